Source: an optimization exercise on an open RTL-to-GDS flow (aim: small area, a short achievable clock period and few clock cycles). Production flows keep margins and buffers that such runs may drop.
At most, simulation tests tie the RTL to the original design; equivalence was not proved.
The runs stand in the order in which they began. Some may have run side by side, so a run need not build on the results above it, and the first need not be the original design.
Not every run is shown, and edits may drop behaviour that the tests do not exercise.
Only the layout flow was run in runs 2, 8 and 9; the RTL was not checked for function there.
Power and IR drop assume default switching activity.

==> flow/design.v <==
package ex_pkg;
    localparam int REG_ADDR_W = 5;
    localparam int DATA_W_DEF = 32;
    typedef logic [REG_ADDR_W-1:0] reg_addr_t;
    typedef enum logic [4:0] {
        OP_OR,
        OP_AND,
        OP_NOR,
        OP_XOR,
        OP_SLL,
        OP_SRL,
        OP_SRA,
        OP_ADD,
        OP_ADDU,
        OP_SUB,
        OP_SUBU,
        OP_SLT,
        OP_SLTU,
        OP_CLZ,
        OP_CLO,
        OP_MULT,
        OP_MULTU,
        OP_MUL,
        OP_MFHI,
        OP_MFLO,
        OP_MTHI,
        OP_MTLO
    } alu_op_t;
    typedef enum logic [1:0] {
        RES_LOGIC_SHIFT,
        RES_ARITH,
        RES_MOVE,
        RES_MUL
    } res_sel_t;
endpackage
`timescale 1ns/1ns
module ex_logic_shift #(
    parameter int DATA_W = ex_pkg::DATA_W_DEF
) (
    input  ex_pkg::alu_op_t   op_i,
    input  logic [DATA_W-1:0] opa_i,
    input  logic [DATA_W-1:0] opb_i,
    output logic [DATA_W-1:0] logic_o,
    output logic [DATA_W-1:0] shift_o
);
    localparam int SH_W = $clog2(DATA_W);
    logic [SH_W-1:0]   shamt;
    logic              left;
    logic              fill;
    logic [DATA_W-1:0] src;
    logic [DATA_W-1:0] rsh;
    function automatic logic [DATA_W-1:0] reverse(input logic [DATA_W-1:0] v);
        for (int i = 0; i < DATA_W; i++)
            reverse[i] = v[DATA_W-1-i];
    endfunction
    always_comb
    begin
        case (op_i[1:0])
            2'd0:    logic_o = opa_i | opb_i;
            2'd1:    logic_o = opa_i & opb_i;
            2'd2:    logic_o = ~(opa_i | opb_i);
            default: logic_o = opa_i ^ opb_i;
        endcase
    end
    assign shamt   = opa_i[SH_W-1:0];
    assign left    = (op_i == ex_pkg::OP_SLL);
    assign fill    = (op_i == ex_pkg::OP_SRA) && opb_i[DATA_W-1];
    assign src     = left ? reverse(opb_i) : opb_i;
    assign rsh     = DATA_W'($signed({fill, src}) >>> shamt);
    assign shift_o = left ? reverse(rsh) : rsh;
endmodule
`timescale 1ns/1ns
module ex_arith #(
    parameter int DATA_W = ex_pkg::DATA_W_DEF
) (
    input  ex_pkg::alu_op_t   op_i,
    input  logic [DATA_W-1:0] opa_i,
    input  logic [DATA_W-1:0] opb_i,
    output logic [DATA_W-1:0] sum_o,
    output logic              lt_o,
    output logic [5:0]        clz_o,
    output logic              ovf_o
);
    localparam int MSB = DATA_W - 1;
    logic              sub_en;
    logic [DATA_W-1:0] addend;
    logic [DATA_W:0]   sum_full;
    logic              ovf_raw;
    logic [DATA_W-1:0] clz_src;
    function automatic logic [5:0] lzc32(input logic [31:0] v);
        logic [4:0] n;
        logic [31:0] x;
        x = v;
        n = '0;
        if (x[31:16] == '0) begin n[4] = 1'b1; x = {x[15:0], 16'd0}; end
        if (x[31:24] == '0) begin n[3] = 1'b1; x = {x[23:0], 8'd0}; end
        if (x[31:28] == '0) begin n[2] = 1'b1; x = {x[27:0], 4'd0}; end
        if (x[31:30] == '0) begin n[1] = 1'b1; x = {x[29:0], 2'd0}; end
        if (!x[31])         begin n[0] = 1'b1; end
        lzc32 = (v == '0) ? 6'd32 : {1'b0, n};
    endfunction
    assign sub_en = (op_i == ex_pkg::OP_SUB) || (op_i == ex_pkg::OP_SUBU) ||
                    (op_i == ex_pkg::OP_SLT) || (op_i == ex_pkg::OP_SLTU);
    assign addend   = sub_en ? ~opb_i : opb_i;
    assign sum_full = {1'b0, opa_i} + {1'b0, addend} + {{DATA_W{1'b0}}, sub_en};
    assign sum_o    = sum_full[MSB:0];
    assign ovf_raw = (opa_i[MSB] == addend[MSB]) && (sum_o[MSB] != opa_i[MSB]);
    assign lt_o = (op_i == ex_pkg::OP_SLT) ? (sum_o[MSB] ^ ovf_raw) : !sum_full[DATA_W];
    assign ovf_o = ((op_i == ex_pkg::OP_ADD) || (op_i == ex_pkg::OP_SUB)) && ovf_raw;
    assign clz_src = (op_i == ex_pkg::OP_CLO) ? ~opa_i : opa_i;
    assign clz_o   = lzc32(clz_src);
endmodule
`timescale 1ns/1ns
module ex_mul_iter #(
    parameter int DATA_W = ex_pkg::DATA_W_DEF
) (
    input  logic [DATA_W-1:0] a_i,       
    input  logic              signed_i,  
    input  logic [3:0]        one_i,     
    input  logic [3:0]        two_i,     
    input  logic [3:0]        neg_i,     
    input  logic              first_i,   
    input  logic              corr_i,    
    input  logic [31:0]       acc_i,     
    output logic [39:0]       v_o
);
    logic [32:0] a33;
    logic [31:0] accg;
    logic [3:0]  neg;
    logic [39:0] row [6];
    logic [39:0] s1, c1, s2, c2, s3, c3, s4, c4, s5, c5;
    function automatic logic [33:0] booth_pp(input logic one, input logic two, input logic n, input logic [32:0] a);
        logic [33:0] sel;
        sel = two ? {a, 1'b0} : (one ? {a[32], a} : 34'd0);
        booth_pp = n ? ~sel : sel;
    endfunction
    assign a33  = {signed_i & a_i[DATA_W-1], a_i};
    assign accg = first_i ? 32'd0 : acc_i;
    assign neg  = neg_i;
    always_comb
    begin
        logic [33:0] p;
        for (int j = 0; j < 4; j++)
        begin
            p = booth_pp(one_i[j], two_i[j], neg_i[j], a33);
            row[j] = 40'({~p[33], p[32:0]}) << (2 * j);
        end
        row[4] = 40'({~accg[31], accg[30:0]});
        row[5] = {corr_i ? a_i : 32'd0, 1'b0, neg[3], 1'b0, neg[2], 1'b0, neg[1], 1'b0, neg[0]};
    end
    localparam logic [39:0] K = 40'h55_8000_0000;
    assign s1 = row[0] ^ row[1] ^ row[2];
    assign c1 = ((row[0] & row[1]) | (row[0] & row[2]) | (row[1] & row[2])) << 1;
    assign s2 = row[3] ^ row[4] ^ K;
    assign c2 = ((row[3] & row[4]) | (row[3] & K) | (row[4] & K)) << 1;
    assign s3 = s1 ^ c1 ^ s2;
    assign c3 = ((s1 & c1) | (s1 & s2) | (c1 & s2)) << 1;
    assign s4 = s3 ^ c3 ^ c2;
    assign c4 = ((s3 & c3) | (s3 & c2) | (c3 & c2)) << 1;
    assign s5 = s4 ^ c4 ^ row[5];
    assign c5 = ((s4 & c4) | (s4 & row[5]) | (c4 & row[5])) << 1;
    assign v_o = s5 + c5;
endmodule
`timescale 1ns/1ns
module ex_ctrl #(
    parameter int DATA_W = ex_pkg::DATA_W_DEF
) (
    input  logic                clk,
    input  logic                reset_i,
    input  logic                in_valid_i,
    output logic                in_ready_o,
    input  ex_pkg::alu_op_t     aluop_i,
    input  logic [DATA_W-1:0]   reg1_i,
    input  logic [DATA_W-1:0]   reg2_i,
    input  ex_pkg::reg_addr_t   wd_i,
    input  logic                wreg_i,
    output logic                out_valid_o,
    input  logic                out_ready_i,
    output ex_pkg::reg_addr_t   wd_o,
    output logic                wreg_o,
    output logic [DATA_W-1:0]   wdata_o,
    output logic                overflow_o,
    output ex_pkg::alu_op_t     op_o,
    output logic [DATA_W-1:0]   opa_o,
    output logic [DATA_W-1:0]   opb_o,
    input  logic [DATA_W-1:0]   logic_i,
    input  logic [DATA_W-1:0]   shift_i,
    input  logic [DATA_W-1:0]   sum_i,
    input  logic                lt_i,
    input  logic [5:0]          clz_i,
    input  logic                ovf_i,
    output logic                mul_signed_o,
    output logic [3:0]          mul_one_o,
    output logic [3:0]          mul_two_o,
    output logic [3:0]          mul_neg_o,
    output logic                mul_first_o,
    output logic                mul_corr_o,
    output logic [31:0]         mul_acc_o,
    input  logic [39:0]         mul_v_i
);
    localparam int RW = DATA_W + 7;    
    logic              in_v;
    ex_pkg::alu_op_t   op_q;
    logic [DATA_W-1:0] a_q;
    logic [DATA_W-1:0] b_q;
    ex_pkg::reg_addr_t wd_q;
    logic              wreg_q;
    logic [1:0]        cnt_q;
    logic [11:0]       bsel_q;      
    logic              in_ready_q;
    logic              sk_v;
    logic [RW-1:0]     sk_q;
    logic [RW-1:0]     out_q;
    logic [DATA_W-1:0] hi_q;
    logic [DATA_W-1:0] lo_q;
    logic              accept;
    logic              is_mul;
    logic              mul_last;
    logic              done;
    logic              fire;
    logic              out_free;
    logic              in_v_next;
    logic              sk_v_next;
    logic              done_next;
    logic              step;
    logic [DATA_W-1:0] mul_lo;
    logic [DATA_W-1:0] res;
    logic [RW-1:0]     res_w;
    function automatic logic [11:0] booth_enc(input logic [7:0] c, input logic prev);
        logic [2:0] t;
        for (int j = 0; j < 4; j++)
        begin
            t = {c[2*j+1], c[2*j], (j == 0) ? prev : c[2*j-1]};
            booth_enc[j]     = t[1] ^ t[0];
            booth_enc[4 + j] = (t[2] & ~t[1] & ~t[0]) | (~t[2] & t[1] & t[0]);
            booth_enc[8 + j] = t[2];
        end
    endfunction
    function automatic logic op_is_mul(input ex_pkg::alu_op_t op);
        op_is_mul = (op == ex_pkg::OP_MULT) || (op == ex_pkg::OP_MULTU) || (op == ex_pkg::OP_MUL);
    endfunction
    assign in_ready_o = in_ready_q;
    assign accept     = in_valid_i && in_ready_q;
    assign is_mul   = op_is_mul(op_q);
    assign mul_last = (cnt_q == 2'd3);
    assign done     = !is_mul || mul_last;
    assign fire     = in_v && done && !sk_v;
    assign step     = in_v && is_mul && !mul_last && !sk_v;
    assign out_free = !out_valid_o || out_ready_i;
    assign op_o  = op_q;
    assign opa_o = a_q;
    assign opb_o = b_q;
    assign mul_signed_o = (op_q != ex_pkg::OP_MULTU);
    assign {mul_neg_o, mul_two_o, mul_one_o} = bsel_q;
    assign mul_first_o  = (cnt_q == 2'd0);
    assign mul_corr_o   = mul_last && (op_q == ex_pkg::OP_MULTU) && b_q[7];
    assign mul_acc_o    = sk_q[32:1];
    assign mul_lo       = {mul_v_i[7:0], b_q[DATA_W-1:8]};
    always_comb
    begin
        case (op_q)
            ex_pkg::OP_OR, ex_pkg::OP_AND, ex_pkg::OP_NOR, ex_pkg::OP_XOR:
                res = logic_i;
            ex_pkg::OP_SLL, ex_pkg::OP_SRL, ex_pkg::OP_SRA:
                res = shift_i;
            ex_pkg::OP_ADD, ex_pkg::OP_ADDU, ex_pkg::OP_SUB, ex_pkg::OP_SUBU:
                res = sum_i;
            ex_pkg::OP_SLT, ex_pkg::OP_SLTU:
                res = {{(DATA_W-1){1'b0}}, lt_i};
            ex_pkg::OP_CLZ, ex_pkg::OP_CLO:
                res = {{(DATA_W-6){1'b0}}, clz_i};
            ex_pkg::OP_MULT, ex_pkg::OP_MULTU, ex_pkg::OP_MUL:
                res = mul_last ? mul_lo : mul_v_i[39:8];
            ex_pkg::OP_MFHI:
                res = hi_q;
            ex_pkg::OP_MFLO:
                res = lo_q;
            default:
                res = '0;
        endcase
    end
    assign res_w = {wd_q, wreg_q && !ovf_i, res, ovf_i};
    assign {wd_o, wreg_o, wdata_o, overflow_o} = out_q;
    assign in_v_next = accept || (in_v && !fire);
    assign sk_v_next = sk_v ? !out_free : (fire && !out_free);
    assign done_next = accept ? !op_is_mul(aluop_i) : (!is_mul || mul_last || (cnt_q == 2'd2 && step));
    always_ff @(posedge clk)
    begin
        if (reset_i)
        begin
            in_v        <= 1'b0;
            in_ready_q  <= 1'b1;
            out_valid_o <= 1'b0;
            sk_v        <= 1'b0;
        end
        else
        begin
            in_v        <= in_v_next;
            in_ready_q  <= !in_v_next || (done_next && !sk_v_next);
            out_valid_o <= sk_v || fire || (out_valid_o && !out_ready_i);
            sk_v        <= sk_v_next;
        end
    end
    always_ff @(posedge clk)
    begin
        if (accept)
        begin
            op_q    <= aluop_i;
            a_q     <= reg1_i;
            wd_q    <= wd_i;
            wreg_q  <= wreg_i;
        end
    end
    always_ff @(posedge clk)
    begin
        if (accept)
        begin
            b_q     <= reg2_i;
            cnt_q   <= 2'd0;
            bsel_q  <= booth_enc(reg2_i[7:0], 1'b0);
        end
        else if (step)
        begin
            b_q     <= mul_lo;
            cnt_q   <= cnt_q + 2'd1;
            bsel_q  <= booth_enc(b_q[15:8], b_q[7]);
        end
    end
    always_ff @(posedge clk)
    begin
        if (out_free)
            out_q <= sk_v ? sk_q : res_w;
        if (!sk_v)
            sk_q <= res_w;
    end
    always_ff @(posedge clk)
    begin
        if (reset_i)
        begin
            hi_q <= '0;
            lo_q <= '0;
        end
        else if (fire)
        begin
            case (op_q)
                ex_pkg::OP_MTHI: hi_q <= a_q;
                ex_pkg::OP_MTLO: lo_q <= a_q;
                ex_pkg::OP_MULT, ex_pkg::OP_MULTU:
                begin
                    hi_q <= mul_v_i[39:8];
                    lo_q <= mul_lo;
                end
                default: ;
            endcase
        end
    end
endmodule
`timescale 1ns/1ns
module ex_top #(
    parameter int DATA_W = ex_pkg::DATA_W_DEF
) (
    input  logic              clk,
    input  logic              reset_i,
    input  logic              in_valid_i,
    output logic              in_ready_o,
    input  ex_pkg::alu_op_t   aluop_i,
    input  logic [DATA_W-1:0] reg1_i,
    input  logic [DATA_W-1:0] reg2_i,
    input  ex_pkg::reg_addr_t wd_i,
    input  logic              wreg_i,
    output logic              out_valid_o,
    input  logic              out_ready_i,
    output ex_pkg::reg_addr_t wd_o,
    output logic              wreg_o,
    output logic [DATA_W-1:0] wdata_o,
    output logic              overflow_o
);
    ex_pkg::alu_op_t     op;
    logic [DATA_W-1:0]   opa;
    logic [DATA_W-1:0]   opb;
    logic [DATA_W-1:0]   logic_res;
    logic [DATA_W-1:0]   shift_res;
    logic [DATA_W-1:0]   sum;
    logic                lt;
    logic [5:0]          clz;
    logic                ovf;
    logic                mul_signed;
    logic [3:0]          mul_one;
    logic [3:0]          mul_two;
    logic [3:0]          mul_neg;
    logic                mul_first;
    logic                mul_corr;
    logic [31:0]         mul_acc;
    logic [39:0]         mul_v;
    ex_ctrl #(.DATA_W(DATA_W)) u_ctrl (
        .clk          (clk),
        .reset_i      (reset_i),
        .in_valid_i   (in_valid_i),
        .in_ready_o   (in_ready_o),
        .aluop_i      (aluop_i),
        .reg1_i       (reg1_i),
        .reg2_i       (reg2_i),
        .wd_i         (wd_i),
        .wreg_i       (wreg_i),
        .out_valid_o  (out_valid_o),
        .out_ready_i  (out_ready_i),
        .wd_o         (wd_o),
        .wreg_o       (wreg_o),
        .wdata_o      (wdata_o),
        .overflow_o   (overflow_o),
        .op_o         (op),
        .opa_o        (opa),
        .opb_o        (opb),
        .logic_i      (logic_res),
        .shift_i      (shift_res),
        .sum_i        (sum),
        .lt_i         (lt),
        .clz_i        (clz),
        .ovf_i        (ovf),
        .mul_signed_o (mul_signed),
        .mul_one_o    (mul_one),
        .mul_two_o    (mul_two),
        .mul_neg_o    (mul_neg),
        .mul_first_o  (mul_first),
        .mul_corr_o   (mul_corr),
        .mul_acc_o    (mul_acc),
        .mul_v_i      (mul_v)
    );
    ex_logic_shift #(.DATA_W(DATA_W)) u_logic_shift (
        .op_i    (op),
        .opa_i   (opa),
        .opb_i   (opb),
        .logic_o (logic_res),
        .shift_o (shift_res)
    );
    ex_arith #(.DATA_W(DATA_W)) u_arith (
        .op_i  (op),
        .opa_i (opa),
        .opb_i (opb),
        .sum_o (sum),
        .lt_o  (lt),
        .clz_o (clz),
        .ovf_o (ovf)
    );
    ex_mul_iter #(.DATA_W(DATA_W)) u_mul (
        .a_i      (opa),
        .signed_i (mul_signed),
        .one_i    (mul_one),
        .two_i    (mul_two),
        .neg_i    (mul_neg),
        .first_i  (mul_first),
        .corr_i   (mul_corr),
        .acc_i    (mul_acc),
        .v_o      (mul_v)
    );
endmodule
==> flow/run.sh <==
#!/bin/bash
# synth_recipe.tcl (not shown) runs the flow's synth.tcl, then flattens the netlist and writes it again
# the make line also repeats each setting of config.mk as NAME=value (left out here)
make -C /OpenROAD-flow-scripts/flow DESIGN_CONFIG=/design/flow/config.mk WORK_HOME=/design/flow/orfs CLKGATE_MAP_FILE= SYNTH_SCRIPT=/design/flow/synth_recipe.tcl finish
==> flow/config.mk <==
export PLATFORM = sky130hd
export DESIGN_NAME = ex_top
export DESIGN_NICKNAME = ex_top
export VERILOG_FILES = /design/flow/design.v
export SDC_FILE = /design/flow/constraint.sdc
export NUM_CORES = 4
export LEC_CHECK = 0
export CAP_MARGIN = 20
export CORE_MARGIN = 2
export CORE_UTILIZATION = 40
export SLEW_MARGIN = 20
==> flow/constraint.sdc <==
create_clock -name core_clock -period 25.0 [get_ports {clk}]
set_input_delay 5.0000 -clock core_clock [delete_from_list [all_inputs] [get_ports {clk}]]
set_output_delay 5.0000 -clock core_clock [all_outputs]
set_load 0.01 [all_outputs]
==> flow_summary.json, run 1 <==
{
  "finalNetCount": 3421,
  "die_h_um": 257.1,
  "synth_compound_area_share_pct": 22.09,
  "rsz0062_at_grt": "no",
  "synth_comb_area_leader": "compound AO/OA/AOI/OAI gates",
  "via_count": 25174,
  "synth-warning-count": 5,
  "drt-initial-drc-count": 3674,
  "htreeDepth": 1,
  "grt_max_degree": 82,
  "cp_max_fo": 29,
  "fin_area_mm2": 0.02879,
  "portBuffers": 119,
  "startpoint_type": "flop",
  "layout_common_cells": "298 x nand2_1, 286 x inv_1, 205 x xnor2_1",
  "final_common_cell": "nand2_1",
  "grt_pass1_vias": 24180,
  "synth_nets": 3409,
  "layout-drive-gt1-share_pct": 7.627,
  "syn_avg_cell_area_um2": 8.487,
  "power.density_mw_per_mm2": 140.8,
  "syn_to_final_growth_pct": 12.36,
  "num_rows": 92,
  "leakage_nw": 11.51,
  "clkSinkCount": 231,
  "vias_per_cell": 6.450,
  "slew_headroom_pct": 20.15,
  "wl_per_cell_um": 31.16,
  "fin_crit_ns": 7.334,
  "critPathMaxStageDelay_ns": 0.87,
  "post_cts_buffers": 0,
  "root_buffer": "clkbuf_16",
  "yosys_most_used_dff": "edfxtp_1",
  "ant_nets": 0,
  "yosys.area_share.adder_pct": 18.94,
  "drv_cap": 0,
  "fin_worst_skew_ns": 0.02758,
  "worst_path_most_repeated_cell": "fa_1",
  "dieArea_mm2": 0.06610,
  "status": "complete, no violations",
  "drt_wl_total_um": 121600,
  "ys_seq_elements": 231,
  "antenna_found_initial": 7,
  "cts_buffer_depth": 3,
  "setup_viol": 0,
  "synth_mux_area_share_pct": 6.739,
  "worst_pin_slew_ns": 1.198,
  "finalCritPeriodShare_pct": 29.33,
  "critPathSlowestCell": "a2111oi_0",
  "numCtsBuffers": 30,
  "synth_area_leader_cell": "edfxtp_1",
  "slew_viol_final": 0,
  "synthSimpleGateAreaFrac_pct": 13.66,
  "synth-seq-area-share_pct": 22.81,
  "grt.total_usage_pct": 35.96,
  "cts_tree": "built",
  "hp-class": "flop to flop",
  "fmax_mhz": 136.4,
  "crit_chain": "nor2b_2, buf_4, a22oi_1, xnor2_1, fa_1, inv_1, fa_1, fa_1, fa_1, inv_1, ha_1, a21oi_1, o211ai_1, nand3_1, a21oi_1, o21a_1, nor2_1, xor2_1, o21ai_0, a2111oi_0, nor2_1",
  "die_w_um": 257.1,
  "worstSkewPairLatency_ns": 0.62,
  "ys_async_sr_fraction_pct": 0,
  "drtPass1Iterations": 10,
  "synthDistinctLibCells": 88,
  "synth_edf_count": 122,
  "floorplan.initialDensity_pct": 40.54,
  "synth_cells": 3019,
  "worstSetupPathType": "flop to flop",
  "cts_hold_buf": 0,
  "gp_congestion": 1.061,
  "worst_ep_required_time_ns": 25.31,
  "synth-xor-area-share_pct": 7.999,
  "drc": 0,
  "syn_area_mm2": 0.02562,
  "final_hold_viol_count": 0,
  "vdd_drop_max_uv": 127.4,
  "worstSetupEndpointType": "flop",
  "ys_top_cells_by_area": "edfxtp_1 14%, fa_1 10%, ha_1 8.9%",
  "fin_tns_setup_ns": 0,
  "cts-resized-gates": 0,
  "io-pin-count": 120,
  "cp.arrival_ns": 7.64,
  "hpwl_um": 90010,
  "overflow": 0,
  "place_area_mm2": 0.02776,
  "clkTransAtPathRegs_ns": 0.06,
  "core-area_mm2": 0.06320,
  "grt_pass1_wl_um": 172800,
  "synth_top_area_share_pct": 14.30
}
[synthesized netlist by cell type (34+ instances only)]
master,instances
mux4_2,45
clkbuf_1,189
o211ai_1,38
a22oi_1,127
mux2i_1,60
edfxtp_1,122
nor2b_1,83
nor2_1,183
a211oi_1,34
o21ai_0,166
ha_1,183
nand2_1,299
a21oi_1,198
a21o_1,42
dfxtp_1,109
inv_1,287
a222oi_1,34
xnor2_1,206
a311oi_1,40
nor3_1,43
fa_1,128
[metrics by stage]
step / power (mW) / setup slack (ns) / std cells / hold WS (ns) / util (%)
after floorplan: 2.392 / 17.58 / 3019 / 0.4364 / -
after global placement: 3.480 / 17.53 / 3845 / 0.4517 / 43.91
after detailed placement: 3.483 / 17.46 / 3845 / 0.4626 / 43.92
after CTS: 3.969 / 17.84 / 3901 / 0.4764 / 45.55
after global routing: 4.311 / 17.41 / 3901 / 0.4889 / 45.55
final: 4.054 / 17.67 / 3903 / 0.4720 / 45.56
[power breakdown]
| group | switching, mW | internal [mW] |
|---|---|---|
| logic | 1.97 | 1.05 |
| registers | 0.0886 | 0.474 |
| clock network | 0.192 | 0.276 |
| total | 2.25 | 1.80 |
[final cells by class]
| type | instances | area (um2) |
|---|---|---|
| sequential | 231 | 5847 |
| timing repair buffer | 210 | 1869 |
| antenna | 2 | 5.005 |
| tap | 846 | 1059 |
| inverter | 296 | 1114 |
| clock buffer | 35 | 790.8 |
| multi-input combinational | 2262 | 17870 |
| fill | 6109 | 34410 |
| clock inverter | 21 | 237.7 |
[per-layer routing]
layer / wire length [um] / track usage (%) / vias to the layer above
li1: - / - / 10728
met1: 47490 / 47.06 / 12278
met2: 51080 / 53.83 / 1746
met3: 15000 / 9.821 / 416
met4: 8016 / 19.38 / 6
met5: 29 / 0 / -
[final timing paths]
path | startpoint | endpoint | slack [ns] | cells past startpoint
worst max-delay path | u_ctrl.bsel_q[1] | u_ctrl.out_q[12] | 17.67 | 21
worst min-delay path | u_ctrl.sk_q[38] | u_ctrl.sk_q[38] | 0.47 | 1
worst max register to register | u_ctrl.bsel_q[1] | u_ctrl.out_q[12] | 17.67 | 21
worst min register to register | u_ctrl.sk_q[38] | u_ctrl.sk_q[38] | 0.47 | 1
[logic make-up after synthesis]
| logic type | after synthesis |
|---|---|
| flops | 231 |
| fa+ha+maj | 311 |
| mux | 115 |
| xor+xnor | 234 |
| buf+inv | 526 |
| simple gates | 754 |
| compound gates | 848 |
[sequential cells by signal (all words and copies together), names as in the netlist, 2 cells and up]
name and flops:
u_ctrl.b_q 29, u_ctrl.op_q 5, u_ctrl.a_q 32, u_ctrl.sk_q 39
u_ctrl.wd_q 5, u_ctrl.out_q 39, u_ctrl.lo_q 32, u_ctrl.bsel_q 11
u_ctrl.cnt_q 2, u_ctrl.hi_q 32
[worst max-delay path: cells and delay by family (launching register included)]
kind | cells | cell delay (ns)
fa+ha+maj | 5 | 2.31
compound gates | 7 | 2.17
xor+xnor | 2 | 0.62
simple gates | 4 | 0.74
buf+inv | 3 | 0.48
flops | 1 | 0.70
Testbench counts, summed over its fixed seeds: cycles 6,532.
==> run 2: changes to the inputs <==
--- a/flow/design.v
+++ b/flow/design.v
@@ -304,5 +304,5 @@
     always_ff @(posedge clk)
     begin
-        if (accept)
+        if (in_ready_q)
         begin
             op_q    <= aluop_i;
@@ -314,5 +314,5 @@
     always_ff @(posedge clk)
     begin
-        if (accept)
+        if (in_ready_q)
         begin
             b_q     <= reg2_i;
==> flow/flow/run.sh (new file) <==
#!/bin/bash
# The standard layout, with repair_timing aiming at a shorter path than the
# 25 ns clock needs (a larger setup slack margin); constraints are unchanged.
set -euo pipefail
bash standard.sh SETUP_SLACK_MARGIN=18.5 finish > standard_flow.log 2>&1
==> flow/standard.sh (new file) <==
#!/bin/bash
# synth_recipe.tcl (not shown) runs the flow's synth.tcl, then flattens the netlist and writes it again
# the make line also repeats each setting of config.mk as NAME=value (left out here)
make -C /OpenROAD-flow-scripts/flow DESIGN_CONFIG=/design/flow/config.mk WORK_HOME=/design/flow/orfs CLKGATE_MAP_FILE= SYNTH_SCRIPT=/design/flow/synth_recipe.tcl "${@:-finish}"
removed: flow/run.sh
==> run 2 against run 1 <==
Effect of this change: still clean on timing, DRC and antenna; clock skew fell by 0.014 ns; register-to-register slack improved by 0.86 ns; synthesized area is 0.65% lower; count of clock-buffer cells in the layout decreased by 2; routed wire length up 0.89%; synthesized cell count down 2.2%; sequential share of layout area is 0.44 points lower; first-iteration DRC count down 5.5%; critical path depth shrank 6; global-route usage up 0.13 points; via count decreased by 0.51%; largest cell class unchanged; highest routed layer unchanged.
==> flow_summary.json, run 2 <==
{
  "status": "complete, no violations",
  "reg2reg_depth": 15,
  "ant_nets": 0,
  "crit_chain": "buf_12, o21a_1, or3_2, buf_4, xnor2_1, ha_1, a21o_1, a31o_2, a2111oi_0, a31oi_1, a41oi_1, a21oi_1, a211oi_1, nand3b_1, a41oi_1",
  "layout_common_cells": "286 x nand2_1, 281 x inv_1, 205 x xnor2_1",
  "drc": 0,
  "core-area_mm2": 0.06297,
  "worst_path_most_repeated_cell": "a41oi_1",
  "synth_top_area_share_pct": 14.39,
  "holdPathStages": 1,
  "drtPass1Iterations": 10,
  "cp_max_fo": 108,
  "netlist_top_cells_count": "287 x nand2_1, 282 x inv_1, 212 x xnor2_1",
  "root_buffer": "clkbuf_16",
  "numCtsBuffers": 31,
  "die_w_um": 256.3,
  "fin_worst_skew_ns": 0.01340,
  "wl_per_cell_um": 31.67,
  "syn_area_mm2": 0.02546,
  "grt.total_usage_pct": 36.09,
  "floorplan.initialDensity_pct": 40.43,
  "synth_nets": 3342,
  "crit_start": "u_ctrl.op_q[0]",
  "yosys_most_used_dff": "edfxtp_1",
  "regToRegSetupSlack_ns": 18.52,
  "num_rows": 92,
  "final_common_cell": "nand2_1",
  "rr_startpoint": "u_ctrl.op_q[0]",
  "syn_avg_cell_area_um2": 8.623,
  "fin_crit_ns": 6.478,
  "slew_viol_final": 0,
  "synth_edf_count": 122,
  "worst_pin_slew_ns": 1.133,
  "finalCritPeriodShare_pct": 25.91,
  "hpwl_um": 89700,
  "gp_congestion": 1.062,
  "portBuffers": 119,
  "cp.arrival_ns": 6.79,
  "post-synth-top-count-cell": "nand2_1",
  "ys_top_cells_by_area": "edfxtp_1 14%, fa_1 10%, ha_1 9.0%",
  "drt_wl_total_um": 122700,
  "cts_tree": "built",
  "drt-initial-drc-count": 3471,
  "vias_per_cell": 6.465,
  "critPathSlowestCell": "a2111oi_0",
  "finalNetCount": 3390,
  "hp-class": "flop to flop",
  "rsz0062_at_grt": "yes",
  "critPathMaxStageDelay_ns": 0.92,
  "grt_pass1_vias": 24393,
  "reg2reg_to": "u_ctrl.out_q[1]",
  "worst_ep_required_time_ns": 25.31,
  "grt_max_degree": 109,
  "io-pin-count": 120,
  "min_from": "u_ctrl.sk_q[34]",
  "cts_buffer_depth": 3,
  "synth_area_leader_cell": "edfxtp_1",
  "synth-warning-count": 5,
  "clkTransAtPathRegs_ns": 0.06,
  "grt_pass1_wl_um": 173700,
  "setup_viol": 0,
  "via_count": 25045,
  "clkSinkCount": 231,
  "antenna_found_initial": 6,
  "layout-drive-gt1-share_pct": 11.18,
  "synth_cells": 2952,
  "hold_end": "u_ctrl.sk_q[34]",
  "worstSetupEndpointType": "flop",
  "synthDistinctLibCells": 83,
  "startpoint_type": "flop",
  "worstSkewPairLatency_ns": 0.60,
  "fmax_mhz": 154.4,
  "dieArea_mm2": 0.06567,
  "slew_headroom_pct": 23.67,
  "top_regs": "u_ctrl.out_q (39), u_ctrl.sk_q (39)",
  "ys_async_sr_fraction_pct": 0,
  "syn_to_final_growth_pct": 15.69,
  "fin_tns_setup_ns": 0,
  "final_hold_viol_count": 0,
  "htreeDepth": 1,
  "drv_cap": 0,
  "synth-seq-area-share_pct": 22.96,
  "overflow": 0,
  "ys_seq_elements": 231,
  "die_h_um": 256.3,
  "worstSetupPathType": "flop to flop"
}
[run 2: final cells by class]
type / count / area (um2)
Timing Repair Buffer: 243 / 2346
Tap cell: 846 / 1059
Fill cell: 6102 / 33520
Clock buffer: 33 / 793.3
Antenna cell: 4 / 10.01
Sequential cell: 231 / 5851
Multi-Input combinational cell: 2204 / 18100
Clock inverter: 24 / 198.9
Inverter: 289 / 1092
[run 2: through the flow]
stage | std cells | util [%] | cell area (um2) | hold WS, ns | setup slack [ns]
3_5_place_dp | 3783 | 43.85 | 27610 | 0.4643 | 17.50
2_1_floorplan | 2952 | - | 25460 | 0.4364 | 18.56
5_1_grt | 3870 | 46.76 | 29440 | 0.4870 | 18.40
3_3_place_gp | 3783 | 43.85 | 27610 | 0.4521 | 17.51
4_1_cts | 3856 | 46.04 | 28990 | 0.4779 | 18.43
6_report | 3874 | 46.77 | 29450 | 0.4738 | 18.52
[run 2: worst max-delay path by stage]
stage,slack [ns],endpoint,depth (start not counted)
3_5_place_dp,17.50,u_ctrl.out_q[32],18
6_report,18.52,u_ctrl.out_q[1],15
5_1_grt,18.40,u_ctrl.out_q[32],23
2_1_floorplan,18.56,u_ctrl.out_q[32],23
3_3_place_gp,17.51,u_ctrl.out_q[32],18
4_1_cts,18.43,u_ctrl.out_q[32],22
[run 2: logic make-up after synthesis]
family	synth area share, %
buffers and inverters	7.712
and+or+nand+nor	13.17
muxes	7.181
adders and majority gates	19.06
AOI/OAI and AO/OA	21.59
xor gates and xnor gates	8.326
DFF	22.96
[run 2: metal layers]
metal  track usage [%]  share of wire, %  up-vias  wire length (um)
met5                 0             0.015        -                18
li1                  -                 -    10597                 -
met4             20.66               7.1        2              8699
met2             54.20                43     1749             52270
met3             10.41                12      370             14810
met1             46.29                38    12327             46900
[run 2: what timing repair did]
item                                   4_1_cts  5_1_grt
setup endpoints to repair                  100       63
pin swaps                                    3       15
resized for setup                           68       72
cloned                                       0        2
setup buffers                               16       12
hold buffers                                 0        0
endpoints found under the hold margin        0        0
[run 2: critical path: cells and delay by family (launching register included)]
kind / cells / cell delay, ns
AOI/OAI and AO/OA: 9 / 3.72
and+or+nand+nor: 2 / 0.76
buffers and inverters: 2 / 0.55
DFF: 1 / 0.41
adders and majority gates: 1 / 0.39
xor gates and xnor gates: 1 / 0.20
Power of run 2 is not shown: the default activity estimate is doubtful for this run.
==> run 3: changes to the inputs <==
--- a/flow/design.v
+++ b/flow/design.v
@@ -54,18 +54,29 @@
             reverse[i] = v[DATA_W-1-i];
     endfunction
+    logic [3:0] tt;
     always_comb
     begin
         case (op_i[1:0])
-            2'd0:    logic_o = opa_i | opb_i;
-            2'd1:    logic_o = opa_i & opb_i;
-            2'd2:    logic_o = ~(opa_i | opb_i);
-            default: logic_o = opa_i ^ opb_i;
+            2'd0:    tt = 4'b1110;
+            2'd1:    tt = 4'b1000;
+            2'd2:    tt = 4'b0001;
+            default: tt = 4'b0110;
         endcase
+        for (int i = 0; i < DATA_W; i++)
+            logic_o[i] = tt[{opa_i[i], opb_i[i]}];
+    end
+    assign shamt = opa_i[SH_W-1:0];
+    assign left  = (op_i == ex_pkg::OP_SLL);
+    assign fill  = (op_i == ex_pkg::OP_SRA) && opb_i[DATA_W-1];
+    assign src   = left ? reverse(opb_i) : opb_i;
+    always_comb
+    begin
+        logic [DATA_W-1:0] r;
+        r = src;
+        for (int k = 0; k < SH_W; k++)
+            if (shamt[k])
+                r = (r >> (1 << k)) | (fill ? ~({DATA_W{1'b1}} >> (1 << k)) : '0);
+        rsh = r;
     end
-    assign shamt   = opa_i[SH_W-1:0];
-    assign left    = (op_i == ex_pkg::OP_SLL);
-    assign fill    = (op_i == ex_pkg::OP_SRA) && opb_i[DATA_W-1];
-    assign src     = left ? reverse(opb_i) : opb_i;
-    assign rsh     = DATA_W'($signed({fill, src}) >>> shamt);
     assign shift_o = left ? reverse(rsh) : rsh;
 endmodule
@@ -127,38 +138,441 @@
     logic [32:0] a33;
     logic [31:0] accg;
-    logic [3:0]  neg;
-    logic [39:0] row [6];
-    logic [39:0] s1, c1, s2, c2, s3, c3, s4, c4, s5, c5;
-    function automatic logic [33:0] booth_pp(input logic one, input logic two, input logic n, input logic [32:0] a);
-        logic [33:0] sel;
-        sel = two ? {a, 1'b0} : (one ? {a[32], a} : 34'd0);
-        booth_pp = n ? ~sel : sel;
-    endfunction
-    assign a33  = {signed_i & a_i[DATA_W-1], a_i};
-    assign accg = first_i ? 32'd0 : acc_i;
-    assign neg  = neg_i;
+    logic [31:0] corr_a;
+    logic [33:0] pp [4];
+    logic [39:0] row_a, row_b;
+    assign a33    = {signed_i & a_i[DATA_W-1], a_i};
+    assign accg   = first_i ? 32'd0 : acc_i;
+    assign corr_a = corr_i ? a_i : 32'd0;
     always_comb
     begin
-        logic [33:0] p;
         for (int j = 0; j < 4; j++)
-        begin
-            p = booth_pp(one_i[j], two_i[j], neg_i[j], a33);
-            row[j] = 40'({~p[33], p[32:0]}) << (2 * j);
-        end
-        row[4] = 40'({~accg[31], accg[30:0]});
-        row[5] = {corr_i ? a_i : 32'd0, 1'b0, neg[3], 1'b0, neg[2], 1'b0, neg[1], 1'b0, neg[0]};
+            pp[j] = (two_i[j] ? {a33, 1'b0} : (one_i[j] ? {a33[32], a33} : 34'd0)) ^ {34{neg_i[j]}};
     end
-    localparam logic [39:0] K = 40'h55_8000_0000;
-    assign s1 = row[0] ^ row[1] ^ row[2];
-    assign c1 = ((row[0] & row[1]) | (row[0] & row[2]) | (row[1] & row[2])) << 1;
-    assign s2 = row[3] ^ row[4] ^ K;
-    assign c2 = ((row[3] & row[4]) | (row[3] & K) | (row[4] & K)) << 1;
-    assign s3 = s1 ^ c1 ^ s2;
-    assign c3 = ((s1 & c1) | (s1 & s2) | (c1 & s2)) << 1;
-    assign s4 = s3 ^ c3 ^ c2;
-    assign c4 = ((s3 & c3) | (s3 & c2) | (c3 & c2)) << 1;
-    assign s5 = s4 ^ c4 ^ row[5];
-    assign c5 = ((s4 & c4) | (s4 & row[5]) | (c4 & row[5])) << 1;
-    assign v_o = s5 + c5;
+    logic fs0, fc0, hs0, hc0;
+    logic fs1, fc1, hs1, hc1;
+    logic fs2, fc2, hs2, hc2;
+    logic fs3, fc3, hs3, hc3;
+    logic fs4, fc4, hs4, hc4;
+    logic fs5, fc5, hs5, hc5;
+    logic fs6, fc6, hs6, hc6;
+    logic fs7, fc7, hs7, hc7;
+    logic fs8, fc8, hs8, hc8;
+    logic fs9, fc9, hs9, hc9;
+    logic fs10, fc10, hs10, hc10;
+    logic fs11, fc11, hs11, hc11;
+    logic fs12, fc12, hs12, hc12;
+    logic fs13, fc13, hs13, hc13;
+    logic fs14, fc14, hs14, hc14;
+    logic fs15, fc15, hs15, hc15;
+    logic fs16, fc16, hs16, hc16;
+    logic fs17, fc17, hs17, hc17;
+    logic fs18, fc18, hs18, hc18;
+    logic fs19, fc19, hs19, hc19;
+    logic fs20, fc20, hs20, hc20;
+    logic fs21, fc21, hs21, hc21;
+    logic fs22, fc22, hs22, hc22;
+    logic fs23, fc23, hs23, hc23;
+    logic fs24, fc24, hs24, hc24;
+    logic fs25, fc25, hs25, hc25;
+    logic fs26, fc26, hs26, hc26;
+    logic fs27, fc27, hs27, hc27;
+    logic fs28, fc28, hs28, hc28;
+    logic fs29, fc29, hs29, hc29;
+    logic fs30, fc30, hs30, hc30;
+    logic fs31, fc31, hs31, hc31;
+    logic fs32, fc32, hs32, hc32;
+    logic fs33, fc33, hs33, hc33;
+    logic fs34, fc34, hs34, hc34;
+    logic fs35, fc35, hs35, hc35;
+    logic fs36, fc36, hs36, hc36;
+    logic fs37, fc37, hs37, hc37;
+    logic fs38, fc38, hs38, hc38;
+    logic fs39, fc39, hs39, hc39;
+    logic fs40, fc40, hs40, hc40;
+    logic fs41, fc41, hs41, hc41;
+    logic fs42, fc42, hs42, hc42;
+    logic fs43, fc43, hs43, hc43;
+    logic fs44, fc44, hs44, hc44;
+    logic fs45, fc45, hs45, hc45;
+    logic fs46, fc46, hs46, hc46;
+    logic fs47, fc47, hs47, hc47;
+    logic fs48, fc48, hs48, hc48;
+    logic fs49, fc49, hs49, hc49;
+    logic fs50, fc50, hs50, hc50;
+    logic fs51, fc51, hs51, hc51;
+    logic fs52, fc52, hs52, hc52;
+    logic fs53, fc53, hs53, hc53;
+    logic fs54, fc54, hs54, hc54;
+    logic fs55, fc55, hs55, hc55;
+    logic fs56, fc56, hs56, hc56;
+    logic fs57, fc57, hs57, hc57;
+    logic fs58, fc58, hs58, hc58;
+    logic fs59, fc59, hs59, hc59;
+    logic fs60, fc60, hs60, hc60;
+    logic fs61, fc61, hs61, hc61;
+    logic fs62, fc62, hs62, hc62;
+    logic fs63, fc63, hs63, hc63;
+    logic fs64, fc64, hs64, hc64;
+    logic fs65, fc65, hs65, hc65;
+    logic fs66, fc66, hs66, hc66;
+    logic fs67, fc67, hs67, hc67;
+    logic fs68, fc68, hs68, hc68;
+    logic fs69, fc69, hs69, hc69;
+    logic fs70, fc70, hs70, hc70;
+    logic fs71, fc71, hs71, hc71;
+    logic fs72, fc72, hs72, hc72;
+    logic fs73, fc73, hs73, hc73;
+    logic fs74, fc74, hs74, hc74;
+    logic fs75, fc75, hs75, hc75;
+    logic fs76, fc76, hs76, hc76;
+    logic fs77, fc77, hs77, hc77;
+    logic fs78, fc78, hs78, hc78;
+    logic fs79, fc79, hs79, hc79;
+    logic fs80, fc80, hs80, hc80;
+    logic fs81, fc81, hs81, hc81;
+    logic fs82, fc82, hs82, hc82;
+    logic fs83, fc83, hs83, hc83;
+    logic fs84, fc84, hs84, hc84;
+    logic fs85, fc85, hs85, hc85;
+    logic fs86, fc86, hs86, hc86;
+    logic fs87, fc87, hs87, hc87;
+    logic fs88, fc88, hs88, hc88;
+    logic fs89, fc89, hs89, hc89;
+    logic fs90, fc90, hs90, hc90;
+    logic fs91, fc91, hs91, hc91;
+    logic fs92, fc92, hs92, hc92;
+    logic fs93, fc93, hs93, hc93;
+    logic fs94, fc94, hs94, hc94;
+    logic fs95, fc95, hs95, hc95;
+    logic fs96, fc96, hs96, hc96;
+    logic fs97, fc97, hs97, hc97;
+    logic fs98, fc98, hs98, hc98;
+    logic fs99, fc99, hs99, hc99;
+    logic fs100, fc100, hs100, hc100;
+    logic fs101, fc101, hs101, hc101;
+    logic fs102, fc102, hs102, hc102;
+    logic fs103, fc103, hs103, hc103;
+    logic fs104, fc104, hs104, hc104;
+    logic fs105, fc105, hs105, hc105;
+    logic fs106, fc106, hs106, hc106;
+    logic fs107, fc107, hs107, hc107;
+    logic fs108, fc108, hs108, hc108;
+    logic fs109, fc109, hs109, hc109;
+    logic fs110, fc110, hs110, hc110;
+    logic fs111, fc111, hs111, hc111;
+    logic fs112, fc112, hs112, hc112;
+    logic fs113, fc113, hs113, hc113;
+    logic fs114, fc114, hs114, hc114;
+    logic fs115, fc115, hs115, hc115;
+    logic fs116, fc116, hs116, hc116;
+    logic fs117, fc117, hs117, hc117;
+    logic fs118, fc118, hs118, hc118;
+    logic fs119, fc119, hs119, hc119;
+    logic fs120, fc120, hs120, hc120;
+    logic fs121, fc121, hs121, hc121;
+    logic fs122, fc122, hs122, hc122;
+    logic fs123, fc123, hs123, hc123;
+    logic fs124, fc124, hs124, hc124;
+    logic fs125, fc125, hs125, hc125;
+    logic fs126, fc126, hs126, hc126;
+    logic fs127, fc127, hs127, hc127;
+    logic fs128, fc128, hs128, hc128;
+    logic fs129, fc129, hs129, hc129;
+    logic fs130, fc130, hs130, hc130;
+    logic fs131, fc131, hs131, hc131;
+    logic fs132, fc132, hs132, hc132;
+    logic fs133, fc133, hs133, hc133;
+    logic fs134, fc134, hs134, hc134;
+    logic fs135, fc135, hs135, hc135;
+    logic fs136, fc136, hs136, hc136;
+    logic fs137, fc137, hs137, hc137;
+    logic fs138, fc138, hs138, hc138;
+    logic fs139, fc139, hs139, hc139;
+    logic fs140, fc140, hs140, hc140;
+    assign hs0 = pp[0][31] ^ pp[1][29];
+    assign hc0 = pp[0][31] & pp[1][29];
+    assign hs1 = pp[0][32] ^ pp[1][30];
+    assign hc1 = pp[0][32] & pp[1][30];
+    assign hs2 = pp[0][4] ^ pp[1][2];
+    assign hc2 = pp[0][4] & pp[1][2];
+    assign hs3 = pp[0][5] ^ pp[1][3];
+    assign hc3 = pp[0][5] & pp[1][3];
+    assign fs4 = pp[0][6] ^ pp[1][4] ^ pp[2][2];
+    assign fc4 = (pp[0][6] & pp[1][4]) | (pp[0][6] & pp[2][2]) | (pp[1][4] & pp[2][2]);
+    assign hs5 = pp[3][0] ^ accg[6];
+    assign hc5 = pp[3][0] & accg[6];
+    assign fs6 = pp[0][7] ^ pp[1][5] ^ pp[2][3];
+    assign fc6 = (pp[0][7] & pp[1][5]) | (pp[0][7] & pp[2][3]) | (pp[1][5] & pp[2][3]);
+    assign hs7 = pp[3][1] ^ accg[7];
+    assign hc7 = pp[3][1] & accg[7];
+    assign fs8 = pp[0][8] ^ pp[1][6] ^ pp[2][4];
+    assign fc8 = (pp[0][8] & pp[1][6]) | (pp[0][8] & pp[2][4]) | (pp[1][6] & pp[2][4]);
+    assign fs9 = pp[3][2] ^ accg[8] ^ corr_a[0];
+    assign fc9 = (pp[3][2] & accg[8]) | (pp[3][2] & corr_a[0]) | (accg[8] & corr_a[0]);
+    assign fs10 = pp[0][9] ^ pp[1][7] ^ pp[2][5];
+    assign fc10 = (pp[0][9] & pp[1][7]) | (pp[0][9] & pp[2][5]) | (pp[1][7] & pp[2][5]);
+    assign fs11 = pp[3][3] ^ accg[9] ^ corr_a[1];
+    assign fc11 = (pp[3][3] & accg[9]) | (pp[3][3] & corr_a[1]) | (accg[9] & corr_a[1]);
+    assign fs12 = pp[0][10] ^ pp[1][8] ^ pp[2][6];
+    assign fc12 = (pp[0][10] & pp[1][8]) | (pp[0][10] & pp[2][6]) | (pp[1][8] & pp[2][6]);
+    assign fs13 = pp[3][4] ^ accg[10] ^ corr_a[2];
+    assign fc13 = (pp[3][4] & accg[10]) | (pp[3][4] & corr_a[2]) | (accg[10] & corr_a[2]);
+    assign fs14 = pp[0][11] ^ pp[1][9] ^ pp[2][7];
+    assign fc14 = (pp[0][11] & pp[1][9]) | (pp[0][11] & pp[2][7]) | (pp[1][9] & pp[2][7]);
+    assign fs15 = pp[3][5] ^ accg[11] ^ corr_a[3];
+    assign fc15 = (pp[3][5] & accg[11]) | (pp[3][5] & corr_a[3]) | (accg[11] & corr_a[3]);
+    assign fs16 = pp[0][12] ^ pp[1][10] ^ pp[2][8];
+    assign fc16 = (pp[0][12] & pp[1][10]) | (pp[0][12] & pp[2][8]) | (pp[1][10] & pp[2][8]);
+    assign fs17 = pp[3][6] ^ accg[12] ^ corr_a[4];
+    assign fc17 = (pp[3][6] & accg[12]) | (pp[3][6] & corr_a[4]) | (accg[12] & corr_a[4]);
+    assign fs18 = pp[0][13] ^ pp[1][11] ^ pp[2][9];
+    assign fc18 = (pp[0][13] & pp[1][11]) | (pp[0][13] & pp[2][9]) | (pp[1][11] & pp[2][9]);
+    assign fs19 = pp[3][7] ^ accg[13] ^ corr_a[5];
+    assign fc19 = (pp[3][7] & accg[13]) | (pp[3][7] & corr_a[5]) | (accg[13] & corr_a[5]);
+    assign fs20 = pp[0][14] ^ pp[1][12] ^ pp[2][10];
+    assign fc20 = (pp[0][14] & pp[1][12]) | (pp[0][14] & pp[2][10]) | (pp[1][12] & pp[2][10]);
+    assign fs21 = pp[3][8] ^ accg[14] ^ corr_a[6];
+    assign fc21 = (pp[3][8] & accg[14]) | (pp[3][8] & corr_a[6]) | (accg[14] & corr_a[6]);
+    assign fs22 = pp[0][15] ^ pp[1][13] ^ pp[2][11];
+    assign fc22 = (pp[0][15] & pp[1][13]) | (pp[0][15] & pp[2][11]) | (pp[1][13] & pp[2][11]);
+    assign fs23 = pp[3][9] ^ accg[15] ^ corr_a[7];
+    assign fc23 = (pp[3][9] & accg[15]) | (pp[3][9] & corr_a[7]) | (accg[15] & corr_a[7]);
+    assign fs24 = pp[0][16] ^ pp[1][14] ^ pp[2][12];
+    assign fc24 = (pp[0][16] & pp[1][14]) | (pp[0][16] & pp[2][12]) | (pp[1][14] & pp[2][12]);
+    assign fs25 = pp[3][10] ^ accg[16] ^ corr_a[8];
+    assign fc25 = (pp[3][10] & accg[16]) | (pp[3][10] & corr_a[8]) | (accg[16] & corr_a[8]);
+    assign fs26 = pp[0][17] ^ pp[1][15] ^ pp[2][13];
+    assign fc26 = (pp[0][17] & pp[1][15]) | (pp[0][17] & pp[2][13]) | (pp[1][15] & pp[2][13]);
+    assign fs27 = pp[3][11] ^ accg[17] ^ corr_a[9];
+    assign fc27 = (pp[3][11] & accg[17]) | (pp[3][11] & corr_a[9]) | (accg[17] & corr_a[9]);
+    assign fs28 = pp[0][18] ^ pp[1][16] ^ pp[2][14];
+    assign fc28 = (pp[0][18] & pp[1][16]) | (pp[0][18] & pp[2][14]) | (pp[1][16] & pp[2][14]);
+    assign fs29 = pp[3][12] ^ accg[18] ^ corr_a[10];
+    assign fc29 = (pp[3][12] & accg[18]) | (pp[3][12] & corr_a[10]) | (accg[18] & corr_a[10]);
+    assign fs30 = pp[0][19] ^ pp[1][17] ^ pp[2][15];
+    assign fc30 = (pp[0][19] & pp[1][17]) | (pp[0][19] & pp[2][15]) | (pp[1][17] & pp[2][15]);
+    assign fs31 = pp[3][13] ^ accg[19] ^ corr_a[11];
+    assign fc31 = (pp[3][13] & accg[19]) | (pp[3][13] & corr_a[11]) | (accg[19] & corr_a[11]);
+    assign fs32 = pp[0][20] ^ pp[1][18] ^ pp[2][16];
+    assign fc32 = (pp[0][20] & pp[1][18]) | (pp[0][20] & pp[2][16]) | (pp[1][18] & pp[2][16]);
+    assign fs33 = pp[3][14] ^ accg[20] ^ corr_a[12];
+    assign fc33 = (pp[3][14] & accg[20]) | (pp[3][14] & corr_a[12]) | (accg[20] & corr_a[12]);
+    assign fs34 = pp[0][21] ^ pp[1][19] ^ pp[2][17];
+    assign fc34 = (pp[0][21] & pp[1][19]) | (pp[0][21] & pp[2][17]) | (pp[1][19] & pp[2][17]);
+    assign fs35 = pp[3][15] ^ accg[21] ^ corr_a[13];
+    assign fc35 = (pp[3][15] & accg[21]) | (pp[3][15] & corr_a[13]) | (accg[21] & corr_a[13]);
+    assign fs36 = pp[0][22] ^ pp[1][20] ^ pp[2][18];
+    assign fc36 = (pp[0][22] & pp[1][20]) | (pp[0][22] & pp[2][18]) | (pp[1][20] & pp[2][18]);
+    assign fs37 = pp[3][16] ^ accg[22] ^ corr_a[14];
+    assign fc37 = (pp[3][16] & accg[22]) | (pp[3][16] & corr_a[14]) | (accg[22] & corr_a[14]);
+    assign fs38 = pp[0][23] ^ pp[1][21] ^ pp[2][19];
+    assign fc38 = (pp[0][23] & pp[1][21]) | (pp[0][23] & pp[2][19]) | (pp[1][21] & pp[2][19]);
+    assign fs39 = pp[3][17] ^ accg[23] ^ corr_a[15];
+    assign fc39 = (pp[3][17] & accg[23]) | (pp[3][17] & corr_a[15]) | (accg[23] & corr_a[15]);
+    assign fs40 = pp[0][24] ^ pp[1][22] ^ pp[2][20];
+    assign fc40 = (pp[0][24] & pp[1][22]) | (pp[0][24] & pp[2][20]) | (pp[1][22] & pp[2][20]);
+    assign fs41 = pp[3][18] ^ accg[24] ^ corr_a[16];
+    assign fc41 = (pp[3][18] & accg[24]) | (pp[3][18] & corr_a[16]) | (accg[24] & corr_a[16]);
+    assign fs42 = pp[0][25] ^ pp[1][23] ^ pp[2][21];
+    assign fc42 = (pp[0][25] & pp[1][23]) | (pp[0][25] & pp[2][21]) | (pp[1][23] & pp[2][21]);
+    assign fs43 = pp[3][19] ^ accg[25] ^ corr_a[17];
+    assign fc43 = (pp[3][19] & accg[25]) | (pp[3][19] & corr_a[17]) | (accg[25] & corr_a[17]);
+    assign fs44 = pp[0][26] ^ pp[1][24] ^ pp[2][22];
+    assign fc44 = (pp[0][26] & pp[1][24]) | (pp[0][26] & pp[2][22]) | (pp[1][24] & pp[2][22]);
+    assign fs45 = pp[3][20] ^ accg[26] ^ corr_a[18];
+    assign fc45 = (pp[3][20] & accg[26]) | (pp[3][20] & corr_a[18]) | (accg[26] & corr_a[18]);
+    assign fs46 = pp[0][27] ^ pp[1][25] ^ pp[2][23];
+    assign fc46 = (pp[0][27] & pp[1][25]) | (pp[0][27] & pp[2][23]) | (pp[1][25] & pp[2][23]);
+    assign fs47 = pp[3][21] ^ accg[27] ^ corr_a[19];
+    assign fc47 = (pp[3][21] & accg[27]) | (pp[3][21] & corr_a[19]) | (accg[27] & corr_a[19]);
+    assign fs48 = pp[0][28] ^ pp[1][26] ^ pp[2][24];
+    assign fc48 = (pp[0][28] & pp[1][26]) | (pp[0][28] & pp[2][24]) | (pp[1][26] & pp[2][24]);
+    assign fs49 = pp[3][22] ^ accg[28] ^ corr_a[20];
+    assign fc49 = (pp[3][22] & accg[28]) | (pp[3][22] & corr_a[20]) | (accg[28] & corr_a[20]);
+    assign fs50 = pp[0][29] ^ pp[1][27] ^ pp[2][25];
+    assign fc50 = (pp[0][29] & pp[1][27]) | (pp[0][29] & pp[2][25]) | (pp[1][27] & pp[2][25]);
+    assign fs51 = pp[3][23] ^ accg[29] ^ corr_a[21];
+    assign fc51 = (pp[3][23] & accg[29]) | (pp[3][23] & corr_a[21]) | (accg[29] & corr_a[21]);
+    assign fs52 = pp[0][30] ^ pp[1][28] ^ pp[2][26];
+    assign fc52 = (pp[0][30] & pp[1][28]) | (pp[0][30] & pp[2][26]) | (pp[1][28] & pp[2][26]);
+    assign fs53 = pp[3][24] ^ accg[30] ^ corr_a[22];
+    assign fc53 = (pp[3][24] & accg[30]) | (pp[3][24] & corr_a[22]) | (accg[30] & corr_a[22]);
+    assign fs54 = hs0 ^ pp[2][27] ^ pp[3][25];
+    assign fc54 = (hs0 & pp[2][27]) | (hs0 & pp[3][25]) | (pp[2][27] & pp[3][25]);
+    assign fs55 = ~accg[31] ^ corr_a[23] ^ 1'b1;
+    assign fc55 = (~accg[31] & corr_a[23]) | (~accg[31] & 1'b1) | (corr_a[23] & 1'b1);
+    assign fs56 = hs1 ^ pp[2][28] ^ pp[3][26];
+    assign fc56 = (hs1 & pp[2][28]) | (hs1 & pp[3][26]) | (pp[2][28] & pp[3][26]);
+    assign fs57 = corr_a[24] ^ 1'b1 ^ hc0;
+    assign fc57 = (corr_a[24] & 1'b1) | (corr_a[24] & hc0) | (1'b1 & hc0);
+    assign fs58 = ~pp[0][33] ^ pp[1][31] ^ pp[2][29];
+    assign fc58 = (~pp[0][33] & pp[1][31]) | (~pp[0][33] & pp[2][29]) | (pp[1][31] & pp[2][29]);
+    assign fs59 = pp[3][27] ^ corr_a[25] ^ hc1;
+    assign fc59 = (pp[3][27] & corr_a[25]) | (pp[3][27] & hc1) | (corr_a[25] & hc1);
+    assign fs60 = pp[1][32] ^ pp[2][30] ^ pp[3][28];
+    assign fc60 = (pp[1][32] & pp[2][30]) | (pp[1][32] & pp[3][28]) | (pp[2][30] & pp[3][28]);
+    assign hs61 = corr_a[26] ^ 1'b1;
+    assign hc61 = corr_a[26] & 1'b1;
+    assign fs62 = ~pp[1][33] ^ pp[2][31] ^ pp[3][29];
+    assign fc62 = (~pp[1][33] & pp[2][31]) | (~pp[1][33] & pp[3][29]) | (pp[2][31] & pp[3][29]);
+    assign hs63 = pp[2][32] ^ pp[3][30];
+    assign hc63 = pp[2][32] & pp[3][30];
+    assign hs64 = pp[0][2] ^ pp[1][0];
+    assign hc64 = pp[0][2] & pp[1][0];
+    assign hs65 = pp[0][3] ^ pp[1][1];
+    assign hc65 = pp[0][3] & pp[1][1];
+    assign fs66 = hs2 ^ pp[2][0] ^ accg[4];
+    assign fc66 = (hs2 & pp[2][0]) | (hs2 & accg[4]) | (pp[2][0] & accg[4]);
+    assign fs67 = hs3 ^ pp[2][1] ^ accg[5];
+    assign fc67 = (hs3 & pp[2][1]) | (hs3 & accg[5]) | (pp[2][1] & accg[5]);
+    assign fs68 = fs4 ^ hs5 ^ neg_i[3];
+    assign fc68 = (fs4 & hs5) | (fs4 & neg_i[3]) | (hs5 & neg_i[3]);
+    assign fs69 = fs6 ^ hs7 ^ fc4;
+    assign fc69 = (fs6 & hs7) | (fs6 & fc4) | (hs7 & fc4);
+    assign fs70 = fs8 ^ fs9 ^ fc6;
+    assign fc70 = (fs8 & fs9) | (fs8 & fc6) | (fs9 & fc6);
+    assign fs71 = fs10 ^ fs11 ^ fc8;
+    assign fc71 = (fs10 & fs11) | (fs10 & fc8) | (fs11 & fc8);
+    assign fs72 = fs12 ^ fs13 ^ fc10;
+    assign fc72 = (fs12 & fs13) | (fs12 & fc10) | (fs13 & fc10);
+    assign fs73 = fs14 ^ fs15 ^ fc12;
+    assign fc73 = (fs14 & fs15) | (fs14 & fc12) | (fs15 & fc12);
+    assign fs74 = fs16 ^ fs17 ^ fc14;
+    assign fc74 = (fs16 & fs17) | (fs16 & fc14) | (fs17 & fc14);
+    assign fs75 = fs18 ^ fs19 ^ fc16;
+    assign fc75 = (fs18 & fs19) | (fs18 & fc16) | (fs19 & fc16);
+    assign fs76 = fs20 ^ fs21 ^ fc18;
+    assign fc76 = (fs20 & fs21) | (fs20 & fc18) | (fs21 & fc18);
+    assign fs77 = fs22 ^ fs23 ^ fc20;
+    assign fc77 = (fs22 & fs23) | (fs22 & fc20) | (fs23 & fc20);
+    assign fs78 = fs24 ^ fs25 ^ fc22;
+    assign fc78 = (fs24 & fs25) | (fs24 & fc22) | (fs25 & fc22);
+    assign fs79 = fs26 ^ fs27 ^ fc24;
+    assign fc79 = (fs26 & fs27) | (fs26 & fc24) | (fs27 & fc24);
+    assign fs80 = fs28 ^ fs29 ^ fc26;
+    assign fc80 = (fs28 & fs29) | (fs28 & fc26) | (fs29 & fc26);
+    assign fs81 = fs30 ^ fs31 ^ fc28;
+    assign fc81 = (fs30 & fs31) | (fs30 & fc28) | (fs31 & fc28);
+    assign fs82 = fs32 ^ fs33 ^ fc30;
+    assign fc82 = (fs32 & fs33) | (fs32 & fc30) | (fs33 & fc30);
+    assign fs83 = fs34 ^ fs35 ^ fc32;
+    assign fc83 = (fs34 & fs35) | (fs34 & fc32) | (fs35 & fc32);
+    assign fs84 = fs36 ^ fs37 ^ fc34;
+    assign fc84 = (fs36 & fs37) | (fs36 & fc34) | (fs37 & fc34);
+    assign fs85 = fs38 ^ fs39 ^ fc36;
+    assign fc85 = (fs38 & fs39) | (fs38 & fc36) | (fs39 & fc36);
+    assign fs86 = fs40 ^ fs41 ^ fc38;
+    assign fc86 = (fs40 & fs41) | (fs40 & fc38) | (fs41 & fc38);
+    assign fs87 = fs42 ^ fs43 ^ fc40;
+    assign fc87 = (fs42 & fs43) | (fs42 & fc40) | (fs43 & fc40);
+    assign fs88 = fs44 ^ fs45 ^ fc42;
+    assign fc88 = (fs44 & fs45) | (fs44 & fc42) | (fs45 & fc42);
+    assign fs89 = fs46 ^ fs47 ^ fc44;
+    assign fc89 = (fs46 & fs47) | (fs46 & fc44) | (fs47 & fc44);
+    assign fs90 = fs48 ^ fs49 ^ fc46;
+    assign fc90 = (fs48 & fs49) | (fs48 & fc46) | (fs49 & fc46);
+    assign fs91 = fs50 ^ fs51 ^ fc48;
+    assign fc91 = (fs50 & fs51) | (fs50 & fc48) | (fs51 & fc48);
+    assign fs92 = fs52 ^ fs53 ^ fc50;
+    assign fc92 = (fs52 & fs53) | (fs52 & fc50) | (fs53 & fc50);
+    assign fs93 = fs54 ^ fs55 ^ fc52;
+    assign fc93 = (fs54 & fs55) | (fs54 & fc52) | (fs55 & fc52);
+    assign fs94 = fs56 ^ fs57 ^ fc54;
+    assign fc94 = (fs56 & fs57) | (fs56 & fc54) | (fs57 & fc54);
+    assign fs95 = fs58 ^ fs59 ^ fc56;
+    assign fc95 = (fs58 & fs59) | (fs58 & fc56) | (fs59 & fc56);
+    assign fs96 = fs60 ^ hs61 ^ fc58;
+    assign fc96 = (fs60 & hs61) | (fs60 & fc58) | (hs61 & fc58);
+    assign fs97 = fs62 ^ corr_a[27] ^ fc60;
+    assign fc97 = (fs62 & corr_a[27]) | (fs62 & fc60) | (corr_a[27] & fc60);
+    assign fs98 = hs63 ^ corr_a[28] ^ 1'b1;
+    assign fc98 = (hs63 & corr_a[28]) | (hs63 & 1'b1) | (corr_a[28] & 1'b1);
+    assign fs99 = ~pp[2][33] ^ pp[3][31] ^ corr_a[29];
+    assign fc99 = (~pp[2][33] & pp[3][31]) | (~pp[2][33] & corr_a[29]) | (pp[3][31] & corr_a[29]);
+    assign hs100 = pp[3][32] ^ corr_a[30];
+    assign hc100 = pp[3][32] & corr_a[30];
+    assign hs101 = pp[0][0] ^ accg[0];
+    assign hc101 = pp[0][0] & accg[0];
+    assign hs102 = pp[0][1] ^ accg[1];
+    assign hc102 = pp[0][1] & accg[1];
+    assign fs103 = hs64 ^ accg[2] ^ neg_i[1];
+    assign fc103 = (hs64 & accg[2]) | (hs64 & neg_i[1]) | (accg[2] & neg_i[1]);
+    assign fs104 = hs65 ^ accg[3] ^ hc64;
+    assign fc104 = (hs65 & accg[3]) | (hs65 & hc64) | (accg[3] & hc64);
+    assign fs105 = fs66 ^ neg_i[2] ^ hc65;
+    assign fc105 = (fs66 & neg_i[2]) | (fs66 & hc65) | (neg_i[2] & hc65);
+    assign fs106 = fs67 ^ hc2 ^ fc66;
+    assign fc106 = (fs67 & hc2) | (fs67 & fc66) | (hc2 & fc66);
+    assign fs107 = fs68 ^ hc3 ^ fc67;
+    assign fc107 = (fs68 & hc3) | (fs68 & fc67) | (hc3 & fc67);
+    assign fs108 = fs69 ^ hc5 ^ fc68;
+    assign fc108 = (fs69 & hc5) | (fs69 & fc68) | (hc5 & fc68);
+    assign fs109 = fs70 ^ hc7 ^ fc69;
+    assign fc109 = (fs70 & hc7) | (fs70 & fc69) | (hc7 & fc69);
+    assign fs110 = fs71 ^ fc9 ^ fc70;
+    assign fc110 = (fs71 & fc9) | (fs71 & fc70) | (fc9 & fc70);
+    assign fs111 = fs72 ^ fc11 ^ fc71;
+    assign fc111 = (fs72 & fc11) | (fs72 & fc71) | (fc11 & fc71);
+    assign fs112 = fs73 ^ fc13 ^ fc72;
+    assign fc112 = (fs73 & fc13) | (fs73 & fc72) | (fc13 & fc72);
+    assign fs113 = fs74 ^ fc15 ^ fc73;
+    assign fc113 = (fs74 & fc15) | (fs74 & fc73) | (fc15 & fc73);
+    assign fs114 = fs75 ^ fc17 ^ fc74;
+    assign fc114 = (fs75 & fc17) | (fs75 & fc74) | (fc17 & fc74);
+    assign fs115 = fs76 ^ fc19 ^ fc75;
+    assign fc115 = (fs76 & fc19) | (fs76 & fc75) | (fc19 & fc75);
+    assign fs116 = fs77 ^ fc21 ^ fc76;
+    assign fc116 = (fs77 & fc21) | (fs77 & fc76) | (fc21 & fc76);
+    assign fs117 = fs78 ^ fc23 ^ fc77;
+    assign fc117 = (fs78 & fc23) | (fs78 & fc77) | (fc23 & fc77);
+    assign fs118 = fs79 ^ fc25 ^ fc78;
+    assign fc118 = (fs79 & fc25) | (fs79 & fc78) | (fc25 & fc78);
+    assign fs119 = fs80 ^ fc27 ^ fc79;
+    assign fc119 = (fs80 & fc27) | (fs80 & fc79) | (fc27 & fc79);
+    assign fs120 = fs81 ^ fc29 ^ fc80;
+    assign fc120 = (fs81 & fc29) | (fs81 & fc80) | (fc29 & fc80);
+    assign fs121 = fs82 ^ fc31 ^ fc81;
+    assign fc121 = (fs82 & fc31) | (fs82 & fc81) | (fc31 & fc81);
+    assign fs122 = fs83 ^ fc33 ^ fc82;
+    assign fc122 = (fs83 & fc33) | (fs83 & fc82) | (fc33 & fc82);
+    assign fs123 = fs84 ^ fc35 ^ fc83;
+    assign fc123 = (fs84 & fc35) | (fs84 & fc83) | (fc35 & fc83);
+    assign fs124 = fs85 ^ fc37 ^ fc84;
+    assign fc124 = (fs85 & fc37) | (fs85 & fc84) | (fc37 & fc84);
+    assign fs125 = fs86 ^ fc39 ^ fc85;
+    assign fc125 = (fs86 & fc39) | (fs86 & fc85) | (fc39 & fc85);
+    assign fs126 = fs87 ^ fc41 ^ fc86;
+    assign fc126 = (fs87 & fc41) | (fs87 & fc86) | (fc41 & fc86);
+    assign fs127 = fs88 ^ fc43 ^ fc87;
+    assign fc127 = (fs88 & fc43) | (fs88 & fc87) | (fc43 & fc87);
+    assign fs128 = fs89 ^ fc45 ^ fc88;
+    assign fc128 = (fs89 & fc45) | (fs89 & fc88) | (fc45 & fc88);
+    assign fs129 = fs90 ^ fc47 ^ fc89;
+    assign fc129 = (fs90 & fc47) | (fs90 & fc89) | (fc47 & fc89);
+    assign fs130 = fs91 ^ fc49 ^ fc90;
+    assign fc130 = (fs91 & fc49) | (fs91 & fc90) | (fc49 & fc90);
+    assign fs131 = fs92 ^ fc51 ^ fc91;
+    assign fc131 = (fs92 & fc51) | (fs92 & fc91) | (fc51 & fc91);
+    assign fs132 = fs93 ^ fc53 ^ fc92;
+    assign fc132 = (fs93 & fc53) | (fs93 & fc92) | (fc53 & fc92);
+    assign fs133 = fs94 ^ fc55 ^ fc93;
+    assign fc133 = (fs94 & fc55) | (fs94 & fc93) | (fc55 & fc93);
+    assign fs134 = fs95 ^ fc57 ^ fc94;
+    assign fc134 = (fs95 & fc57) | (fs95 & fc94) | (fc57 & fc94);
+    assign fs135 = fs96 ^ fc59 ^ fc95;
+    assign fc135 = (fs96 & fc59) | (fs96 & fc95) | (fc59 & fc95);
+    assign fs136 = fs97 ^ hc61 ^ fc96;
+    assign fc136 = (fs97 & hc61) | (fs97 & fc96) | (hc61 & fc96);
+    assign fs137 = fs98 ^ fc62 ^ fc97;
+    assign fc137 = (fs98 & fc62) | (fs98 & fc97) | (fc62 & fc97);
+    assign fs138 = fs99 ^ hc63 ^ fc98;
+    assign fc138 = (fs99 & hc63) | (fs99 & fc98) | (hc63 & fc98);
+    assign fs139 = hs100 ^ 1'b1 ^ fc99;
+    assign fc139 = (hs100 & 1'b1) | (hs100 & fc99) | (1'b1 & fc99);
+    assign fs140 = ~pp[3][33] ^ corr_a[31] ^ hc100;
+    assign fc140 = (~pp[3][33] & corr_a[31]) | (~pp[3][33] & hc100) | (corr_a[31] & hc100);
+    assign row_a = {fs140, fs139, fs138, fs137, fs136, fs135, fs134, fs133, fs132, fs131, fs130, fs129, fs128, fs127, fs126, fs125, fs124, fs123, fs122, fs121, fs120, fs119, fs118, fs117, fs116, fs115, fs114, fs113, fs112, fs111, fs110, fs109, fs108, fs107, fs106, fs105, fs104, fs103, hs102, hs101};
+    assign row_b = {fc139, fc138, fc137, fc136, fc135, fc134, fc133, fc132, fc131, fc130, fc129, fc128, fc127, fc126, fc125, fc124, fc123, fc122, fc121, fc120, fc119, fc118, fc117, fc116, fc115, fc114, fc113, fc112, fc111, fc110, fc109, fc108, fc107, fc106, fc105, fc104, fc103, hc102, hc101, neg_i[0]};
+    assign v_o = row_a + row_b;
 endmodule
 `timescale 1ns/1ns
==> flow/flow/run.sh (replaced) <==
#!/bin/bash
# The standard layout, with repair_timing aiming at a shorter path than the
# 25 ns clock needs (a larger setup slack margin); constraints are unchanged.
set -euo pipefail
bash standard.sh SETUP_SLACK_MARGIN=19 finish > standard_flow.log 2>&1
--- a/flow/config.mk
+++ b/flow/config.mk
@@ -8,4 +8,4 @@
 export CAP_MARGIN = 20
 export CORE_MARGIN = 2
-export CORE_UTILIZATION = 40
+export CORE_UTILIZATION = 60
 export SLEW_MARGIN = 20
==> run 3 against run 2 <==
Effect of this change: synthesized area shrank 2.0%; die area decreased by 34%; sequential share of layout area increased by 1.2 points; global-route usage increased by 11 points; fmax rose by 3.7%; worst hold slack gained 0.0015 ns; still clean; clock skew decreased by 0.00062 ns; first-iteration DRC count up 21%; critical path type is now flop to output pin; design area fell by 5.7%; via count grew 2.1%; routed wire length fell by 13%; largest cell class unchanged.
==> flow_summary.json, run 3 <==
{
  "synth-warning-count": 5,
  "wl_per_cell_um": 30.82,
  "dp_worst_setup_slack_ns": 18.31,
  "die_h_um": 207.9,
  "power.density_mw_per_mm2": 133.3,
  "netlist_top_cells_count": "284 x nand2_1, 233 x clkbuf_1, 203 x nor2_1",
  "synth_cells": 2930,
  "die_w_um": 207.9,
  "top_regs": "u_ctrl.out_q (39), u_ctrl.sk_q (39)",
  "syn_area_mm2": 0.02494,
  "min_from": "u_ctrl.hi_q[12]",
  "numCtsBuffers": 25,
  "synth_mux_area_share_pct": 8.138,
  "hold_end": "u_ctrl.hi_q[12]",
  "worstSkewPairLatency_ns": 0.57,
  "layout.cells.non_filler": 3468,
  "grt.total_usage_pct": 47.52,
  "gp_congestion": 1.088,
  "synth_edf_count": 122,
  "drtPass1Iterations": 11,
  "regToRegSetupSlack_ns": 19.09,
  "drt-initial-drc-count": 4194,
  "portBuffers": 119,
  "slew_headroom_pct": 7.916,
  "yosys.area_share.adder_pct": 14.80,
  "cts_tree": "built",
  "ys_seq_elements": 231,
  "grt_pass1_wl_um": 154600,
  "syn_to_final_growth_pct": 11.31,
  "vdd_drop_max_uv": 118.2,
  "synthDistinctLibCells": 90,
  "worst_pin_slew_ns": 1.367,
  "dieArea_mm2": 0.04321,
  "hp-class": "flop to flop",
  "hold_slack_ns": 0.4754,
  "crit_chain": "buf_2",
  "place_inst": 3386,
  "synth_area_leader_cell": "edfxtp_1",
  "worstSetupPathType": "flop to output pin",
  "reg2reg_to": "u_ctrl.out_q[25]",
  "fin_crit_ns": 6.245,
  "fin_tns_setup_ns": 0,
  "cp_top_family": "flip-flops",
  "path_buf_inv": 1,
  "worstSetupEndpointType": "output pin",
  "ys_async_sr_fraction_pct": 0,
  "register_area_mm2": 0.005854,
  "startpoint_type": "flop",
  "critPathSlowestCell": "edfxtp_1",
  "setup_viol": 0,
  "worst_ep_required_time_ns": 20.00,
  "fillCellCount": 3307,
  "ys_top_cells_by_area": "edfxtp_1 15%, fa_1 10%, dfxtp_1 8.8%",
  "p_total_mw": 3.700,
  "reg2reg_depth": 17,
  "multiInputGateArea_mm2": 0.01751,
  "layout_setup_ws_ns": 18.76,
  "cp_max_fo": 1,
  "synth_comb_area_leader": "compound AO/OA/AOI/OAI gates",
  "via_count": 25567,
  "core-area_mm2": 0.04092,
  "io-pin-count": 120,
  "leakage_nw": 10.94,
  "rr_startpoint": "u_ctrl.a_q[8]",
  "status": "complete, no violations",
  "synthSimpleGateAreaFrac_pct": 14.36,
  "clkSinkCount": 231,
  "drc": 0,
  "grt_pass1_vias": 24095,
  "synth-seq-area-share_pct": 23.44,
  "clkTransAtPathRegs_ns": 0.07,
  "finalNetCount": 3215,
  "synth_nets": 3229,
  "fin_worst_skew_ns": 0.01278,
  "final_common_cell": "nand2_1",
  "synth-xor-area-share_pct": 8.465,
  "cp.arrival_ns": 1.24,
  "cts_buffer_depth": 3,
  "yosys_most_used_dff": "edfxtp_1",
  "hpwl_um": 74010,
  "holdPathStages": 2,
  "vias_per_cell": 7.372,
  "critPathMaxStageDelay_ns": 0.49,
  "slew_viol_final": 0,
  "drv_cap": 0,
  "drt_wl_total_um": 106900,
  "htreeDepth": 1,
  "final_hold_viol_count": 0,
  "floorplan.initialDensity_pct": 60.93,
  "fmax_mhz": 160.1,
  "post-synth-top-count-cell": "nand2_1",
  "grt_max_degree": 69,
  "syn_avg_cell_area_um2": 8.511,
  "layout-drive-gt1-share_pct": 12.17,
  "synth_top_area_share_pct": 14.69,
  "antenna_found_initial": 3,
  "finalCritPeriodShare_pct": 24.98,
  "ant_nets": 0,
  "overflow": 0,
  "num_rows": 74,
  "root_buffer": "clkbuf_16",
  "rsz0062_at_grt": "yes",
  "synth_compound_area_share_pct": 23.56,
  "layout_common_cells": "282 x nand2_1, 200 x nor2_1, 179 x inv_1, 179 x xnor2_1, 153 x a21oi_1"
}
==> run 3: cell count changes after synthesis, sizes merged, moves of 38 or more <==
cell	before	now
inv	287	181
ha	183	95
nor2b	80	28
clkbuf	188	233
nor2	164	203
o21ai	180	142
==> run 3: report_power, final <==
group / internal, mW / switching, mW
Combinational: 0.980 / 1.82
Sequential: 0.463 / 0.0574
Clock: 0.216 / 0.169
Total: 1.66 / 2.04
==> run 3: repair_timing <==
action / 4_1_cts / 5_1_grt
setup buffers: 9 / 22
gates cloned: 0 / 4
resized for setup: 185 / 64
endpoints found under the setup margin: 121 / 97
hold buffers: 0 / 0
pin swaps: 1 / 9
==> run 3: metrics by stage <==
stage          cell area (um2)  util, %
2_1_floorplan            24950        -
3_3_place_gp             26430    64.59
3_5_place_dp             26430    64.59
4_1_cts                  27220    66.51
5_1_grt                  27750    67.82
6_report                 27760    67.83
==> run 3: how the worst max path moves through the flow <==
stage | endpoint | depth (start not counted) | startpoint
after detailed placement | u_ctrl.hi_q[29] | 20 | u_ctrl.op_q[4]
after CTS | wdata_o[14] | 1 | u_ctrl.out_q[15]
after global placement | u_ctrl.hi_q[29] | 20 | u_ctrl.op_q[2]
after floorplan | u_ctrl.out_q[25] | 22 | u_ctrl.a_q[3]
after global routing | wdata_o[14] | 1 | u_ctrl.out_q[15]
final | wdata_o[14] | 1 | u_ctrl.out_q[15]
==> run 3: cell type report <==
cell class / count / share of cell area [%]
Antenna cell: 2 / 0.01803
Clock buffer: 33 / 2.475
Tap cell: 532 / 2.398
Inverter: 182 / 2.461
Sequential cell: 231 / 21.09
Timing Repair Buffer: 245 / 8.028
Clock inverter: 12 / 0.4553
Multi-Input combinational cell: 2231 / 63.07
==> run 3: routing by layer <==
metal | share of wire, % | vias to the layer above | global-route usage, %
met3 | 16 | 640 | 16.91
met4 | 9.5 | 4 | 32.97
met1 | 34 | 12151 | 60.54
met5 | 0.022 | - | 0.4449
met2 | 40 | 2200 | 67.16
li1 | - | 10572 | -
==> run 3: logic make-up (layout without fill, tap and decap cells) <==
| group | count (synthesis) | after routing |
|---|---|---|
| AO/OA/AOI/OAI | 845 | 845 |
| XOR/XNOR | 241 | 241 |
| adder cells (fa/ha/maj) | 220 | 220 |
| buffers and inverters | 469 | 472 |
| flip-flops | 231 | 231 |
| multiplexers | 151 | 151 |
| other | 0 | 2 |
| AND/OR/NAND/NOR | 773 | 774 |
Testbench counts for the RTL of run 3, summed over its fixed seeds: cycles 6,532.
==> run 4: changes to the inputs <==
--- a/flow/config.mk
+++ b/flow/config.mk
@@ -8,4 +8,4 @@
 export CAP_MARGIN = 20
 export CORE_MARGIN = 2
-export CORE_UTILIZATION = 60
+export CORE_UTILIZATION = 40
 export SLEW_MARGIN = 20
==> run 4 against run 3 <==
Effect of this change: non-clock buffer count grew 29; die area grew 49%; clock power grew 5%; core utilization shrank 21 points; count of clock-buffer cells in the layout shrank 5; critical path depth is the same; clock skew grew 0.023 ns; worst hold slack is essentially flat; first-iteration DRC count shrank 21%; design area grew 3.1%; critical endpoint is now wdata_o[31]; largest cell class unchanged; largest power group unchanged.
==> flow_summary.json, run 4 <==
{
  "synth_nets": 3229,
  "path_buf_inv": 1,
  "cp_max_fo": 1,
  "clkSinkCount": 231,
  "grt_pass1_wl_um": 167500,
  "antenna_found_initial": 4,
  "cp.arrival_ns": 1.23,
  "synth_mux_area_share_pct": 8.138,
  "yosys.area_share.adder_pct": 14.80,
  "portBuffers": 119,
  "status": "complete, no violations",
  "synth_compound_area_share_pct": 23.56,
  "rsz0062_at_grt": "yes",
  "layout-drive-gt1-share_pct": 13.99,
  "syn_avg_cell_area_um2": 8.511,
  "finalNetCount": 3246,
  "critPathMaxStageDelay_ns": 0.47,
  "fin_crit_ns": 6.228,
  "wl_per_cell_um": 31.00,
  "clkTransAtPathRegs_ns": 0.07,
  "gp_congestion": 1.035,
  "worstSetupPathType": "flop to output pin",
  "hp-class": "flop to flop",
  "floorplan.initialDensity_pct": 40.41,
  "worstSetupEndpointType": "output pin",
  "layout_common_cells": "282 x nand2_1, 199 x nor2_1, 177 x inv_1, 177 x xnor2_1, 150 x a21oi_1",
  "synth_cells": 2930,
  "regToRegSetupSlack_ns": 19.06,
  "drc": 0,
  "ys_seq_elements": 231,
  "die_w_um": 253.7,
  "leakage_nw": 11.16,
  "grt.total_usage_pct": 35.62,
  "top_regs": "u_ctrl.out_q (39), u_ctrl.sk_q (39)",
  "hpwl_um": 82880,
  "fin_tns_setup_ns": 0,
  "via_count": 24986,
  "overflow": 0,
  "numCtsBuffers": 26,
  "syn_area_mm2": 0.02494,
  "drv_cap": 0,
  "htreeDepth": 1,
  "worst_ep_required_time_ns": 20.00,
  "worst_pin_slew_ns": 1.211,
  "synth_top_area_share_pct": 14.69,
  "io-pin-count": 120,
  "synth-xor-area-share_pct": 8.465,
  "netlist_top_cells_count": "284 x nand2_1, 233 x clkbuf_1, 203 x nor2_1",
  "ys_async_sr_fraction_pct": 0,
  "root_buffer": "clkbuf_16",
  "synth-warning-count": 5,
  "synth-seq-area-share_pct": 23.44,
  "yosys_most_used_dff": "edfxtp_1",
  "drt-initial-drc-count": 3299,
  "synthSimpleGateAreaFrac_pct": 14.36,
  "cp_top_family": "flip-flops",
  "cts_tree": "built",
  "synth_area_leader_cell": "edfxtp_1",
  "synth_edf_count": 122,
  "fmax_mhz": 160.6,
  "core-area_mm2": 0.06171,
  "vias_per_cell": 6.568,
  "cts_buffer_depth": 3,
  "syn_to_final_growth_pct": 14.72,
  "grt_pass1_vias": 23990,
  "synthDistinctLibCells": 90,
  "ant_nets": 0,
  "post-synth-top-count-cell": "nand2_1",
  "startpoint_type": "flop",
  "drt_wl_total_um": 117900,
  "grt_max_degree": 69,
  "die_h_um": 253.7,
  "final_hold_viol_count": 0,
  "antenna_cells": 0,
  "vdd_drop_max_uv": 104.2,
  "ys_top_cells_by_area": "edfxtp_1 15%, fa_1 10%, dfxtp_1 8.8%",
  "worstSkewPairLatency_ns": 0.60,
  "fillCellCount": 6081,
  "critPathSlowestCell": "edfxtp_1",
  "num_rows": 91,
  "slew_viol_final": 0,
  "finalCritPeriodShare_pct": 24.91,
  "power.density_mw_per_mm2": 134.9,
  "crit_chain": "buf_2",
  "dieArea_mm2": 0.06435,
  "final_common_cell": "nand2_1",
  "p_total_mw": 3.858,
  "slew_headroom_pct": 19.26,
  "synth_comb_area_leader": "compound AO/OA/AOI/OAI gates",
  "setup_viol": 0,
  "fin_worst_skew_ns": 0.03551,
  "drtPass1Iterations": 9
}
## run 4: cell counts after synthesis
Identical to the previous run, type by type.
## run 4: where the power goes
part	switching, mW	internal (mW)
sequential	0.0490	0.462
clock	0.185	0.219
combinational	1.88	1.06
total	2.12	1.74
## run 4: worst paths after layout
kind                                    endpoint  cells after the start             start
worst max-delay path                 wdata_o[31]                      1  u_ctrl.out_q[32]
worst max register to register  u_ctrl.out_q[25]                     21    u_ctrl.op_q[3]
worst min-delay path             u_ctrl.hi_q[12]                      2   u_ctrl.hi_q[12]
worst min register to register   u_ctrl.hi_q[12]                      2   u_ctrl.hi_q[12]
## run 4: cell type report
cell class,count,area (um2),area share (%)
well taps,837,1047,3.661
clock inverters,20,196.4,0.6867
inverters,182,686.9,2.401
flip-flops and latches,231,5856,20.47
repair buffers,274,2489,8.700
clock buffers,28,668.1,2.336
multi-input cells,2232,17660,61.75
## run 4: through the flow
step	std cells	util, %	setup WS [ns]	hold WS, ns	cell area [um2]
floorplan	2930	-	19.03	0.4313	24950
global placement	3699	43.58	18.23	0.4396	26890
detailed placement	3699	43.58	18.21	0.4604	26890
CTS	3769	45.30	18.77	0.4729	27950
global route	3804	46.35	18.76	0.4985	28610
finish	3804	46.35	18.77	0.4757	28610
## run 4: repair_timing
| action | 4_1_cts | 5_1_grt |
|---|---|---|
| gates cloned | 3 | 4 |
| endpoints found under the setup margin | 143 | 94 |
| setup buffers | 19 | 31 |
| pin swaps | 3 | 32 |
| hold buffers | 0 | 0 |
| gates resized for setup | 203 | 71 |
## run 4: logic make-up (layout without fill, tap and decap cells)
family,count (synthesis),in the layout
AND/OR/NAND/NOR,773,775
adder cells (fa/ha/maj),220,220
multiplexers,151,151
AO/OA/AOI/OAI,845,845
buffers and inverters,469,504
flip-flops,231,231
XOR/XNOR,241,241
## run 4: layer usage
layer | global-route usage (%) | share of wire (%) | vias to the layer above
met5 | 0 | 0.0093 | -
met4 | 21.53 | 7.0 | 2
met3 | 8.102 | 11 | 364
met2 | 53.95 | 43 | 1664
met1 | 46.28 | 38 | 12307
li1 | - | - | 10649
==> run 5: changes to the inputs <==
--- a/flow/config.mk
+++ b/flow/config.mk
@@ -6,4 +6,5 @@
 export NUM_CORES = 4
 export LEC_CHECK = 0
+export ABC_AREA = 1
 export CAP_MARGIN = 20
 export CORE_MARGIN = 2
==> run 5 against run 4 <==
Effect of this change: global-route usage grew 2.4 points; synthesized area fell by 2.6%; synthesized cell count increased by 19%; sequential power is 2% higher; largest cell class unchanged; still clean on timing, DRC and antenna; cell count grew 16%; highest routed layer unchanged; core utilization increased by 2.6 points; count of clock-buffer cells in the layout rose by 15; routed wire length is 6.4% higher; fmax decreased by 0.32%; clock skew barely moved; worst hold slack got worse by 0.023 ns; non-clock buffer count up 24.
==> flow_summary.json, run 5 <==
{
  "hp-class": "flop to flop",
  "fin_worst_skew_ns": 0.03530,
  "final_common_cell": "nand2_1",
  "rsz0062_at_grt": "yes",
  "drt-initial-drc-count": 4071,
  "crit_start": "u_ctrl.out_q[26]",
  "cts_tree": "built",
  "num_rows": 90,
  "finalCritPeriodShare_pct": 24.99,
  "final_hold_viol_count": 0,
  "post-synth-top-count-cell": "nand2_1",
  "cp_top_family": "flip-flops",
  "synth-seq-area-share_pct": 24.06,
  "worst_ep_required_time_ns": 20.00,
  "critPathSlowestCell": "edfxtp_1",
  "place_area_mm2": 0.02619,
  "slew_headroom_pct": 17.07,
  "fillCellCount": 6085,
  "top_regs": "u_ctrl.out_q (39), u_ctrl.sk_q (39)",
  "synth_top_area_share_pct": 15.08,
  "ys_async_sr_fraction_pct": 0,
  "antenna_found_initial": 6,
  "fin_crit_ns": 6.248,
  "vias_per_cell": 6.118,
  "vdd_drop_max_uv": 126.9,
  "startpoint_type": "flop",
  "synth_nets": 3783,
  "worstSkewPairLatency_ns": 0.58,
  "synthDistinctLibCells": 55,
  "layout_common_cells": "790 x nand2_1, 381 x o21ai_0, 358 x inv_1",
  "ys_top_cells_by_area": "edfxtp_1 15%, nand2_1 13%, fa_1 10%",
  "drtPass1Iterations": 7,
  "io-pin-count": 120,
  "cp_max_fo": 1,
  "grt_max_degree": 62,
  "clkSinkCount": 231,
  "netlist_top_cells_count": "820 x nand2_1, 397 x o21ai_0, 382 x inv_1",
  "fin_tns_setup_ns": 0,
  "slew_viol_final": 0,
  "synth_area_leader_cell": "edfxtp_1",
  "drv_cap": 0,
  "crit_chain": "buf_6",
  "core-area_mm2": 0.06025,
  "fin_area_mm2": 0.02952,
  "critPathMaxStageDelay_ns": 0.52,
  "synth_cells": 3484,
  "clkTransAtPathRegs_ns": 0.06,
  "regToRegSetupSlack_ns": 18.80,
  "htreeDepth": 1,
  "worst_pin_slew_ns": 1.239,
  "cts_buffer_depth": 3,
  "grt_pass1_wl_um": 172200,
  "die_h_um": 250.4,
  "cp.arrival_ns": 1.25,
  "drc": 0,
  "via_count": 27095,
  "fmax_mhz": 160.1,
  "ant_nets": 0,
  "synth-warning-count": 5,
  "setup_viol": 0,
  "root_buffer": "clkbuf_16",
  "worstSetupEndpointType": "output pin",
  "status": "complete, no violations",
  "drt_wl_total_um": 125500,
  "overflow": 0,
  "die_w_um": 250.4,
  "worstSetupPathType": "flop to output pin",
  "synth_edf_count": 122,
  "p_total_mw": 4.246,
  "layout-drive-gt1-share_pct": 13.70,
  "rr_startpoint": "u_ctrl.bsel_q[4]",
  "min_from": "u_ctrl.sk_q[34]",
  "leakage_nw": 13.09,
  "finalNetCount": 3920,
  "numCtsBuffers": 28,
  "syn_avg_cell_area_um2": 6.973,
  "fin_util_pct": 49.00,
  "syn_to_final_growth_pct": 21.51,
  "syn_area_mm2": 0.02429,
  "hpwl_um": 88320,
  "portBuffers": 119,
  "cts_hold_buf": 0,
  "yosys_most_used_dff": "edfxtp_1",
  "gp_congestion": 1.087,
  "dieArea_mm2": 0.06272,
  "grt.total_usage_pct": 37.99,
  "floorplan.initialDensity_pct": 40.33,
  "grt_pass1_vias": 24665,
  "power.density_mw_per_mm2": 143.8,
  "wl_per_cell_um": 28.33,
  "ys_seq_elements": 231,
  "path_buf_inv": 1,
  "hold_slack_ns": 0.4528
}
==> run 5: final cells by class <==
class	count	area [um2]	area share, %
timing repair buffer	298	3010	10.20
clock inverter	9	53.80	0.1822
tap	782	978.4	3.314
clock buffer	43	859.6	2.912
multi-input combinational	2649	17110	57.95
inverter	411	1632	5.527
timing repair inverter	2	15.01	0.05086
antenna	4	10.01	0.03391
sequential	231	5854	19.83
==> run 5: cells by family after synthesis <==
logic type      synth area share [%]
compound gates                 22.49
xor+xnor                       7.643
fa+ha+maj                      15.19
buf+inv                        9.435
flops                          24.06
mux                           0.3296
simple gates                   20.85
==> run 5: power breakdown <==
group          internal [mW]  switching, mW
Sequential             0.467         0.0521
Combinational           1.14           2.17
Clock                  0.237          0.177
==> run 5: what timing repair did <==
item                       4_1_cts  5_1_grt
pin swaps                        8       65
setup endpoints to repair      194      163
setup buffers                   24       81
cloned                           7       12
gates resized for setup        267      213
==> run 5: path summary, 6_finish.rpt <==
check | end | depth (start not counted)
max | wdata_o[25] | 1
max reg2reg | u_ctrl.out_q[27] | 26
min reg2reg | u_ctrl.sk_q[34] | 2
min | u_ctrl.sk_q[34] | 2
==> run 5: routing by layer <==
layer  vias up  GRT usage, %  wire length [um]
met5         -        0.1544                79
li1      11983             -                 -
met1     12712         47.97             46280
met2      1911         54.55             50370
met4         8         28.50             12160
met3       481         11.36             16600
==> run 5: stage by stage <==
| stage | std cells | worst slack [ns] |
|---|---|---|
| detailed placement | 4248 | 17.74 |
| CTS | 4331 | 18.63 |
| global placement | 4247 | 17.77 |
| floorplan | 3484 | 18.95 |
| global route | 4425 | 18.75 |
| finish | 4429 | 18.75 |
==> run 6: changes to the inputs <==
==> flow/flow/run.sh (replaced) <==
#!/bin/bash
# The standard layout, with repair_timing aiming at a shorter path than the
# 25 ns clock needs (a larger setup slack margin) and plain buffers (not delay
# cells) on the ports; constraints are unchanged.
set -euo pipefail
bash standard.sh SETUP_SLACK_MARGIN=19 "BUFFER_PORTS_ARGS=-buffer_cell sky130_fd_sc_hd__buf_2" finish > standard_flow.log 2>&1
--- a/flow/config.mk
+++ b/flow/config.mk
@@ -6,7 +6,6 @@
 export NUM_CORES = 4
 export LEC_CHECK = 0
-export ABC_AREA = 1
 export CAP_MARGIN = 20
 export CORE_MARGIN = 2
-export CORE_UTILIZATION = 40
+export CORE_UTILIZATION = 50
 export SLEW_MARGIN = 20
==> run 6 against run 5 <==
Effect of this change: sequential power about the same; critical endpoint is now wdata_o[14]; cell count down 19%; global-route usage up 3.7 points; routed wire length down 12%; combinational power down 14%; largest cell class unchanged; still clean; clock skew down 0.015 ns; largest power group unchanged; sequential cell count unchanged; worst hold slack better by 0.019 ns; register-to-register slack better by 0.31 ns; critical path depth unchanged; design area down 6.5%; highest routed layer is now met4; die area down 18%.
==> flow_summary.json, run 6 <==
{
  "p_sw_share_pct": 55.57,
  "grt_pass1_vias": 23767,
  "antenna_cells": 0,
  "fin_worst_skew_ns": 0.02064,
  "io-pin-count": 120,
  "cp.arrival_ns": 1.23,
  "clkPwrFrac_pct": 11.4,
  "power.density_mw_per_mm2": 138.0,
  "worstSetupEndpointType": "output pin",
  "clkTransAtPathRegs_ns": 0.07,
  "die_w_um": 227.3,
  "vdd_drop_max_uv": 137.3,
  "drv_cap": 0,
  "fin_crit_ns": 6.233,
  "htreeDepth": 1,
  "fin_tns_setup_ns": 0,
  "synth_top_area_share_pct": 14.69,
  "finalCritPeriodShare_pct": 24.93,
  "synthDistinctLibCells": 90,
  "p_sw_mw": 2.116,
  "layout_setup_ws_ns": 18.77,
  "synth_cells": 2930,
  "final_hold_viol_count": 0,
  "setup_viol": 0,
  "antenna_found_initial": 0,
  "synth-seq-area-share_pct": 23.44,
  "place_inst": 3524,
  "top_regs": "u_ctrl.out_q (39), u_ctrl.sk_q (39)",
  "synth_nets": 3229,
  "seq_power_share_pct": 13.6,
  "drc": 0,
  "intPower_mw": 1.692,
  "post-synth-top-count-cell": "nand2_1",
  "fillCellCount": 4556,
  "cts_buffer_depth": 3,
  "synth_area_leader_cell": "edfxtp_1",
  "syn_area_mm2": 0.02494,
  "slew_headroom_pct": 18.48,
  "comb_power_share_pct": 75.1,
  "core-area_mm2": 0.04905,
  "startpoint_type": "flop",
  "layout.cells.non_filler": 3602,
  "layout-drive-gt1-share_pct": 15.18,
  "syn_to_final_growth_pct": 10.70,
  "critPathSlowestCell": "edfxtp_1",
  "synth-warning-count": 5,
  "cp_max_fo": 1,
  "vias_per_cell": 6.933,
  "worstSetupPathType": "flop to output pin",
  "critPathMaxStageDelay_ns": 0.47,
  "overflow": 0,
  "wl_per_cell_um": 30.52,
  "multiInputGateArea_mm2": 0.01751,
  "dp_worst_setup_slack_ns": 18.29,
  "drt_wl_total_um": 109900,
  "cp_top_family": "flip-flops",
  "hpwl_um": 78590,
  "grt_max_degree": 69,
  "synth_edf_count": 122,
  "syn_avg_cell_area_um2": 8.511,
  "leakage_nw": 10.95,
  "numCtsBuffers": 27,
  "portBuffers": 119,
  "netlist_top_cells_count": "284 x nand2_1, 233 x clkbuf_1, 203 x nor2_1",
  "path_buf_inv": 1,
  "ys_seq_elements": 231,
  "worstSkewPairLatency_ns": 0.58,
  "grt_pass1_wl_um": 157400,
  "crit_chain": "buf_2",
  "drt-initial-drc-count": 3297,
  "grt.total_usage_pct": 41.73,
  "status": "complete, no violations",
  "worst_pin_slew_ns": 1.210,
  "final_common_cell": "nand2_1",
  "die_h_um": 227.3,
  "finalNetCount": 3216,
  "cts_tree": "built",
  "ys_async_sr_fraction_pct": 0,
  "slew_viol_final": 0,
  "root_buffer": "clkbuf_16",
  "ys_top_cells_by_area": "edfxtp_1 15%, fa_1 10%, dfxtp_1 8.8%",
  "hp-class": "flop to flop",
  "yosys_most_used_dff": "edfxtp_1",
  "rsz0062_at_grt": "yes",
  "floorplan.initialDensity_pct": 50.84,
  "num_rows": 81,
  "clkSinkCount": 231,
  "fmax_mhz": 160.4,
  "via_count": 24972,
  "layout_common_cells": "282 x nand2_1, 200 x nor2_1, 177 x inv_1, 177 x xnor2_1, 153 x a21oi_1",
  "dieArea_mm2": 0.05167,
  "ant_nets": 0,
  "gp_congestion": 1.061,
  "register_area_mm2": 0.005853,
  "worst_ep_required_time_ns": 20.00,
  "drtPass1Iterations": 6
}
[run 6: power by group through the flow]
stage	clock, mW	combinational [mW]	sequential (mW)
finish	0.433	2.86	0.516
global route	0.447	3.05	0.517
CTS	0.433	2.66	0.513
detailed placement	0	2.63	0.522
global placement	0	2.61	0.522
floorplan	0	1.74	0.501
[run 6: cell type report]
| cell class | count | area share, % |
|---|---|---|
| clock buffer | 39 | 3.096 |
| tap | 664 | 3.010 |
| timing repair buffer | 244 | 6.359 |
| inverter | 182 | 2.488 |
| sequential | 231 | 21.20 |
| multi-input combinational | 2231 | 63.44 |
| clock inverter | 11 | 0.4034 |
[run 6: what timing repair did]
action	CTS	global route
pin swaps	0	12
hold buffers	0	0
cloned	1	3
setup endpoints to repair	124	104
setup buffers	6	18
gates resized for setup	28	48
[run 6: tightest hold or removal path, stage by stage, from the launching register on]
cell and delay (ns):
dfxtp_1 0.32, nand2_1 0.06, a21oi_1 0.05
[run 6: per-stage QoR]
step,instance area [um2],util [%],hold WS [ns],power [mW]
6_report,27600,56.27,0.4722,3.808
5_1_grt,27600,56.27,0.4887,4.011
4_1_cts,27200,55.46,0.4603,3.606
3_5_place_dp,26050,53.11,0.4515,3.149
3_3_place_gp,26050,53.11,0.4386,3.131
2_1_floorplan,24950,-,0.4313,2.237
[run 6: path summary, 6_finish.rpt]
path	slack, ns	depth (start not counted)	to	from
worst max-delay path	18.77	1	wdata_o[14]	u_ctrl.out_q[15]
worst min-delay path	0.47	2	u_ctrl.hi_q[12]	u_ctrl.hi_q[12]
worst min register to register	0.47	2	u_ctrl.hi_q[12]	u_ctrl.hi_q[12]
worst max register to register	19.11	19	u_ctrl.out_q[29]	u_ctrl.op_q[2]
[run 6: metal layers]
layer,track usage (%),vias to the layer above,part of all wire [%]
met5,0,-,0
met4,25.51,0,7.4
met3,10.61,420,13
met2,61.92,1830,42
met1,54.64,12122,38
li1,-,10600,-
[run 6: logic make-up after synthesis]
| kind of cell | Yosys count | share of synthesized area (%) |
|---|---|---|
| compound gates | 845 | 23.56 |
| simple gates | 773 | 14.36 |
| fa+ha+maj | 220 | 14.80 |
| buf+inv | 469 | 7.235 |
| mux | 151 | 8.138 |
| xor+xnor | 241 | 8.465 |
| flops | 231 | 23.44 |
==> run 7: changes to the inputs <==
--- a/flow/config.mk
+++ b/flow/config.mk
@@ -8,4 +8,4 @@
 export CAP_MARGIN = 20
 export CORE_MARGIN = 2
-export CORE_UTILIZATION = 50
+export CORE_UTILIZATION = 40
 export SLEW_MARGIN = 20
==> run 7 against run 6 <==
Effect of this change: still clean on timing, DRC and antenna; routed wire length increased by 5.4%; synthesized cell count stayed put; cell count increased by 4.9%; sequential share of layout area decreased by 0.29 points; first-iteration DRC count shrank 1.7%; clock skew increased by 0.0036 ns; synthesized area did not move; critical path depth unchanged; combinational power about the same; global-route usage fell by 6.4 points; sequential cell count did not move.
==> flow_summary.json, run 7 <==
{
  "status": "complete, no violations",
  "drtPass1Iterations": 9,
  "critPathMaxStageDelay_ns": 0.46,
  "vias_per_cell": 6.583,
  "cp_max_fo": 1,
  "hp-class": "flop to flop",
  "synth_cells": 2930,
  "syn_to_final_growth_pct": 12.23,
  "ys_async_sr_fraction_pct": 0,
  "drt_wl_total_um": 115900,
  "clkSinkCount": 231,
  "root_buffer": "clkbuf_16",
  "p_total_mw": 3.802,
  "core-area_mm2": 0.06171,
  "grt_pass1_vias": 23938,
  "die_h_um": 253.7,
  "io-pin-count": 120,
  "clkTransAtPathRegs_ns": 0.08,
  "yosys_most_used_dff": "edfxtp_1",
  "post-synth-top-count-cell": "nand2_1",
  "fin_worst_skew_ns": 0.02425,
  "layout_common_cells": "283 x nand2_1, 200 x nor2_1, 177 x inv_1, 177 x xnor2_1, 151 x a21oi_1",
  "gp_congestion": 1.058,
  "worst_ep_required_time_ns": 20.00,
  "grt_pass1_wl_um": 166000,
  "place_area_mm2": 0.02626,
  "finalNetCount": 3220,
  "antenna_found_initial": 1,
  "final_hold_viol_count": 0,
  "cts_tree": "built",
  "synthDistinctLibCells": 90,
  "syn_area_mm2": 0.02494,
  "via_count": 24871,
  "regToRegSetupSlack_ns": 19.02,
  "top_regs": "u_ctrl.out_q (39), u_ctrl.sk_q (39)",
  "slew_headroom_pct": 17.32,
  "cp_top_family": "flip-flops",
  "synth-warning-count": 5,
  "finalCritPeriodShare_pct": 24.82,
  "fin_tns_setup_ns": 0,
  "cp.arrival_ns": 1.21,
  "synth-seq-area-share_pct": 23.44,
  "power.density_mw_per_mm2": 135.8,
  "num_rows": 91,
  "critPathSlowestCell": "edfxtp_1",
  "floorplan.initialDensity_pct": 40.41,
  "cts_buffer_depth": 3,
  "path_buf_inv": 1,
  "startpoint_type": "flop",
  "worst_pin_slew_ns": 1.240,
  "fin_crit_ns": 6.206,
  "worstSetupEndpointType": "output pin",
  "syn_avg_cell_area_um2": 8.511,
  "fmax_mhz": 161.1,
  "layout-drive-gt1-share_pct": 15.48,
  "slew_viol_final": 0,
  "wl_per_cell_um": 30.68,
  "crit_chain": "buf_2",
  "synth_edf_count": 122,
  "ys_top_cells_by_area": "edfxtp_1 15%, fa_1 10%, dfxtp_1 8.8%",
  "portBuffers": 119,
  "synth_nets": 3229,
  "hpwl_um": 81050,
  "numCtsBuffers": 25,
  "cts_hold_buf": 0,
  "leakage_nw": 10.99,
  "vdd_drop_max_uv": 101.3,
  "dieArea_mm2": 0.06435,
  "drv_cap": 0,
  "die_w_um": 253.7,
  "synth_area_leader_cell": "edfxtp_1",
  "setup_viol": 0,
  "grt_max_degree": 71,
  "fin_area_mm2": 0.02799,
  "drc": 0,
  "worstSkewPairLatency_ns": 0.58,
  "netlist_top_cells_count": "284 x nand2_1, 233 x clkbuf_1, 203 x nor2_1",
  "rsz0062_at_grt": "yes",
  "hold_slack_ns": 0.4629,
  "ys_seq_elements": 231,
  "grt.total_usage_pct": 35.31,
  "worstSetupPathType": "flop to output pin",
  "overflow": 0,
  "synth_top_area_share_pct": 14.69,
  "drt-initial-drc-count": 3241,
  "ant_nets": 0,
  "final_common_cell": "nand2_1",
  "htreeDepth": 1
}
run 7: cell counts after synthesis:
No cell type changed its count.
run 7: cell type report:
type	instances	area (um2)
inverter	182	686.9
fill	6028	33730
antenna	1	2.502
tap	837	1047
timing repair buffer	250	1907
clock inverter	14	171.4
multi-input combinational	2231	17620
sequential	231	5853
clock buffer	32	693.2
run 7: cells by family after synthesis:
| group | synth area share [%] |
|---|---|
| AOI/OAI and AO/OA | 23.56 |
| and+or+nand+nor | 14.36 |
| buffers and inverters | 7.235 |
| xor gates and xnor gates | 8.465 |
| DFF | 23.44 |
| adders and majority gates | 14.80 |
| muxes | 8.138 |
run 7: per-layer routing:
metal	track usage (%)	routed length [um]
met1	45.80	44110
met2	53.50	50010
met3	7.825	13510
met4	21.80	8296
met5	0	0
run 7: per-stage QoR:
| step | std cells | utilization (%) | setup WS (ns) |
|---|---|---|---|
| floorplan | 2930 | - | 19.03 |
| global placement | 3695 | 42.56 | 18.40 |
| detailed placement | 3695 | 42.56 | 18.39 |
| CTS | 3759 | 44.49 | 18.78 |
| global route | 3777 | 45.34 | 18.73 |
| finish | 3778 | 45.35 | 18.79 |
run 7: what timing repair did:
item                       4_1_cts  5_1_grt
pin swaps                        1       14
resized for setup               30       70
gates cloned                     2        3
hold endpoints to repair         0        0
setup buffers                   16       15
setup endpoints to repair      110       88
run 7: worst min-delay path: cells and delay by family (launching register included):
kind               cells  cell delay [ns]
DFF                    1             0.32
and+or+nand+nor        1             0.05
AOI/OAI and AO/OA      1             0.05
run 7: worst paths after layout:
path,startpoint,to,cells past startpoint
worst max-delay path,u_ctrl.out_q[28],wdata_o[27],1
worst min-delay path,u_ctrl.hi_q[12],u_ctrl.hi_q[12],2
worst max register to register,u_ctrl.op_q[2],u_ctrl.out_q[25],21
worst min register to register,u_ctrl.hi_q[12],u_ctrl.hi_q[12],2
run 7: report_power, final:
part | internal [mW] | leakage (nW) | switching [mW]
Combinational | 1.03 | 8.35 | 1.85
Clock | 0.230 | 0.422 | 0.176
Sequential | 0.462 | 2.21 | 0.0515
Total | 1.72 | 11.0 | 2.08
==> run 8: changes to the inputs <==
--- a/flow/design.v
+++ b/flow/design.v
@@ -743,6 +743,11 @@
     always_ff @(posedge clk)
     begin
-        if (out_free)
+        if (reset_i)
+            out_q <= '0;
+        else if (out_free)
             out_q <= sk_v ? sk_q : res_w;
+    end
+    always_ff @(posedge clk)
+    begin
         if (!sk_v)
             sk_q <= res_w;
==> run 8 against run 7 <==
Effect of this change: die area grew 2.6%; clock power is 5.9% higher; highest routed layer unchanged; synthesized area grew 2.6%; count of clock-buffer cells in the layout rose by 9; first-iteration DRC count up 16%; cell count grew 5.3%; design area grew 4.1%; critical path type unchanged; combinational power increased by 5%.
==> flow_summary.json, run 8 <==
{
  "status": "complete, no violations",
  "cts_buffer_depth": 3,
  "drt_wl_total_um": 126800,
  "synthDistinctLibCells": 90,
  "worst_ep_required_time_ns": 20.00,
  "htreeDepth": 1,
  "layout.cells.non_filler": 3980,
  "fin_tns_setup_ns": 0,
  "reg2reg_depth": 18,
  "cp_top_family": "flip-flops",
  "crit_chain": "buf_6",
  "critPathSlowestCell": "dfxtp_4",
  "wl_per_cell_um": 31.86,
  "hpwl_um": 88790,
  "finalCritPeriodShare_pct": 24.41,
  "overflow": 0,
  "fin_area_mm2": 0.02913,
  "numCtsBuffers": 29,
  "antenna_found_initial": 1,
  "final_common_cell": "nand2_1",
  "synth_nets": 3419,
  "fin_worst_skew_ns": 0.02681,
  "drv_cap": 0,
  "root_buffer": "clkbuf_16",
  "layout-drive-gt1-share_pct": 17.76,
  "finalNetCount": 3406,
  "num_rows": 92,
  "floorplan.initialDensity_pct": 40.50,
  "ys_top_cells_by_area": "dfxtp_1 12%, fa_1 9.8%, edfxtp_1 9.7%",
  "fin_crit_ns": 6.102,
  "top_regs": "u_ctrl.out_q (39), u_ctrl.sk_q (39)",
  "die_w_um": 257.0,
  "io-pin-count": 120,
  "path_buf_inv": 1,
  "ant_nets": 0,
  "vias_per_cell": 6.703,
  "holdPathStages": 2,
  "vdd_drop_max_uv": 127.4,
  "drtPass1Iterations": 14,
  "gp_congestion": 1.039,
  "ys_seq_elements": 231,
  "worstSetupEndpointType": "output pin",
  "layout_common_cells": "333 x nand2_1, 239 x nor2_1, 172 x inv_1",
  "fillCellCount": 6172,
  "netlist_top_cells_count": "335 x nand2_1, 244 x nor2_1, 242 x clkbuf_1",
  "hp-class": "flop to flop",
  "layout_setup_ws_ns": 18.90,
  "grt_pass1_wl_um": 179200,
  "syn_avg_cell_area_um2": 8.204,
  "portBuffers": 119,
  "cts_tree": "built",
  "worst_pin_slew_ns": 1.365,
  "place_area_mm2": 0.02683,
  "worstSkewPairLatency_ns": 0.61,
  "grt_pass1_vias": 25237,
  "critPathMaxStageDelay_ns": 0.39,
  "grt.total_usage_pct": 36.79,
  "via_count": 26679,
  "syn_to_final_growth_pct": 13.78,
  "synth_area_leader_cell": "dfxtp_1",
  "grt_max_degree": 85,
  "clkSinkCount": 231,
  "fmax_mhz": 163.9,
  "synth_top_area_share_pct": 11.57,
  "core-area_mm2": 0.06320,
  "worstSetupPathType": "flop to output pin",
  "ys_async_sr_fraction_pct": 0,
  "final_hold_viol_count": 0,
  "synth-seq-area-share_pct": 21.31,
  "post-synth-top-count-cell": "nand2_1",
  "crit_cells": 1,
  "clkTransAtPathRegs_ns": 0.06,
  "leakage_nw": 11.59,
  "place_inst": 3874,
  "startpoint_type": "flop",
  "die_h_um": 257.0,
  "cp.arrival_ns": 1.10,
  "slew_viol_final": 0,
  "dp_worst_setup_slack_ns": 18.18,
  "setup_viol": 0,
  "synth_edf_count": 83,
  "syn_area_mm2": 0.02560,
  "cp_max_fo": 3,
  "hold_slack_ns": 0.4531,
  "rsz0062_at_grt": "yes",
  "power.density_mw_per_mm2": 134.8,
  "fin_util_pct": 46.09,
  "drc": 0,
  "drt-initial-drc-count": 3769,
  "dieArea_mm2": 0.06603,
  "synth-warning-count": 5,
  "p_total_mw": 3.925,
  "slew_headroom_pct": 8.147,
  "yosys_most_used_dff": "dfxtp_1",
  "synth_cells": 3120
}
run 8: cell count changes after synthesis, sizes merged, moves of 13 or more:
| cell | before | now |
|---|---|---|
| a21oi | 157 | 177 |
| xnor2 | 180 | 150 |
| nor2 | 203 | 245 |
| dfxtp | 109 | 148 |
| nand2 | 285 | 335 |
| edfxtp | 122 | 83 |
| o211ai | 69 | 49 |
| o21ai | 142 | 172 |
| o22ai | 23 | 10 |
| xor2 | 61 | 90 |
| nor3 | 41 | 56 |
| o21a | 9 | 24 |
run 8: area by class of cell:
type | count | area, um2 | area share [%]
diodes | 4 | 10.01 | 0.03437
flip-flops and latches | 231 | 5515 | 18.94
repair buffers | 257 | 2118 | 7.273
well taps | 846 | 1059 | 3.634
multi-input cells | 2409 | 18790 | 64.52
clock buffers | 41 | 863.3 | 2.964
inverters | 179 | 678.2 | 2.328
clock inverters | 13 | 91.34 | 0.3136
run 8: final timing paths:
path,from,endpoint,slack [ns]
max reg2reg,u_ctrl.a_q[1],u_ctrl.out_q[7],18.99
max,u_ctrl.out_valid_o,out_valid_o,18.90
min,u_ctrl.sk_q[0],u_ctrl.sk_q[0],0.45
min reg2reg,u_ctrl.sk_q[0],u_ctrl.sk_q[0],0.45
run 8: metal layers:
layer  GRT usage, %  up-vias  share of wire [%]
met5              0        -                  0
met3          11.05      468                 13
li1               -    11218                  -
met1          46.49    12975                 37
met4          25.53        0                8.4
met2          53.67     2018                 41
run 8: worst register-to-register path: stages, from the launching register on:
cell	delay (ns)
edfxtp_1	0.32
buf_4	0.56
a22oi_1	0.29
xnor2_1	0.21
fa_1	0.56
inv_1	0.07
fa_1	0.54
fa_1	0.45
ha_1	0.37
nand4_1	0.18
o221ai_2	0.23
o311ai_2	0.18
a21oi_2	0.34
buf_4	0.18
xor2_1	0.54
a221oi_1	0.27
a21oi_2	0.36
nand2_1	0.10
a21oi_1	0.15
run 8: where the power goes:
group / switching [mW] / leakage [nW] / internal [mW]
clock: 0.188 / 0.472 / 0.242
combinational: 1.96 / 9.02 / 1.05
sequential: 0.0518 / 2.10 / 0.430
total: 2.20 / 11.6 / 1.72
run 8: cell families after synthesis:
| family | Yosys count | synth area share [%] |
|---|---|---|
| AO/OA/AOI/OAI | 908 | 24.50 |
| XOR/XNOR | 240 | 8.212 |
| adder cells (fa/ha/maj) | 220 | 14.42 |
| buffers and inverters | 480 | 7.273 |
| flip-flops | 231 | 21.31 |
| multiplexers | 151 | 8.442 |
| AND/OR/NAND/NOR | 890 | 15.84 |
run 8: what timing repair did:
item,in CTS,in global routing
setup buffers,19,24
resized for setup,137,78
gates cloned,1,4
hold buffers,0,0
pin swaps,4,27
setup endpoints to repair,121,96
==> run 9: changes to the inputs <==
==> flow/design.v (replaced) <==
package ex_pkg;
    localparam int REG_ADDR_W = 5;
    localparam int DATA_W_DEF = 32;
    typedef logic [REG_ADDR_W-1:0] reg_addr_t;
    typedef enum logic [4:0] {
        OP_OR,
        OP_AND,
        OP_NOR,
        OP_XOR,
        OP_SLL,
        OP_SRL,
        OP_SRA,
        OP_ADD,
        OP_ADDU,
        OP_SUB,
        OP_SUBU,
        OP_SLT,
        OP_SLTU,
        OP_CLZ,
        OP_CLO,
        OP_MULT,
        OP_MULTU,
        OP_MUL,
        OP_MFHI,
        OP_MFLO,
        OP_MTHI,
        OP_MTLO
    } alu_op_t;
    typedef enum logic [1:0] {
        RES_LOGIC_SHIFT,
        RES_ARITH,
        RES_MOVE,
        RES_MUL
    } res_sel_t;
endpackage
`timescale 1ns/1ns
module ex_logic_shift #(
    parameter int DATA_W = ex_pkg::DATA_W_DEF
) (
    input  ex_pkg::alu_op_t   op_i,
    input  logic [DATA_W-1:0] opa_i,
    input  logic [DATA_W-1:0] opb_i,
    output logic [DATA_W-1:0] logic_o,
    output logic [DATA_W-1:0] shift_o
);
    localparam int SH_W = $clog2(DATA_W);
    logic [SH_W-1:0]   shamt;
    logic              left;
    logic              fill;
    logic [DATA_W-1:0] src;
    logic [DATA_W-1:0] rsh;
    function automatic logic [DATA_W-1:0] reverse(input logic [DATA_W-1:0] v);
        for (int i = 0; i < DATA_W; i++)
            reverse[i] = v[DATA_W-1-i];
    endfunction
    logic [3:0] tt;
    always_comb
    begin
        case (op_i[1:0])
            2'd0:    tt = 4'b1110;
            2'd1:    tt = 4'b1000;
            2'd2:    tt = 4'b0001;
            default: tt = 4'b0110;
        endcase
        for (int i = 0; i < DATA_W; i++)
            logic_o[i] = tt[{opa_i[i], opb_i[i]}];
    end
    assign shamt = opa_i[SH_W-1:0];
    assign left  = (op_i == ex_pkg::OP_SLL);
    assign fill  = (op_i == ex_pkg::OP_SRA) && opb_i[DATA_W-1];
    assign src   = left ? reverse(opb_i) : opb_i;
    always_comb
    begin
        logic [DATA_W-1:0] r;
        r = src;
        for (int k = 0; k < SH_W; k++)
            if (shamt[k])
                r = (r >> (1 << k)) | (fill ? ~({DATA_W{1'b1}} >> (1 << k)) : '0);
        rsh = r;
    end
    assign shift_o = left ? reverse(rsh) : rsh;
endmodule
`timescale 1ns/1ns
module ex_arith #(
    parameter int DATA_W = ex_pkg::DATA_W_DEF
) (
    input  ex_pkg::alu_op_t   op_i,
    input  logic [DATA_W-1:0] opa_i,
    input  logic [DATA_W-1:0] opb_i,
    output logic [DATA_W-1:0] sum_o,
    output logic              lt_o,
    output logic [5:0]        clz_o,
    output logic              ovf_o
);
    localparam int MSB = DATA_W - 1;
    logic              sub_en;
    logic [DATA_W-1:0] addend;
    logic [DATA_W:0]   sum_full;
    logic              ovf_raw;
    logic [DATA_W-1:0] clz_src;
    function automatic logic [5:0] lzc32(input logic [31:0] v);
        logic [4:0] n;
        logic [31:0] x;
        x = v;
        n = '0;
        if (x[31:16] == '0) begin n[4] = 1'b1; x = {x[15:0], 16'd0}; end
        if (x[31:24] == '0) begin n[3] = 1'b1; x = {x[23:0], 8'd0}; end
        if (x[31:28] == '0) begin n[2] = 1'b1; x = {x[27:0], 4'd0}; end
        if (x[31:30] == '0) begin n[1] = 1'b1; x = {x[29:0], 2'd0}; end
        if (!x[31])         begin n[0] = 1'b1; end
        lzc32 = (v == '0) ? 6'd32 : {1'b0, n};
    endfunction
    assign sub_en = (op_i == ex_pkg::OP_SUB) || (op_i == ex_pkg::OP_SUBU) ||
                    (op_i == ex_pkg::OP_SLT) || (op_i == ex_pkg::OP_SLTU);
    assign addend   = sub_en ? ~opb_i : opb_i;
    assign sum_full = {1'b0, opa_i} + {1'b0, addend} + {{DATA_W{1'b0}}, sub_en};
    assign sum_o    = sum_full[MSB:0];
    assign ovf_raw = (opa_i[MSB] == addend[MSB]) && (sum_o[MSB] != opa_i[MSB]);
    assign lt_o = (op_i == ex_pkg::OP_SLT) ? (sum_o[MSB] ^ ovf_raw) : !sum_full[DATA_W];
    assign ovf_o = ((op_i == ex_pkg::OP_ADD) || (op_i == ex_pkg::OP_SUB)) && ovf_raw;
    assign clz_src = (op_i == ex_pkg::OP_CLO) ? ~opa_i : opa_i;
    assign clz_o   = lzc32(clz_src);
endmodule
`timescale 1ns/1ns
module ex_mul_iter #(
    parameter int DATA_W = ex_pkg::DATA_W_DEF
) (
    input  logic [DATA_W-1:0] a_i,       
    input  logic              signed_i,  
    input  logic [5:0]        one_i,     
    input  logic [5:0]        two_i,     
    input  logic [5:0]        neg_i,     
    input  logic              first_i,   
    input  logic [31:0]       acc_i,     
    output logic [43:0]       v_o
);
    logic [32:0] a33;
    logic [31:0] accg;
    logic [33:0] pp [6];
    assign a33    = {signed_i & a_i[DATA_W-1], a_i};
    assign accg   = first_i ? 32'd0 : acc_i;
    always_comb
    begin
        for (int j = 0; j < 6; j++)
            pp[j] = (two_i[j] ? {a33, 1'b0} : (one_i[j] ? {a33[32], a33} : 34'd0)) ^ {34{neg_i[j]}};
    end
    logic fs0, fc0, hs0, hc0;
    logic fs1, fc1, hs1, hc1;
    logic fs2, fc2, hs2, hc2;
    logic fs3, fc3, hs3, hc3;
    logic fs4, fc4, hs4, hc4;
    logic fs5, fc5, hs5, hc5;
    logic fs6, fc6, hs6, hc6;
    logic fs7, fc7, hs7, hc7;
    logic fs8, fc8, hs8, hc8;
    logic fs9, fc9, hs9, hc9;
    logic fs10, fc10, hs10, hc10;
    logic fs11, fc11, hs11, hc11;
    logic fs12, fc12, hs12, hc12;
    logic fs13, fc13, hs13, hc13;
    logic fs14, fc14, hs14, hc14;
    logic fs15, fc15, hs15, hc15;
    logic fs16, fc16, hs16, hc16;
    logic fs17, fc17, hs17, hc17;
    logic fs18, fc18, hs18, hc18;
    logic fs19, fc19, hs19, hc19;
    logic fs20, fc20, hs20, hc20;
    logic fs21, fc21, hs21, hc21;
    logic fs22, fc22, hs22, hc22;
    logic fs23, fc23, hs23, hc23;
    logic fs24, fc24, hs24, hc24;
    logic fs25, fc25, hs25, hc25;
    logic fs26, fc26, hs26, hc26;
    logic fs27, fc27, hs27, hc27;
    logic fs28, fc28, hs28, hc28;
    logic fs29, fc29, hs29, hc29;
    logic fs30, fc30, hs30, hc30;
    logic fs31, fc31, hs31, hc31;
    logic fs32, fc32, hs32, hc32;
    logic fs33, fc33, hs33, hc33;
    logic fs34, fc34, hs34, hc34;
    logic fs35, fc35, hs35, hc35;
    logic fs36, fc36, hs36, hc36;
    logic fs37, fc37, hs37, hc37;
    logic fs38, fc38, hs38, hc38;
    logic fs39, fc39, hs39, hc39;
    logic fs40, fc40, hs40, hc40;
    logic fs41, fc41, hs41, hc41;
    logic fs42, fc42, hs42, hc42;
    logic fs43, fc43, hs43, hc43;
    logic fs44, fc44, hs44, hc44;
    logic fs45, fc45, hs45, hc45;
    logic fs46, fc46, hs46, hc46;
    logic fs47, fc47, hs47, hc47;
    logic fs48, fc48, hs48, hc48;
    logic fs49, fc49, hs49, hc49;
    logic fs50, fc50, hs50, hc50;
    logic fs51, fc51, hs51, hc51;
    logic fs52, fc52, hs52, hc52;
    logic fs53, fc53, hs53, hc53;
    logic fs54, fc54, hs54, hc54;
    logic fs55, fc55, hs55, hc55;
    logic fs56, fc56, hs56, hc56;
    logic fs57, fc57, hs57, hc57;
    logic fs58, fc58, hs58, hc58;
    logic fs59, fc59, hs59, hc59;
    logic fs60, fc60, hs60, hc60;
    logic fs61, fc61, hs61, hc61;
    logic fs62, fc62, hs62, hc62;
    logic fs63, fc63, hs63, hc63;
    logic fs64, fc64, hs64, hc64;
    logic fs65, fc65, hs65, hc65;
    logic fs66, fc66, hs66, hc66;
    logic fs67, fc67, hs67, hc67;
    logic fs68, fc68, hs68, hc68;
    logic fs69, fc69, hs69, hc69;
    logic fs70, fc70, hs70, hc70;
    logic fs71, fc71, hs71, hc71;
    logic fs72, fc72, hs72, hc72;
    logic fs73, fc73, hs73, hc73;
    logic fs74, fc74, hs74, hc74;
    logic fs75, fc75, hs75, hc75;
    logic fs76, fc76, hs76, hc76;
    logic fs77, fc77, hs77, hc77;
    logic fs78, fc78, hs78, hc78;
    logic fs79, fc79, hs79, hc79;
    logic fs80, fc80, hs80, hc80;
    logic fs81, fc81, hs81, hc81;
    logic fs82, fc82, hs82, hc82;
    logic fs83, fc83, hs83, hc83;
    logic fs84, fc84, hs84, hc84;
    logic fs85, fc85, hs85, hc85;
    logic fs86, fc86, hs86, hc86;
    logic fs87, fc87, hs87, hc87;
    logic fs88, fc88, hs88, hc88;
    logic fs89, fc89, hs89, hc89;
    logic fs90, fc90, hs90, hc90;
    logic fs91, fc91, hs91, hc91;
    logic fs92, fc92, hs92, hc92;
    logic fs93, fc93, hs93, hc93;
    logic fs94, fc94, hs94, hc94;
    logic fs95, fc95, hs95, hc95;
    logic fs96, fc96, hs96, hc96;
    logic fs97, fc97, hs97, hc97;
    logic fs98, fc98, hs98, hc98;
    logic fs99, fc99, hs99, hc99;
    logic fs100, fc100, hs100, hc100;
    logic fs101, fc101, hs101, hc101;
    logic fs102, fc102, hs102, hc102;
    logic fs103, fc103, hs103, hc103;
    logic fs104, fc104, hs104, hc104;
    logic fs105, fc105, hs105, hc105;
    logic fs106, fc106, hs106, hc106;
    logic fs107, fc107, hs107, hc107;
    logic fs108, fc108, hs108, hc108;
    logic fs109, fc109, hs109, hc109;
    logic fs110, fc110, hs110, hc110;
    logic fs111, fc111, hs111, hc111;
    logic fs112, fc112, hs112, hc112;
    logic fs113, fc113, hs113, hc113;
    logic fs114, fc114, hs114, hc114;
    logic fs115, fc115, hs115, hc115;
    logic fs116, fc116, hs116, hc116;
    logic fs117, fc117, hs117, hc117;
    logic fs118, fc118, hs118, hc118;
    logic fs119, fc119, hs119, hc119;
    logic fs120, fc120, hs120, hc120;
    logic fs121, fc121, hs121, hc121;
    logic fs122, fc122, hs122, hc122;
    logic fs123, fc123, hs123, hc123;
    logic fs124, fc124, hs124, hc124;
    logic fs125, fc125, hs125, hc125;
    logic fs126, fc126, hs126, hc126;
    logic fs127, fc127, hs127, hc127;
    logic fs128, fc128, hs128, hc128;
    logic fs129, fc129, hs129, hc129;
    logic fs130, fc130, hs130, hc130;
    logic fs131, fc131, hs131, hc131;
    logic fs132, fc132, hs132, hc132;
    logic fs133, fc133, hs133, hc133;
    logic fs134, fc134, hs134, hc134;
    logic fs135, fc135, hs135, hc135;
    logic fs136, fc136, hs136, hc136;
    logic fs137, fc137, hs137, hc137;
    logic fs138, fc138, hs138, hc138;
    logic fs139, fc139, hs139, hc139;
    logic fs140, fc140, hs140, hc140;
    logic fs141, fc141, hs141, hc141;
    logic fs142, fc142, hs142, hc142;
    logic fs143, fc143, hs143, hc143;
    logic fs144, fc144, hs144, hc144;
    logic fs145, fc145, hs145, hc145;
    logic fs146, fc146, hs146, hc146;
    logic fs147, fc147, hs147, hc147;
    logic fs148, fc148, hs148, hc148;
    logic fs149, fc149, hs149, hc149;
    logic fs150, fc150, hs150, hc150;
    logic fs151, fc151, hs151, hc151;
    logic fs152, fc152, hs152, hc152;
    logic fs153, fc153, hs153, hc153;
    logic fs154, fc154, hs154, hc154;
    logic fs155, fc155, hs155, hc155;
    logic fs156, fc156, hs156, hc156;
    logic fs157, fc157, hs157, hc157;
    logic fs158, fc158, hs158, hc158;
    logic fs159, fc159, hs159, hc159;
    logic fs160, fc160, hs160, hc160;
    logic fs161, fc161, hs161, hc161;
    logic fs162, fc162, hs162, hc162;
    logic fs163, fc163, hs163, hc163;
    logic fs164, fc164, hs164, hc164;
    logic fs165, fc165, hs165, hc165;
    logic fs166, fc166, hs166, hc166;
    logic fs167, fc167, hs167, hc167;
    logic fs168, fc168, hs168, hc168;
    logic fs169, fc169, hs169, hc169;
    logic fs170, fc170, hs170, hc170;
    logic fs171, fc171, hs171, hc171;
    logic fs172, fc172, hs172, hc172;
    logic fs173, fc173, hs173, hc173;
    logic fs174, fc174, hs174, hc174;
    logic fs175, fc175, hs175, hc175;
    logic fs176, fc176, hs176, hc176;
    logic fs177, fc177, hs177, hc177;
    logic fs178, fc178, hs178, hc178;
    logic fs179, fc179, hs179, hc179;
    logic fs180, fc180, hs180, hc180;
    logic fs181, fc181, hs181, hc181;
    logic fs182, fc182, hs182, hc182;
    logic fs183, fc183, hs183, hc183;
    logic fs184, fc184, hs184, hc184;
    logic fs185, fc185, hs185, hc185;
    logic fs186, fc186, hs186, hc186;
    logic fs187, fc187, hs187, hc187;
    logic fs188, fc188, hs188, hc188;
    logic fs189, fc189, hs189, hc189;
    logic fs190, fc190, hs190, hc190;
    logic fs191, fc191, hs191, hc191;
    logic fs192, fc192, hs192, hc192;
    logic fs193, fc193, hs193, hc193;
    logic fs194, fc194, hs194, hc194;
    logic fs195, fc195, hs195, hc195;
    logic fs196, fc196, hs196, hc196;
    logic fs197, fc197, hs197, hc197;
    assign hs0 = pp[0][8] ^ pp[1][6];
    assign hc0 = pp[0][8] & pp[1][6];
    assign hs1 = pp[0][9] ^ pp[1][7];
    assign hc1 = pp[0][9] & pp[1][7];
    assign fs2 = pp[0][10] ^ pp[1][8] ^ pp[2][6];
    assign fc2 = (pp[0][10] & pp[1][8]) | (pp[0][10] & pp[2][6]) | (pp[1][8] & pp[2][6]);
    assign hs3 = pp[3][4] ^ pp[4][2];
    assign hc3 = pp[3][4] & pp[4][2];
    assign fs4 = pp[0][11] ^ pp[1][9] ^ pp[2][7];
    assign fc4 = (pp[0][11] & pp[1][9]) | (pp[0][11] & pp[2][7]) | (pp[1][9] & pp[2][7]);
    assign hs5 = pp[3][5] ^ pp[4][3];
    assign hc5 = pp[3][5] & pp[4][3];
    assign fs6 = pp[0][12] ^ pp[1][10] ^ pp[2][8];
    assign fc6 = (pp[0][12] & pp[1][10]) | (pp[0][12] & pp[2][8]) | (pp[1][10] & pp[2][8]);
    assign hs7 = pp[3][6] ^ pp[4][4];
    assign hc7 = pp[3][6] & pp[4][4];
    assign fs8 = pp[0][13] ^ pp[1][11] ^ pp[2][9];
    assign fc8 = (pp[0][13] & pp[1][11]) | (pp[0][13] & pp[2][9]) | (pp[1][11] & pp[2][9]);
    assign hs9 = pp[3][7] ^ pp[4][5];
    assign hc9 = pp[3][7] & pp[4][5];
    assign fs10 = pp[0][14] ^ pp[1][12] ^ pp[2][10];
    assign fc10 = (pp[0][14] & pp[1][12]) | (pp[0][14] & pp[2][10]) | (pp[1][12] & pp[2][10]);
    assign hs11 = pp[3][8] ^ pp[4][6];
    assign hc11 = pp[3][8] & pp[4][6];
    assign fs12 = pp[0][15] ^ pp[1][13] ^ pp[2][11];
    assign fc12 = (pp[0][15] & pp[1][13]) | (pp[0][15] & pp[2][11]) | (pp[1][13] & pp[2][11]);
    assign hs13 = pp[3][9] ^ pp[4][7];
    assign hc13 = pp[3][9] & pp[4][7];
    assign fs14 = pp[0][16] ^ pp[1][14] ^ pp[2][12];
    assign fc14 = (pp[0][16] & pp[1][14]) | (pp[0][16] & pp[2][12]) | (pp[1][14] & pp[2][12]);
    assign hs15 = pp[3][10] ^ pp[4][8];
    assign hc15 = pp[3][10] & pp[4][8];
    assign fs16 = pp[0][17] ^ pp[1][15] ^ pp[2][13];
    assign fc16 = (pp[0][17] & pp[1][15]) | (pp[0][17] & pp[2][13]) | (pp[1][15] & pp[2][13]);
    assign hs17 = pp[3][11] ^ pp[4][9];
    assign hc17 = pp[3][11] & pp[4][9];
    assign fs18 = pp[0][18] ^ pp[1][16] ^ pp[2][14];
    assign fc18 = (pp[0][18] & pp[1][16]) | (pp[0][18] & pp[2][14]) | (pp[1][16] & pp[2][14]);
    assign hs19 = pp[3][12] ^ pp[4][10];
    assign hc19 = pp[3][12] & pp[4][10];
    assign fs20 = pp[0][19] ^ pp[1][17] ^ pp[2][15];
    assign fc20 = (pp[0][19] & pp[1][17]) | (pp[0][19] & pp[2][15]) | (pp[1][17] & pp[2][15]);
    assign hs21 = pp[3][13] ^ pp[4][11];
    assign hc21 = pp[3][13] & pp[4][11];
    assign fs22 = pp[0][20] ^ pp[1][18] ^ pp[2][16];
    assign fc22 = (pp[0][20] & pp[1][18]) | (pp[0][20] & pp[2][16]) | (pp[1][18] & pp[2][16]);
    assign hs23 = pp[3][14] ^ pp[4][12];
    assign hc23 = pp[3][14] & pp[4][12];
    assign fs24 = pp[0][21] ^ pp[1][19] ^ pp[2][17];
    assign fc24 = (pp[0][21] & pp[1][19]) | (pp[0][21] & pp[2][17]) | (pp[1][19] & pp[2][17]);
    assign hs25 = pp[3][15] ^ pp[4][13];
    assign hc25 = pp[3][15] & pp[4][13];
    assign fs26 = pp[0][22] ^ pp[1][20] ^ pp[2][18];
    assign fc26 = (pp[0][22] & pp[1][20]) | (pp[0][22] & pp[2][18]) | (pp[1][20] & pp[2][18]);
    assign hs27 = pp[3][16] ^ pp[4][14];
    assign hc27 = pp[3][16] & pp[4][14];
    assign fs28 = pp[0][23] ^ pp[1][21] ^ pp[2][19];
    assign fc28 = (pp[0][23] & pp[1][21]) | (pp[0][23] & pp[2][19]) | (pp[1][21] & pp[2][19]);
    assign hs29 = pp[3][17] ^ pp[4][15];
    assign hc29 = pp[3][17] & pp[4][15];
    assign fs30 = pp[0][24] ^ pp[1][22] ^ pp[2][20];
    assign fc30 = (pp[0][24] & pp[1][22]) | (pp[0][24] & pp[2][20]) | (pp[1][22] & pp[2][20]);
    assign hs31 = pp[3][18] ^ pp[4][16];
    assign hc31 = pp[3][18] & pp[4][16];
    assign fs32 = pp[0][25] ^ pp[1][23] ^ pp[2][21];
    assign fc32 = (pp[0][25] & pp[1][23]) | (pp[0][25] & pp[2][21]) | (pp[1][23] & pp[2][21]);
    assign hs33 = pp[3][19] ^ pp[4][17];
    assign hc33 = pp[3][19] & pp[4][17];
    assign fs34 = pp[0][26] ^ pp[1][24] ^ pp[2][22];
    assign fc34 = (pp[0][26] & pp[1][24]) | (pp[0][26] & pp[2][22]) | (pp[1][24] & pp[2][22]);
    assign hs35 = pp[3][20] ^ pp[4][18];
    assign hc35 = pp[3][20] & pp[4][18];
    assign fs36 = pp[0][27] ^ pp[1][25] ^ pp[2][23];
    assign fc36 = (pp[0][27] & pp[1][25]) | (pp[0][27] & pp[2][23]) | (pp[1][25] & pp[2][23]);
    assign hs37 = pp[3][21] ^ pp[4][19];
    assign hc37 = pp[3][21] & pp[4][19];
    assign fs38 = pp[0][28] ^ pp[1][26] ^ pp[2][24];
    assign fc38 = (pp[0][28] & pp[1][26]) | (pp[0][28] & pp[2][24]) | (pp[1][26] & pp[2][24]);
    assign hs39 = pp[3][22] ^ pp[4][20];
    assign hc39 = pp[3][22] & pp[4][20];
    assign fs40 = pp[0][29] ^ pp[1][27] ^ pp[2][25];
    assign fc40 = (pp[0][29] & pp[1][27]) | (pp[0][29] & pp[2][25]) | (pp[1][27] & pp[2][25]);
    assign hs41 = pp[3][23] ^ pp[4][21];
    assign hc41 = pp[3][23] & pp[4][21];
    assign fs42 = pp[0][30] ^ pp[1][28] ^ pp[2][26];
    assign fc42 = (pp[0][30] & pp[1][28]) | (pp[0][30] & pp[2][26]) | (pp[1][28] & pp[2][26]);
    assign hs43 = pp[3][24] ^ pp[4][22];
    assign hc43 = pp[3][24] & pp[4][22];
    assign fs44 = pp[0][31] ^ pp[1][29] ^ pp[2][27];
    assign fc44 = (pp[0][31] & pp[1][29]) | (pp[0][31] & pp[2][27]) | (pp[1][29] & pp[2][27]);
    assign fs45 = pp[3][25] ^ pp[4][23] ^ pp[5][21];
    assign fc45 = (pp[3][25] & pp[4][23]) | (pp[3][25] & pp[5][21]) | (pp[4][23] & pp[5][21]);
    assign fs46 = pp[0][32] ^ pp[1][30] ^ pp[2][28];
    assign fc46 = (pp[0][32] & pp[1][30]) | (pp[0][32] & pp[2][28]) | (pp[1][30] & pp[2][28]);
    assign hs47 = pp[3][26] ^ pp[4][24];
    assign hc47 = pp[3][26] & pp[4][24];
    assign fs48 = ~pp[0][33] ^ pp[1][31] ^ pp[2][29];
    assign fc48 = (~pp[0][33] & pp[1][31]) | (~pp[0][33] & pp[2][29]) | (pp[1][31] & pp[2][29]);
    assign hs49 = pp[1][32] ^ pp[2][30];
    assign hc49 = pp[1][32] & pp[2][30];
    assign hs50 = pp[0][4] ^ pp[1][2];
    assign hc50 = pp[0][4] & pp[1][2];
    assign hs51 = pp[0][5] ^ pp[1][3];
    assign hc51 = pp[0][5] & pp[1][3];
    assign fs52 = pp[0][6] ^ pp[1][4] ^ pp[2][2];
    assign fc52 = (pp[0][6] & pp[1][4]) | (pp[0][6] & pp[2][2]) | (pp[1][4] & pp[2][2]);
    assign hs53 = pp[3][0] ^ accg[6];
    assign hc53 = pp[3][0] & accg[6];
    assign fs54 = pp[0][7] ^ pp[1][5] ^ pp[2][3];
    assign fc54 = (pp[0][7] & pp[1][5]) | (pp[0][7] & pp[2][3]) | (pp[1][5] & pp[2][3]);
    assign hs55 = pp[3][1] ^ accg[7];
    assign hc55 = pp[3][1] & accg[7];
    assign fs56 = hs0 ^ pp[2][4] ^ pp[3][2];
    assign fc56 = (hs0 & pp[2][4]) | (hs0 & pp[3][2]) | (pp[2][4] & pp[3][2]);
    assign fs57 = pp[4][0] ^ accg[8] ^ neg_i[4];
    assign fc57 = (pp[4][0] & accg[8]) | (pp[4][0] & neg_i[4]) | (accg[8] & neg_i[4]);
    assign fs58 = hs1 ^ pp[2][5] ^ pp[3][3];
    assign fc58 = (hs1 & pp[2][5]) | (hs1 & pp[3][3]) | (pp[2][5] & pp[3][3]);
    assign fs59 = pp[4][1] ^ accg[9] ^ hc0;
    assign fc59 = (pp[4][1] & accg[9]) | (pp[4][1] & hc0) | (accg[9] & hc0);
    assign fs60 = fs2 ^ hs3 ^ pp[5][0];
    assign fc60 = (fs2 & hs3) | (fs2 & pp[5][0]) | (hs3 & pp[5][0]);
    assign fs61 = accg[10] ^ neg_i[5] ^ hc1;
    assign fc61 = (accg[10] & neg_i[5]) | (accg[10] & hc1) | (neg_i[5] & hc1);
    assign fs62 = fs4 ^ hs5 ^ pp[5][1];
    assign fc62 = (fs4 & hs5) | (fs4 & pp[5][1]) | (hs5 & pp[5][1]);
    assign fs63 = accg[11] ^ fc2 ^ hc3;
    assign fc63 = (accg[11] & fc2) | (accg[11] & hc3) | (fc2 & hc3);
    assign fs64 = fs6 ^ hs7 ^ pp[5][2];
    assign fc64 = (fs6 & hs7) | (fs6 & pp[5][2]) | (hs7 & pp[5][2]);
    assign fs65 = accg[12] ^ fc4 ^ hc5;
    assign fc65 = (accg[12] & fc4) | (accg[12] & hc5) | (fc4 & hc5);
    assign fs66 = fs8 ^ hs9 ^ pp[5][3];
    assign fc66 = (fs8 & hs9) | (fs8 & pp[5][3]) | (hs9 & pp[5][3]);
    assign fs67 = accg[13] ^ fc6 ^ hc7;
    assign fc67 = (accg[13] & fc6) | (accg[13] & hc7) | (fc6 & hc7);
    assign fs68 = fs10 ^ hs11 ^ pp[5][4];
    assign fc68 = (fs10 & hs11) | (fs10 & pp[5][4]) | (hs11 & pp[5][4]);
    assign fs69 = accg[14] ^ fc8 ^ hc9;
    assign fc69 = (accg[14] & fc8) | (accg[14] & hc9) | (fc8 & hc9);
    assign fs70 = fs12 ^ hs13 ^ pp[5][5];
    assign fc70 = (fs12 & hs13) | (fs12 & pp[5][5]) | (hs13 & pp[5][5]);
    assign fs71 = accg[15] ^ fc10 ^ hc11;
    assign fc71 = (accg[15] & fc10) | (accg[15] & hc11) | (fc10 & hc11);
    assign fs72 = fs14 ^ hs15 ^ pp[5][6];
    assign fc72 = (fs14 & hs15) | (fs14 & pp[5][6]) | (hs15 & pp[5][6]);
    assign fs73 = accg[16] ^ fc12 ^ hc13;
    assign fc73 = (accg[16] & fc12) | (accg[16] & hc13) | (fc12 & hc13);
    assign fs74 = fs16 ^ hs17 ^ pp[5][7];
    assign fc74 = (fs16 & hs17) | (fs16 & pp[5][7]) | (hs17 & pp[5][7]);
    assign fs75 = accg[17] ^ fc14 ^ hc15;
    assign fc75 = (accg[17] & fc14) | (accg[17] & hc15) | (fc14 & hc15);
    assign fs76 = fs18 ^ hs19 ^ pp[5][8];
    assign fc76 = (fs18 & hs19) | (fs18 & pp[5][8]) | (hs19 & pp[5][8]);
    assign fs77 = accg[18] ^ fc16 ^ hc17;
    assign fc77 = (accg[18] & fc16) | (accg[18] & hc17) | (fc16 & hc17);
    assign fs78 = fs20 ^ hs21 ^ pp[5][9];
    assign fc78 = (fs20 & hs21) | (fs20 & pp[5][9]) | (hs21 & pp[5][9]);
    assign fs79 = accg[19] ^ fc18 ^ hc19;
    assign fc79 = (accg[19] & fc18) | (accg[19] & hc19) | (fc18 & hc19);
    assign fs80 = fs22 ^ hs23 ^ pp[5][10];
    assign fc80 = (fs22 & hs23) | (fs22 & pp[5][10]) | (hs23 & pp[5][10]);
    assign fs81 = accg[20] ^ fc20 ^ hc21;
    assign fc81 = (accg[20] & fc20) | (accg[20] & hc21) | (fc20 & hc21);
    assign fs82 = fs24 ^ hs25 ^ pp[5][11];
    assign fc82 = (fs24 & hs25) | (fs24 & pp[5][11]) | (hs25 & pp[5][11]);
    assign fs83 = accg[21] ^ fc22 ^ hc23;
    assign fc83 = (accg[21] & fc22) | (accg[21] & hc23) | (fc22 & hc23);
    assign fs84 = fs26 ^ hs27 ^ pp[5][12];
    assign fc84 = (fs26 & hs27) | (fs26 & pp[5][12]) | (hs27 & pp[5][12]);
    assign fs85 = accg[22] ^ fc24 ^ hc25;
    assign fc85 = (accg[22] & fc24) | (accg[22] & hc25) | (fc24 & hc25);
    assign fs86 = fs28 ^ hs29 ^ pp[5][13];
    assign fc86 = (fs28 & hs29) | (fs28 & pp[5][13]) | (hs29 & pp[5][13]);
    assign fs87 = accg[23] ^ fc26 ^ hc27;
    assign fc87 = (accg[23] & fc26) | (accg[23] & hc27) | (fc26 & hc27);
    assign fs88 = fs30 ^ hs31 ^ pp[5][14];
    assign fc88 = (fs30 & hs31) | (fs30 & pp[5][14]) | (hs31 & pp[5][14]);
    assign fs89 = accg[24] ^ fc28 ^ hc29;
    assign fc89 = (accg[24] & fc28) | (accg[24] & hc29) | (fc28 & hc29);
    assign fs90 = fs32 ^ hs33 ^ pp[5][15];
    assign fc90 = (fs32 & hs33) | (fs32 & pp[5][15]) | (hs33 & pp[5][15]);
    assign fs91 = accg[25] ^ fc30 ^ hc31;
    assign fc91 = (accg[25] & fc30) | (accg[25] & hc31) | (fc30 & hc31);
    assign fs92 = fs34 ^ hs35 ^ pp[5][16];
    assign fc92 = (fs34 & hs35) | (fs34 & pp[5][16]) | (hs35 & pp[5][16]);
    assign fs93 = accg[26] ^ fc32 ^ hc33;
    assign fc93 = (accg[26] & fc32) | (accg[26] & hc33) | (fc32 & hc33);
    assign fs94 = fs36 ^ hs37 ^ pp[5][17];
    assign fc94 = (fs36 & hs37) | (fs36 & pp[5][17]) | (hs37 & pp[5][17]);
    assign fs95 = accg[27] ^ fc34 ^ hc35;
    assign fc95 = (accg[27] & fc34) | (accg[27] & hc35) | (fc34 & hc35);
    assign fs96 = fs38 ^ hs39 ^ pp[5][18];
    assign fc96 = (fs38 & hs39) | (fs38 & pp[5][18]) | (hs39 & pp[5][18]);
    assign fs97 = accg[28] ^ fc36 ^ hc37;
    assign fc97 = (accg[28] & fc36) | (accg[28] & hc37) | (fc36 & hc37);
    assign fs98 = fs40 ^ hs41 ^ pp[5][19];
    assign fc98 = (fs40 & hs41) | (fs40 & pp[5][19]) | (hs41 & pp[5][19]);
    assign fs99 = accg[29] ^ fc38 ^ hc39;
    assign fc99 = (accg[29] & fc38) | (accg[29] & hc39) | (fc38 & hc39);
    assign fs100 = fs42 ^ hs43 ^ pp[5][20];
    assign fc100 = (fs42 & hs43) | (fs42 & pp[5][20]) | (hs43 & pp[5][20]);
    assign fs101 = accg[30] ^ fc40 ^ hc41;
    assign fc101 = (accg[30] & fc40) | (accg[30] & hc41) | (fc40 & hc41);
    assign fs102 = fs44 ^ fs45 ^ ~accg[31];
    assign fc102 = (fs44 & fs45) | (fs44 & ~accg[31]) | (fs45 & ~accg[31]);
    assign fs103 = 1'b1 ^ fc42 ^ hc43;
    assign fc103 = (1'b1 & fc42) | (1'b1 & hc43) | (fc42 & hc43);
    assign fs104 = fs46 ^ hs47 ^ pp[5][22];
    assign fc104 = (fs46 & hs47) | (fs46 & pp[5][22]) | (hs47 & pp[5][22]);
    assign fs105 = 1'b1 ^ fc44 ^ fc45;
    assign fc105 = (1'b1 & fc44) | (1'b1 & fc45) | (fc44 & fc45);
    assign fs106 = fs48 ^ pp[3][27] ^ pp[4][25];
    assign fc106 = (fs48 & pp[3][27]) | (fs48 & pp[4][25]) | (pp[3][27] & pp[4][25]);
    assign fs107 = pp[5][23] ^ fc46 ^ hc47;
    assign fc107 = (pp[5][23] & fc46) | (pp[5][23] & hc47) | (fc46 & hc47);
    assign fs108 = hs49 ^ pp[3][28] ^ pp[4][26];
    assign fc108 = (hs49 & pp[3][28]) | (hs49 & pp[4][26]) | (pp[3][28] & pp[4][26]);
    assign fs109 = pp[5][24] ^ 1'b1 ^ fc48;
    assign fc109 = (pp[5][24] & 1'b1) | (pp[5][24] & fc48) | (1'b1 & fc48);
    assign fs110 = ~pp[1][33] ^ pp[2][31] ^ pp[3][29];
    assign fc110 = (~pp[1][33] & pp[2][31]) | (~pp[1][33] & pp[3][29]) | (pp[2][31] & pp[3][29]);
    assign fs111 = pp[4][27] ^ pp[5][25] ^ hc49;
    assign fc111 = (pp[4][27] & pp[5][25]) | (pp[4][27] & hc49) | (pp[5][25] & hc49);
    assign fs112 = pp[2][32] ^ pp[3][30] ^ pp[4][28];
    assign fc112 = (pp[2][32] & pp[3][30]) | (pp[2][32] & pp[4][28]) | (pp[3][30] & pp[4][28]);
    assign hs113 = pp[5][26] ^ 1'b1;
    assign hc113 = pp[5][26] & 1'b1;
    assign fs114 = ~pp[2][33] ^ pp[3][31] ^ pp[4][29];
    assign fc114 = (~pp[2][33] & pp[3][31]) | (~pp[2][33] & pp[4][29]) | (pp[3][31] & pp[4][29]);
    assign hs115 = pp[3][32] ^ pp[4][30];
    assign hc115 = pp[3][32] & pp[4][30];
    assign hs116 = pp[0][2] ^ pp[1][0];
    assign hc116 = pp[0][2] & pp[1][0];
    assign hs117 = pp[0][3] ^ pp[1][1];
    assign hc117 = pp[0][3] & pp[1][1];
    assign fs118 = hs50 ^ pp[2][0] ^ accg[4];
    assign fc118 = (hs50 & pp[2][0]) | (hs50 & accg[4]) | (pp[2][0] & accg[4]);
    assign fs119 = hs51 ^ pp[2][1] ^ accg[5];
    assign fc119 = (hs51 & pp[2][1]) | (hs51 & accg[5]) | (pp[2][1] & accg[5]);
    assign fs120 = fs52 ^ hs53 ^ neg_i[3];
    assign fc120 = (fs52 & hs53) | (fs52 & neg_i[3]) | (hs53 & neg_i[3]);
    assign fs121 = fs54 ^ hs55 ^ fc52;
    assign fc121 = (fs54 & hs55) | (fs54 & fc52) | (hs55 & fc52);
    assign fs122 = fs56 ^ fs57 ^ fc54;
    assign fc122 = (fs56 & fs57) | (fs56 & fc54) | (fs57 & fc54);
    assign fs123 = fs58 ^ fs59 ^ fc56;
    assign fc123 = (fs58 & fs59) | (fs58 & fc56) | (fs59 & fc56);
    assign fs124 = fs60 ^ fs61 ^ fc58;
    assign fc124 = (fs60 & fs61) | (fs60 & fc58) | (fs61 & fc58);
    assign fs125 = fs62 ^ fs63 ^ fc60;
    assign fc125 = (fs62 & fs63) | (fs62 & fc60) | (fs63 & fc60);
    assign fs126 = fs64 ^ fs65 ^ fc62;
    assign fc126 = (fs64 & fs65) | (fs64 & fc62) | (fs65 & fc62);
    assign fs127 = fs66 ^ fs67 ^ fc64;
    assign fc127 = (fs66 & fs67) | (fs66 & fc64) | (fs67 & fc64);
    assign fs128 = fs68 ^ fs69 ^ fc66;
    assign fc128 = (fs68 & fs69) | (fs68 & fc66) | (fs69 & fc66);
    assign fs129 = fs70 ^ fs71 ^ fc68;
    assign fc129 = (fs70 & fs71) | (fs70 & fc68) | (fs71 & fc68);
    assign fs130 = fs72 ^ fs73 ^ fc70;
    assign fc130 = (fs72 & fs73) | (fs72 & fc70) | (fs73 & fc70);
    assign fs131 = fs74 ^ fs75 ^ fc72;
    assign fc131 = (fs74 & fs75) | (fs74 & fc72) | (fs75 & fc72);
    assign fs132 = fs76 ^ fs77 ^ fc74;
    assign fc132 = (fs76 & fs77) | (fs76 & fc74) | (fs77 & fc74);
    assign fs133 = fs78 ^ fs79 ^ fc76;
    assign fc133 = (fs78 & fs79) | (fs78 & fc76) | (fs79 & fc76);
    assign fs134 = fs80 ^ fs81 ^ fc78;
    assign fc134 = (fs80 & fs81) | (fs80 & fc78) | (fs81 & fc78);
    assign fs135 = fs82 ^ fs83 ^ fc80;
    assign fc135 = (fs82 & fs83) | (fs82 & fc80) | (fs83 & fc80);
    assign fs136 = fs84 ^ fs85 ^ fc82;
    assign fc136 = (fs84 & fs85) | (fs84 & fc82) | (fs85 & fc82);
    assign fs137 = fs86 ^ fs87 ^ fc84;
    assign fc137 = (fs86 & fs87) | (fs86 & fc84) | (fs87 & fc84);
    assign fs138 = fs88 ^ fs89 ^ fc86;
    assign fc138 = (fs88 & fs89) | (fs88 & fc86) | (fs89 & fc86);
    assign fs139 = fs90 ^ fs91 ^ fc88;
    assign fc139 = (fs90 & fs91) | (fs90 & fc88) | (fs91 & fc88);
    assign fs140 = fs92 ^ fs93 ^ fc90;
    assign fc140 = (fs92 & fs93) | (fs92 & fc90) | (fs93 & fc90);
    assign fs141 = fs94 ^ fs95 ^ fc92;
    assign fc141 = (fs94 & fs95) | (fs94 & fc92) | (fs95 & fc92);
    assign fs142 = fs96 ^ fs97 ^ fc94;
    assign fc142 = (fs96 & fs97) | (fs96 & fc94) | (fs97 & fc94);
    assign fs143 = fs98 ^ fs99 ^ fc96;
    assign fc143 = (fs98 & fs99) | (fs98 & fc96) | (fs99 & fc96);
    assign fs144 = fs100 ^ fs101 ^ fc98;
    assign fc144 = (fs100 & fs101) | (fs100 & fc98) | (fs101 & fc98);
    assign fs145 = fs102 ^ fs103 ^ fc100;
    assign fc145 = (fs102 & fs103) | (fs102 & fc100) | (fs103 & fc100);
    assign fs146 = fs104 ^ fs105 ^ fc102;
    assign fc146 = (fs104 & fs105) | (fs104 & fc102) | (fs105 & fc102);
    assign fs147 = fs106 ^ fs107 ^ fc104;
    assign fc147 = (fs106 & fs107) | (fs106 & fc104) | (fs107 & fc104);
    assign fs148 = fs108 ^ fs109 ^ fc106;
    assign fc148 = (fs108 & fs109) | (fs108 & fc106) | (fs109 & fc106);
    assign fs149 = fs110 ^ fs111 ^ fc108;
    assign fc149 = (fs110 & fs111) | (fs110 & fc108) | (fs111 & fc108);
    assign fs150 = fs112 ^ hs113 ^ fc110;
    assign fc150 = (fs112 & hs113) | (fs112 & fc110) | (hs113 & fc110);
    assign fs151 = fs114 ^ pp[5][27] ^ fc112;
    assign fc151 = (fs114 & pp[5][27]) | (fs114 & fc112) | (pp[5][27] & fc112);
    assign fs152 = hs115 ^ pp[5][28] ^ 1'b1;
    assign fc152 = (hs115 & pp[5][28]) | (hs115 & 1'b1) | (pp[5][28] & 1'b1);
    assign fs153 = ~pp[3][33] ^ pp[4][31] ^ pp[5][29];
    assign fc153 = (~pp[3][33] & pp[4][31]) | (~pp[3][33] & pp[5][29]) | (pp[4][31] & pp[5][29]);
    assign hs154 = pp[4][32] ^ pp[5][30];
    assign hc154 = pp[4][32] & pp[5][30];
    assign hs155 = pp[0][0] ^ accg[0];
    assign hc155 = pp[0][0] & accg[0];
    assign hs156 = pp[0][1] ^ accg[1];
    assign hc156 = pp[0][1] & accg[1];
    assign fs157 = hs116 ^ accg[2] ^ neg_i[1];
    assign fc157 = (hs116 & accg[2]) | (hs116 & neg_i[1]) | (accg[2] & neg_i[1]);
    assign fs158 = hs117 ^ accg[3] ^ hc116;
    assign fc158 = (hs117 & accg[3]) | (hs117 & hc116) | (accg[3] & hc116);
    assign fs159 = fs118 ^ neg_i[2] ^ hc117;
    assign fc159 = (fs118 & neg_i[2]) | (fs118 & hc117) | (neg_i[2] & hc117);
    assign fs160 = fs119 ^ hc50 ^ fc118;
    assign fc160 = (fs119 & hc50) | (fs119 & fc118) | (hc50 & fc118);
    assign fs161 = fs120 ^ hc51 ^ fc119;
    assign fc161 = (fs120 & hc51) | (fs120 & fc119) | (hc51 & fc119);
    assign fs162 = fs121 ^ hc53 ^ fc120;
    assign fc162 = (fs121 & hc53) | (fs121 & fc120) | (hc53 & fc120);
    assign fs163 = fs122 ^ hc55 ^ fc121;
    assign fc163 = (fs122 & hc55) | (fs122 & fc121) | (hc55 & fc121);
    assign fs164 = fs123 ^ fc57 ^ fc122;
    assign fc164 = (fs123 & fc57) | (fs123 & fc122) | (fc57 & fc122);
    assign fs165 = fs124 ^ fc59 ^ fc123;
    assign fc165 = (fs124 & fc59) | (fs124 & fc123) | (fc59 & fc123);
    assign fs166 = fs125 ^ fc61 ^ fc124;
    assign fc166 = (fs125 & fc61) | (fs125 & fc124) | (fc61 & fc124);
    assign fs167 = fs126 ^ fc63 ^ fc125;
    assign fc167 = (fs126 & fc63) | (fs126 & fc125) | (fc63 & fc125);
    assign fs168 = fs127 ^ fc65 ^ fc126;
    assign fc168 = (fs127 & fc65) | (fs127 & fc126) | (fc65 & fc126);
    assign fs169 = fs128 ^ fc67 ^ fc127;
    assign fc169 = (fs128 & fc67) | (fs128 & fc127) | (fc67 & fc127);
    assign fs170 = fs129 ^ fc69 ^ fc128;
    assign fc170 = (fs129 & fc69) | (fs129 & fc128) | (fc69 & fc128);
    assign fs171 = fs130 ^ fc71 ^ fc129;
    assign fc171 = (fs130 & fc71) | (fs130 & fc129) | (fc71 & fc129);
    assign fs172 = fs131 ^ fc73 ^ fc130;
    assign fc172 = (fs131 & fc73) | (fs131 & fc130) | (fc73 & fc130);
    assign fs173 = fs132 ^ fc75 ^ fc131;
    assign fc173 = (fs132 & fc75) | (fs132 & fc131) | (fc75 & fc131);
    assign fs174 = fs133 ^ fc77 ^ fc132;
    assign fc174 = (fs133 & fc77) | (fs133 & fc132) | (fc77 & fc132);
    assign fs175 = fs134 ^ fc79 ^ fc133;
    assign fc175 = (fs134 & fc79) | (fs134 & fc133) | (fc79 & fc133);
    assign fs176 = fs135 ^ fc81 ^ fc134;
    assign fc176 = (fs135 & fc81) | (fs135 & fc134) | (fc81 & fc134);
    assign fs177 = fs136 ^ fc83 ^ fc135;
    assign fc177 = (fs136 & fc83) | (fs136 & fc135) | (fc83 & fc135);
    assign fs178 = fs137 ^ fc85 ^ fc136;
    assign fc178 = (fs137 & fc85) | (fs137 & fc136) | (fc85 & fc136);
    assign fs179 = fs138 ^ fc87 ^ fc137;
    assign fc179 = (fs138 & fc87) | (fs138 & fc137) | (fc87 & fc137);
    assign fs180 = fs139 ^ fc89 ^ fc138;
    assign fc180 = (fs139 & fc89) | (fs139 & fc138) | (fc89 & fc138);
    assign fs181 = fs140 ^ fc91 ^ fc139;
    assign fc181 = (fs140 & fc91) | (fs140 & fc139) | (fc91 & fc139);
    assign fs182 = fs141 ^ fc93 ^ fc140;
    assign fc182 = (fs141 & fc93) | (fs141 & fc140) | (fc93 & fc140);
    assign fs183 = fs142 ^ fc95 ^ fc141;
    assign fc183 = (fs142 & fc95) | (fs142 & fc141) | (fc95 & fc141);
    assign fs184 = fs143 ^ fc97 ^ fc142;
    assign fc184 = (fs143 & fc97) | (fs143 & fc142) | (fc97 & fc142);
    assign fs185 = fs144 ^ fc99 ^ fc143;
    assign fc185 = (fs144 & fc99) | (fs144 & fc143) | (fc99 & fc143);
    assign fs186 = fs145 ^ fc101 ^ fc144;
    assign fc186 = (fs145 & fc101) | (fs145 & fc144) | (fc101 & fc144);
    assign fs187 = fs146 ^ fc103 ^ fc145;
    assign fc187 = (fs146 & fc103) | (fs146 & fc145) | (fc103 & fc145);
    assign fs188 = fs147 ^ fc105 ^ fc146;
    assign fc188 = (fs147 & fc105) | (fs147 & fc146) | (fc105 & fc146);
    assign fs189 = fs148 ^ fc107 ^ fc147;
    assign fc189 = (fs148 & fc107) | (fs148 & fc147) | (fc107 & fc147);
    assign fs190 = fs149 ^ fc109 ^ fc148;
    assign fc190 = (fs149 & fc109) | (fs149 & fc148) | (fc109 & fc148);
    assign fs191 = fs150 ^ fc111 ^ fc149;
    assign fc191 = (fs150 & fc111) | (fs150 & fc149) | (fc111 & fc149);
    assign fs192 = fs151 ^ hc113 ^ fc150;
    assign fc192 = (fs151 & hc113) | (fs151 & fc150) | (hc113 & fc150);
    assign fs193 = fs152 ^ fc114 ^ fc151;
    assign fc193 = (fs152 & fc114) | (fs152 & fc151) | (fc114 & fc151);
    assign fs194 = fs153 ^ hc115 ^ fc152;
    assign fc194 = (fs153 & hc115) | (fs153 & fc152) | (hc115 & fc152);
    assign fs195 = hs154 ^ 1'b1 ^ fc153;
    assign fc195 = (hs154 & 1'b1) | (hs154 & fc153) | (1'b1 & fc153);
    assign fs196 = ~pp[4][33] ^ pp[5][31] ^ hc154;
    assign fc196 = (~pp[4][33] & pp[5][31]) | (~pp[4][33] & hc154) | (pp[5][31] & hc154);
    assign hs197 = pp[5][32] ^ 1'b1;
    assign hc197 = pp[5][32] & 1'b1;
    logic [43:0] row_a, row_b;
    assign row_a = {~pp[5][33], hs197, fs196, fs195, fs194, fs193, fs192, fs191, fs190, fs189, fs188, fs187, fs186, fs185, fs184, fs183, fs182, fs181, fs180, fs179, fs178, fs177, fs176, fs175, fs174, fs173, fs172, fs171, fs170, fs169, fs168, fs167, fs166, fs165, fs164, fs163, fs162, fs161, fs160, fs159, fs158, fs157, hs156, hs155};
    assign row_b = {hc197, fc196, fc195, fc194, fc193, fc192, fc191, fc190, fc189, fc188, fc187, fc186, fc185, fc184, fc183, fc182, fc181, fc180, fc179, fc178, fc177, fc176, fc175, fc174, fc173, fc172, fc171, fc170, fc169, fc168, fc167, fc166, fc165, fc164, fc163, fc162, fc161, fc160, fc159, fc158, fc157, hc156, hc155, neg_i[0]};
    assign v_o = row_a + row_b;
endmodule
`timescale 1ns/1ns
module ex_ctrl #(
    parameter int DATA_W = ex_pkg::DATA_W_DEF
) (
    input  logic                clk,
    input  logic                reset_i,
    input  logic                in_valid_i,
    output logic                in_ready_o,
    input  ex_pkg::alu_op_t     aluop_i,
    input  logic [DATA_W-1:0]   reg1_i,
    input  logic [DATA_W-1:0]   reg2_i,
    input  ex_pkg::reg_addr_t   wd_i,
    input  logic                wreg_i,
    output logic                out_valid_o,
    input  logic                out_ready_i,
    output ex_pkg::reg_addr_t   wd_o,
    output logic                wreg_o,
    output logic [DATA_W-1:0]   wdata_o,
    output logic                overflow_o,
    output ex_pkg::alu_op_t     op_o,
    output logic [DATA_W-1:0]   opa_o,
    output logic [DATA_W-1:0]   opb_o,
    input  logic [DATA_W-1:0]   logic_i,
    input  logic [DATA_W-1:0]   shift_i,
    input  logic [DATA_W-1:0]   sum_i,
    input  logic                lt_i,
    input  logic [5:0]          clz_i,
    input  logic                ovf_i,
    output logic                mul_signed_o,
    output logic [5:0]          mul_one_o,
    output logic [5:0]          mul_two_o,
    output logic [5:0]          mul_neg_o,
    output logic                mul_first_o,
    output logic [31:0]         mul_acc_o,
    input  logic [43:0]         mul_v_i
);
    localparam int RW = DATA_W + 7;    
    logic              in_v;
    ex_pkg::alu_op_t   op_q;
    logic [DATA_W-1:0] a_q;
    logic [DATA_W-1:0] b_q;
    ex_pkg::reg_addr_t wd_q;
    logic              wreg_q;
    logic [1:0]        cnt_q;
    logic [17:0]       bsel_q;      
    logic [11:0]       chunk_next;  
    logic              in_ready_q;
    logic              sk_v;
    logic [RW-1:0]     sk_q;
    logic [RW-1:0]     out_q;
    logic [DATA_W-1:0] hi_q;
    logic [DATA_W-1:0] lo_q;
    logic              accept;
    logic              is_mul;
    logic              mul_last;
    logic              done;
    logic              fire;
    logic              out_free;
    logic              in_v_next;
    logic              sk_v_next;
    logic              done_next;
    logic              step;
    logic [DATA_W-1:0] mul_lo;
    logic [DATA_W-1:0] res;
    logic [RW-1:0]     res_w;
    function automatic logic [17:0] booth_enc(input logic [11:0] c, input logic prev);
        logic [2:0] t;
        for (int j = 0; j < 6; j++)
        begin
            t = {c[2*j+1], c[2*j], (j == 0) ? prev : c[2*j-1]};
            booth_enc[j]      = t[1] ^ t[0];
            booth_enc[6 + j]  = (t[2] & ~t[1] & ~t[0]) | (~t[2] & t[1] & t[0]);
            booth_enc[12 + j] = t[2];
        end
    endfunction
    function automatic logic op_is_mul(input ex_pkg::alu_op_t op);
        op_is_mul = (op == ex_pkg::OP_MULT) || (op == ex_pkg::OP_MULTU) || (op == ex_pkg::OP_MUL);
    endfunction
    assign in_ready_o = in_ready_q;
    assign accept     = in_valid_i && in_ready_q;
    assign is_mul   = op_is_mul(op_q);
    assign mul_last = (cnt_q == 2'd2);
    assign done     = !is_mul || mul_last;
    assign fire     = in_v && done && !sk_v;
    assign step     = in_v && is_mul && !mul_last && !sk_v;
    assign out_free = !out_valid_o || out_ready_i;
    assign op_o  = op_q;
    assign opa_o = a_q;
    assign opb_o = b_q;
    assign mul_signed_o = (op_q != ex_pkg::OP_MULTU);
    assign {mul_neg_o, mul_two_o, mul_one_o} = bsel_q;
    assign mul_first_o  = (cnt_q == 2'd0);
    assign mul_acc_o    = sk_q[32:1];
    assign mul_lo       = {mul_v_i[7:0], b_q[DATA_W-1:8]};
    assign chunk_next   = (cnt_q == 2'd0) ? b_q[23:12] :
                          {{4{(op_q != ex_pkg::OP_MULTU) && b_q[19]}}, b_q[19:12]};
    always_comb
    begin
        case (op_q)
            ex_pkg::OP_OR, ex_pkg::OP_AND, ex_pkg::OP_NOR, ex_pkg::OP_XOR:
                res = logic_i;
            ex_pkg::OP_SLL, ex_pkg::OP_SRL, ex_pkg::OP_SRA:
                res = shift_i;
            ex_pkg::OP_ADD, ex_pkg::OP_ADDU, ex_pkg::OP_SUB, ex_pkg::OP_SUBU:
                res = sum_i;
            ex_pkg::OP_SLT, ex_pkg::OP_SLTU:
                res = {{(DATA_W-1){1'b0}}, lt_i};
            ex_pkg::OP_CLZ, ex_pkg::OP_CLO:
                res = {{(DATA_W-6){1'b0}}, clz_i};
            ex_pkg::OP_MULT, ex_pkg::OP_MULTU, ex_pkg::OP_MUL:
                res = mul_last ? mul_lo : mul_v_i[43:12];
            ex_pkg::OP_MFHI:
                res = hi_q;
            ex_pkg::OP_MFLO:
                res = lo_q;
            default:
                res = '0;
        endcase
    end
    assign res_w = {wd_q, wreg_q && !ovf_i, res, ovf_i};
    assign {wd_o, wreg_o, wdata_o, overflow_o} = out_q;
    assign in_v_next = accept || (in_v && !fire);
    assign sk_v_next = sk_v ? !out_free : (fire && !out_free);
    assign done_next = accept ? !op_is_mul(aluop_i) : (!is_mul || mul_last || (cnt_q == 2'd1 && step));
    always_ff @(posedge clk)
    begin
        if (reset_i)
        begin
            in_v        <= 1'b0;
            in_ready_q  <= 1'b1;
            out_valid_o <= 1'b0;
            sk_v        <= 1'b0;
        end
        else
        begin
            in_v        <= in_v_next;
            in_ready_q  <= !in_v_next || (done_next && !sk_v_next);
            out_valid_o <= sk_v || fire || (out_valid_o && !out_ready_i);
            sk_v        <= sk_v_next;
        end
    end
    always_ff @(posedge clk)
    begin
        if (in_ready_q)
        begin
            op_q    <= aluop_i;
            a_q     <= reg1_i;
            wd_q    <= wd_i;
            wreg_q  <= wreg_i;
        end
    end
    always_ff @(posedge clk)
    begin
        if (in_ready_q)
        begin
            b_q     <= reg2_i;
            cnt_q   <= 2'd0;
            bsel_q  <= booth_enc(reg2_i[11:0], 1'b0);
        end
        else if (step)
        begin
            b_q     <= {mul_v_i[11:0], b_q[DATA_W-1:12]};
            cnt_q   <= cnt_q + 2'd1;
            bsel_q  <= booth_enc(chunk_next, b_q[11]);
        end
    end
    always_ff @(posedge clk)
    begin
        if (out_free)
            out_q <= sk_v ? sk_q : res_w;
        if (!sk_v)
            sk_q <= res_w;
    end
    always_ff @(posedge clk)
    begin
        if (reset_i)
        begin
            hi_q <= '0;
            lo_q <= '0;
        end
        else if (fire)
        begin
            case (op_q)
                ex_pkg::OP_MTHI: hi_q <= a_q;
                ex_pkg::OP_MTLO: lo_q <= a_q;
                ex_pkg::OP_MULT, ex_pkg::OP_MULTU:
                begin
                    hi_q <= mul_v_i[39:8];
                    lo_q <= mul_lo;
                end
                default: ;
            endcase
        end
    end
endmodule
`timescale 1ns/1ns
module ex_top #(
    parameter int DATA_W = ex_pkg::DATA_W_DEF
) (
    input  logic              clk,
    input  logic              reset_i,
    input  logic              in_valid_i,
    output logic              in_ready_o,
    input  ex_pkg::alu_op_t   aluop_i,
    input  logic [DATA_W-1:0] reg1_i,
    input  logic [DATA_W-1:0] reg2_i,
    input  ex_pkg::reg_addr_t wd_i,
    input  logic              wreg_i,
    output logic              out_valid_o,
    input  logic              out_ready_i,
    output ex_pkg::reg_addr_t wd_o,
    output logic              wreg_o,
    output logic [DATA_W-1:0] wdata_o,
    output logic              overflow_o
);
    ex_pkg::alu_op_t     op;
    logic [DATA_W-1:0]   opa;
    logic [DATA_W-1:0]   opb;
    logic [DATA_W-1:0]   logic_res;
    logic [DATA_W-1:0]   shift_res;
    logic [DATA_W-1:0]   sum;
    logic                lt;
    logic [5:0]          clz;
    logic                ovf;
    logic                mul_signed;
    logic [5:0]          mul_one;
    logic [5:0]          mul_two;
    logic [5:0]          mul_neg;
    logic                mul_first;
    logic [31:0]         mul_acc;
    logic [43:0]         mul_v;
    ex_ctrl #(.DATA_W(DATA_W)) u_ctrl (
        .clk          (clk),
        .reset_i      (reset_i),
        .in_valid_i   (in_valid_i),
        .in_ready_o   (in_ready_o),
        .aluop_i      (aluop_i),
        .reg1_i       (reg1_i),
        .reg2_i       (reg2_i),
        .wd_i         (wd_i),
        .wreg_i       (wreg_i),
        .out_valid_o  (out_valid_o),
        .out_ready_i  (out_ready_i),
        .wd_o         (wd_o),
        .wreg_o       (wreg_o),
        .wdata_o      (wdata_o),
        .overflow_o   (overflow_o),
        .op_o         (op),
        .opa_o        (opa),
        .opb_o        (opb),
        .logic_i      (logic_res),
        .shift_i      (shift_res),
        .sum_i        (sum),
        .lt_i         (lt),
        .clz_i        (clz),
        .ovf_i        (ovf),
        .mul_signed_o (mul_signed),
        .mul_one_o    (mul_one),
        .mul_two_o    (mul_two),
        .mul_neg_o    (mul_neg),
        .mul_first_o  (mul_first),
        .mul_acc_o    (mul_acc),
        .mul_v_i      (mul_v)
    );
    ex_logic_shift #(.DATA_W(DATA_W)) u_logic_shift (
        .op_i    (op),
        .opa_i   (opa),
        .opb_i   (opb),
        .logic_o (logic_res),
        .shift_o (shift_res)
    );
    ex_arith #(.DATA_W(DATA_W)) u_arith (
        .op_i  (op),
        .opa_i (opa),
        .opb_i (opb),
        .sum_o (sum),
        .lt_o  (lt),
        .clz_o (clz),
        .ovf_o (ovf)
    );
    ex_mul_iter #(.DATA_W(DATA_W)) u_mul (
        .a_i      (opa),
        .signed_i (mul_signed),
        .one_i    (mul_one),
        .two_i    (mul_two),
        .neg_i    (mul_neg),
        .first_i  (mul_first),
        .acc_i    (mul_acc),
        .v_o      (mul_v)
    );
endmodule
==> run 9 against run 8 <==
Effect of this change: first-iteration DRC count is 2.4% lower; still clean on timing, DRC and antenna; highest routed layer is now met5; critical path depth up 23; non-clock buffer count grew 73; cell count up 6.5%; core utilization grew 1.5 points; register-to-register slack lost 0.37 ns; largest cell class unchanged.
==> flow_summary.json, run 9 <==
{
  "status": "complete, no violations",
  "drt_wl_total_um": 118700,
  "fin_tns_setup_ns": 0,
  "cts_tree": "built",
  "post-synth-top-count-cell": "nand2_1",
  "slew_headroom_pct": 11.02,
  "layout-drive-gt1-share_pct": 20.23,
  "critPathMaxStageDelay_ns": 0.54,
  "antenna_cells": 0,
  "num_rows": 96,
  "cp_top_family": "adder cells",
  "setup_viol": 0,
  "htreeDepth": 1,
  "fillCellCount": 6481,
  "crit_chain": "buf_12, nor2b_4, buf_6, buf_12, a22oi_2, xnor2_2, fa_1, inv_1, fa_1, fa_1, inv_2, fa_1, ha_4, nand4_1, buf_4, or4_4, a211o_1, o21a_4, a2111oi_4, buf_4, nor2_2, xnor2_2, o211ai_1, a22o_1",
  "regToRegSetupSlack_ns": 18.62,
  "hold_slack_ns": 0.4741,
  "overflow": 0,
  "drc": 0,
  "final_common_cell": "nand2_1",
  "fin_worst_skew_ns": 0.02353,
  "synth_top_area_share_pct": 13.89,
  "worstSetupPathType": "flop to flop",
  "worstSetupEndpointType": "flop",
  "synth_edf_count": 128,
  "root_buffer": "clkbuf_16",
  "clkSinkCount": 237,
  "die_h_um": 267.0,
  "synthDistinctLibCells": 94,
  "layout_setup_ws_ns": 18.62,
  "synth-seq-area-share_pct": 21.78,
  "yosys_most_used_dff": "edfxtp_1",
  "path_buf_inv": 7,
  "grt_pass1_vias": 25291,
  "worstSkewPairLatency_ns": 0.62,
  "cp_max_fo": 5,
  "vias_per_cell": 6.316,
  "synth-warning-count": 5,
  "portBuffers": 119,
  "worst_ep_required_time_ns": 25.32,
  "die_w_um": 267.0,
  "top_regs": "u_ctrl.out_q (39), u_ctrl.sk_q (39)",
  "via_count": 26767,
  "rsz0062_at_grt": "yes",
  "layout_common_cells": "259 x nand2_1, 239 x inv_1, 233 x xnor2_1",
  "crit_cells": 24,
  "drv_cap": 0,
  "syn_avg_cell_area_um2": 8.541,
  "reg2reg_depth": 24,
  "hp-class": "flop to flop",
  "dieArea_mm2": 0.07128,
  "ys_async_sr_fraction_pct": 0,
  "rr_startpoint": "u_ctrl.bsel_q[8]",
  "reg2reg_to": "u_ctrl.out_q[23]",
  "core-area_mm2": 0.06859,
  "startpoint_type": "flop",
  "finalCritPeriodShare_pct": 25.51,
  "finalNetCount": 3641,
  "wl_per_cell_um": 28.01,
  "hpwl_um": 81630,
  "numCtsBuffers": 31,
  "netlist_top_cells_count": "265 x nand2_1, 252 x xnor2_1, 247 x clkbuf_1",
  "synth_area_leader_cell": "edfxtp_1",
  "grt_max_degree": 68,
  "io-pin-count": 120,
  "drt-initial-drc-count": 3679,
  "cts_buffer_depth": 3,
  "gp_congestion": 1.065,
  "syn_area_mm2": 0.02766,
  "synth_nets": 3598,
  "dp_worst_setup_slack_ns": 17.99,
  "ys_top_cells_by_area": "edfxtp_1 14%, fa_1 11%, xnor2_1 8.0%",
  "worst_path_most_repeated_cell": "fa_1",
  "critPathSlowestCell": "fa_1",
  "fmax_mhz": 156.8,
  "critPathCapture": "u_ctrl.out_q[23]",
  "clkTransAtPathRegs_ns": 0.07,
  "worst_pin_slew_ns": 1.327,
  "drtPass1Iterations": 9,
  "grt.total_usage_pct": 32.41,
  "grt_pass1_wl_um": 171300,
  "ant_nets": 0,
  "crit_start": "u_ctrl.bsel_q[8]",
  "final_hold_viol_count": 0,
  "slew_viol_final": 0,
  "fin_crit_ns": 6.377,
  "synth_cells": 3239,
  "ys_seq_elements": 237,
  "floorplan.initialDensity_pct": 40.33,
  "syn_to_final_growth_pct": 17.95,
  "cp.arrival_ns": 6.70,
  "antenna_found_initial": 2
}
## run 9: timing repair
action | in CTS | in global routing
gates cloned | 5 | 2
hold buffers | 0 | 0
setup buffers | 58 | 40
pin swaps | 49 | 100
gates resized for setup | 168 | 140
setup endpoints to repair | 128 | 122
## run 9: cell families (layout without fill, tap and decap cells)
family | count (synthesis) | after routing | share of synthesized area (%)
DFF | 237 | 237 | 21.78
buffers and inverters | 567 | 635 | 7.870
muxes | 165 | 165 | 7.807
xor gates and xnor gates | 310 | 310 | 9.815
adders and majority gates | 280 | 280 | 16.93
AOI/OAI and AO/OA | 945 | 945 | 23.48
and+or+nand+nor | 735 | 735 | 12.32
## run 9: how the worst min path moves through the flow
stage               slack, ns            start               to  depth (start not counted)
floorplan                0.43   u_ctrl.sk_q[2]   u_ctrl.sk_q[2]                          2
global placement         0.45  u_ctrl.sk_q[37]  u_ctrl.sk_q[37]                          1
detailed placement       0.46  u_ctrl.sk_q[35]  u_ctrl.sk_q[35]                          1
CTS                      0.48  u_ctrl.sk_q[35]  u_ctrl.sk_q[35]                          1
global route             0.50  u_ctrl.sk_q[35]  u_ctrl.sk_q[35]                          1
finish                   0.47  u_ctrl.sk_q[35]  u_ctrl.sk_q[35]                          1
## run 9: worst reg2reg max path: cells and delay by family (launching register included)
family                   cells  cell delay (ns)
buffers and inverters        7             0.88
XOR/XNOR                     2             0.40
AND/OR/NAND/NOR              4             0.73
adder cells (fa/ha/maj)      5             2.31
flip-flops                   1             0.43
AO/OA/AOI/OAI                6             1.36
## run 9: cell type report
type | instances | area, um2 | share of cell area, %
inverters | 247 | 930.9 | 2.853
multi-input cells | 2435 | 20830 | 63.83
repair buffers | 330 | 2571 | 7.881
clock inverters | 19 | 224.0 | 0.6864
clock buffers | 39 | 879.6 | 2.696
well taps | 931 | 1165 | 3.570
flip-flops and latches | 237 | 6032 | 18.49
## run 9: metal layers
layer	track usage [%]	part of all wire [%]	vias to the layer above
met1	42.73	38	13009
met2	48.69	43	1707
li1	-	-	11684
met3	5.775	11	365
met5	0	0.011	-
met4	21.26	7.6	2
## run 9: per-stage QoR
stage	utilization (%)	cell area, um2	instances
after floorplan	-	27870	3239
after global placement	42.45	29120	4075
after detailed placement	42.45	29120	4075
after CTS	46.05	31590	4196
after global routing	47.57	32630	4238
final	47.57	32630	4238
Power of run 9 is left out: the tool's default activity adds up to more than one toggle a clock period on the data nets, which glitch-free logic cannot reach.
==> run 10: changes to the inputs <==
==> flow/design.v: back to that of run 3 <==
==> flow/flow/run.sh (replaced) <==
#!/bin/bash
# The standard layout, with repair_timing aiming at a shorter path than the
# 25 ns clock needs (a larger setup slack margin) and plain buffers (not delay
# cells) on the ports; constraints are unchanged.
set -euo pipefail
bash standard.sh SETUP_SLACK_MARGIN=18.85 "BUFFER_PORTS_ARGS=-buffer_cell sky130_fd_sc_hd__buf_2" finish > standard_flow.log 2>&1
==> run 10 against run 9 <==
Effect of this change: sequential cell count decreased by 6; non-clock buffer count fell by 85; synthesized area decreased by 9.9%; first-iteration DRC count shrank 7.3%; global-route usage up 2.1 points; worst setup slack better by 0.12 ns; clock skew down 0.0080 ns; synthesized cell count shrank 9.5%; critical path depth down 23; critical path type is now flop to output pin; largest cell class unchanged.
==> flow_summary.json, run 10 <==
{
  "grt_pass1_wl_um": 162500,
  "clkTransAtPathRegs_ns": 0.06,
  "yosys_most_used_dff": "edfxtp_1",
  "finalNetCount": 3218,
  "die_h_um": 253.7,
  "dp_worst_setup_slack_ns": 18.12,
  "ys_async_sr_fraction_pct": 0,
  "worst_pin_slew_ns": 1.169,
  "via_count": 24686,
  "p_sw_mw": 2.227,
  "p_sw_share_pct": 56.21,
  "synth_edf_count": 122,
  "root_buffer": "clkbuf_16",
  "hp-class": "flop to flop",
  "clkPwrFrac_pct": 10.6,
  "antenna_found_initial": 4,
  "io-pin-count": 120,
  "top_regs": "u_ctrl.out_q (39), u_ctrl.sk_q (39)",
  "syn_to_final_growth_pct": 11.14,
  "seq_power_share_pct": 12.9,
  "drt_wl_total_um": 113200,
  "startpoint_type": "flop",
  "worstSetupPathType": "flop to output pin",
  "grt_max_degree": 69,
  "num_rows": 91,
  "vias_per_cell": 6.532,
  "regToRegSetupSlack_ns": 18.84,
  "floorplan.initialDensity_pct": 40.41,
  "cts_hold_buf": 0,
  "portBuffers": 119,
  "hpwl_um": 81840,
  "slew_headroom_pct": 21.57,
  "clkSinkCount": 231,
  "syn_area_mm2": 0.02494,
  "cts_buffer_depth": 3,
  "comb_power_share_pct": 76.4,
  "netlist_top_cells_count": "284 x nand2_1, 233 x clkbuf_1, 203 x nor2_1",
  "core-area_mm2": 0.06171,
  "ant_nets": 0,
  "setup_viol": 0,
  "critPathSlowestCell": "edfxtp_1",
  "fin_worst_skew_ns": 0.01554,
  "synth_area_leader_cell": "edfxtp_1",
  "gp_congestion": 1.105,
  "grt_pass1_vias": 23511,
  "worstSetupEndpointType": "output pin",
  "status": "complete, no violations",
  "final_common_cell": "nand2_1",
  "synth-warning-count": 5,
  "slew_viol_final": 0,
  "finalCritPeriodShare_pct": 25.03,
  "fin_tns_setup_ns": 0,
  "cp_top_family": "flip-flops",
  "cp.arrival_ns": 1.26,
  "intPower_mw": 1.735,
  "synth_nets": 3229,
  "htreeDepth": 1,
  "rsz0062_at_grt": "yes",
  "layout_common_cells": "283 x nand2_1, 200 x nor2_1, 177 x inv_1",
  "die_w_um": 253.7,
  "post-synth-top-count-cell": "nand2_1",
  "crit_chain": "buf_2",
  "final_hold_viol_count": 0,
  "worstSkewPairLatency_ns": 0.58,
  "drtPass1Iterations": 6,
  "numCtsBuffers": 29,
  "synth_cells": 2930,
  "drc": 0,
  "worst_ep_required_time_ns": 20.00,
  "synth-seq-area-share_pct": 23.44,
  "syn_avg_cell_area_um2": 8.511,
  "path_buf_inv": 1,
  "critPathMaxStageDelay_ns": 0.49,
  "overflow": 0,
  "vdd_drop_max_uv": 119.7,
  "drv_cap": 0,
  "grt.total_usage_pct": 34.47,
  "cp_max_fo": 1,
  "leakage_nw": 10.92,
  "ys_top_cells_by_area": "edfxtp_1 15%, fa_1 10%, dfxtp_1 8.8%",
  "synth_top_area_share_pct": 14.69,
  "fin_crit_ns": 6.258,
  "wl_per_cell_um": 29.95,
  "ys_seq_elements": 231,
  "dieArea_mm2": 0.06435,
  "power.density_mw_per_mm2": 142.9,
  "synthDistinctLibCells": 90,
  "drt-initial-drc-count": 3411,
  "layout_setup_ws_ns": 18.74,
  "fmax_mhz": 159.8,
  "layout-drive-gt1-share_pct": 15.06,
  "cts_tree": "built"
}
[run 10: cell types whose count changed after synthesis, moves of 28 or more]
cell	before	now
xnor2_1	252	180
inv_1	245	180
a22oi_1	185	125
o21ai_0	180	137
fa_1	157	125
ha_1	123	95
[run 10: routing by layer]
| layer | up-vias | GRT usage [%] | wire length, um |
|---|---|---|---|
| met1 | 12041 | 45.08 | 43930 |
| met4 | 0 | 21.06 | 8606 |
| li1 | 10593 | - | - |
| met5 | - | 0 | 0 |
| met2 | 1672 | 51.44 | 47520 |
| met3 | 380 | 8.225 | 13130 |
[run 10: cells by family (layout without fill, tap and decap cells)]
| kind of cell | after synthesis | in the layout | share of synthesized area [%] |
|---|---|---|---|
| muxes | 151 | 151 | 8.138 |
| xor gates and xnor gates | 241 | 241 | 8.465 |
| DFF | 231 | 231 | 23.44 |
| other | 0 | 1 | 0 |
| and+or+nand+nor | 773 | 773 | 14.36 |
| buffers and inverters | 469 | 480 | 7.235 |
| adders and majority gates | 220 | 220 | 14.80 |
| AOI/OAI and AO/OA | 845 | 845 | 23.56 |
[run 10: power groups by stage]
stage          Combinational (mW)  Clock [mW]  Sequential (mW)
6_report                     3.03       0.420            0.513
4_1_cts                      2.78       0.425            0.510
5_1_grt                      3.22       0.439            0.515
2_1_floorplan                1.74           0            0.501
3_3_place_gp                 2.72           0            0.519
3_5_place_dp                 2.73           0            0.519
[run 10: metrics by stage]
step / total power [mW] / std cells / area, um2 / util, % / hold WS (ns)
floorplan: 2.236 / 2930 / 24940 / - / 0.4313
global placement: 3.237 / 3703 / 26310 / 42.63 / 0.4389
detailed placement: 3.249 / 3703 / 26320 / 42.64 / 0.4507
CTS: 3.716 / 3767 / 27440 / 44.46 / 0.4593
global route: 4.175 / 3778 / 27710 / 44.91 / 0.4936
finish: 3.962 / 3779 / 27720 / 44.91 / 0.4652
[run 10: timing repair]
action | in CTS | in global routing
pin swaps | 4 | 7
setup buffers | 10 | 11
cloned | 1 | 0
setup endpoints to repair | 65 | 69
hold endpoints to repair | 0 | 0
gates resized for setup | 16 | 38
[run 10: final cells by class]
class	count	area, um2
Fill cell	6095	34000
Multi-Input combinational cell	2230	17520
Sequential cell	231	5851
Timing Repair Buffer	245	1672
Tap cell	837	1047
Clock buffer	38	810.8
Inverter	182	686.9
Clock inverter	15	125.1
Antenna cell	1	2.502
[run 10: worst paths after layout]
check,cells past startpoint,startpoint,endpoint
max,1,u_ctrl.out_q[32],wdata_o[31]
min,2,u_ctrl.hi_q[12],u_ctrl.hi_q[12]
max reg2reg,21,u_ctrl.op_q[0],u_ctrl.out_q[24]
min reg2reg,2,u_ctrl.hi_q[12],u_ctrl.hi_q[12]
Testbench counts for the RTL of run 10, summed over its fixed seeds: cycles 6,532.
==> run 11: changes to the inputs <==
==> flow/flow/run.sh (replaced) <==
#!/bin/bash
# The standard layout, with repair_timing aiming at a shorter path than the
# 25 ns clock needs (a larger setup slack margin) and plain buffers (not delay
# cells) on the ports; constraints are unchanged.
set -euo pipefail
bash standard.sh SETUP_SLACK_MARGIN=19 "BUFFER_PORTS_ARGS=-buffer_cell sky130_fd_sc_hd__buf_2" finish > standard_flow.log 2>&1
--- a/flow/config.mk
+++ b/flow/config.mk
@@ -10,2 +10,3 @@
 export CORE_UTILIZATION = 40
 export SLEW_MARGIN = 20
+export TNS_END_PERCENT = 20
==> run 11 against run 10 <==
Effect of this change: die area stayed put; largest cell class unchanged; fmax fell by 0.40%; synthesized area unchanged; clock skew is 0.012 ns higher; clock power up 6.0%; still clean on timing, DRC and antenna; combinational power barely moved; largest power group unchanged.
==> flow_summary.json, run 11 <==
{
  "status": "complete, no violations",
  "grt_pass1_vias": 24538,
  "via_count": 25154,
  "portBuffers": 119,
  "holdPathStages": 1,
  "grt_max_degree": 72,
  "drtPass1Iterations": 7,
  "cp_top_family": "flip-flops",
  "grt.total_usage_pct": 35.51,
  "comb_power_share_pct": 76.0,
  "clkSinkCount": 231,
  "p_sw_share_pct": 54.67,
  "setup_viol": 0,
  "die_h_um": 253.7,
  "top_regs": "u_ctrl.out_q (39), u_ctrl.sk_q (39)",
  "p_sw_mw": 2.157,
  "fmax_mhz": 159.2,
  "reg2reg_depth": 19,
  "register_area_mm2": 0.005851,
  "reg2reg_to": "u_ctrl.out_q[26]",
  "crit_chain": "buf_2",
  "floorplan.initialDensity_pct": 40.41,
  "fin_worst_skew_ns": 0.02711,
  "core-area_mm2": 0.06171,
  "ant_nets": 0,
  "syn_avg_cell_area_um2": 8.511,
  "multiInputGateArea_mm2": 0.01766,
  "rr_startpoint": "u_ctrl.bsel_q[10]",
  "wl_per_cell_um": 30.47,
  "power.density_mw_per_mm2": 139.6,
  "intPower_mw": 1.788,
  "synth_top_area_share_pct": 14.69,
  "wl_met3_um": 14190,
  "ys_top_cells_by_area": "edfxtp_1 15%, fa_1 10%, dfxtp_1 8.8%",
  "layout-drive-gt1-share_pct": 16.21,
  "wirelength_met1_um": 43100,
  "synthDistinctLibCells": 90,
  "hold_end": "u_ctrl.sk_q[0]",
  "vdd_drop_max_uv": 90.81,
  "slew_headroom_pct": 17.91,
  "worstSkewPairLatency_ns": 0.62,
  "worst_pin_slew_ns": 1.229,
  "overflow": 0,
  "clkTransAtPathRegs_ns": 0.07,
  "root_buffer": "clkbuf_16",
  "ys_seq_elements": 231,
  "worstSetupEndpointType": "output pin",
  "seq_power_share_pct": 12.7,
  "fillCellCount": 6048,
  "layout_common_cells": "281 x nand2_1, 200 x nor2_1, 178 x xnor2_1",
  "cp_max_fo": 1,
  "critPathMaxStageDelay_ns": 0.47,
  "leakage_nw": 11.14,
  "slew_viol_final": 0,
  "highest_layer": "met5",
  "numCtsBuffers": 29,
  "antenna_found_initial": 6,
  "hpwl_um": 80360,
  "drt_wl_total_um": 116000,
  "regToRegSetupSlack_ns": 19.05,
  "ys_async_sr_fraction_pct": 0,
  "cts_tree": "built",
  "htreeDepth": 1,
  "worstSetupPathType": "flop to output pin",
  "min_from": "u_ctrl.sk_q[0]",
  "startpoint_type": "flop",
  "fin_crit_ns": 6.282,
  "clkPwrFrac_pct": 11.3,
  "synth_edf_count": 122,
  "layout.cells.non_filler": 3808,
  "num_rows": 91,
  "vias_per_cell": 6.606,
  "final_common_cell": "nand2_1",
  "rsz0062_at_grt": "yes",
  "io-pin-count": 120,
  "syn_area_mm2": 0.02494,
  "netlist_top_cells_count": "284 x nand2_1, 233 x clkbuf_1, 203 x nor2_1",
  "worst_ep_required_time_ns": 20.00,
  "post-synth-top-count-cell": "nand2_1",
  "finalCritPeriodShare_pct": 25.13,
  "final_hold_viol_count": 0,
  "dr_wl_met2_um": 49660,
  "place_inst": 3699,
  "synth_cells": 2930,
  "fin_tns_setup_ns": 0,
  "die_w_um": 253.7,
  "drv_cap": 0,
  "hp-class": "flop to flop",
  "synth_nets": 3229,
  "grt_pass1_wl_um": 167100,
  "gp_congestion": 1.022,
  "drc": 0,
  "cp.arrival_ns": 1.28,
  "synth_area_leader_cell": "edfxtp_1",
  "synth-seq-area-share_pct": 23.44,
  "hold_slack_ns": 0.4665,
  "synth-warning-count": 5,
  "critPathSlowestCell": "edfxtp_1",
  "cts_buffer_depth": 3,
  "yosys_most_used_dff": "edfxtp_1",
  "syn_to_final_growth_pct": 13.28,
  "dieArea_mm2": 0.06435,
  "p_total_mw": 3.944,
  "finalNetCount": 3243,
  "path_buf_inv": 1,
  "drt-initial-drc-count": 3937
}
-- run 11: worst max path at each step --
stage	start	endpoint	slack [ns]	cells after the start
after floorplan	u_ctrl.in_ready_q	in_ready_o	18.68	0
after global placement	u_ctrl.op_q[2]	u_ctrl.out_q[26]	18.57	21
after detailed placement	u_ctrl.op_q[2]	u_ctrl.out_q[26]	18.44	20
after CTS	u_ctrl.out_q[28]	wdata_o[27]	18.72	1
after global routing	u_ctrl.out_q[28]	wdata_o[27]	18.72	1
final	u_ctrl.out_q[28]	wdata_o[27]	18.72	1
-- run 11: cell families after synthesis --
logic type,after synthesis,share of synthesized area (%)
AOI/OAI and AO/OA,845,23.56
xor gates and xnor gates,241,8.465
adders and majority gates,220,14.80
buffers and inverters,469,7.235
DFF,231,23.44
muxes,151,8.138
and+or+nand+nor,773,14.36
-- run 11: power groups by stage --
stage	sequential, mW	clock (mW)	combinational [mW]
6_report	0.501	0.445	3.00
5_1_grt	0.505	0.460	3.16
4_1_cts	0.500	0.447	2.69
3_5_place_dp	0.510	0	2.63
3_3_place_gp	0.509	0	2.62
2_1_floorplan	0.501	0	1.74
-- run 11: timing repair --
item,CTS,global route
gates cloned,4,0
pin swaps,2,50
gates resized for setup,23,68
hold buffers,0,0
setup buffers,20,27
endpoints found under the setup margin,107,94
-- run 11: metrics by stage --
stage / instance area [um2] / util, % / setup WS [ns]
after floorplan: 24940 / - / 18.68
after global placement: 26290 / 42.61 / 18.57
after detailed placement: 26290 / 42.61 / 18.44
after CTS: 27650 / 44.81 / 18.72
after global routing: 28240 / 45.76 / 18.72
final: 28250 / 45.77 / 18.72
-- run 11: layout make-up --
type	count	area share (%)
multi-input cells	2233	62.54
flip-flops and latches	231	20.71
repair buffers	267	7.127
well taps	837	3.707
clock buffers	36	2.768
inverters	182	2.418
clock inverters	18	0.6954
diodes	4	0.03544
-- run 11: metal layers --
| metal | up-vias | global-route usage, % |
|---|---|---|
| met5 | - | 0 |
| met4 | 4 | 24.27 |
| met3 | 454 | 8.307 |
| met2 | 1828 | 53.29 |
| met1 | 12245 | 45.32 |
| li1 | 10623 | - |
==> run 12: changes to the inputs <==
--- a/flow/design.v
+++ b/flow/design.v
@@ -671,27 +671,18 @@
     assign mul_acc_o    = sk_q[32:1];
     assign mul_lo       = {mul_v_i[7:0], b_q[DATA_W-1:8]};
-    always_comb
-    begin
-        case (op_q)
-            ex_pkg::OP_OR, ex_pkg::OP_AND, ex_pkg::OP_NOR, ex_pkg::OP_XOR:
-                res = logic_i;
-            ex_pkg::OP_SLL, ex_pkg::OP_SRL, ex_pkg::OP_SRA:
-                res = shift_i;
-            ex_pkg::OP_ADD, ex_pkg::OP_ADDU, ex_pkg::OP_SUB, ex_pkg::OP_SUBU:
-                res = sum_i;
-            ex_pkg::OP_SLT, ex_pkg::OP_SLTU:
-                res = {{(DATA_W-1){1'b0}}, lt_i};
-            ex_pkg::OP_CLZ, ex_pkg::OP_CLO:
-                res = {{(DATA_W-6){1'b0}}, clz_i};
-            ex_pkg::OP_MULT, ex_pkg::OP_MULTU, ex_pkg::OP_MUL:
-                res = mul_last ? mul_lo : mul_v_i[39:8];
-            ex_pkg::OP_MFHI:
-                res = hi_q;
-            ex_pkg::OP_MFLO:
-                res = lo_q;
-            default:
-                res = '0;
-        endcase
-    end
+    logic s_log, s_sh, s_add, s_lt, s_clz, s_mul, s_hi, s_lo;
+    assign s_log = (op_q <= ex_pkg::OP_XOR);
+    assign s_sh  = (op_q >= ex_pkg::OP_SLL) && (op_q <= ex_pkg::OP_SRA);
+    assign s_add = (op_q >= ex_pkg::OP_ADD) && (op_q <= ex_pkg::OP_SUBU);
+    assign s_lt  = (op_q == ex_pkg::OP_SLT) || (op_q == ex_pkg::OP_SLTU);
+    assign s_clz = (op_q == ex_pkg::OP_CLZ) || (op_q == ex_pkg::OP_CLO);
+    assign s_mul = is_mul;
+    assign s_hi  = (op_q == ex_pkg::OP_MFHI);
+    assign s_lo  = (op_q == ex_pkg::OP_MFLO);
+    assign res = ({DATA_W{s_log}} & logic_i) | ({DATA_W{s_sh}} & shift_i) |
+                 ({DATA_W{s_add}} & sum_i) | {{(DATA_W-1){1'b0}}, s_lt & lt_i} |
+                 ({DATA_W{s_clz}} & {{(DATA_W-6){1'b0}}, clz_i}) |
+                 ({DATA_W{s_mul}} & (mul_last ? mul_lo : mul_v_i[39:8])) |
+                 ({DATA_W{s_hi}} & hi_q) | ({DATA_W{s_lo}} & lo_q);
     assign res_w = {wd_q, wreg_q && !ovf_i, res, ovf_i};
     assign {wd_o, wreg_o, wdata_o, overflow_o} = out_q;
--- a/flow/config.mk
+++ b/flow/config.mk
@@ -10,3 +10,2 @@
 export CORE_UTILIZATION = 40
 export SLEW_MARGIN = 20
-export TNS_END_PERCENT = 20
==> run 12 against run 11 <==
Effect of this change: cell count down 3.7%; synthesized area down 1.7%; global-route usage down 1.7 points; synthesized cell count down 2.6%; via count down 4.8%.
==> flow_summary.json, run 12 <==
{
  "clkSinkCount": 231,
  "finalCritPeriodShare_pct": 25.04,
  "hpwl_um": 79020,
  "grt.total_usage_pct": 33.80,
  "portBuffers": 119,
  "final_hold_viol_count": 0,
  "overflow": 0,
  "ys_seq_elements": 231,
  "grt_pass1_vias": 23317,
  "via_count": 23943,
  "path_buf_inv": 1,
  "synth_edf_count": 122,
  "synth-seq-area-share_pct": 23.84,
  "synthDistinctLibCells": 89,
  "dieArea_mm2": 0.06330,
  "root_buffer": "clkbuf_16",
  "core-area_mm2": 0.06047,
  "worstSetupPathType": "flop to output pin",
  "synth-warning-count": 5,
  "crit_chain": "buf_6",
  "synth_nets": 3151,
  "layout_common_cells": "304 x nand2_1, 183 x inv_1, 173 x xnor2_1",
  "htreeDepth": 1,
  "drc": 0,
  "drt_wl_total_um": 108900,
  "worstSkewPairLatency_ns": 0.58,
  "synth_cells": 2853,
  "die_h_um": 251.6,
  "drt-initial-drc-count": 3283,
  "cp_top_family": "flip-flops",
  "antenna_found_initial": 3,
  "grt_max_degree": 65,
  "io-pin-count": 120,
  "worstSetupEndpointType": "output pin",
  "num_rows": 90,
  "wl_per_cell_um": 29.69,
  "critPathMaxStageDelay_ns": 0.50,
  "drtPass1Iterations": 8,
  "clkTransAtPathRegs_ns": 0.07,
  "ant_nets": 0,
  "syn_avg_cell_area_um2": 8.594,
  "syn_to_final_growth_pct": 11.48,
  "fin_crit_ns": 6.259,
  "cts_buffer_depth": 3,
  "synth_top_area_share_pct": 14.94,
  "netlist_top_cells_count": "306 x nand2_1, 199 x clkbuf_1, 186 x inv_1",
  "floorplan.initialDensity_pct": 40.55,
  "cts_tree": "built",
  "status": "complete, no violations",
  "hp-class": "flop to flop",
  "cp.arrival_ns": 1.26,
  "cp_max_fo": 1,
  "fillCellCount": 5833,
  "yosys_most_used_dff": "edfxtp_1",
  "vias_per_cell": 6.528,
  "synth_area_leader_cell": "edfxtp_1",
  "die_w_um": 251.6,
  "ys_top_cells_by_area": "edfxtp_1 15%, fa_1 10%, dfxtp_1 8.9%",
  "grt_pass1_wl_um": 158500,
  "cts_hold_buf": 0,
  "worst_ep_required_time_ns": 20.00,
  "numCtsBuffers": 27,
  "ys_async_sr_fraction_pct": 0,
  "setup_viol": 0,
  "rsz0062_at_grt": "yes",
  "worst_pin_slew_ns": 1.159,
  "syn_area_mm2": 0.02452,
  "fmax_mhz": 159.8,
  "finalNetCount": 3162,
  "layout-drive-gt1-share_pct": 15.42,
  "final_common_cell": "nand2_1",
  "gp_congestion": 1.025,
  "top_regs": "u_ctrl.out_q (39), u_ctrl.sk_q (39)",
  "critPathSlowestCell": "edfxtp_1",
  "slew_viol_final": 0,
  "slew_headroom_pct": 22.67,
  "fin_tns_setup_ns": 0,
  "startpoint_type": "flop",
  "fin_worst_skew_ns": 0.01678,
  "drv_cap": 0,
  "post-synth-top-count-cell": "nand2_1"
}
## run 12: routing by layer
| metal | GRT usage, % | routed length, um | vias up |
|---|---|---|---|
| met2 | 50.08 | 45990 | 1610 |
| met5 | 0 | 30 | - |
| li1 | - | - | 10341 |
| met1 | 44.76 | 42100 | 11664 |
| met3 | 6.592 | 12190 | 324 |
| met4 | 22.53 | 8582 | 4 |
## run 12: path summary, 6_finish.rpt
check                                       from          endpoint  slack (ns)  cells after the start
worst min register to register    u_ctrl.hi_q[4]    u_ctrl.hi_q[4]        0.46                      2
worst min-delay path              u_ctrl.hi_q[4]    u_ctrl.hi_q[4]        0.46                      2
worst max-delay path            u_ctrl.out_q[18]       wdata_o[17]       18.74                      1
worst max register to register    u_ctrl.op_q[2]  u_ctrl.out_q[25]       19.11                     20
## run 12: logic make-up after synthesis
logic type,Yosys count,synth area share [%]
AOI/OAI and AO/OA,858,24.02
xor gates and xnor gates,229,8.180
adders and majority gates,219,15.00
buffers and inverters,454,7.078
DFF,231,23.84
muxes,148,8.364
and+or+nand+nor,714,13.52
## run 12: final cells by class
class	instances	area, um2	share of cell area [%]
multi-input combinational	2170	17270	63.18
sequential	231	5852	21.41
timing repair buffer	241	1659	6.070
tap	782	978.4	3.580
inverter	192	728.2	2.664
clock buffer	36	709.4	2.595
clock inverter	14	126.4	0.4623
timing repair inverter	1	7.507	0.02746
antenna	1	2.502	0.009155
## run 12: stage by stage
stage	hold slack (ns)	cell area (um2)	setup slack (ns)	std cells	utilization, %
floorplan	0.4225	24530	19.00	2853	-
global placement	0.4390	25800	17.88	3577	42.67
detailed placement	0.4469	25800	17.78	3577	42.67
CTS	0.4551	26930	18.72	3641	44.54
global route	0.4834	27330	18.74	3667	45.20
finish	0.4581	27330	18.74	3668	45.20
## run 12: what timing repair did
item / in CTS / in global routing
endpoints found under the setup margin: 126 / 104
setup buffers: 11 / 25
pin swaps: 3 / 12
gates cloned: 3 / 1
resized for setup: 34 / 44
Testbench counts for the RTL of run 12, summed over its fixed seeds: cycles 6,532.
Power of run 12 is not shown: the default activity estimate is doubtful for this run.
==> run 13: changes to the inputs <==
--- a/flow/design.v
+++ b/flow/design.v
@@ -739,4 +739,8 @@
             sk_q <= res_w;
     end
+    logic hi_we, lo_we, move_op;
+    assign move_op = (op_q == ex_pkg::OP_MTHI) || (op_q == ex_pkg::OP_MTLO);
+    assign hi_we   = fire && ((op_q == ex_pkg::OP_MTHI) || (op_q == ex_pkg::OP_MULT) || (op_q == ex_pkg::OP_MULTU));
+    assign lo_we   = fire && ((op_q == ex_pkg::OP_MTLO) || (op_q == ex_pkg::OP_MULT) || (op_q == ex_pkg::OP_MULTU));
     always_ff @(posedge clk)
     begin
@@ -746,16 +750,10 @@
             lo_q <= '0;
         end
-        else if (fire)
+        else
         begin
-            case (op_q)
-                ex_pkg::OP_MTHI: hi_q <= a_q;
-                ex_pkg::OP_MTLO: lo_q <= a_q;
-                ex_pkg::OP_MULT, ex_pkg::OP_MULTU:
-                begin
-                    hi_q <= mul_v_i[39:8];
-                    lo_q <= mul_lo;
-                end
-                default: ;
-            endcase
+            if (hi_we)
+                hi_q <= move_op ? a_q : mul_v_i[39:8];
+            if (lo_we)
+                lo_q <= move_op ? a_q : mul_lo;
         end
     end
==> run 13 against run 12 <==
Effect of this change: clock skew grew 0.0086 ns; count of clock-buffer cells in the layout shrank 2; worst setup slack gained 0.094 ns; cell count grew 0.46%; sequential cell count is the same; non-clock buffer count grew 21; worst hold slack lost 0.00073 ns.
==> flow_summary.json, run 13 <==
{
  "synth_cells": 2873,
  "via_count": 24036,
  "num_rows": 90,
  "hp-class": "flop to flop",
  "core-area_mm2": 0.06025,
  "layout-drive-gt1-share_pct": 16.99,
  "startpoint_type": "flop",
  "die_w_um": 250.8,
  "crit_start": "u_ctrl.out_q[28]",
  "syn_area_mm2": 0.02436,
  "drt-initial-drc-count": 3422,
  "synth-seq-area-share_pct": 24.00,
  "slew_viol_final": 0,
  "register_area_mm2": 0.005854,
  "gr-usage-met1_pct": 44.76,
  "worst_pin_slew_ns": 1.117,
  "synth_top_area_share_pct": 15.04,
  "floorplan.initialDensity_pct": 40.43,
  "htreeDepth": 1,
  "met2_usage_pct": 50.90,
  "grt.total_usage_pct": 34.46,
  "synth-xor-area-share_pct": 8.594,
  "drc": 0,
  "top_regs": "u_ctrl.out_q (39), u_ctrl.sk_q (39)",
  "ys_top_cells_by_area": "edfxtp_1 15%, fa_1 10%, dfxtp_1 9.0%",
  "overflow": 0,
  "reg2reg_depth": 25,
  "synth-warning-count": 5,
  "worstSkewPairLatency_ns": 0.61,
  "gp_congestion": 1.024,
  "critPathSlowestCell": "edfxtp_1",
  "place_area_mm2": 0.02555,
  "finalCritPeriodShare_pct": 24.66,
  "cp_top_family": "flip-flops",
  "fin_area_mm2": 0.02799,
  "drtPass1Iterations": 6,
  "synth_mux_area_share_pct": 8.213,
  "die_h_um": 250.8,
  "yosys_most_used_dff": "edfxtp_1",
  "fin_worst_skew_ns": 0.02533,
  "io-pin-count": 120,
  "grt.busiest_layer": "met2",
  "drv_cap": 0,
  "cts_buffer_depth": 3,
  "reg2reg_to": "u_ctrl.out_q[32]",
  "status": "complete, no violations",
  "cp_max_fo": 1,
  "fillCellCount": 5742,
  "syn_avg_cell_area_um2": 8.478,
  "netlist_top_cells_count": "314 x nand2_1, 231 x clkbuf_1, 183 x inv_1",
  "grt_pass1_vias": 23165,
  "clkTransAtPathRegs_ns": 0.06,
  "multiInputGateArea_mm2": 0.01742,
  "synth_compound_area_share_pct": 23.57,
  "slew_headroom_pct": 24.62,
  "layout_common_cells": "312 x nand2_1, 182 x inv_1, 162 x a21oi_1",
  "ys_seq_elements": 231,
  "numCtsBuffers": 29,
  "root_buffer": "clkbuf_16",
  "fin_crit_ns": 6.165,
  "synth_area_leader_cell": "edfxtp_1",
  "worstSetupPathType": "flop to output pin",
  "hpwl_um": 77680,
  "cts_hold_buf": 0,
  "path_buf_inv": 1,
  "critPathCapture": "wdata_o[27]",
  "yosys.area_share.adder_pct": 15.10,
  "worstSetupEndpointType": "output pin",
  "ant_nets": 0,
  "fmax_mhz": 162.2,
  "finalNetCount": 3177,
  "syn_to_final_growth_pct": 14.93,
  "clkSinkCount": 231,
  "cp.arrival_ns": 1.17,
  "crit_chain": "buf_2",
  "critPathMaxStageDelay_ns": 0.41,
  "drt_wl_total_um": 112300,
  "synth_edf_count": 122,
  "setup_viol": 0,
  "worst_ep_required_time_ns": 20.00,
  "synth_comb_area_leader": "compound AO/OA/AOI/OAI gates",
  "antenna_found_initial": 3,
  "synthDistinctLibCells": 79,
  "cts_tree": "built",
  "dieArea_mm2": 0.06289,
  "vias_per_cell": 6.523,
  "grt_max_degree": 69,
  "synthSimpleGateAreaFrac_pct": 13.14,
  "fin_tns_setup_ns": 0,
  "final_hold_viol_count": 0,
  "post-synth-top-count-cell": "nand2_1",
  "regToRegSetupSlack_ns": 19.02,
  "ys_async_sr_fraction_pct": 0,
  "rr_startpoint": "u_ctrl.op_q[2]",
  "grtUsageMet3_pct": 8.408,
  "crit_cells": 1,
  "rsz0062_at_grt": "yes",
  "portBuffers": 119,
  "synth_nets": 3171,
  "grt_pass1_wl_um": 159500,
  "final_common_cell": "nand2_1",
  "wl_per_cell_um": 30.47
}
==> run 13: how the worst min path moves through the flow <==
stage	start	to	slack, ns	cells after the start
floorplan	u_ctrl.hi_q[5]	u_ctrl.hi_q[5]	0.43	2
global placement	u_ctrl.hi_q[7]	u_ctrl.hi_q[7]	0.44	2
detailed placement	u_ctrl.hi_q[17]	u_ctrl.hi_q[17]	0.45	2
CTS	u_ctrl.hi_q[17]	u_ctrl.hi_q[17]	0.45	2
global route	u_ctrl.hi_q[5]	u_ctrl.hi_q[5]	0.48	2
finish	u_ctrl.hi_q[17]	u_ctrl.hi_q[17]	0.46	2
==> run 13: layout make-up <==
cell class,count,area share [%]
tap,782,3.495
timing repair buffer,262,7.343
clock buffer,34,2.735
antenna,1,0.008939
clock inverter,20,0.8134
inverter,184,2.467
sequential,231,20.91
multi-input combinational,2171,62.22
==> run 13: kinds of logic after synthesis <==
logic type / count (synthesis)
AOI/OAI and AO/OA: 842
and+or+nand+nor: 708
buffers and inverters: 472
xor gates and xnor gates: 239
DFF: 231
adders and majority gates: 219
muxes: 162
==> run 13: metrics by stage <==
stage | std cells | setup slack [ns] | hold slack [ns] | util, %
6_report | 3685 | 18.83 | 0.4573 | 46.47
5_1_grt | 3684 | 18.82 | 0.4790 | 46.46
4_1_cts | 3649 | 18.82 | 0.4550 | 45.09
3_5_place_dp | 3571 | 17.61 | 0.4464 | 42.41
3_3_place_gp | 3571 | 17.63 | 0.4385 | 42.40
2_1_floorplan | 2873 | 18.89 | 0.4320 | -
==> run 13: layer usage <==
layer,vias to the layer above,wire [um]
li1,10283,-
met1,11802,43310
met2,1537,47640
met3,410,12380
met4,4,8916
met5,-,31
==> run 13: repair_timing <==
action,4_1_cts,5_1_grt
gates cloned,3,5
setup endpoints to repair,123,87
setup buffers,21,30
resized for setup,80,80
pin swaps,12,37
Testbench counts for the RTL of run 13, summed over its fixed seeds: cycles 6,532.
Power of run 13 is not shown: the default activity estimate is doubtful for this run.

[separate check: timing with driven ports]
The results above use ideal ports. As a check the final layouts listed here were re-extracted and re-timed, cells and wires unchanged.
Step 1 assumes that a clkbuf_16 drives the clock port and a buf_2 every other input.
Step 2 times the ports against the registers' clock, not the clock port: input delays grow and output delays shrink by t, the midpoint of the rising clock arrivals with the driver on.
Slacks: ideal ports / drivers / drivers and shift; pairs: ideal ports / drivers.
| run | t (ns) | setup WS [ns] | worst hold slack (ns) | worst setup path after step 2 | slew at the worst register clock pin (ns) |
|---|---|---|---|---|---|
| run 1 | 0.664 | 17.666 / 17.666 / 17.439 | 0.472 / 0.472 / 0.472 | input to register | 0.07 / 0.07 |
| run 2 | 0.647 | 18.522 / 18.479 / 18.051 | 0.474 / 0.474 / 0.474 | input to register | 0.07 / 0.07 |
| run 3 | 0.617 | 18.755 / 18.699 / 18.478 | 0.475 / 0.475 / 0.475 | input to register | 0.07 / 0.07 |
| run 4 | 0.641 | 18.772 / 18.711 / 18.435 | 0.476 / 0.476 / 0.476 | input to register | 0.08 / 0.08 |
| run 5 | 0.625 | 18.752 / 18.692 / 18.365 | 0.453 / 0.453 / 0.453 | input to register | 0.08 / 0.08 |
| run 6 | 0.627 | 18.767 / 18.711 / 18.744 | 0.472 / 0.472 / 0.472 | input to register | 0.07 / 0.07 |
| run 7 | 0.621 | 18.794 / 18.739 / 18.525 | 0.463 / 0.463 / 0.463 | input to register | 0.08 / 0.08 |
| run 8 | 0.667 | 18.898 / 18.831 / 18.528 | 0.453 / 0.453 / 0.453 | input to register | 0.06 / 0.06 |
| run 9 | 0.667 | 18.623 / 18.623 / 18.623 | 0.474 / 0.474 / 0.474 | register to register | 0.07 / 0.07 |
| run 10 | 0.631 | 18.742 / 18.686 / 18.461 | 0.465 / 0.465 / 0.465 | input to register | 0.07 / 0.07 |
| run 11 | 0.673 | 18.717 / 18.654 / 18.668 | 0.466 / 0.466 / 0.466 | input to register | 0.07 / 0.07 |
| run 12 | 0.625 | 18.741 / 18.685 / 18.353 | 0.458 / 0.458 / 0.458 | input to register | 0.07 / 0.07 |
| run 13 | 0.661 | 18.835 / 18.773 / 18.759 | 0.457 / 0.457 / 0.457 | input to register | 0.07 / 0.07 |
After both steps every run listed still meets setup and hold. The setup slack of run 2, which loses most, moves by -0.043 ns with the drivers and by -0.471 ns with both steps.
